What follows belongs to an exercise in optimizing a design on an open flow for small area, a short achievable clock period and few clock cycles per item; a production flow would make more cautious choices.
Where RTL was checked, it was by simulation tests only, not by an equivalence proof against the original.
Order is by start time. A run may have started before the one above it ended, and the first run may already hold edits.
Not every run is shown, and edits may drop behaviour that the tests do not exercise.
The RTL of runs 2 to 6, 8, 10 and 16 was laid out without a check of its function.
Power and IR drop assume default switching activity.

### flow/config.mk
export PLATFORM = sky130hd
export DESIGN_NAME = smult16_err_acc
export DESIGN_NICKNAME = smult16_err_acc
export VERILOG_FILES = /design/flow/design.v
export SDC_FILE = /design/flow/constraint.sdc
export NUM_CORES = 4
export LEC_CHECK = 0
export CAP_MARGIN = 20
export CORE_MARGIN = 2
export CORE_UTILIZATION = 40
export SLEW_MARGIN = 20
### flow/constraint.sdc
create_clock -name core_clock -period 8.5 [get_ports {clk}]
set_input_delay 1.7000 -clock core_clock [delete_from_list [all_inputs] [get_ports {clk}]]
set_output_delay 1.7000 -clock core_clock [all_outputs]
set_load 0.01 [all_outputs]
### flow/design.v
module smult16_err_acc #(
  parameter int WIDTH = 16,
  parameter int OUTW  = 32,
  parameter int CNTW  = 16,
  parameter int ACCW  = 48
) (
  input  logic              clk,
  input  logic              rst_n,
  input  logic              start,
  input  logic [CNTW-1:0]   num_samples,
  input  logic              in_valid,
  output logic              in_ready,
  input  logic [WIDTH-1:0]  op_a,
  input  logic [WIDTH-1:0]  op_b,
  input  logic [OUTW-1:0]   p_approx,
  output logic              busy,
  output logic              done,
  output logic [CNTW-1:0]   err_count,
  output logic [ACCW-1:0]   sum_err,
  output logic [ACCW-1:0]   sum_abs_err,
  output logic [OUTW:0]     max_abs_err,
  output logic              overflow
);
  localparam logic [1:0] ST_IDLE  = 2'd0;
  localparam logic [1:0] ST_RUN   = 2'd1;
  localparam logic [1:0] ST_DRAIN = 2'd2;
  localparam logic [1:0] ST_DONE  = 2'd3;
  logic [1:0]       state_q, state_d;
  logic [CNTW-1:0]  n_q, n_d;
  logic [CNTW-1:0]  acc_cnt_q, acc_cnt_d;
  logic             s1_valid_q, s1_valid_d;
  logic [OUTW-1:0]  s1_exact_q, s1_exact_d;
  logic [OUTW-1:0]  s1_approx_q, s1_approx_d;
  logic             s2_valid_q, s2_valid_d;
  logic [OUTW:0]    s2_diff_q, s2_diff_d;
  logic [OUTW:0]    s2_abs_q, s2_abs_d;
  logic [CNTW-1:0]  err_count_q, err_count_d;
  logic [ACCW-1:0]  sum_err_q, sum_err_d;
  logic [ACCW-1:0]  sum_abs_q, sum_abs_d;
  logic [OUTW:0]    max_abs_q, max_abs_d;
  logic             overflow_q, overflow_d;
  logic             accept;
  logic             clear_results;
  logic [CNTW-1:0]  acc_cnt_inc;
  logic [OUTW-1:0]  a_ext;
  logic [OUTW-1:0]  b_ext;
  logic [OUTW-1:0]  exact_prod;
  logic [OUTW:0]    diff;
  logic [ACCW-1:0]  diff_ext;
  logic [ACCW-1:0]  sum_err_nxt;
  logic             sum_err_wrap;
  logic [ACCW:0]    sum_abs_full;
  assign in_ready      = (state_q == ST_RUN) && (acc_cnt_q < n_q);
  assign accept        = in_ready && in_valid;
  assign clear_results = (state_q == ST_IDLE) && start;
  assign acc_cnt_inc   = acc_cnt_q + CNTW'(1);
  always_comb begin
    state_d   = state_q;
    n_d       = n_q;
    acc_cnt_d = acc_cnt_q;
    case (state_q)
      ST_IDLE: begin
        if (start) begin
          acc_cnt_d = '0;
          n_d       = num_samples;
          state_d   = (num_samples == '0) ? ST_DONE : ST_RUN;
        end
      end
      ST_RUN: begin
        if (accept) begin
          acc_cnt_d = acc_cnt_inc;
          if (acc_cnt_inc == n_q) begin
            state_d = ST_DRAIN;
          end
        end
      end
      ST_DRAIN: begin
        if (s2_valid_q && !s1_valid_q) begin
          state_d = ST_DONE;
        end
      end
      ST_DONE: begin
        state_d = ST_IDLE;
      end
      default: begin
        state_d = ST_IDLE;
      end
    endcase
  end
  always_comb begin
    a_ext       = {{(OUTW-WIDTH){op_a[WIDTH-1]}}, op_a};
    b_ext       = {{(OUTW-WIDTH){op_b[WIDTH-1]}}, op_b};
    exact_prod  = a_ext * b_ext;
    s1_valid_d  = accept;
    s1_exact_d  = s1_exact_q;
    s1_approx_d = s1_approx_q;
    if (accept) begin
      s1_exact_d  = exact_prod;
      s1_approx_d = p_approx;
    end
  end
  always_comb begin
    diff       = {s1_approx_q[OUTW-1], s1_approx_q} - {s1_exact_q[OUTW-1], s1_exact_q};
    s2_valid_d = s1_valid_q;
    s2_diff_d  = s2_diff_q;
    s2_abs_d   = s2_abs_q;
    if (s1_valid_q) begin
      s2_diff_d = diff;
      s2_abs_d  = diff[OUTW] ? (~diff + (OUTW+1)'(1)) : diff;
    end
  end
  always_comb begin
    diff_ext     = {{(ACCW-OUTW-1){s2_diff_q[OUTW]}}, s2_diff_q};
    sum_err_nxt  = sum_err_q + diff_ext;
    sum_err_wrap = (sum_err_q[ACCW-1] == diff_ext[ACCW-1]) &&
                   (sum_err_nxt[ACCW-1] != sum_err_q[ACCW-1]);
    sum_abs_full = {1'b0, sum_abs_q} + {{(ACCW-OUTW){1'b0}}, s2_abs_q};
    err_count_d  = err_count_q;
    sum_err_d    = sum_err_q;
    sum_abs_d    = sum_abs_q;
    max_abs_d    = max_abs_q;
    overflow_d   = overflow_q;
    if (clear_results) begin
      err_count_d = '0;
      sum_err_d   = '0;
      sum_abs_d   = '0;
      max_abs_d   = '0;
      overflow_d  = 1'b0;
    end else if (s2_valid_q) begin
      sum_err_d = sum_err_nxt;
      if (sum_err_wrap) begin
        overflow_d = 1'b1;
      end
      if (sum_abs_full[ACCW]) begin
        sum_abs_d  = '1;
        overflow_d = 1'b1;
      end else begin
        sum_abs_d = sum_abs_full[ACCW-1:0];
      end
      if (s2_abs_q > max_abs_q) begin
        max_abs_d = s2_abs_q;
      end
      if (s2_diff_q != '0) begin
        err_count_d = err_count_q + CNTW'(1);
      end
    end
  end
  always_ff @(posedge clk or negedge rst_n) begin
    if (!rst_n) begin
      state_q     <= ST_IDLE;
      n_q         <= '0;
      acc_cnt_q   <= '0;
      s1_valid_q  <= 1'b0;
      s1_exact_q  <= '0;
      s1_approx_q <= '0;
      s2_valid_q  <= 1'b0;
      s2_diff_q   <= '0;
      s2_abs_q    <= '0;
      err_count_q <= '0;
      sum_err_q   <= '0;
      sum_abs_q   <= '0;
      max_abs_q   <= '0;
      overflow_q  <= 1'b0;
    end else begin
      state_q     <= state_d;
      n_q         <= n_d;
      acc_cnt_q   <= acc_cnt_d;
      s1_valid_q  <= s1_valid_d;
      s1_exact_q  <= s1_exact_d;
      s1_approx_q <= s1_approx_d;
      s2_valid_q  <= s2_valid_d;
      s2_diff_q   <= s2_diff_d;
      s2_abs_q    <= s2_abs_d;
      err_count_q <= err_count_d;
      sum_err_q   <= sum_err_d;
      sum_abs_q   <= sum_abs_d;
      max_abs_q   <= max_abs_d;
      overflow_q  <= overflow_d;
    end
  end
  assign busy        = (state_q == ST_RUN) || (state_q == ST_DRAIN);
  assign done        = (state_q == ST_DONE);
  assign err_count   = err_count_q;
  assign sum_err     = sum_err_q;
  assign sum_abs_err = sum_abs_q;
  assign max_abs_err = max_abs_q;
  assign overflow    = overflow_q;
endmodule
### flow/run.sh
#!/bin/bash
# synth_recipe.tcl (not shown) runs the flow's synth.tcl, then flattens the netlist and writes it again
# the make line also repeats each setting of config.mk as NAME=value (left out here)
make -C /OpenROAD-flow-scripts/flow DESIGN_CONFIG=/design/flow/config.mk WORK_HOME=/design/flow/orfs CLKGATE_MAP_FILE= SYNTH_SCRIPT=/design/flow/synth_recipe.tcl finish
==> results of run 1 <==
## metrics by stage
| stage | cell area, µm² | power, µW | instances | utilization, % |
|---|---|---|---|---|
| after floorplan | 31100 | 6600 | 3568 | - |
| after global placement | 34800 | 8320 | 4778 | 45.1 |
| after detailed placement | 34800 | 8390 | 4778 | 45.1 |
| after CTS | 36000 | 10000 | 4842 | 46.6 |
| after global routing | 36000 | 11100 | 4842 | 46.6 |
| final | 36000 | 9880 | 4842 | 46.6 |
## cell type report
cell class                 instances  area share, %
multi-input combinational       2637           58.4
sequential                       311           21.6
timing repair buffer             307           8.06
inverter                         483           5.03
tap                             1040           3.61
clock buffer                      48           2.79
clock inverter                    16          0.521
## logic make-up (layout without fill, tap and decap cells)
group / after synthesis / after routing / synth area share, %
and+or+nand+nor: 1105 / 1105 / 17.2
adders and majority gates: 516 / 516 / 27.1
buffers and inverters: 620 / 854 / 7.51
AOI/OAI and AO/OA: 739 / 739 / 14.8
DFF: 311 / 311 / 25.0
muxes: 98 / 98 / 3.27
xor gates and xnor gates: 179 / 179 / 5.06
## cell usage after synthesis, types with 21 or more instances
library cell  number  area share [%]
inv_1            481             5.8
nand2_1          380             4.6
dfrtp_1          311              25
fa_1             265              17
nor2_1           253             3.1
ha_1             251              10
a21oi_1          217             3.5
o21ai_0          183             2.9
and2_1           130             2.6
clkbuf_1         124             1.5
xnor2_1          114             3.2
a21o_1            97             2.3
mux2i_1           69             2.2
a31oi_1           67             1.3
xor2_1            64             1.8
nand3_1           56            0.90
nor3_1            56            0.90
and3_1            45            0.90
nand4_1           36            0.72
mux2_2            29             1.0
nor2b_1           29            0.58
nand2b_1          25            0.50
o21bai_1          23            0.55
nor4_1            21            0.42
o21a_1            21            0.51
## tightest hold or removal path: cells and delay by family, from the launching register on
kind          cells  cell delay, ns
simple gates      2            0.10
flops             1            0.34
## worst max path at each step
stage	endpoint	from	slack [ns]	cells after the start
6_report	s1_exact_q[28]	op_b[2]	0.61	26
5_1_grt	s1_exact_q[28]	op_b[2]	0.25	26
4_1_cts	s1_exact_q[28]	op_b[2]	0.60	26
3_5_place_dp	s1_exact_q[28]	op_b[2]	0.04	26
3_3_place_gp	s1_exact_q[28]	op_b[6]	0.12	26
2_1_floorplan	s1_exact_q[31]	op_b[9]	0.81	25
## where the power goes
part           switching [µW]  internal [µW]
Clock                     657            929
Combinational            3710           3100
Sequential                  0           1480
Total                    4360           5510
## sequential cells by signal (all words and copies together) (netlist names), 2 cells and up
name / cells
acc_cnt_q: 16
err_count_q: 16
max_abs_q: 33
n_q: 16
s1_approx_q: 32
s1_exact_q: 32
s2_abs_q: 32
s2_diff_q: 33
state_q: 2
sum_abs_q: 48
sum_err_q: 48
## metal layers
metal  up-vias  wire, µm
li1      12348         -
met1     12094     38800
met2       512     39200
met3        96      3510
met4         6      2060
met5         -        43
## cells in the final DEF (no fill, tap or decap), types with 74 or more instances in the layout
cell	netlist	final
inv_1	481	481
nand2_1	380	379
dfrtp_1	311	309
fa_1	265	265
nor2_1	253	253
ha_1	251	251
clkdlybuf4s50_1	0	231
a21oi_1	217	217
o21ai_0	183	183
and2_1	130	129
xnor2_1	114	114
a21o_1	97	97
buf_4	0	74
==> impl_metrics.csv, run 1 <==
group,metric,value,unit
final_layout,fill_cells,7564,
hold_path,whs_path_depth,2,
yosys,synth.cell_area,31100,µm²
timing,setup_viol,0,
cts,root_buffer,"clkbuf_16",
critical_path,crit_family,"adder cells",
final_layout,regArea,7790,µm²
cts,cts_hold_buffers,0,
floorplan,rows,102,
yosys,synthesis.instances,3568,
pwr,power_density,274,nW/µm²
drt,wl_per_cell,17.3,µm
critical_path,crit_arrival,8.27,ns
cts,numCtsBuffers,35,
floorplan,pin_count,233,
final_layout,antenna_cells,0,
global_route,use_met2,35.3,%
final_layout,area_delta_synth_final,15.8,%
yosys,synth_top_flop_cell,"dfrtp_1",
cts,clock-sinks,311,
final_layout,layout.nets,4375,
drt,drtIter0Drc,1547,
global_route,antenna_found_initial,3,
critical_path,critPathLaunchType,"primary input",
timing,final_hold_viol_count,0,
global_route,grt_pass1_wl,135000,µm
critical_path,critPathMostFrequentCell,"fa_1",
yosys,synth_edf_count,0,
critical_path,slowest_delay,0.65,ns
floorplan,die_h,283,µm
timing,slew_violations,0,
critical_path,slowest_stage,"clkdlybuf4s50_1",
yosys,ys_async_sr_fraction,100,%
floorplan,start_util,40.3,%
timing,tightest_slew,1.10,ns
place,dpl.hpwl,67200,µm
critical_path,worst_r2r_endpoint,"s2_abs_q[26]",
drt,vias,25056,
cts,htree_levels,2,
global_route,gr-usage-met3,2.46,%
global_route,grt.busiest_layer,"met2",
cts,path_clk_slew,0.06,ns
global_route,grt_pass1_vias,24794,
timing,worst_slack,0.606,ns
place,io_buffers,232,
critical_path,r2r_cells,15,
timing,tns,0,ns
job,maxCapViolCount,0,
cts,cts_resized,0,
floorplan,die-area,80000,µm²
place,pre_cts_ws,0.0353,ns
drt,drt_wl_total,83600,µm
critical_path,r2r_start,"s1_approx_q[0]",
critical_path,crit_required,8.88,ns
pwr,ir_drop,0.427,mV
floorplan,die_width,283,µm
timing,fmax,127,MHz
global_route,met1_usage,29.1,%
hold_path,min_from,"s1_approx_q[25]",
place,gp_congestion,0.894,
critical_path,cp-end-kind,"register",
timing,fin_crit,7.89,ns
drt,drc,0,
timing,fin_crit_sh,92.9,%
yosys,syn_area_per_cell,8.72,µm²
global_route,grt-ovfl-total,0,
timing,fin_hold_ws,0.479,ns
cts,cts_tree,"done",
floorplan,core_area,77200,µm²
cts,clockBufferDepth,3,
final_layout,layout-drive-gt1-share,5.47,%
cts,post_cts_buffers,0,
drt,drtPass1Iterations,5,
yosys,yosys_warnings,1,
timing,grt_setup_unrepaired,"no",
critical_path,reg2reg_slack,4.16,ns
timing,maxSlewHeadroom,26.5,%
drt,ant_nets,0,
global_route,grt_max_degree,160,
hold_path,hold_end,"s1_approx_q[25]",
critical_path,critPathKind,"primary input to register",
cts,insertion_delay,0.56,ns
outcome,status,"complete, no violations",
hold_path,hp-class,"register to register",
critical_path,cp_max_fo,10,
final_layout,multi_input_area,21000,µm²
critical_path,worst-path-buf-inv,7,
global_route,grt.total_usage,21.1,%
yosys,ys_types,86,
timing,clock_skew,0.0350,ns
pwr,leakage,0.0178,µW
yosys,ys_ff_latch,311,
drt,vias_per_cell,5.17,
yosys,ys_seq_area_share,25.0,%
Testbench counts, summed over its fixed seeds: cycles 24,497, items 24,113.
==> run 2, diff against run 1 <==
==> flow/design.v (replaced) <==
module smult16_err_acc #(
  parameter int WIDTH = 16,
  parameter int OUTW  = 32,
  parameter int CNTW  = 16,
  parameter int ACCW  = 48
) (
  input  logic              clk,
  input  logic              rst_n,
  input  logic              start,
  input  logic [CNTW-1:0]   num_samples,
  input  logic              in_valid,
  output logic              in_ready,
  input  logic [WIDTH-1:0]  op_a,
  input  logic [WIDTH-1:0]  op_b,
  input  logic [OUTW-1:0]   p_approx,
  output logic              busy,
  output logic              done,
  output logic [CNTW-1:0]   err_count,
  output logic [ACCW-1:0]   sum_err,
  output logic [ACCW-1:0]   sum_abs_err,
  output logic [OUTW:0]     max_abs_err,
  output logic              overflow
);
  logic             busy_q, done_q, rdy_q;
  logic [CNTW-1:0]  rem_q;           
  logic             l1_q, l2_q, l3_q;   
  logic             v1_q, v2_q;
  logic             clr_q;           
  logic             z_q;             
  wire go       = !busy_q && !done_q && start;
  wire accept   = rdy_q && in_valid;
  wire last_acc = accept && (rem_q == CNTW'(1));
  wire empty    = (num_samples == '0);
  always_ff @(posedge clk or negedge rst_n) begin
    if (!rst_n) begin
      busy_q <= 1'b0;
      done_q <= 1'b0;
      rdy_q  <= 1'b0;
      l1_q   <= 1'b0;
      l2_q   <= 1'b0;
      l3_q   <= 1'b0;
      v1_q   <= 1'b0;
      v2_q   <= 1'b0;
      clr_q  <= 1'b0;
      z_q    <= 1'b0;
    end else begin
      done_q <= l3_q || z_q;
      busy_q <= go || (busy_q && !l3_q && !z_q);
      z_q    <= go && empty;
      rdy_q  <= go ? !empty : (rdy_q && !last_acc);
      l1_q   <= last_acc;
      l2_q   <= l1_q;
      l3_q   <= l2_q;
      v1_q   <= accept;
      v2_q   <= v1_q;
      clr_q  <= go;
    end
  end
  always_ff @(posedge clk) begin
    if (go) rem_q <= num_samples;
    else if (accept) rem_q <= rem_q - CNTW'(1);
  end
  logic [15:0] a_q;
  logic [31:0] p_q;
  logic        pc19_q;
  logic [7:0]  bone, btwo, bneg;
  wire  [16:0] bx = {op_b, 1'b0};
  wire  [5:0]  p_mid = {1'b0, p_approx[18:14]} + {5'b0, ~op_b[15]};
  always_ff @(posedge clk) begin
    a_q    <= op_a;
    p_q    <= {p_approx[31:19], p_mid[4:0], p_approx[13:0]};
    pc19_q <= p_mid[5];
    for (int i = 0; i < 8; i++) begin
      bone[i] <= bx[2*i+1] ^ bx[2*i];
      btwo[i] <= (bx[2*i+2] & ~bx[2*i+1] & ~bx[2*i]) | (~bx[2*i+2] & bx[2*i+1] & bx[2*i]);
      bneg[i] <= ~bx[2*i+2];
    end
  end
  wire pp0_0 = (bone[0] & a_q[0]) ^ bneg[0];
  wire pp0_1 = ((bone[0] & a_q[1]) | (btwo[0] & a_q[0])) ^ bneg[0];
  wire pp0_2 = ((bone[0] & a_q[2]) | (btwo[0] & a_q[1])) ^ bneg[0];
  wire pp0_3 = ((bone[0] & a_q[3]) | (btwo[0] & a_q[2])) ^ bneg[0];
  wire pp0_4 = ((bone[0] & a_q[4]) | (btwo[0] & a_q[3])) ^ bneg[0];
  wire pp0_5 = ((bone[0] & a_q[5]) | (btwo[0] & a_q[4])) ^ bneg[0];
  wire pp0_6 = ((bone[0] & a_q[6]) | (btwo[0] & a_q[5])) ^ bneg[0];
  wire pp0_7 = ((bone[0] & a_q[7]) | (btwo[0] & a_q[6])) ^ bneg[0];
  wire pp0_8 = ((bone[0] & a_q[8]) | (btwo[0] & a_q[7])) ^ bneg[0];
  wire pp0_9 = ((bone[0] & a_q[9]) | (btwo[0] & a_q[8])) ^ bneg[0];
  wire pp0_10 = ((bone[0] & a_q[10]) | (btwo[0] & a_q[9])) ^ bneg[0];
  wire pp0_11 = ((bone[0] & a_q[11]) | (btwo[0] & a_q[10])) ^ bneg[0];
  wire pp0_12 = ((bone[0] & a_q[12]) | (btwo[0] & a_q[11])) ^ bneg[0];
  wire pp0_13 = ((bone[0] & a_q[13]) | (btwo[0] & a_q[12])) ^ bneg[0];
  wire pp0_14 = ((bone[0] & a_q[14]) | (btwo[0] & a_q[13])) ^ bneg[0];
  wire pp0_15 = ((bone[0] & a_q[15]) | (btwo[0] & a_q[14])) ^ bneg[0];
  wire pp0_16 = ((bone[0] | btwo[0]) & a_q[15]) ^ bneg[0];
  wire pp1_0 = (bone[1] & a_q[0]) ^ bneg[1];
  wire pp1_1 = ((bone[1] & a_q[1]) | (btwo[1] & a_q[0])) ^ bneg[1];
  wire pp1_2 = ((bone[1] & a_q[2]) | (btwo[1] & a_q[1])) ^ bneg[1];
  wire pp1_3 = ((bone[1] & a_q[3]) | (btwo[1] & a_q[2])) ^ bneg[1];
  wire pp1_4 = ((bone[1] & a_q[4]) | (btwo[1] & a_q[3])) ^ bneg[1];
  wire pp1_5 = ((bone[1] & a_q[5]) | (btwo[1] & a_q[4])) ^ bneg[1];
  wire pp1_6 = ((bone[1] & a_q[6]) | (btwo[1] & a_q[5])) ^ bneg[1];
  wire pp1_7 = ((bone[1] & a_q[7]) | (btwo[1] & a_q[6])) ^ bneg[1];
  wire pp1_8 = ((bone[1] & a_q[8]) | (btwo[1] & a_q[7])) ^ bneg[1];
  wire pp1_9 = ((bone[1] & a_q[9]) | (btwo[1] & a_q[8])) ^ bneg[1];
  wire pp1_10 = ((bone[1] & a_q[10]) | (btwo[1] & a_q[9])) ^ bneg[1];
  wire pp1_11 = ((bone[1] & a_q[11]) | (btwo[1] & a_q[10])) ^ bneg[1];
  wire pp1_12 = ((bone[1] & a_q[12]) | (btwo[1] & a_q[11])) ^ bneg[1];
  wire pp1_13 = ((bone[1] & a_q[13]) | (btwo[1] & a_q[12])) ^ bneg[1];
  wire pp1_14 = ((bone[1] & a_q[14]) | (btwo[1] & a_q[13])) ^ bneg[1];
  wire pp1_15 = ((bone[1] & a_q[15]) | (btwo[1] & a_q[14])) ^ bneg[1];
  wire pp1_16 = ((bone[1] | btwo[1]) & a_q[15]) ^ bneg[1];
  wire ppn1 = ~pp1_16;
  wire pp2_0 = (bone[2] & a_q[0]) ^ bneg[2];
  wire pp2_1 = ((bone[2] & a_q[1]) | (btwo[2] & a_q[0])) ^ bneg[2];
  wire pp2_2 = ((bone[2] & a_q[2]) | (btwo[2] & a_q[1])) ^ bneg[2];
  wire pp2_3 = ((bone[2] & a_q[3]) | (btwo[2] & a_q[2])) ^ bneg[2];
  wire pp2_4 = ((bone[2] & a_q[4]) | (btwo[2] & a_q[3])) ^ bneg[2];
  wire pp2_5 = ((bone[2] & a_q[5]) | (btwo[2] & a_q[4])) ^ bneg[2];
  wire pp2_6 = ((bone[2] & a_q[6]) | (btwo[2] & a_q[5])) ^ bneg[2];
  wire pp2_7 = ((bone[2] & a_q[7]) | (btwo[2] & a_q[6])) ^ bneg[2];
  wire pp2_8 = ((bone[2] & a_q[8]) | (btwo[2] & a_q[7])) ^ bneg[2];
  wire pp2_9 = ((bone[2] & a_q[9]) | (btwo[2] & a_q[8])) ^ bneg[2];
  wire pp2_10 = ((bone[2] & a_q[10]) | (btwo[2] & a_q[9])) ^ bneg[2];
  wire pp2_11 = ((bone[2] & a_q[11]) | (btwo[2] & a_q[10])) ^ bneg[2];
  wire pp2_12 = ((bone[2] & a_q[12]) | (btwo[2] & a_q[11])) ^ bneg[2];
  wire pp2_13 = ((bone[2] & a_q[13]) | (btwo[2] & a_q[12])) ^ bneg[2];
  wire pp2_14 = ((bone[2] & a_q[14]) | (btwo[2] & a_q[13])) ^ bneg[2];
  wire pp2_15 = ((bone[2] & a_q[15]) | (btwo[2] & a_q[14])) ^ bneg[2];
  wire pp2_16 = ((bone[2] | btwo[2]) & a_q[15]) ^ bneg[2];
  wire ppn2 = ~pp2_16;
  wire pp3_0 = (bone[3] & a_q[0]) ^ bneg[3];
  wire pp3_1 = ((bone[3] & a_q[1]) | (btwo[3] & a_q[0])) ^ bneg[3];
  wire pp3_2 = ((bone[3] & a_q[2]) | (btwo[3] & a_q[1])) ^ bneg[3];
  wire pp3_3 = ((bone[3] & a_q[3]) | (btwo[3] & a_q[2])) ^ bneg[3];
  wire pp3_4 = ((bone[3] & a_q[4]) | (btwo[3] & a_q[3])) ^ bneg[3];
  wire pp3_5 = ((bone[3] & a_q[5]) | (btwo[3] & a_q[4])) ^ bneg[3];
  wire pp3_6 = ((bone[3] & a_q[6]) | (btwo[3] & a_q[5])) ^ bneg[3];
  wire pp3_7 = ((bone[3] & a_q[7]) | (btwo[3] & a_q[6])) ^ bneg[3];
  wire pp3_8 = ((bone[3] & a_q[8]) | (btwo[3] & a_q[7])) ^ bneg[3];
  wire pp3_9 = ((bone[3] & a_q[9]) | (btwo[3] & a_q[8])) ^ bneg[3];
  wire pp3_10 = ((bone[3] & a_q[10]) | (btwo[3] & a_q[9])) ^ bneg[3];
  wire pp3_11 = ((bone[3] & a_q[11]) | (btwo[3] & a_q[10])) ^ bneg[3];
  wire pp3_12 = ((bone[3] & a_q[12]) | (btwo[3] & a_q[11])) ^ bneg[3];
  wire pp3_13 = ((bone[3] & a_q[13]) | (btwo[3] & a_q[12])) ^ bneg[3];
  wire pp3_14 = ((bone[3] & a_q[14]) | (btwo[3] & a_q[13])) ^ bneg[3];
  wire pp3_15 = ((bone[3] & a_q[15]) | (btwo[3] & a_q[14])) ^ bneg[3];
  wire pp3_16 = ((bone[3] | btwo[3]) & a_q[15]) ^ bneg[3];
  wire ppn3 = ~pp3_16;
  wire pp4_0 = (bone[4] & a_q[0]) ^ bneg[4];
  wire pp4_1 = ((bone[4] & a_q[1]) | (btwo[4] & a_q[0])) ^ bneg[4];
  wire pp4_2 = ((bone[4] & a_q[2]) | (btwo[4] & a_q[1])) ^ bneg[4];
  wire pp4_3 = ((bone[4] & a_q[3]) | (btwo[4] & a_q[2])) ^ bneg[4];
  wire pp4_4 = ((bone[4] & a_q[4]) | (btwo[4] & a_q[3])) ^ bneg[4];
  wire pp4_5 = ((bone[4] & a_q[5]) | (btwo[4] & a_q[4])) ^ bneg[4];
  wire pp4_6 = ((bone[4] & a_q[6]) | (btwo[4] & a_q[5])) ^ bneg[4];
  wire pp4_7 = ((bone[4] & a_q[7]) | (btwo[4] & a_q[6])) ^ bneg[4];
  wire pp4_8 = ((bone[4] & a_q[8]) | (btwo[4] & a_q[7])) ^ bneg[4];
  wire pp4_9 = ((bone[4] & a_q[9]) | (btwo[4] & a_q[8])) ^ bneg[4];
  wire pp4_10 = ((bone[4] & a_q[10]) | (btwo[4] & a_q[9])) ^ bneg[4];
  wire pp4_11 = ((bone[4] & a_q[11]) | (btwo[4] & a_q[10])) ^ bneg[4];
  wire pp4_12 = ((bone[4] & a_q[12]) | (btwo[4] & a_q[11])) ^ bneg[4];
  wire pp4_13 = ((bone[4] & a_q[13]) | (btwo[4] & a_q[12])) ^ bneg[4];
  wire pp4_14 = ((bone[4] & a_q[14]) | (btwo[4] & a_q[13])) ^ bneg[4];
  wire pp4_15 = ((bone[4] & a_q[15]) | (btwo[4] & a_q[14])) ^ bneg[4];
  wire pp4_16 = ((bone[4] | btwo[4]) & a_q[15]) ^ bneg[4];
  wire ppn4 = ~pp4_16;
  wire pp5_0 = (bone[5] & a_q[0]) ^ bneg[5];
  wire pp5_1 = ((bone[5] & a_q[1]) | (btwo[5] & a_q[0])) ^ bneg[5];
  wire pp5_2 = ((bone[5] & a_q[2]) | (btwo[5] & a_q[1])) ^ bneg[5];
  wire pp5_3 = ((bone[5] & a_q[3]) | (btwo[5] & a_q[2])) ^ bneg[5];
  wire pp5_4 = ((bone[5] & a_q[4]) | (btwo[5] & a_q[3])) ^ bneg[5];
  wire pp5_5 = ((bone[5] & a_q[5]) | (btwo[5] & a_q[4])) ^ bneg[5];
  wire pp5_6 = ((bone[5] & a_q[6]) | (btwo[5] & a_q[5])) ^ bneg[5];
  wire pp5_7 = ((bone[5] & a_q[7]) | (btwo[5] & a_q[6])) ^ bneg[5];
  wire pp5_8 = ((bone[5] & a_q[8]) | (btwo[5] & a_q[7])) ^ bneg[5];
  wire pp5_9 = ((bone[5] & a_q[9]) | (btwo[5] & a_q[8])) ^ bneg[5];
  wire pp5_10 = ((bone[5] & a_q[10]) | (btwo[5] & a_q[9])) ^ bneg[5];
  wire pp5_11 = ((bone[5] & a_q[11]) | (btwo[5] & a_q[10])) ^ bneg[5];
  wire pp5_12 = ((bone[5] & a_q[12]) | (btwo[5] & a_q[11])) ^ bneg[5];
  wire pp5_13 = ((bone[5] & a_q[13]) | (btwo[5] & a_q[12])) ^ bneg[5];
  wire pp5_14 = ((bone[5] & a_q[14]) | (btwo[5] & a_q[13])) ^ bneg[5];
  wire pp5_15 = ((bone[5] & a_q[15]) | (btwo[5] & a_q[14])) ^ bneg[5];
  wire pp5_16 = ((bone[5] | btwo[5]) & a_q[15]) ^ bneg[5];
  wire ppn5 = ~pp5_16;
  wire pp6_0 = (bone[6] & a_q[0]) ^ bneg[6];
  wire pp6_1 = ((bone[6] & a_q[1]) | (btwo[6] & a_q[0])) ^ bneg[6];
  wire pp6_2 = ((bone[6] & a_q[2]) | (btwo[6] & a_q[1])) ^ bneg[6];
  wire pp6_3 = ((bone[6] & a_q[3]) | (btwo[6] & a_q[2])) ^ bneg[6];
  wire pp6_4 = ((bone[6] & a_q[4]) | (btwo[6] & a_q[3])) ^ bneg[6];
  wire pp6_5 = ((bone[6] & a_q[5]) | (btwo[6] & a_q[4])) ^ bneg[6];
  wire pp6_6 = ((bone[6] & a_q[6]) | (btwo[6] & a_q[5])) ^ bneg[6];
  wire pp6_7 = ((bone[6] & a_q[7]) | (btwo[6] & a_q[6])) ^ bneg[6];
  wire pp6_8 = ((bone[6] & a_q[8]) | (btwo[6] & a_q[7])) ^ bneg[6];
  wire pp6_9 = ((bone[6] & a_q[9]) | (btwo[6] & a_q[8])) ^ bneg[6];
  wire pp6_10 = ((bone[6] & a_q[10]) | (btwo[6] & a_q[9])) ^ bneg[6];
  wire pp6_11 = ((bone[6] & a_q[11]) | (btwo[6] & a_q[10])) ^ bneg[6];
  wire pp6_12 = ((bone[6] & a_q[12]) | (btwo[6] & a_q[11])) ^ bneg[6];
  wire pp6_13 = ((bone[6] & a_q[13]) | (btwo[6] & a_q[12])) ^ bneg[6];
  wire pp6_14 = ((bone[6] & a_q[14]) | (btwo[6] & a_q[13])) ^ bneg[6];
  wire pp6_15 = ((bone[6] & a_q[15]) | (btwo[6] & a_q[14])) ^ bneg[6];
  wire pp6_16 = ((bone[6] | btwo[6]) & a_q[15]) ^ bneg[6];
  wire ppn6 = ~pp6_16;
  wire pp7_0 = (bone[7] & a_q[0]) ^ bneg[7];
  wire pp7_1 = ((bone[7] & a_q[1]) | (btwo[7] & a_q[0])) ^ bneg[7];
  wire pp7_2 = ((bone[7] & a_q[2]) | (btwo[7] & a_q[1])) ^ bneg[7];
  wire pp7_3 = ((bone[7] & a_q[3]) | (btwo[7] & a_q[2])) ^ bneg[7];
  wire pp7_4 = ((bone[7] & a_q[4]) | (btwo[7] & a_q[3])) ^ bneg[7];
  wire pp7_5 = ((bone[7] & a_q[5]) | (btwo[7] & a_q[4])) ^ bneg[7];
  wire pp7_6 = ((bone[7] & a_q[6]) | (btwo[7] & a_q[5])) ^ bneg[7];
  wire pp7_7 = ((bone[7] & a_q[7]) | (btwo[7] & a_q[6])) ^ bneg[7];
  wire pp7_8 = ((bone[7] & a_q[8]) | (btwo[7] & a_q[7])) ^ bneg[7];
  wire pp7_9 = ((bone[7] & a_q[9]) | (btwo[7] & a_q[8])) ^ bneg[7];
  wire pp7_10 = ((bone[7] & a_q[10]) | (btwo[7] & a_q[9])) ^ bneg[7];
  wire pp7_11 = ((bone[7] & a_q[11]) | (btwo[7] & a_q[10])) ^ bneg[7];
  wire pp7_12 = ((bone[7] & a_q[12]) | (btwo[7] & a_q[11])) ^ bneg[7];
  wire pp7_13 = ((bone[7] & a_q[13]) | (btwo[7] & a_q[12])) ^ bneg[7];
  wire pp7_14 = ((bone[7] & a_q[14]) | (btwo[7] & a_q[13])) ^ bneg[7];
  wire pp7_15 = ((bone[7] & a_q[15]) | (btwo[7] & a_q[14])) ^ bneg[7];
  wire pp7_16 = ((bone[7] | btwo[7]) & a_q[15]) ^ bneg[7];
  wire ppn7 = ~pp7_16;
  wire ppn0 = ~pp0_16;
  wire pn31 = ~p_q[31];
  wire s1 = bneg[4] ^ p_q[8];
  wire c2 = bneg[4] & p_q[8];
  wire s3 = p_q[9] ^ pp0_9;
  wire c4 = p_q[9] & pp0_9;
  wire s5 = bneg[5] ^ p_q[10] ^ pp0_10;
  wire c6 = (bneg[5] & p_q[10]) | (pp0_10 & (bneg[5] ^ p_q[10]));
  wire s7 = pp1_8 ^ pp2_6;
  wire c8 = pp1_8 & pp2_6;
  wire s9 = p_q[11] ^ pp0_11 ^ pp1_9;
  wire c10 = (p_q[11] & pp0_11) | (pp1_9 & (p_q[11] ^ pp0_11));
  wire s11 = pp2_7 ^ pp3_5;
  wire c12 = pp2_7 & pp3_5;
  wire s13 = bneg[6] ^ p_q[12] ^ pp0_12;
  wire c14 = (bneg[6] & p_q[12]) | (pp0_12 & (bneg[6] ^ p_q[12]));
  wire s15 = pp1_10 ^ pp2_8 ^ pp3_6;
  wire c16 = (pp1_10 & pp2_8) | (pp3_6 & (pp1_10 ^ pp2_8));
  wire s17 = pp4_4 ^ pp5_2;
  wire c18 = pp4_4 & pp5_2;
  wire s19 = p_q[13] ^ pp0_13 ^ pp1_11;
  wire c20 = (p_q[13] & pp0_13) | (pp1_11 & (p_q[13] ^ pp0_13));
  wire s21 = pp2_9 ^ pp3_7 ^ pp4_5;
  wire c22 = (pp2_9 & pp3_7) | (pp4_5 & (pp2_9 ^ pp3_7));
  wire s23 = pp5_3 ^ pp6_1;
  wire c24 = pp5_3 & pp6_1;
  wire s25 = p_q[14] ^ pp0_14 ^ pp1_12;
  wire c26 = (p_q[14] & pp0_14) | (pp1_12 & (p_q[14] ^ pp0_14));
  wire s27 = pp2_10 ^ pp3_8 ^ pp4_6;
  wire c28 = (pp2_10 & pp3_8) | (pp4_6 & (pp2_10 ^ pp3_8));
  wire s29 = pp5_4 ^ pp6_2 ^ pp7_0;
  wire c30 = (pp5_4 & pp6_2) | (pp7_0 & (pp5_4 ^ pp6_2));
  wire s31 = p_q[15] ^ pp0_15 ^ pp1_13;
  wire c32 = (p_q[15] & pp0_15) | (pp1_13 & (p_q[15] ^ pp0_15));
  wire s33 = pp2_11 ^ pp3_9 ^ pp4_7;
  wire c34 = (pp2_11 & pp3_9) | (pp4_7 & (pp2_11 ^ pp3_9));
  wire s35 = pp5_5 ^ pp6_3 ^ pp7_1;
  wire c36 = (pp5_5 & pp6_3) | (pp7_1 & (pp5_5 ^ pp6_3));
  wire s37 = p_q[16] ^ pp1_14 ^ pp2_12;
  wire c38 = (p_q[16] & pp1_14) | (pp2_12 & (p_q[16] ^ pp1_14));
  wire s39 = pp3_10 ^ pp4_8 ^ pp5_6;
  wire c40 = (pp3_10 & pp4_8) | (pp5_6 & (pp3_10 ^ pp4_8));
  wire s41 = pp6_4 ^ pp7_2 ^ pp0_16;
  wire c42 = (pp6_4 & pp7_2) | (pp0_16 & (pp6_4 ^ pp7_2));
  wire s43 = p_q[17] ^ pp1_15 ^ pp2_13;
  wire c44 = (p_q[17] & pp1_15) | (pp2_13 & (p_q[17] ^ pp1_15));
  wire s45 = pp3_11 ^ pp4_9 ^ pp5_7;
  wire c46 = (pp3_11 & pp4_9) | (pp5_7 & (pp3_11 ^ pp4_9));
  wire s47 = pp6_5 ^ pp7_3 ^ pp0_16;
  wire c48 = (pp6_5 & pp7_3) | (pp0_16 & (pp6_5 ^ pp7_3));
  wire s49 = p_q[18] ^ pp2_14 ^ pp3_12;
  wire c50 = (p_q[18] & pp2_14) | (pp3_12 & (p_q[18] ^ pp2_14));
  wire s51 = pp4_10 ^ pp5_8 ^ pp6_6;
  wire c52 = (pp4_10 & pp5_8) | (pp6_6 & (pp4_10 ^ pp5_8));
  wire s53 = pp7_4 ^ ppn1 ^ ppn0;
  wire c54 = (pp7_4 & ppn1) | (ppn0 & (pp7_4 ^ ppn1));
  wire s55 = ~(p_q[19] ^ pc19_q);
  wire c56 = p_q[19] | pc19_q;
  wire s57 = pp2_15 ^ pp3_13 ^ pp4_11;
  wire c58 = (pp2_15 & pp3_13) | (pp4_11 & (pp2_15 ^ pp3_13));
  wire s59 = pp5_9 ^ pp6_7 ^ pp7_5;
  wire c60 = (pp5_9 & pp6_7) | (pp7_5 & (pp5_9 ^ pp6_7));
  wire s61 = p_q[20] ^ pp3_14 ^ pp4_12;
  wire c62 = (p_q[20] & pp3_14) | (pp4_12 & (p_q[20] ^ pp3_14));
  wire s63 = pp5_10 ^ pp6_8 ^ pp7_6;
  wire c64 = (pp5_10 & pp6_8) | (pp7_6 & (pp5_10 ^ pp6_8));
  wire s65 = ~(p_q[21] ^ pp3_15);
  wire c66 = p_q[21] | pp3_15;
  wire s67 = pp4_13 ^ pp5_11;
  wire c68 = pp4_13 & pp5_11;
  wire s69 = p_q[22] ^ pp4_14 ^ pp5_12;
  wire c70 = (p_q[22] & pp4_14) | (pp5_12 & (p_q[22] ^ pp4_14));
  wire s71 = ~p_q[23];
  wire s73 = bneg[2] ^ p_q[4];
  wire c74 = bneg[2] & p_q[4];
  wire s75 = p_q[5] ^ pp0_5;
  wire c76 = p_q[5] & pp0_5;
  wire s77 = bneg[3] ^ p_q[6] ^ pp0_6;
  wire c78 = (bneg[3] & p_q[6]) | (pp0_6 & (bneg[3] ^ p_q[6]));
  wire s79 = pp1_4 ^ pp2_2;
  wire c80 = pp1_4 & pp2_2;
  wire s81 = p_q[7] ^ pp0_7 ^ pp1_5;
  wire c82 = (p_q[7] & pp0_7) | (pp1_5 & (p_q[7] ^ pp0_7));
  wire s83 = pp2_3 ^ pp3_1;
  wire c84 = pp2_3 & pp3_1;
  wire s85 = s1 ^ pp0_8 ^ pp1_6;
  wire c86 = (s1 & pp0_8) | (pp1_6 & (s1 ^ pp0_8));
  wire s87 = pp2_4 ^ pp3_2 ^ pp4_0;
  wire c88 = (pp2_4 & pp3_2) | (pp4_0 & (pp2_4 ^ pp3_2));
  wire s89 = c2 ^ pp1_7 ^ pp2_5;
  wire c90 = (c2 & pp1_7) | (pp2_5 & (c2 ^ pp1_7));
  wire s91 = pp3_3 ^ pp4_1 ^ s3;
  wire c92 = (pp3_3 & pp4_1) | (s3 & (pp3_3 ^ pp4_1));
  wire s93 = pp3_4 ^ pp4_2 ^ pp5_0;
  wire c94 = (pp3_4 & pp4_2) | (pp5_0 & (pp3_4 ^ pp4_2));
  wire s95 = c4 ^ s7 ^ s5;
  wire c96 = (c4 & s7) | (s5 & (c4 ^ s7));
  wire s97 = pp4_3 ^ pp5_1 ^ c8;
  wire c98 = (pp4_3 & pp5_1) | (c8 & (pp4_3 ^ pp5_1));
  wire s99 = s11 ^ c6 ^ s9;
  wire c100 = (s11 & c6) | (s9 & (s11 ^ c6));
  wire s101 = pp6_0 ^ c12 ^ s17;
  wire c102 = (pp6_0 & c12) | (s17 & (pp6_0 ^ c12));
  wire s103 = c10 ^ s13 ^ s15;
  wire c104 = (c10 & s13) | (s15 & (c10 ^ s13));
  wire s105 = c18 ^ s23 ^ c14;
  wire c106 = (c18 & s23) | (c14 & (c18 ^ s23));
  wire s107 = c16 ^ s19 ^ s21;
  wire c108 = (c16 & s19) | (s21 & (c16 ^ s19));
  wire s109 = c24 ^ c20 ^ c22;
  wire c110 = (c24 & c20) | (c22 & (c24 ^ c20));
  wire s111 = s25 ^ s27 ^ s29;
  wire c112 = (s25 & s27) | (s29 & (s25 ^ s27));
  wire s113 = c26 ^ c28 ^ c30;
  wire c114 = (c26 & c28) | (c30 & (c26 ^ c28));
  wire s115 = s31 ^ s33 ^ s35;
  wire c116 = (s31 & s33) | (s35 & (s31 ^ s33));
  wire s117 = c32 ^ c34 ^ c36;
  wire c118 = (c32 & c34) | (c36 & (c32 ^ c34));
  wire s119 = s37 ^ s39 ^ s41;
  wire c120 = (s37 & s39) | (s41 & (s37 ^ s39));
  wire s121 = c38 ^ c40 ^ c42;
  wire c122 = (c38 & c40) | (c42 & (c38 ^ c40));
  wire s123 = s43 ^ s45 ^ s47;
  wire c124 = (s43 & s45) | (s47 & (s43 ^ s45));
  wire s125 = c44 ^ c46 ^ c48;
  wire c126 = (c44 & c46) | (c48 & (c44 ^ c46));
  wire s127 = s49 ^ s51 ^ s53;
  wire c128 = (s49 & s51) | (s53 & (s49 ^ s51));
  wire s129 = s55 ^ c50 ^ c52;
  wire c130 = (s55 & c50) | (c52 & (s55 ^ c50));
  wire s131 = c54 ^ s57 ^ s59;
  wire c132 = (c54 & s57) | (s59 & (c54 ^ s57));
  wire s133 = c56 ^ ppn2 ^ c58;
  wire c134 = (c56 & ppn2) | (c58 & (c56 ^ ppn2));
  wire s135 = c60 ^ s61 ^ s63;
  wire c136 = (c60 & s61) | (s63 & (c60 ^ s61));
  wire s137 = pp6_9 ^ pp7_7 ^ s65;
  wire c138 = (pp6_9 & pp7_7) | (s65 & (pp6_9 ^ pp7_7));
  wire s139 = s67 ^ c62 ^ c64;
  wire c140 = (s67 & c62) | (c64 & (s67 ^ c62));
  wire s141 = pp6_10 ^ pp7_8 ^ ppn3;
  wire c142 = (pp6_10 & pp7_8) | (ppn3 & (pp6_10 ^ pp7_8));
  wire s143 = c66 ^ c68 ^ s69;
  wire c144 = (c66 & c68) | (s69 & (c66 ^ c68));
  wire s145 = s71 ^ pp4_15 ^ pp5_13;
  wire c146 = (s71 & pp4_15) | (pp5_13 & (s71 ^ pp4_15));
  wire s147 = pp6_11 ^ pp7_9 ^ c70;
  wire c148 = (pp6_11 & pp7_9) | (c70 & (pp6_11 ^ pp7_9));
  wire s149 = p_q[23] ^ p_q[24] ^ pp5_14;
  wire c150 = (p_q[23] & p_q[24]) | (pp5_14 & (p_q[23] ^ p_q[24]));
  wire s151 = pp6_12 ^ pp7_10 ^ ppn4;
  wire c152 = (pp6_12 & pp7_10) | (ppn4 & (pp6_12 ^ pp7_10));
  wire s153 = ~(p_q[25] ^ pp5_15);
  wire c154 = p_q[25] | pp5_15;
  wire s155 = pp6_13 ^ pp7_11;
  wire c156 = pp6_13 & pp7_11;
  wire s157 = p_q[26] ^ pp6_14 ^ pp7_12;
  wire c158 = (p_q[26] & pp6_14) | (pp7_12 & (p_q[26] ^ pp6_14));
  wire s159 = ~p_q[27];
  wire s161 = bneg[1] ^ p_q[2];
  wire c162 = bneg[1] & p_q[2];
  wire s163 = p_q[3] ^ pp0_3;
  wire c164 = p_q[3] & pp0_3;
  wire s165 = s73 ^ pp0_4 ^ pp1_2;
  wire c166 = (s73 & pp0_4) | (pp1_2 & (s73 ^ pp0_4));
  wire s167 = c74 ^ pp1_3 ^ pp2_1;
  wire c168 = (c74 & pp1_3) | (pp2_1 & (c74 ^ pp1_3));
  wire s169 = pp3_0 ^ c76 ^ s79;
  wire c170 = (pp3_0 & c76) | (s79 & (pp3_0 ^ c76));
  wire s171 = c80 ^ s83 ^ c78;
  wire c172 = (c80 & s83) | (c78 & (c80 ^ s83));
  wire s173 = c84 ^ c82 ^ s85;
  wire c174 = (c84 & c82) | (s85 & (c84 ^ c82));
  wire s175 = c86 ^ c88 ^ s89;
  wire c176 = (c86 & c88) | (s89 & (c86 ^ c88));
  wire s177 = c90 ^ s93 ^ c92;
  wire c178 = (c90 & s93) | (c92 & (c90 ^ s93));
  wire s179 = c94 ^ s97 ^ c96;
  wire c180 = (c94 & s97) | (c96 & (c94 ^ s97));
  wire s181 = c98 ^ s101 ^ c100;
  wire c182 = (c98 & s101) | (c100 & (c98 ^ s101));
  wire s183 = c102 ^ s105 ^ c104;
  wire c184 = (c102 & s105) | (c104 & (c102 ^ s105));
  wire s185 = c106 ^ s109 ^ c108;
  wire c186 = (c106 & s109) | (c108 & (c106 ^ s109));
  wire s187 = c110 ^ s113 ^ c112;
  wire c188 = (c110 & s113) | (c112 & (c110 ^ s113));
  wire s189 = c114 ^ s117 ^ c116;
  wire c190 = (c114 & s117) | (c116 & (c114 ^ s117));
  wire s191 = c118 ^ s121 ^ c120;
  wire c192 = (c118 & s121) | (c120 & (c118 ^ s121));
  wire s193 = c122 ^ s125 ^ c124;
  wire c194 = (c122 & s125) | (c124 & (c122 ^ s125));
  wire s195 = c126 ^ s129 ^ c128;
  wire c196 = (c126 & s129) | (c128 & (c126 ^ s129));
  wire s197 = c130 ^ s133 ^ c132;
  wire c198 = (c130 & s133) | (c132 & (c130 ^ s133));
  wire s199 = s137 ^ c134 ^ s139;
  wire c200 = (s137 & c134) | (s139 & (s137 ^ c134));
  wire s201 = s141 ^ c138 ^ c140;
  wire c202 = (s141 & c138) | (c140 & (s141 ^ c138));
  wire s203 = c142 ^ s145 ^ s147;
  wire c204 = (c142 & s145) | (s147 & (c142 ^ s145));
  wire s205 = c146 ^ s149 ^ s151;
  wire c206 = (c146 & s149) | (s151 & (c146 ^ s149));
  wire s207 = s153 ^ s155 ^ c150;
  wire c208 = (s153 & s155) | (c150 & (s153 ^ s155));
  wire s209 = ppn5 ^ c154 ^ c156;
  wire c210 = (ppn5 & c154) | (c156 & (ppn5 ^ c154));
  wire s211 = s159 ^ pp6_15 ^ pp7_13;
  wire c212 = (s159 & pp6_15) | (pp7_13 & (s159 ^ pp6_15));
  wire s213 = p_q[27] ^ p_q[28] ^ pp7_14;
  wire c214 = (p_q[27] & p_q[28]) | (pp7_14 & (p_q[27] ^ p_q[28]));
  wire s215 = ~p_q[29];
  wire s217 = bneg[0] ^ p_q[0];
  wire c218 = bneg[0] & p_q[0];
  wire s219 = p_q[1] ^ pp0_1;
  wire c220 = p_q[1] & pp0_1;
  wire s221 = s161 ^ pp0_2 ^ pp1_0;
  wire c222 = (s161 & pp0_2) | (pp1_0 & (s161 ^ pp0_2));
  wire s223 = c162 ^ pp1_1 ^ s163;
  wire c224 = (c162 & pp1_1) | (s163 & (c162 ^ pp1_1));
  wire s225 = pp2_0 ^ c164 ^ s165;
  wire c226 = (pp2_0 & c164) | (s165 & (pp2_0 ^ c164));
  wire s227 = s75 ^ c166 ^ s167;
  wire c228 = (s75 & c166) | (s167 & (s75 ^ c166));
  wire s229 = c168 ^ s77 ^ s169;
  wire c230 = (c168 & s77) | (s169 & (c168 ^ s77));
  wire s231 = s81 ^ c170 ^ s171;
  wire c232 = (s81 & c170) | (s171 & (s81 ^ c170));
  wire s233 = s87 ^ c172 ^ s173;
  wire c234 = (s87 & c172) | (s173 & (s87 ^ c172));
  wire s235 = s91 ^ c174 ^ s175;
  wire c236 = (s91 & c174) | (s175 & (s91 ^ c174));
  wire s237 = c176 ^ s95 ^ s177;
  wire c238 = (c176 & s95) | (s177 & (c176 ^ s95));
  wire s239 = s99 ^ c178 ^ s179;
  wire c240 = (s99 & c178) | (s179 & (s99 ^ c178));
  wire s241 = s103 ^ c180 ^ s181;
  wire c242 = (s103 & c180) | (s181 & (s103 ^ c180));
  wire s243 = s107 ^ c182 ^ s183;
  wire c244 = (s107 & c182) | (s183 & (s107 ^ c182));
  wire s245 = s111 ^ c184 ^ s185;
  wire c246 = (s111 & c184) | (s185 & (s111 ^ c184));
  wire s247 = s115 ^ c186 ^ s187;
  wire c248 = (s115 & c186) | (s187 & (s115 ^ c186));
  wire s249 = s119 ^ c188 ^ s189;
  wire c250 = (s119 & c188) | (s189 & (s119 ^ c188));
  wire s251 = s123 ^ c190 ^ s191;
  wire c252 = (s123 & c190) | (s191 & (s123 ^ c190));
  wire s253 = s127 ^ c192 ^ s193;
  wire c254 = (s127 & c192) | (s193 & (s127 ^ c192));
  wire s255 = s131 ^ c194 ^ s195;
  wire c256 = (s131 & c194) | (s195 & (s131 ^ c194));
  wire s257 = s135 ^ c196 ^ s197;
  wire c258 = (s135 & c196) | (s197 & (s135 ^ c196));
  wire s259 = c136 ^ c198 ^ s199;
  wire c260 = (c136 & c198) | (s199 & (c136 ^ c198));
  wire s261 = s143 ^ c200 ^ s201;
  wire c262 = (s143 & c200) | (s201 & (s143 ^ c200));
  wire s263 = c144 ^ c202 ^ s203;
  wire c264 = (c144 & c202) | (s203 & (c144 ^ c202));
  wire s265 = c148 ^ s205 ^ c204;
  wire c266 = (c148 & s205) | (c204 & (c148 ^ s205));
  wire s267 = c152 ^ s207 ^ c206;
  wire c268 = (c152 & s207) | (c206 & (c152 ^ s207));
  wire s269 = s157 ^ s209 ^ c208;
  wire c270 = (s157 & s209) | (c208 & (s157 ^ s209));
  wire s271 = c158 ^ s211 ^ c210;
  wire c272 = (c158 & s211) | (c210 & (c158 ^ s211));
  wire s273 = ppn6 ^ c212 ^ s213;
  wire c274 = (ppn6 & c212) | (s213 & (ppn6 ^ c212));
  wire s275 = s215 ^ pp7_15 ^ c214;
  wire c276 = (s215 & pp7_15) | (c214 & (s215 ^ pp7_15));
  wire s277 = p_q[29] ^ p_q[30] ^ ppn7;
  wire c278 = (p_q[29] & p_q[30]) | (ppn7 & (p_q[29] ^ p_q[30]));
  wire [32:0] row0 = {1'b1, c278, c276, c274, c272, c270, c268, c266, c264, c262, c260, c258, c256, c254, c252, c250, c248, c246, c244, c242, c240, c238, c236, c234, c232, c230, c228, c226, c224, c222, c220, c218, s217};
  wire [32:0] row1 = {1'b0, pn31, s277, s275, s273, s271, s269, s267, s265, s263, s261, s259, s257, s255, s253, s251, s249, s247, s245, s243, s241, s239, s237, s235, s233, s231, s229, s227, s225, s223, s221, s219, pp0_0};
  logic [32:0] r0_q, r1_q;
  always_ff @(posedge clk) begin
    r0_q <= row0;
    r1_q <= row1;
  end
  wire [32:0] d  = r0_q + r1_q;
  wire        ds = d[32];
  wire [32:0] nd = -d;
  wire [31:0] du = ds ? nd[31:0] : d[31:0];    
  logic [32:0] d_q;
  logic [31:0] u_q;
  always_ff @(posedge clk or negedge rst_n) begin
    if (!rst_n) begin
      d_q <= '0;
      u_q <= '0;
    end else begin
      d_q <= v2_q ? d : '0;
      u_q <= v2_q ? du : '0;
    end
  end
  logic [CNTW-1:0] cnt_q;
  logic [ACCW-1:0] sum_q, abs_q;
  logic [31:0]     max_q;
  logic            ovf_q;
  wire [CNTW-1:0] cnt_f = clr_q ? '0 : cnt_q;
  wire [ACCW-1:0] sum_f = clr_q ? '0 : sum_q;
  wire [ACCW-1:0] abs_f = clr_q ? '0 : abs_q;
  wire [31:0]     max_f = clr_q ? '0 : max_q;
  wire            ovf_f = clr_q ? 1'b0 : ovf_q;
  wire            s       = d_q[32];
  wire [ACCW-1:0] sum_nxt = sum_f + {{(ACCW-33){s}}, d_q};
  wire            wrap    = (sum_f[ACCW-1] == s) && (sum_nxt[ACCW-1] != s);
  always_ff @(posedge clk or negedge rst_n) begin
    if (!rst_n) begin
      cnt_q <= '0;
      sum_q <= '0;
      abs_q <= '0;
      max_q <= '0;
      ovf_q <= 1'b0;
    end else begin
      cnt_q <= cnt_f + CNTW'(|u_q);
      sum_q <= sum_nxt;
      abs_q <= abs_f + {{(ACCW-32){1'b0}}, u_q};
      max_q <= (u_q > max_f) ? u_q : max_f;
      ovf_q <= ovf_f | wrap;
    end
  end
  assign in_ready    = rdy_q;
  assign busy        = busy_q;
  assign done        = done_q;
  assign err_count   = cnt_q;
  assign sum_err     = sum_q;
  assign sum_abs_err = abs_q;
  assign max_abs_err = {1'b0, max_q};
  assign overflow    = ovf_q;
endmodule
==> flow/flow/run.sh (new file) <==
#!/bin/bash
set -e
export SETUP_SLACK_MARGIN=${SETUP_SLACK_MARGIN:-5.6}
export BUFFER_PORTS_ARGS="-buffer_cell sky130_fd_sc_hd__buf_2"
bash standard.sh > standard_flow.log 2>&1
==> flow/standard.sh (new file) <==
#!/bin/bash
# synth_recipe.tcl (not shown) runs the flow's synth.tcl, then flattens the netlist and writes it again
# the make line also repeats each setting of config.mk as NAME=value (left out here)
make -C /OpenROAD-flow-scripts/flow DESIGN_CONFIG=/design/flow/config.mk WORK_HOME=/design/flow/orfs CLKGATE_MAP_FILE= SYNTH_SCRIPT=/design/flow/synth_recipe.tcl "${@:-finish}"
removed: flow/run.sh
==> run 2 against run 1 <==
  * Critical endpoint is now abs_q[41]
  * Hold slack got worse by 0.13 ns
  * Clock skew increased by 0.0024 ns
  * Largest power group unchanged
  * Total power down 16%
  * Largest cell class unchanged
==> impl_metrics.csv, run 2 <==
group,metric,value,unit
outcome,status,"complete, no violations",
floorplan,rows,91,
hold_path,hp-class,"register to register",
drt,wl_per_cell,19.8,µm
timing,slew_violations,0,
pwr,power_density,242,nW/µm²
cts,cts_hold_buffers,0,
drt,ant_nets,0,
timing,fin_crit,3.60,ns
pwr,leakage,0.0159,µW
drt,vias_per_cell,5.45,
cts,htree_levels,2,
cts,path_clk_slew,0.06,ns
timing,fin_crit_sh,42.3,%
yosys,synthesis.instances,2618,
floorplan,die_width,255,µm
final_layout,top_regs,"abs_q: 48 flops, sum_q: 48 flops",
timing,final_hold_viol_count,0,
pwr,power_frac_seq,24.8,%
job,maxCapViolCount,0,
global_route,grt_pass1_wl,114000,µm
drt,vias,21587,
hold_path,min_from,"l2_q",
yosys,synth.area.top_cells,"dfrtp_1, dfxtp_1, fa_1, ha_1, xnor2_1",
final_layout,layout_common_cells,"buf_4, buf_2, dfrtp_1",
place,dp.cells,3554,
yosys,synth_top_flop_cell,"dfrtp_1",
place,dpl.hpwl,50500,µm
cts,cts_tree,"done",
pwr,ir_drop,0.167,mV
critical_path,crit_arrival,4.11,ns
place,io_buffers,231,
final_layout,antenna_cells,0,
pwr,p_sw_share,40.5,%
timing,tightest_slew,0.991,ns
final_layout,final_common_cell,"buf_4",
drt,drtIter0Drc,1599,
pwr,power.total,8340,µW
final_layout,layout.nets,3466,
timing,tns,0,ns
drt,drc,0,
cts,numCtsBuffers,45,
yosys,synth.cell_area,25100,µm²
yosys,ys_seq_area_share,34.6,%
floorplan,die_h,255,µm
critical_path,crit_required,9.01,ns
yosys,synth_edf_count,16,
place,gp_congestion,0.911,
yosys,yosys_warnings,1,
critical_path,r2r_start,"clr_q",
floorplan,start_util,40.6,%
yosys,ys_ff_latch,372,
global_route,grt_max_degree,85,
final_layout,area_delta_synth_final,37.2,%
global_route,grt_pass1_vias,21247,
floorplan,die-area,64900,µm²
global_route,antenna_found_initial,0,
yosys,synth_top_area_share,21.8,%
global_route,grt-ovfl-total,0,
pwr,power_switching,3380,µW
drt,drtPass1Iterations,6,
timing,clock_skew,0.0374,ns
floorplan,pin_count,233,
yosys,syn_area_per_cell,9.60,µm²
yosys,ys_async_sr_fraction,58.9,%
pwr,combPwrFrac,51.9,%
final_layout,fin_cells,3963,
yosys,synth_common_cells,"dfrtp_1, inv_1, xnor2_1",
timing,setup_viol,0,
cts,root_buffer,"clkbuf_16",
critical_path,cp-end-kind,"register",
pwr,internal_power,4960,µW
cts,clockBufferDepth,3,
pwr,pwr-share-clk,23.3,%
cts,insertion_delay,0.59,ns
timing,grt_setup_unrepaired,"yes",
yosys,yosysMostFrequentCell,"dfrtp_1",
yosys,ys_types,88,
yosys,synth_top_area_cell,"dfrtp_1",
timing,fmax,278,MHz
critical_path,critPathLaunch,"clr_q",
global_route,grt.total_usage,22.2,%
timing,maxSlewHeadroom,33.9,%
floorplan,core_area,61900,µm²
critical_path,critPathLaunchType,"register",
critical_path,cp_max_fo,8,
drt,drt_wl_total,78500,µm
critical_path,critPathKind,"register to register",
final_layout,layout-drive-gt1-share,36.7,%
cts,clock-sinks,372,
final_layout,final_util,55.7,%
## run 2: final timing paths
| check | endpoint | slack, ns | depth (start not counted) |
|---|---|---|---|
| setup / recovery | abs_q[41] | 4.90 | 16 |
| hold / removal | l3_q | 0.35 | 0 |
| setup reg to reg | abs_q[41] | 4.90 | 16 |
| hold reg to reg | l3_q | 0.35 | 0 |
| max in group asynchronous | abs_q[44] | 5.88 | 2 |
| min in group asynchronous | max_q[9] | 1.11 | 1 |
## run 2: area by class of cell
cell class	instances	area, µm²
clock buffers	62	1280
inverters	215	821
repair inverters	1	7.51
flip-flops and latches	372	8860
fillers	5320	27400
well taps	837	1050
multi-input cells	1896	17800
repair buffers	562	4440
clock inverters	18	203
## run 2: kinds of logic after synthesis
logic type | synth area share [%]
XOR/XNOR | 10.2
multiplexers | 1.61
buffers and inverters | 5.34
other | 0.0149
AND/OR/NAND/NOR | 14.2
AO/OA/AOI/OAI | 16.1
adder cells (fa/ha/maj) | 18.0
flip-flops | 34.6
## run 2: power by group through the flow
stage	clock network, µW	logic (µW)	registers (µW)
detailed placement	0	3330	2110
finish	1940	4330	2070
CTS	1990	3630	2070
global route	2060	4780	2080
floorplan	0	2670	2030
global placement	0	3280	2110
## run 2: metal layers
layer  part of all wire, %  global-route usage (%)  wire (µm)
met1                    41                    28.5      32300
met2                    49                    38.0      38600
met3                   5.8                    3.47       4520
met4                   3.9                    7.62       3090
met5                     0                       0          0
## run 2: worst max-delay path, stage by stage (launching register included)
cell and delay [ns]:
dfrtp_4 0.50, buf_12 0.14, buf_6 0.11, buf_6 0.12, buf_16 0.15, buf_8 0.14
nor2b_4 0.15, ha_4 0.19, and3_2 0.28, nand3_1 0.18, a21oi_2 0.20, o21ai_4 0.09
a311oi_4 0.30, a21oi_2 0.12, o211a_4 0.28, or4_4 0.43, a21oi_2 0.13
## run 2: through the flow
stage / hold slack, ns / cell area (µm²) / worst slack (ns)
5_1_grt: 0.368 / 34500 / 4.77
3_5_place_dp: 0.339 / 27100 / 4.11
4_1_cts: 0.352 / 31600 / 4.86
2_1_floorplan: 0.331 / 25600 / 5.14
3_3_place_gp: 0.338 / 27100 / 4.23
6_report: 0.350 / 34500 / 4.90
## run 2: repair_timing
action / in CTS / in global routing
cloned: 11 / 4
setup buffers: 151 / 163
endpoints found under the setup margin: 209 / 195
resized for setup: 377 / 368
pin swaps: 149 / 198
==> run 3, diff against run 2 <==
==> flow/run.sh (new file) <==
#!/bin/bash
# synth_recipe.tcl (not shown) runs the flow's synth.tcl, then flattens the netlist and writes it again
# the make line also repeats each setting of config.mk as NAME=value (left out here)
make -C /OpenROAD-flow-scripts/flow DESIGN_CONFIG=/design/flow/config.mk WORK_HOME=/design/flow/orfs CLKGATE_MAP_FILE= SYNTH_SCRIPT=/design/flow/synth_recipe.tcl finish
--- a/flow/config.mk
+++ b/flow/config.mk
@@ -8,4 +8,5 @@
 export CAP_MARGIN = 20
 export CORE_MARGIN = 2
 export CORE_UTILIZATION = 40
+export SETUP_SLACK_MARGIN = 5
 export SLEW_MARGIN = 20
removed: flow/flow/run.sh
removed: flow/standard.sh
==> run 3 against run 2 <==
  * Still clean on timing, DRC and antenna
  * Cell count fell by 6.3%
  * Synthesized cell count unchanged
  * Maximum frequency grew 0.88%
  * Hold slack better by 0.0048 ns
  * Sequential share of layout area up 2.2 points
  * Routed wire length shrank 9.9%
  * First-iteration DRC count is 15% lower
  * Combinational power is 15% lower
  * Count of clock-buffer cells in the layout decreased by 2
  * Synthesized area unchanged
  * Critical endpoint is now u_q[31]
  * Largest power group unchanged
  * Highest routed layer unchanged
==> impl_metrics.csv, run 3 <==
group,metric,value,unit
yosys,ys_async_sr_fraction,58.9,%
timing,slew_violations,0,
global_route,grt_pass1_wl,110000,µm
drt,ant_nets,0,
floorplan,die_width,255,µm
timing,fin_crit_sh,42.0,%
drt,vias_per_cell,5.37,
final_layout,layout_common_cells,"clkdlybuf4s50_1, dfrtp_1, inv_1",
place,io_buffers,231,
final_layout,final_common_cell,"clkdlybuf4s50_1",
global_route,grt_max_degree,98,
floorplan,core_area,61900,µm²
pwr,internal_power,4720,µW
yosys,synth_common_cells,"dfrtp_1, inv_1, xnor2_1",
cts,clock-sinks,372,
pwr,ir_drop,0.160,mV
critical_path,slowest_delay,0.48,ns
yosys,synthesis.instances,2618,
yosys,ys_ff_latch,372,
pwr,leakage,0.0140,µW
timing,clock_skew,0.0435,ns
drt,wl_per_cell,19.0,µm
hold_path,hp-class,"register to register",
final_layout,multi_input_area,16000,µm²
yosys,ys_seq_area_share,34.6,%
floorplan,start_util,40.6,%
yosys,synth_top_flop_cell,"dfrtp_1",
cts,insertion_delay,0.59,ns
yosys,syn_area_per_cell,9.60,µm²
final_layout,top_regs,"abs_q: 48 flops, sum_q: 48 flops",
timing,fmax,280,MHz
job,maxCapViolCount,0,
cts,numCtsBuffers,44,
global_route,grt_pass1_vias,20198,
pwr,pwr-share-clk,26.0,%
yosys,yosys_warnings,1,
floorplan,die_h,255,µm
pwr,power_frac_seq,26.8,%
yosys,synth_edf_count,16,
floorplan,die-area,64900,µm²
place,pre_cts_ws,4.03,ns
yosys,synth_top_area_share,21.8,%
final_layout,area_delta_synth_final,24.4,%
yosys,ys_types,88,
global_route,grt-ovfl-total,0,
timing,worst_slack,4.93,ns
timing,fin_crit,3.57,ns
global_route,grt.total_usage,21.3,%
critical_path,worst-path-buf-inv,2,
pwr,power_switching,3040,µW
drt,vias,19948,
cts,path_clk_slew,0.06,ns
cts,clockBufferDepth,3,
pwr,combPwrFrac,47.2,%
timing,maxSlewHeadroom,28.3,%
critical_path,cp_max_fo,3,
floorplan,rows,91,
critical_path,slowest_stage,"or4_1",
cts,htree_levels,2,
final_layout,fill_cells,5652,
pwr,p_sw_share,39.1,%
final_layout,layout-drive-gt1-share,11.6,%
cts,cts_tree,"done",
critical_path,critPathMostFrequentCell,"buf_4",
final_layout,layout.nets,3212,
place,gp_congestion,0.924,
critical_path,reg2reg_slack,4.93,ns
place,dpl.hpwl,51200,µm
timing,final_hold_viol_count,0,
final_layout,fin_cells,3713,
critical_path,crit_family,"simple AND/OR/NAND/NOR gates",
global_route,antenna_found_initial,0,
cts,cts_hold_buffers,0,
critical_path,crit_arrival,4.05,ns
pwr,power_density,248,nW/µm²
timing,tightest_slew,1.06,ns
critical_path,critPathLaunchType,"register",
pwr,power.total,7760,µW
timing,grt_setup_unrepaired,"yes",
yosys,synth.cell_area,25100,µm²
critical_path,path_cells,"ha_4, fa_2, a21o_1, a221oi_4, buf_4, nor3_4, nor3b_4, xnor2_2, or3_4, nor4b_4, buf_4, nand2_2, or4_1, nand4b_1",
outcome,status,"complete, no violations",
drt,drc,0,
critical_path,cp-end-kind,"register",
drt,drt_wl_total,70700,µm
drt,drtPass1Iterations,5,
yosys,synth_top_area_cell,"dfrtp_1",
drt,drtIter0Drc,1352,
yosys,synth.area.top_cells,"dfrtp_1, dfxtp_1, fa_1, ha_1, xnor2_1",
timing,setup_viol,0,
cts,root_buffer,"clkbuf_16",
floorplan,pin_count,233,
yosys,yosysMostFrequentCell,"dfrtp_1",
critical_path,crit_required,8.99,ns
final_layout,regArea,8730,µm²
timing,tns,0,ns
place,dp.cells,3555,
critical_path,critPathKind,"register to register",
run 3: layer usage:
layer	vias to the layer above	global-route usage, %	wire [µm]
met3	119	3.02	3900
met1	9721	27.7	30700
met4	0	7.07	1710
met5	-	0	0
li1	9497	-	-
met2	611	36.3	34400
run 3: repair_timing:
| item | in CTS | in global routing |
|---|---|---|
| pin swaps | 35 | 55 |
| resized for setup | 72 | 138 |
| setup buffers | 46 | 25 |
| endpoints found under the setup margin | 135 | 92 |
| gates cloned | 1 | 3 |
run 3: path summary, 6_finish.rpt:
kind,start,end,cells after the start
max,r1_q[0],u_q[31],14
min,l1_q,l2_q,0
max reg2reg,r1_q[0],u_q[31],14
min reg2reg,l1_q,l2_q,0
max in group asynchronous,rst_n,clr_q,2
min in group asynchronous,rst_n,abs_q[10],1
run 3: layout make-up:
type	count	share of cell area, %
inverter	215	2.60
clock inverter	22	0.992
timing repair buffer	313	9.99
sequential	372	27.9
antenna	1	0.00800
multi-input combinational	1893	51.1
clock buffer	60	4.01
tap	837	3.35
run 3: logic make-up after synthesis:
kind of cell             Yosys count  share of synthesized area [%]
buffers and inverters            353                           5.34
multiplexers                      40                           1.61
other                              1                         0.0149
adder cells (fa/ha/maj)          289                           18.0
AO/OA/AOI/OAI                    604                           16.1
flip-flops                       372                           34.6
XOR/XNOR                         293                           10.2
AND/OR/NAND/NOR                  666                           14.2
run 3: power by group through the flow:
stage	clock, µW	sequential, µW	combinational (µW)
after floorplan	0	2030	2610
after global placement	0	2110	3250
after detailed placement	0	2110	3290
after CTS	2080	2080	3520
after global routing	2140	2100	4120
final	2020	2080	3660
run 3: stage by stage:
stage	instance area (µm²)	utilization (%)	hold WS, ns
4_1_cts	30400	49.1	0.356
6_report	31300	50.5	0.355
2_1_floorplan	25200	-	0.331
3_3_place_gp	28100	45.3	0.343
3_5_place_dp	28100	45.3	0.338
5_1_grt	31300	50.5	0.368
==> run 4, diff against run 3 <==
--- a/flow/design.v
+++ b/flow/design.v
@@ -505,31 +505,29 @@
   end
   wire [32:0] d  = r0_q + r1_q;
   wire        ds = d[32];
-  wire [32:0] nd = -d;
-  wire [31:0] du = ds ? nd[31:0] : d[31:0];    
-  logic [32:0] d_q;
-  logic [31:0] u_q;
+  wire [31:0] dx = d[31:0] ^ {32{ds}};
+  logic [31:0] x_q;
+  logic        s_q;
   always_ff @(posedge clk or negedge rst_n) begin
     if (!rst_n) begin
-      d_q <= '0;
-      u_q <= '0;
+      x_q <= '0;
+      s_q <= 1'b0;
     end else begin
-      d_q <= v2_q ? d : '0;
-      u_q <= v2_q ? du : '0;
+      x_q <= v2_q ? dx : '0;
+      s_q <= v2_q & ds;
     end
   end
   logic [CNTW-1:0] cnt_q;
   logic [ACCW-1:0] sum_q, abs_q;
   logic [31:0]     max_q;
   logic            ovf_q;
-  wire [CNTW-1:0] cnt_f = clr_q ? '0 : cnt_q;
-  wire [ACCW-1:0] sum_f = clr_q ? '0 : sum_q;
-  wire [ACCW-1:0] abs_f = clr_q ? '0 : abs_q;
-  wire [31:0]     max_f = clr_q ? '0 : max_q;
-  wire            ovf_f = clr_q ? 1'b0 : ovf_q;
-  wire            s       = d_q[32];
-  wire [ACCW-1:0] sum_nxt = sum_f + {{(ACCW-33){s}}, d_q};
-  wire            wrap    = (sum_f[ACCW-1] == s) && (sum_nxt[ACCW-1] != s);
+  wire [ACCW-1:0] d_ext   = {{(ACCW-32){s_q}}, x_q ^ {32{s_q}}};
+  wire [ACCW-1:0] sum_nxt = sum_q + d_ext;
+  wire            wrap    = (sum_q[ACCW-1] == s_q) && (sum_nxt[ACCW-1] != s_q);
+  wire [ACCW:0]   abs_sh  = {abs_q, 1'b1} + {{(ACCW-32){1'b0}}, x_q, s_q};
+  wire [32:0]     cmp     = {1'b0, x_q} + {1'b0, ~max_q} + {32'b0, s_q};
+  wire [31:0]     absd    = x_q + {31'b0, s_q};
+  wire            nz      = s_q | (|x_q);
   always_ff @(posedge clk or negedge rst_n) begin
     if (!rst_n) begin
       cnt_q <= '0;
@@ -537,12 +535,18 @@
       abs_q <= '0;
       max_q <= '0;
       ovf_q <= 1'b0;
+    end else if (clr_q) begin
+      cnt_q <= '0;
+      sum_q <= '0;
+      abs_q <= '0;
+      max_q <= '0;
+      ovf_q <= 1'b0;
     end else begin
-      cnt_q <= cnt_f + CNTW'(|u_q);
+      cnt_q <= cnt_q + CNTW'(nz);
       sum_q <= sum_nxt;
-      abs_q <= abs_f + {{(ACCW-32){1'b0}}, u_q};
-      max_q <= (u_q > max_f) ? u_q : max_f;
-      ovf_q <= ovf_f | wrap;
+      abs_q <= abs_sh[ACCW:1];
+      if (cmp[32]) max_q <= absd;
+      ovf_q <= ovf_q | wrap;
     end
   end
   assign in_ready    = rdy_q;
==> flow/flow/run.sh (new file) <==
#!/bin/bash
# The standard layout (standard.sh: unchanged synthesis and steps), with two changes:
# ports are buffered with buf_1 cells, and the resizer's setup repair aims for a margin.
set -e
export SETUP_SLACK_MARGIN=5.0
export BUFFER_PORTS_ARGS="-buffer_cell sky130_fd_sc_hd__buf_1"
bash standard.sh > standard_flow.log 2>&1
==> flow/standard.sh (new file) <==
#!/bin/bash
# synth_recipe.tcl (not shown) runs the flow's synth.tcl, then flattens the netlist and writes it again
# the make line also repeats each setting of config.mk as NAME=value (left out here)
make -C /OpenROAD-flow-scripts/flow DESIGN_CONFIG=/design/flow/config.mk WORK_HOME=/design/flow/orfs CLKGATE_MAP_FILE= SYNTH_SCRIPT=/design/flow/synth_recipe.tcl "${@:-finish}"
--- a/flow/config.mk
+++ b/flow/config.mk
@@ -8,5 +8,4 @@
 export CAP_MARGIN = 20
 export CORE_MARGIN = 2
 export CORE_UTILIZATION = 40
-export SETUP_SLACK_MARGIN = 5
 export SLEW_MARGIN = 20
removed: flow/run.sh
==> run 4 against run 3 <==
  * Sequential power fell by 7%
  * Critical endpoint is now sum_q[41]
  * Still clean
  * Synthesized cell count fell by 2.2%
  * Non-clock buffer count fell by 55
  * Critical path depth fell by 2
  * Design area fell by 12%
  * Hold slack got worse by 0.0067 ns
  * Cell count fell by 4.9%
  * Total power fell by 17%
  * First-iteration DRC count fell by 1.8%
  * Die area fell by 4.4%
==> impl_metrics.csv, run 4 <==
group,metric,value,unit
outcome,status,"complete, no violations",
timing,worst_slack,5.06,ns
timing,clock_skew,0.0358,ns
yosys,synth_top_area_cell,"dfrtp_1",
pwr,leakage,0.0126,µW
timing,fmax,290,MHz
cts,path_clk_slew,0.06,ns
yosys,yosys_warnings,1,
floorplan,die_h,249,µm
yosys,synth_edf_count,16,
final_layout,final_common_cell,"nor2_1",
critical_path,critPathLaunchType,"register",
final_layout,final_area,27500,µm²
cts,clockBufferDepth,3,
place,pre_cts_ws,4.27,ns
final_layout,layout-drive-gt1-share,7.98,%
critical_path,critPathLaunch,"s_q",
cts,clock-sinks,341,
yosys,ys_seq_area_share,33.0,%
floorplan,rows,89,
yosys,syn_area_per_cell,9.38,µm²
timing,grt_setup_unrepaired,"yes",
drt,drt_wl_total,65500,µm
floorplan,pin_count,233,
critical_path,reg2reg_slack,5.06,ns
drt,wl_per_cell,18.5,µm
place,detailed_place.area,25300,µm²
hold_path,hp-class,"register to register",
final_layout,fin_cells,3531,
global_route,grt.total_usage,20.8,%
timing,fin_crit_sh,40.5,%
global_route,grt_max_degree,146,
yosys,synth_common_cells,"nor2_1, inv_1, xnor2_1",
place,gp_congestion,0.918,
place,dp.cells,3430,
yosys,synth.cell_area,24000,µm²
yosys,synth.area.top_cells,"dfrtp_1, dfxtp_1, fa_1, ha_1, xnor2_1",
timing,tns,0,ns
yosys,ys_async_sr_fraction,55.1,%
global_route,grt-ovfl-total,0,
final_layout,layout_common_cells,"nor2_1, buf_1, inv_1",
drt,ant_nets,0,
critical_path,crit_arrival,3.90,ns
drt,vias,18935,
floorplan,core_area,59200,µm²
yosys,ys_ff_latch,341,
cts,cts_hold_buffers,0,
critical_path,cp_max_fo,14,
job,maxCapViolCount,0,
cts,root_buffer,"clkbuf_16",
final_layout,area_delta_synth_final,14.5,%
timing,tightest_slew,1.01,ns
yosys,ys_types,80,
yosys,synth_top_flop_cell,"dfrtp_1",
critical_path,endpoint,"sum_q[41]",
timing,setup_viol,0,
cts,insertion_delay,0.57,ns
critical_path,r2r_start,"s_q",
cts,htree_levels,2,
critical_path,path_cells,"buf_16, xor2_1, ha_1, a211oi_2, o21bai_1, a2111oi_4, nor4_4, nor2_4, o31ai_2, nand2b_2, a221oi_2, mux2_2",
global_route,antenna_found_initial,0,
yosys,yosysMostFrequentCell,"nor2_1",
critical_path,slowest_delay,0.47,ns
floorplan,die-area,62000,µm²
floorplan,die_width,249,µm
yosys,synthesis.instances,2560,
global_route,grt_pass1_vias,19239,
place,dpl.hpwl,48000,µm
critical_path,worst_r2r_endpoint,"sum_q[41]",
timing,fin_crit,3.44,ns
drt,drtPass1Iterations,7,
drt,drc,0,
critical_path,slowest_stage,"dfrtp_2",
final_layout,antenna_cells,0,
pwr,ir_drop,0.148,mV
cts,cts_tree,"done",
critical_path,crit_required,8.96,ns
timing,maxSlewHeadroom,32.4,%
final_layout,top_regs,"abs_q: 48 flops, sum_q: 48 flops",
yosys,synth_top_area_share,19.6,%
critical_path,cp-end-kind,"register",
floorplan,start_util,40.5,%
drt,vias_per_cell,5.36,
cts,numCtsBuffers,42,
final_layout,layout.nets,3099,
pwr,power.total,6460,µW
timing,final_hold_viol_count,0,
critical_path,r2r_cells,12,
timing,slew_violations,0,
global_route,grt_pass1_wl,105000,µm
critical_path,critPathKind,"register to register",
place,io_buffers,231,
drt,drtIter0Drc,1327,
pwr,power_density,235,nW/µm²
run 4: cell types whose count changed in the layout (fill, tap and decap cells not counted), moves of 34 or more:
cell and change:
nor2_1 +118, nor2b_1 -65, clkdlybuf4s50_1 -230, mux2i_1 -34, buf_4 -47, xor2_1 +73
buf_1 +230, nand2b_1 -43
run 4: worst min path at each step:
stage	startpoint	to	slack, ns	cells past startpoint
CTS	l1_q	l2_q	0.35	0
global route	l1_q	l2_q	0.36	0
global placement	l1_q	l2_q	0.34	0
finish	l1_q	l2_q	0.35	0
floorplan	l1_q	l2_q	0.33	0
detailed placement	l2_q	l3_q	0.34	0
run 4: cell type report:
class                           count  area (µm²)
Clock buffer                       55        1240
Inverter                          212         803
Tap cell                          773         967
Sequential cell                   341        7950
Fill cell                        5672       31700
Multi-Input combinational cell   1870       15000
Timing Repair Buffer              258        1170
Clock inverter                     22         314
run 4: where the power goes:
group / internal (µW) / switching (µW)
clock: 1250 / 738
sequential: 1810 / 123
combinational: 1140 / 1410
run 4: repair_timing:
| item | 4_1_cts | 5_1_grt |
|---|---|---|
| setup endpoints to repair | 77 | 72 |
| pin swaps | 6 | 15 |
| gates cloned | 2 | 1 |
| setup buffers | 7 | 14 |
| gates resized for setup | 25 | 57 |
run 4: critical path, delay by kind of cell, from the launching register on:
family,cells,cell delay (ns)
AO/OA/AOI/OAI,5,1.24
XOR/XNOR,1,0.23
adder cells (fa/ha/maj),1,0.30
buffers and inverters,1,0.20
flip-flops,1,0.47
multiplexers,1,0.36
AND/OR/NAND/NOR,3,0.50
run 4: per-layer routing:
layer | track usage [%] | wire length (µm) | vias to the layer above
met5 | 0 | 0 | -
met4 | 6.88 | 2030 | 0
met3 | 3.04 | 3670 | 122
met2 | 35.3 | 31100 | 592
met1 | 27.3 | 28700 | 9140
li1 | - | - | 9081
run 4: stage by stage:
step | hold slack [ns] | util, %
finish | 0.348 | 46.4
global route | 0.360 | 46.4
CTS | 0.354 | 45.7
detailed placement | 0.343 | 42.8
global placement | 0.335 | 42.8
floorplan | 0.331 | -
run 4: kinds of logic after synthesis:
group | count (synthesis) | synth area share, %
and+or+nand+nor | 615 | 12.0
AOI/OAI and AO/OA | 561 | 15.4
xor gates and xnor gates | 367 | 13.4
buffers and inverters | 350 | 5.71
DFF | 341 | 33.0
adders and majority gates | 290 | 18.9
muxes | 35 | 1.63
other | 1 | 0.0156
==> run 5, diff against run 4 <==
==> flow/run.sh (new file) <==
#!/bin/bash
# synth_recipe.tcl (not shown) runs the flow's synth.tcl, then flattens the netlist and writes it again
# the make line also repeats each setting of config.mk as NAME=value (left out here)
make -C /OpenROAD-flow-scripts/flow DESIGN_CONFIG=/design/flow/config.mk WORK_HOME=/design/flow/orfs CLKGATE_MAP_FILE= SYNTH_SCRIPT=/design/flow/synth_recipe.tcl finish
--- a/flow/config.mk
+++ b/flow/config.mk
@@ -8,4 +8,5 @@
 export CAP_MARGIN = 20
 export CORE_MARGIN = 2
 export CORE_UTILIZATION = 40
+export SETUP_SLACK_MARGIN = 5
 export SLEW_MARGIN = 20
removed: flow/flow/run.sh
removed: flow/standard.sh
==> run 5 against run 4 <==
  * Clock power fell by 8%
  * Routed wire length rose by 0.20%
  * Die area did not move
  * Design area rose by 5.1%
  * Register-to-register slack improved by 0.05 ns
  * Maximum frequency rose by 1.4%
  * Utilization rose by 2.3 points
  * Non-clock buffer count rose by 12
  * Hold slack got worse by 0.0074 ns
  * Flip-flop and latch count did not move
  * Combinational power barely moved
  * Clock skew fell by 0.0099 ns
  * Critical path type unchanged
  * Largest power group unchanged
  * Highest routed layer unchanged
==> impl_metrics.csv, run 5 <==
group,metric,value,unit
outcome,status,"complete, no violations",
timing,fin_crit_sh,40.0,%
drt,vias,18960,
global_route,antenna_found_initial,0,
hold_path,whs_path_depth,0,
pwr,internal_power,4100,µW
drt,drt_wl_total,65600,µm
drt,drc,0,
critical_path,cp_max_fo,7,
pwr,power_density,219,nW/µm²
final_layout,fill_cells,5563,
timing,grt_setup_unrepaired,"yes",
drt,wl_per_cell,18.5,µm
hold_path,min_from,"l1_q",
yosys,synth_top_area_cell,"dfrtp_1",
critical_path,r2r_cells,15,
yosys,yosys_warnings,1,
yosys,synth_top_flop_cell,"dfrtp_1",
drt,vias_per_cell,5.35,
yosys,ys_seq_area_share,33.0,%
floorplan,core_area,59200,µm²
final_layout,layout_common_cells,"nor2_1, clkdlybuf4s50_1, inv_1",
timing,fmax,294,MHz
final_layout,layout.nets,3111,
pwr,power_switching,2230,µW
critical_path,critPathLaunchType,"register",
cts,numCtsBuffers,42,
critical_path,cp-end-kind,"register",
critical_path,crit_arrival,3.82,ns
pwr,ir_drop,0.148,mV
yosys,synth.area.top_cells,"dfrtp_1, dfxtp_1, fa_1, ha_1, xnor2_1",
drt,ant_nets,0,
pwr,combPwrFrac,40.4,%
timing,setup_viol,0,
pwr,power_frac_seq,30.5,%
critical_path,crit_required,8.93,ns
global_route,grt-ovfl-total,0,
timing,worst_slack,5.10,ns
pwr,p_sw_share,35.3,%
floorplan,rows,89,
timing,clock_skew,0.0260,ns
place,io_buffers,231,
cts,clockBufferDepth,3,
floorplan,die_h,249,µm
final_layout,layout-drive-gt1-share,8.19,%
cts,path_clk_slew,0.06,ns
pwr,leakage,0.0131,µW
timing,tns,0,ns
cts,cts_tree,"done",
timing,maxSlewHeadroom,24.4,%
place,pre_cts_ws,4.32,ns
yosys,synth_common_cells,"nor2_1, inv_1, xnor2_1",
cts,root_buffer,"clkbuf_16",
yosys,synthesis.instances,2560,
yosys,yosysMostFrequentCell,"nor2_1",
final_layout,area_delta_synth_final,20.3,%
yosys,synth.cell_area,24000,µm²
yosys,synth_top_area_share,19.6,%
place,dpl.hpwl,48800,µm
global_route,grt_max_degree,97,
hold_path,hp-class,"register to register",
timing,slew_violations,0,
timing,final_hold_viol_count,0,
job,maxCapViolCount,0,
cts,htree_levels,2,
cts,cts_hold_buffers,0,
floorplan,die_width,249,µm
global_route,grt_pass1_wl,106000,µm
cts,insertion_delay,0.57,ns
yosys,synth_edf_count,16,
yosys,syn_area_per_cell,9.38,µm²
drt,drtIter0Drc,1090,
timing,tightest_slew,1.12,ns
floorplan,start_util,40.5,%
yosys,ys_async_sr_fraction,55.1,%
critical_path,critPathKind,"register to register",
global_route,grt.total_usage,21.0,%
final_layout,final_area,28900,µm²
cts,clock-sinks,341,
critical_path,r2r_start,"s_q",
critical_path,worst_r2r_endpoint,"sum_q[28]",
timing,fin_crit,3.40,ns
yosys,ys_types,80,
yosys,ys_ff_latch,341,
place,gp_congestion,0.881,
critical_path,reg2reg_slack,5.10,ns
floorplan,die-area,62000,µm²
place,detailed_place.area,26800,µm²
drt,drtPass1Iterations,5,
global_route,grt_pass1_vias,19564,
final_layout,antenna_cells,0,
hold_path,hold_end,"l2_q",
final_layout,top_regs,"abs_q: 48 flops, sum_q: 48 flops",
final_layout,final_common_cell,"nor2_1",
floorplan,pin_count,233,
pwr,pwr-share-clk,29.1,%
run 5: metrics by stage:
step                total power [µW]  utilization, %  hold slack, ns  instances
global placement                4470            45.2           0.341       3432
floorplan                       3930               -           0.331       2560
detailed placement              4520            45.2           0.347       3432
global route                    6840            48.8           0.347       3543
CTS                             6410            47.9           0.342       3520
finish                          6330            48.8           0.340       3543
run 5: area by class of cell:
| type | count | area (µm²) | share of cell area [%] |
|---|---|---|---|
| Multi-Input combinational cell | 1870 | 15000 | 52.0 |
| Sequential cell | 341 | 7950 | 27.5 |
| Timing Repair Buffer | 270 | 2730 | 9.44 |
| Tap cell | 773 | 967 | 3.35 |
| Inverter | 212 | 806 | 2.79 |
| Clock buffer | 60 | 1200 | 4.15 |
| Clock inverter | 17 | 225 | 0.780 |
run 5: timing repair:
| item | CTS | global route |
|---|---|---|
| cloned | 2 | 2 |
| gates resized for setup | 19 | 64 |
| setup buffers | 9 | 21 |
| setup endpoints to repair | 72 | 85 |
| pin swaps | 6 | 24 |
run 5: worst max-delay path by stage:
stage,start,slack (ns),to,cells past startpoint
after floorplan,s_q,5.01,ovf_q,14
final,s_q,5.10,sum_q[28],15
after detailed placement,s_q,4.32,sum_q[41],12
after global routing,s_q,4.91,sum_q[32],14
after global placement,s_q,4.41,sum_q[32],14
after CTS,s_q,4.90,sum_q[41],12
run 5: power groups by stage:
| stage | registers, µW | logic, µW | clock network (µW) |
|---|---|---|---|
| 2_1_floorplan | 1880 | 2050 | 0 |
| 3_3_place_gp | 1960 | 2510 | 0 |
| 3_5_place_dp | 1960 | 2560 | 0 |
| 4_1_cts | 1930 | 2570 | 1900 |
| 5_1_grt | 1950 | 2940 | 1960 |
| 6_report | 1930 | 2560 | 1840 |
run 5: kinds of logic after synthesis:
logic type / synth area share [%]
XOR/XNOR: 13.4
flip-flops: 33.0
AND/OR/NAND/NOR: 12.0
AO/OA/AOI/OAI: 15.4
multiplexers: 1.63
adder cells (fa/ha/maj): 18.9
buffers and inverters: 5.71
other: 0.0156
run 5: layer usage:
layer	vias up	track usage (%)	share of wire (%)
li1	9121	-	-
met1	9236	27.2	44
met3	117	2.92	4.4
met5	-	0	0
met4	0	7.14	2.9
met2	486	35.9	49
run 5: worst max-delay path: stages, from the launching register on:
cell       delay (ns)
dfrtp_2          0.49
clkbuf_16        0.21
ha_4             0.29
ha_4             0.16
inv_4            0.03
fa_2             0.38
nor2b_4          0.14
o31a_1           0.23
o21ai_2          0.09
o31ai_2          0.26
buf_4            0.19
a21oi_4          0.08
o41ai_4          0.38
buf_4            0.18
xnor2_2          0.10
nor2_1           0.05
==> run 6, diff against run 5 <==
==> flow/flow/run.sh (new file) <==
#!/bin/bash
# The standard layout (standard.sh: unchanged synthesis and steps), with two changes:
# ports are buffered with buf_1 cells, and the resizer's setup repair aims for a margin.
set -e
export SETUP_SLACK_MARGIN=5.4
export BUFFER_PORTS_ARGS="-buffer_cell sky130_fd_sc_hd__buf_1"
bash standard.sh > standard_flow.log 2>&1
==> flow/standard.sh (new file) <==
#!/bin/bash
# synth_recipe.tcl (not shown) runs the flow's synth.tcl, then flattens the netlist and writes it again
# the make line also repeats each setting of config.mk as NAME=value (left out here)
make -C /OpenROAD-flow-scripts/flow DESIGN_CONFIG=/design/flow/config.mk WORK_HOME=/design/flow/orfs CLKGATE_MAP_FILE= SYNTH_SCRIPT=/design/flow/synth_recipe.tcl "${@:-finish}"
--- a/flow/config.mk
+++ b/flow/config.mk
@@ -8,5 +8,4 @@
 export CAP_MARGIN = 20
 export CORE_MARGIN = 2
 export CORE_UTILIZATION = 40
-export SETUP_SLACK_MARGIN = 5
 export SLEW_MARGIN = 20
removed: flow/run.sh
==> run 6 against run 5 <==
  * Maximum frequency grew 1.7%
  * Design area grew 1.5%
  * Non-clock buffer count grew 69
  * Synthesized area is the same
  * Sequential share of layout area is essentially flat
  * Still clean on timing, DRC and antenna
  * Setup slack gained 0.058 ns
  * Global-route usage grew 0.078 points
==> impl_metrics.csv, run 6 <==
group,metric,value,unit
timing,fmax,299,MHz
floorplan,die_width,249,µm
drt,drtIter0Drc,1470,
pwr,power_density,218,nW/µm²
drt,drc,0,
yosys,syn_area_per_cell,9.38,µm²
cts,root_buffer,"clkbuf_16",
final_layout,layout.nets,3182,
cts,path_clk_slew,0.06,ns
timing,clock_skew,0.0176,ns
floorplan,die-area,62000,µm²
place,io_buffers,231,
critical_path,critPathLaunchType,"register",
global_route,grt-ovfl-total,0,
yosys,ys_types,80,
timing,final_hold_viol_count,0,
place,pre_cts_ws,4.38,ns
cts,numCtsBuffers,42,
hold_path,hp-class,"register to register",
drt,vias,19611,
drt,drt_wl_total,68300,µm
timing,worst_slack,5.16,ns
timing,tns,0,ns
final_layout,final_util,49.5,%
yosys,synth.area.top_cells,"dfrtp_1, dfxtp_1, fa_1, ha_1, xnor2_1",
final_layout,top_regs,"abs_q: 48 flops, sum_q: 48 flops",
yosys,ys_async_sr_fraction,55.1,%
floorplan,start_util,40.5,%
global_route,grt.busiest_layer,"met2",
drt,vias_per_cell,5.43,
pwr,ir_drop,0.175,mV
final_layout,fill_cells,5443,
critical_path,crit_required,8.95,ns
yosys,synth_common_cells,"nor2_1, inv_1, xnor2_1",
global_route,use_met2,36.2,%
yosys,synth_top_area_share,19.6,%
timing,slew_violations,0,
timing,setup_viol,0,
yosys,synth_top_area_cell,"dfrtp_1",
floorplan,core_area,59200,µm²
yosys,ys_seq_area_share,33.0,%
final_layout,antenna_cells,0,
yosys,synth_edf_count,16,
final_layout,layout_common_cells,"nor2_1, buf_1, inv_1",
critical_path,cp-end-kind,"register",
timing,tightest_slew,0.912,ns
timing,fin_crit,3.34,ns
floorplan,die_h,249,µm
cts,cts_tree,"done",
timing,fin_crit_sh,39.3,%
floorplan,rows,89,
drt,drtPass1Iterations,5,
job,maxCapViolCount,0,
final_layout,fin_cells,3612,
cts,htree_levels,2,
yosys,synthesis.instances,2560,
yosys,ys_ff_latch,341,
global_route,grt_max_degree,73,
pwr,leakage,0.0132,µW
yosys,yosysMostFrequentCell,"nor2_1",
yosys,yosys_warnings,1,
global_route,grt_pass1_vias,19471,
final_layout,layout-drive-gt1-share,15.7,%
floorplan,pin_count,233,
final_layout,area_delta_synth_final,22.1,%
global_route,antenna_found_initial,0,
yosys,synth.cell_area,24000,µm²
cts,cts_hold_buffers,0,
critical_path,cp_max_fo,6,
drt,ant_nets,0,
drt,wl_per_cell,18.9,µm
global_route,met1_usage,27.1,%
timing,grt_setup_unrepaired,"yes",
place,dpl.hpwl,48400,µm
global_route,grt.total_usage,21.1,%
timing,maxSlewHeadroom,38.6,%
global_route,gr-usage-met3,2.74,%
global_route,grt_pass1_wl,106000,µm
place,dp.cells,3432,
outcome,status,"complete, no violations",
cts,clock-sinks,341,
critical_path,critPathKind,"register to register",
final_layout,final_common_cell,"nor2_1",
yosys,synth_top_flop_cell,"dfrtp_1",
place,gp_congestion,0.910,
cts,insertion_delay,0.57,ns
cts,clockBufferDepth,3,
critical_path,crit_arrival,3.79,ns
## run 6: cell types whose count changed in the layout (fill, tap and decap cells not counted), sizes merged
cell           delta
bufinv            -2
a21bo             +2
clkdlybuf4s50   -230
clkinvlp          +1
clkinv            +1
bufbuf            +1
buf             +297
inv               +1
clkbuf            -2
## run 6: path summary, 6_finish.rpt
kind,startpoint,to,slack [ns],depth (start not counted)
max,s_q,sum_q[41],5.16,13
min,l1_q,l2_q,0.35,0
max reg2reg,s_q,sum_q[41],5.16,13
min reg2reg,l1_q,l2_q,0.35,0
max in group asynchronous,rst_n,abs_q[33],5.88,2
min in group asynchronous,rst_n,cnt_q[2],1.29,1
## run 6: logic make-up (layout without fill, tap and decap cells)
| group | Yosys count | count (layout) | synth area share, % |
|---|---|---|---|
| and+or+nand+nor | 615 | 615 | 12.0 |
| AOI/OAI and AO/OA | 561 | 564 | 15.4 |
| xor gates and xnor gates | 367 | 367 | 13.4 |
| buffers and inverters | 350 | 626 | 5.71 |
| DFF | 341 | 341 | 33.0 |
| adders and majority gates | 290 | 290 | 18.9 |
| muxes | 35 | 35 | 1.63 |
| other | 1 | 1 | 0.0156 |
## run 6: routing by layer
layer	wire length (µm)	up-vias
met2	33300	640
met5	0	-
li1	-	9251
met3	3470	134
met4	2210	0
met1	29300	9586
## run 6: final cells by class
class | count | area, µm² | area share (%)
Tap cell | 773 | 967 | 3.30
Clock buffer | 57 | 1240 | 4.24
Sequential cell | 341 | 8070 | 27.5
Clock inverter | 18 | 184 | 0.627
Inverter | 212 | 803 | 2.74
Multi-Input combinational cell | 1872 | 16100 | 54.8
Timing Repair Buffer | 339 | 2000 | 6.82
## run 6: where the power goes
part | switching, µW | internal, µW
sequential | 120 | 1810
combinational | 1440 | 1180
clock | 721 | 1120
total | 2280 | 4110
## run 6: through the flow
step,cell area [µm²],total power (µW),hold slack (ns)
6_report,29300,6390,0.351
5_1_grt,29300,6890,0.358
4_1_cts,27900,6420,0.355
3_5_place_dp,25400,4500,0.339
3_3_place_gp,25400,4450,0.336
2_1_floorplan,24100,3930,0.331
## run 6: critical path, cell delays in order (launching register included)
cell       delay (ns)
dfrtp_2          0.47
buf_12           0.18
buf_6            0.12
ha_4             0.23
ha_4             0.18
a211oi_4         0.26
o21bai_2         0.15
a2111oi_4        0.42
nor4_2           0.09
nor2_2           0.26
o31ai_2          0.11
nand2b_4         0.18
a221oi_4         0.25
mux2_4           0.32
## run 6: what timing repair did
item | 4_1_cts | 5_1_grt
resized for setup | 157 | 202
setup buffers | 42 | 54
pin swaps | 58 | 73
setup endpoints to repair | 151 | 137
cloned | 6 | 3
==> run 7, diff against run 6 <==
--- a/flow/design.v
+++ b/flow/design.v
@@ -23,7 +23,7 @@
 );
   logic             busy_q, done_q, rdy_q;
   logic [CNTW-1:0]  rem_q;           
-  logic             l1_q, l2_q, l3_q;   
+  logic             l1_q, l2_q, l3_q, l4_q, l5_q;   
   logic             v1_q, v2_q;
   logic             clr_q;           
   logic             z_q;             
@@ -39,18 +39,22 @@
       l1_q   <= 1'b0;
       l2_q   <= 1'b0;
       l3_q   <= 1'b0;
+      l4_q   <= 1'b0;
+      l5_q   <= 1'b0;
       v1_q   <= 1'b0;
       v2_q   <= 1'b0;
       clr_q  <= 1'b0;
       z_q    <= 1'b0;
     end else begin
-      done_q <= l3_q || z_q;
-      busy_q <= go || (busy_q && !l3_q && !z_q);
+      done_q <= l5_q || z_q;
+      busy_q <= go || (busy_q && !l5_q && !z_q);
       z_q    <= go && empty;
       rdy_q  <= go ? !empty : (rdy_q && !last_acc);
       l1_q   <= last_acc;
       l2_q   <= l1_q;
       l3_q   <= l2_q;
+      l4_q   <= l3_q;
+      l5_q   <= l4_q;
       v1_q   <= accept;
       v2_q   <= v1_q;
       clr_q  <= go;
@@ -518,43 +522,77 @@
     end
   end
   logic [CNTW-1:0] cnt_q;
-  logic [ACCW-1:0] sum_q, abs_q;
+  logic [15:0]     el_q, em_q, eh_q;      
+  logic [15:0]     al_q, am_q, ah_q;      
   logic [31:0]     max_q;
   logic            ovf_q;
-  wire [ACCW-1:0] d_ext   = {{(ACCW-32){s_q}}, x_q ^ {32{s_q}}};
-  wire [ACCW-1:0] sum_nxt = sum_q + d_ext;
-  wire            wrap    = (sum_q[ACCW-1] == s_q) && (sum_nxt[ACCW-1] != s_q);
-  wire [ACCW:0]   abs_sh  = {abs_q, 1'b1} + {{(ACCW-32){1'b0}}, x_q, s_q};
-  wire [32:0]     cmp     = {1'b0, x_q} + {1'b0, ~max_q} + {32'b0, s_q};
-  wire [31:0]     absd    = x_q + {31'b0, s_q};
-  wire            nz      = s_q | (|x_q);
+  logic            ecl_q, ecm_q;          
+  logic            acl_q, acm_q;          
+  logic [15:0]     dm_q;                  
+  logic            sm_q, sh_q;            
+  wire [CNTW-1:0] cnt_f = clr_q ? '0 : cnt_q;
+  wire [15:0]     el_f  = clr_q ? '0 : el_q;
+  wire [15:0]     em_f  = clr_q ? '0 : em_q;
+  wire [15:0]     eh_f  = clr_q ? '0 : eh_q;
+  wire [15:0]     al_f  = clr_q ? '0 : al_q;
+  wire [15:0]     am_f  = clr_q ? '0 : am_q;
+  wire [15:0]     ah_f  = clr_q ? '0 : ah_q;
+  wire [31:0]     max_f = clr_q ? '0 : max_q;
+  wire            ovf_f = clr_q ? 1'b0 : ovf_q;
+  wire [31:0] dd    = x_q ^ {32{s_q}};                        
+  wire [16:0] el_n  = {1'b0, el_f} + {1'b0, dd[15:0]};
+  wire [16:0] em_n  = {1'b0, em_f} + {1'b0, dm_q} + {16'b0, ecl_q};
+  wire [15:0] eh_n  = eh_f + {16{sh_q}} + {15'b0, ecm_q};
+  wire        wrap  = (eh_f[15] == sh_q) && (eh_n[15] != sh_q);
+  wire [17:0] al_n  = {1'b0, al_f, 1'b1} + {1'b0, x_q[15:0], s_q};   
+  wire [16:0] am_n  = {1'b0, am_f} + {1'b0, x_q[31:16]} + {16'b0, acl_q};
+  wire [15:0] ah_n  = ah_f + {15'b0, acm_q};
+  wire [32:0] cmp   = {1'b0, x_q} + {1'b0, ~max_f} + {32'b0, s_q};    
+  wire [31:0] absd  = x_q + {31'b0, s_q};
+  wire        nz    = s_q | (|x_q);
   always_ff @(posedge clk or negedge rst_n) begin
     if (!rst_n) begin
       cnt_q <= '0;
-      sum_q <= '0;
-      abs_q <= '0;
-      max_q <= '0;
-      ovf_q <= 1'b0;
-    end else if (clr_q) begin
-      cnt_q <= '0;
-      sum_q <= '0;
-      abs_q <= '0;
+      el_q  <= '0;
+      em_q  <= '0;
+      eh_q  <= '0;
+      al_q  <= '0;
+      am_q  <= '0;
+      ah_q  <= '0;
       max_q <= '0;
       ovf_q <= 1'b0;
+      ecl_q <= 1'b0;
+      ecm_q <= 1'b0;
+      acl_q <= 1'b0;
+      acm_q <= 1'b0;
+      dm_q  <= '0;
+      sm_q  <= 1'b0;
+      sh_q  <= 1'b0;
     end else begin
-      cnt_q <= cnt_q + CNTW'(nz);
-      sum_q <= sum_nxt;
-      abs_q <= abs_sh[ACCW:1];
-      if (cmp[32]) max_q <= absd;
-      ovf_q <= ovf_q | wrap;
+      cnt_q <= cnt_f + CNTW'(nz);
+      el_q  <= el_n[15:0];
+      ecl_q <= el_n[16];
+      dm_q  <= dd[31:16];
+      sm_q  <= s_q;
+      em_q  <= em_n[15:0];
+      ecm_q <= em_n[16];
+      sh_q  <= sm_q;
+      eh_q  <= eh_n;
+      ovf_q <= ovf_f | wrap;
+      al_q  <= al_n[16:1];
+      acl_q <= al_n[17];
+      am_q  <= am_n[15:0];
+      acm_q <= am_n[16];
+      ah_q  <= ah_n;
+      max_q <= cmp[32] ? absd : max_f;
     end
   end
   assign in_ready    = rdy_q;
   assign busy        = busy_q;
   assign done        = done_q;
   assign err_count   = cnt_q;
-  assign sum_err     = sum_q;
-  assign sum_abs_err = abs_q;
+  assign sum_err     = {eh_q, em_q, el_q};
+  assign sum_abs_err = {ah_q, am_q, al_q};
   assign max_abs_err = {1'b0, max_q};
   assign overflow    = ovf_q;
 endmodule
==> run 7 against run 6 <==
  * Critical path type unchanged
  * Critical path depth stayed put
  * Highest routed layer unchanged
  * Critical endpoint is now eh_q[14]
  * Clock power is 3% higher
  * Non-clock buffer count is 31 lower
==> impl_metrics.csv, run 7 <==
group,metric,value,unit
outcome,status,"complete, no violations",
final_layout,fill_cells,5456,
pwr,internal_power,4320,µW
global_route,grt_max_degree,139,
timing,maxSlewHeadroom,46.0,%
floorplan,core_area,58800,µm²
timing,fin_crit_sh,36.3,%
pwr,p_sw_share,35.4,%
drt,drtIter0Drc,984,
cts,numCtsBuffers,44,
yosys,synth.cell_area,23700,µm²
floorplan,die-area,61100,µm²
timing,slew_violations,0,
yosys,ys_seq_area_share,36.1,%
pwr,power_density,238,nW/µm²
yosys,synth_top_area_cell,"dfrtp_1",
pwr,power_frac_seq,30.6,%
floorplan,start_util,40.2,%
floorplan,die_width,247,µm
critical_path,critPathLaunchType,"register",
cts,clock-sinks,365,
pwr,leakage,0.0130,µW
final_layout,layout.nets,2945,
yosys,synth.area.top_cells,"dfrtp_1, dfxtp_1, fa_1, ha_1, xnor2_1",
final_layout,final_area,28100,µm²
timing,tightest_slew,0.809,ns
yosys,synth_top_flop_cell,"dfrtp_1",
global_route,grt_pass1_wl,96000,µm
final_layout,layout_common_cells,"buf_1, xnor2_1, dfrtp_1",
pwr,power_switching,2370,µW
cts,path_clk_slew,0.06,ns
floorplan,pin_count,233,
timing,final_hold_viol_count,0,
global_route,antenna_found_initial,0,
final_layout,layout-drive-gt1-share,12.3,%
global_route,grt_pass1_vias,17925,
pwr,combPwrFrac,41.2,%
timing,clock_skew,0.0263,ns
place,detailed_place.area,25100,µm²
place,io_buffers,231,
pwr,ir_drop,0.161,mV
yosys,synth_top_area_share,22.4,%
cts,clockBufferDepth,3,
yosys,syn_area_per_cell,10.1,µm²
drt,vias_per_cell,5.18,
cts,htree_levels,2,
floorplan,rows,89,
critical_path,crit_required,9.01,ns
cts,cts_hold_buffers,0,
cts,insertion_delay,0.60,ns
cts,root_buffer,"clkbuf_16",
critical_path,critPathKind,"register to register",
timing,fmax,324,MHz
yosys,ys_types,74,
yosys,ys_ff_latch,365,
timing,fin_crit,3.09,ns
yosys,yosysMostFrequentCell,"xnor2_1",
yosys,ys_async_sr_fraction,58.1,%
job,maxCapViolCount,0,
timing,tns,0,ns
timing,grt_setup_unrepaired,"yes",
drt,drt_wl_total,61600,µm
drt,ant_nets,0,
final_layout,antenna_cells,0,
floorplan,die_h,247,µm
pwr,pwr-share-clk,28.2,%
drt,drc,0,
critical_path,cp_max_fo,4,
critical_path,crit_arrival,3.59,ns
yosys,synth_common_cells,"xnor2_1, dfrtp_1, inv_1",
critical_path,cp-end-kind,"register",
yosys,yosys_warnings,1,
drt,vias,17461,
yosys,synth_edf_count,16,
cts,cts_tree,"done",
yosys,synthesis.instances,2334,
final_layout,final_util,47.7,%
hold_path,hp-class,"register to register",
final_layout,final_common_cell,"buf_1",
place,gp_congestion,0.901,
final_layout,area_delta_synth_final,18.6,%
drt,drtPass1Iterations,5,
drt,wl_per_cell,18.3,µm
global_route,grt-ovfl-total,0,
global_route,grt.total_usage,19.6,%
timing,setup_viol,0,
place,dpl.hpwl,42900,µm
[run 7: cell types whose count changed after synthesis, sizes merged, moves of 23 or more]
cell    before  now
a21oi      133   87
dfrtp      188  212
inv        212  180
mux2        33    1
mux2i        2   32
nand2      129   91
nand2b      17   48
nor2       239  116
nor2b       24   98
o21ai      109   78
xor2       167  144
[run 7: logic make-up (layout without fill, tap and decap cells)]
logic type | count (synthesis) | count (layout) | synth area share (%)
and+or+nand+nor | 551 | 551 | 12.1
AOI/OAI and AO/OA | 424 | 424 | 12.0
xor gates and xnor gates | 362 | 362 | 13.7
adders and majority gates | 295 | 295 | 19.6
buffers and inverters | 303 | 570 | 5.16
DFF | 365 | 365 | 36.1
muxes | 33 | 33 | 1.40
other | 1 | 1 | 0.0159
[run 7: repair_timing]
item,CTS,global route
cloned,5,3
gates resized for setup,129,96
setup buffers,39,22
pin swaps,44,61
endpoints found under the hold margin,0,0
endpoints found under the setup margin,141,97
[run 7: path summary, 6_finish.rpt]
path	from	end	slack (ns)	cells past startpoint
hold reg to reg	l3_q	l4_q	0.35	0
min in group asynchronous	rst_n	el_q[6]	1.06	1
setup / recovery	clr_q	eh_q[14]	5.41	13
hold / removal	l3_q	l4_q	0.35	0
max in group asynchronous	rst_n	clr_q	5.70	3
setup reg to reg	clr_q	eh_q[14]	5.41	13
[run 7: metal layers]
layer	track usage [%]	vias up	share of wire, %
met5	0	-	0
met4	6.62	0	3.0
met3	3.17	108	5.5
met2	33.5	476	48
met1	25.3	8505	43
li1	-	8372	-
[run 7: cell type report]
class | count | area [µm²] | area share (%)
clock buffer | 65 | 1270 | 4.53
clock inverter | 16 | 180 | 0.642
inverter | 181 | 692 | 2.47
tap | 773 | 967 | 3.45
timing repair buffer | 308 | 1750 | 6.23
sequential | 365 | 8650 | 30.8
multi-input combinational | 1666 | 14500 | 51.9
[run 7: worst max-delay path, cell delays in order (launching register included)]
cell,delay [ns]
dfrtp_4,0.44
buf_12,0.14
nor2b_1,0.07
fa_2,0.41
fa_2,0.40
a21o_1,0.18
a21oi_2,0.17
o21bai_2,0.11
a211o_1,0.31
nand3_2,0.08
nand4_1,0.12
a31o_2,0.24
a21oi_2,0.15
xnor2_1,0.15
[run 7: power groups by stage]
stage	Sequential (µW)	Combinational, µW	Clock, µW
6_report	2040	2750	1890
2_1_floorplan	2000	2170	0
3_5_place_dp	2080	2610	0
3_3_place_gp	2070	2580	0
4_1_cts	2050	2730	1940
5_1_grt	2060	3130	2020
[run 7: through the flow]
step / hold slack (ns) / std cells / total power [µW] / setup WS, ns
2_1_floorplan: 0.331 / 2334 / 4160 / 5.34
3_3_place_gp: 0.332 / 3224 / 4650 / 4.44
3_5_place_dp: 0.343 / 3224 / 4690 / 4.35
4_1_cts: 0.348 / 3349 / 6720 / 5.34
5_1_grt: 0.366 / 3374 / 7210 / 5.26
6_report: 0.347 / 3374 / 6680 / 5.41
Testbench counts for the RTL of run 7, summed over its fixed seeds: cycles 24,785, items 24,113.
==> run 8, diff against run 7 <==
--- a/flow/design.v
+++ b/flow/design.v
@@ -80,6 +80,110 @@
       bneg[i] <= ~bx[2*i+2];
     end
   end
+  logic [32:0] row0, row1;
+  smult16_err_acc_tree u_tree (
+    .a_q(a_q), .bone(bone), .btwo(btwo), .bneg(bneg), .p_q(p_q), .pc19_q(pc19_q),
+    .row0(row0), .row1(row1)
+  );
+  logic [32:0] r0_q, r1_q;
+  always_ff @(posedge clk) begin
+    r0_q <= row0;
+    r1_q <= row1;
+  end
+  logic [31:0] dx;
+  logic        ds;
+  smult16_err_acc_cpa u_cpa (.r0(r0_q), .r1(r1_q), .x(dx), .s(ds));
+  logic [31:0] x_q;
+  logic        s_q;
+  always_ff @(posedge clk or negedge rst_n) begin
+    if (!rst_n) begin
+      x_q <= '0;
+      s_q <= 1'b0;
+    end else begin
+      x_q <= v2_q ? dx : '0;
+      s_q <= v2_q & ds;
+    end
+  end
+  logic [CNTW-1:0] cnt_q;
+  logic [15:0]     el_q, em_q, eh_q;      
+  logic [15:0]     al_q, am_q, ah_q;      
+  logic [31:0]     max_q;
+  logic            ovf_q;
+  logic            ecl_q, ecm_q;          
+  logic            acl_q, acm_q;          
+  logic [15:0]     dm_q;                  
+  logic            sm_q, sh_q;            
+  logic [16:0] el_n, em_n, eh_n, al_n, am_n;
+  logic [15:0] ah_n;
+  logic [31:0] max_n;
+  logic [CNTW-1:0] cnt_n;
+  wire  [31:0] dd = x_q ^ {32{s_q}};                           
+  smult16_err_acc_slice u_el (.acc(el_q), .clr(clr_q), .b(dd[15:0]),  .ci(1'b0),  .s(el_n));
+  smult16_err_acc_slice u_em (.acc(em_q), .clr(clr_q), .b(dm_q),      .ci(ecl_q), .s(em_n));
+  smult16_err_acc_slice u_eh (.acc(eh_q), .clr(clr_q), .b({16{sh_q}}), .ci(ecm_q), .s(eh_n));
+  smult16_err_acc_slice u_al (.acc(al_q), .clr(clr_q), .b(x_q[15:0]), .ci(s_q),   .s(al_n));
+  smult16_err_acc_slice u_am (.acc(am_q), .clr(clr_q), .b(x_q[31:16]), .ci(acl_q), .s(am_n));
+  smult16_err_acc_inc   u_ah (.acc(ah_q), .clr(clr_q), .ci(acm_q), .s(ah_n));
+  smult16_err_acc_max   u_max (.m(max_q), .clr(clr_q), .x(x_q), .s(s_q), .n(max_n));
+  smult16_err_acc_cnt   u_cnt (.c(cnt_q), .clr(clr_q), .x(x_q), .s(s_q), .n(cnt_n));
+  wire eh_s = eh_q[15] & ~clr_q;
+  wire wrap = (eh_s == sh_q) && (eh_n[15] != sh_q);
+  always_ff @(posedge clk or negedge rst_n) begin
+    if (!rst_n) begin
+      cnt_q <= '0;
+      el_q  <= '0;
+      em_q  <= '0;
+      eh_q  <= '0;
+      al_q  <= '0;
+      am_q  <= '0;
+      ah_q  <= '0;
+      max_q <= '0;
+      ovf_q <= 1'b0;
+      ecl_q <= 1'b0;
+      ecm_q <= 1'b0;
+      acl_q <= 1'b0;
+      acm_q <= 1'b0;
+      dm_q  <= '0;
+      sm_q  <= 1'b0;
+      sh_q  <= 1'b0;
+    end else begin
+      cnt_q <= cnt_n;
+      el_q  <= el_n[15:0];
+      ecl_q <= el_n[16];
+      dm_q  <= dd[31:16];
+      sm_q  <= s_q;
+      em_q  <= em_n[15:0];
+      ecm_q <= em_n[16];
+      sh_q  <= sm_q;
+      eh_q  <= eh_n[15:0];
+      ovf_q <= (ovf_q & ~clr_q) | wrap;
+      al_q  <= al_n[15:0];
+      acl_q <= al_n[16];
+      am_q  <= am_n[15:0];
+      acm_q <= am_n[16];
+      ah_q  <= ah_n;
+      max_q <= max_n;
+    end
+  end
+  assign in_ready    = rdy_q;
+  assign busy        = busy_q;
+  assign done        = done_q;
+  assign err_count   = cnt_q;
+  assign sum_err     = {eh_q, em_q, el_q};
+  assign sum_abs_err = {ah_q, am_q, al_q};
+  assign max_abs_err = {1'b0, max_q};
+  assign overflow    = ovf_q;
+endmodule
+module smult16_err_acc_tree (
+  input  logic [15:0] a_q,
+  input  logic [7:0]  bone,
+  input  logic [7:0]  btwo,
+  input  logic [7:0]  bneg,
+  input  logic [31:0] p_q,
+  input  logic        pc19_q,
+  output logic [32:0] row0,
+  output logic [32:0] row1
+);
   wire pp0_0 = (bone[0] & a_q[0]) ^ bneg[0];
   wire pp0_1 = ((bone[0] & a_q[1]) | (btwo[0] & a_q[0])) ^ bneg[0];
   wire pp0_2 = ((bone[0] & a_q[2]) | (btwo[0] & a_q[1])) ^ bneg[0];
@@ -500,99 +604,57 @@
   wire c276 = (s215 & pp7_15) | (c214 & (s215 ^ pp7_15));
   wire s277 = p_q[29] ^ p_q[30] ^ ppn7;
   wire c278 = (p_q[29] & p_q[30]) | (ppn7 & (p_q[29] ^ p_q[30]));
-  wire [32:0] row0 = {1'b1, c278, c276, c274, c272, c270, c268, c266, c264, c262, c260, c258, c256, c254, c252, c250, c248, c246, c244, c242, c240, c238, c236, c234, c232, c230, c228, c226, c224, c222, c220, c218, s217};
-  wire [32:0] row1 = {1'b0, pn31, s277, s275, s273, s271, s269, s267, s265, s263, s261, s259, s257, s255, s253, s251, s249, s247, s245, s243, s241, s239, s237, s235, s233, s231, s229, s227, s225, s223, s221, s219, pp0_0};
-  logic [32:0] r0_q, r1_q;
-  always_ff @(posedge clk) begin
-    r0_q <= row0;
-    r1_q <= row1;
-  end
-  wire [32:0] d  = r0_q + r1_q;
-  wire        ds = d[32];
-  wire [31:0] dx = d[31:0] ^ {32{ds}};
-  logic [31:0] x_q;
-  logic        s_q;
-  always_ff @(posedge clk or negedge rst_n) begin
-    if (!rst_n) begin
-      x_q <= '0;
-      s_q <= 1'b0;
-    end else begin
-      x_q <= v2_q ? dx : '0;
-      s_q <= v2_q & ds;
-    end
-  end
-  logic [CNTW-1:0] cnt_q;
-  logic [15:0]     el_q, em_q, eh_q;      
-  logic [15:0]     al_q, am_q, ah_q;      
-  logic [31:0]     max_q;
-  logic            ovf_q;
-  logic            ecl_q, ecm_q;          
-  logic            acl_q, acm_q;          
-  logic [15:0]     dm_q;                  
-  logic            sm_q, sh_q;            
-  wire [CNTW-1:0] cnt_f = clr_q ? '0 : cnt_q;
-  wire [15:0]     el_f  = clr_q ? '0 : el_q;
-  wire [15:0]     em_f  = clr_q ? '0 : em_q;
-  wire [15:0]     eh_f  = clr_q ? '0 : eh_q;
-  wire [15:0]     al_f  = clr_q ? '0 : al_q;
-  wire [15:0]     am_f  = clr_q ? '0 : am_q;
-  wire [15:0]     ah_f  = clr_q ? '0 : ah_q;
-  wire [31:0]     max_f = clr_q ? '0 : max_q;
-  wire            ovf_f = clr_q ? 1'b0 : ovf_q;
-  wire [31:0] dd    = x_q ^ {32{s_q}};                        
-  wire [16:0] el_n  = {1'b0, el_f} + {1'b0, dd[15:0]};
-  wire [16:0] em_n  = {1'b0, em_f} + {1'b0, dm_q} + {16'b0, ecl_q};
-  wire [15:0] eh_n  = eh_f + {16{sh_q}} + {15'b0, ecm_q};
-  wire        wrap  = (eh_f[15] == sh_q) && (eh_n[15] != sh_q);
-  wire [17:0] al_n  = {1'b0, al_f, 1'b1} + {1'b0, x_q[15:0], s_q};   
-  wire [16:0] am_n  = {1'b0, am_f} + {1'b0, x_q[31:16]} + {16'b0, acl_q};
-  wire [15:0] ah_n  = ah_f + {15'b0, acm_q};
-  wire [32:0] cmp   = {1'b0, x_q} + {1'b0, ~max_f} + {32'b0, s_q};    
-  wire [31:0] absd  = x_q + {31'b0, s_q};
-  wire        nz    = s_q | (|x_q);
-  always_ff @(posedge clk or negedge rst_n) begin
-    if (!rst_n) begin
-      cnt_q <= '0;
-      el_q  <= '0;
-      em_q  <= '0;
-      eh_q  <= '0;
-      al_q  <= '0;
-      am_q  <= '0;
-      ah_q  <= '0;
-      max_q <= '0;
-      ovf_q <= 1'b0;
-      ecl_q <= 1'b0;
-      ecm_q <= 1'b0;
-      acl_q <= 1'b0;
-      acm_q <= 1'b0;
-      dm_q  <= '0;
-      sm_q  <= 1'b0;
-      sh_q  <= 1'b0;
-    end else begin
-      cnt_q <= cnt_f + CNTW'(nz);
-      el_q  <= el_n[15:0];
-      ecl_q <= el_n[16];
-      dm_q  <= dd[31:16];
-      sm_q  <= s_q;
-      em_q  <= em_n[15:0];
-      ecm_q <= em_n[16];
-      sh_q  <= sm_q;
-      eh_q  <= eh_n;
-      ovf_q <= ovf_f | wrap;
-      al_q  <= al_n[16:1];
-      acl_q <= al_n[17];
-      am_q  <= am_n[15:0];
-      acm_q <= am_n[16];
-      ah_q  <= ah_n;
-      max_q <= cmp[32] ? absd : max_f;
-    end
-  end
-  assign in_ready    = rdy_q;
-  assign busy        = busy_q;
-  assign done        = done_q;
-  assign err_count   = cnt_q;
-  assign sum_err     = {eh_q, em_q, el_q};
-  assign sum_abs_err = {ah_q, am_q, al_q};
-  assign max_abs_err = {1'b0, max_q};
-  assign overflow    = ovf_q;
+  assign row0 = {1'b1, c278, c276, c274, c272, c270, c268, c266, c264, c262, c260, c258, c256, c254, c252, c250, c248, c246, c244, c242, c240, c238, c236, c234, c232, c230, c228, c226, c224, c222, c220, c218, s217};
+  assign row1 = {1'b0, pn31, s277, s275, s273, s271, s269, s267, s265, s263, s261, s259, s257, s255, s253, s251, s249, s247, s245, s243, s241, s239, s237, s235, s233, s231, s229, s227, s225, s223, s221, s219, pp0_0};
+endmodule
+module smult16_err_acc_cpa (
+  input  logic [32:0] r0,
+  input  logic [32:0] r1,
+  output logic [31:0] x,
+  output logic        s
+);
+  wire [32:0] d = r0 + r1;
+  assign s = d[32];
+  assign x = d[31:0] ^ {32{d[32]}};
+endmodule
+module smult16_err_acc_slice (
+  input  logic [15:0] acc,
+  input  logic        clr,
+  input  logic [15:0] b,
+  input  logic        ci,
+  output logic [16:0] s
+);
+  wire [15:0] a = clr ? 16'b0 : acc;
+  assign s = {1'b0, a} + {1'b0, b} + {16'b0, ci};
+endmodule
+module smult16_err_acc_inc (
+  input  logic [15:0] acc,
+  input  logic        clr,
+  input  logic        ci,
+  output logic [15:0] s
+);
+  wire [15:0] a = clr ? 16'b0 : acc;
+  assign s = a + {15'b0, ci};
+endmodule
+module smult16_err_acc_max (
+  input  logic [31:0] m,
+  input  logic        clr,
+  input  logic [31:0] x,
+  input  logic        s,
+  output logic [31:0] n
+);
+  wire [31:0] mf   = clr ? 32'b0 : m;
+  wire [32:0] cmp  = {1'b0, x} + {1'b0, ~mf} + {32'b0, s};    
+  wire [31:0] absd = x + {31'b0, s};
+  assign n = cmp[32] ? absd : mf;
+endmodule
+module smult16_err_acc_cnt (
+  input  logic [15:0] c,
+  input  logic        clr,
+  input  logic [31:0] x,
+  input  logic        s,
+  output logic [15:0] n
+);
+  wire [15:0] cf = clr ? 16'b0 : c;
+  assign n = cf + {15'b0, s | (|x)};
 endmodule
==> flow/flow/run.sh (replaced) <==
#!/bin/bash
# The standard layout (standard.sh: unchanged synthesis and steps), with these changes:
# ports are buffered with buf_1 cells, and the resizer's setup repair aims for a margin
# on the worst path only (no total-negative-slack repair).
set -e
export SETUP_SLACK_MARGIN=5.4
export TNS_END_PERCENT=0
export BUFFER_PORTS_ARGS="-buffer_cell sky130_fd_sc_hd__buf_1"
bash standard.sh > standard_flow.log 2>&1
--- a/flow/config.mk
+++ b/flow/config.mk
@@ -9,3 +9,4 @@
 export CORE_MARGIN = 2
 export CORE_UTILIZATION = 40
 export SLEW_MARGIN = 20
+export SYNTH_HIERARCHICAL = 1
==> run 8 against run 7 <==
  * Global-route usage is 0.69 points lower
  * Setup slack lost 0.016 ns
  * Largest power group unchanged
  * Count of clock-buffer cells in the layout decreased by 5
  * Synthesized cell count increased by 8.5%
  * Largest cell class unchanged
  * Design area rose by 1.5%
==> impl_metrics.csv, run 8 <==
group,metric,value,unit
final_layout,top_regs,"r0_q: 33 flops, r1_q: 33 flops",
global_route,grt.total_usage,19.0,%
cts,htree_levels,2,
hold_path,hp-class,"register to register",
cts,numCtsBuffers,46,
pwr,ir_drop,0.194,mV
final_layout,layout.nets,3041,
yosys,syn_area_per_cell,10.2,µm²
yosys,synth.cell_area,25700,µm²
timing,fin_crit_sh,36.5,%
cts,root_buffer,"clkbuf_16",
timing,fmax,322,MHz
outcome,status,"complete, no violations",
final_layout,final_common_cell,"buf_1",
global_route,grt_max_degree,65,
global_route,antenna_found_initial,0,
critical_path,critPathKind,"register to register",
critical_path,critPathLaunchType,"register",
floorplan,start_util,40.6,%
timing,maxSlewHeadroom,44.0,%
floorplan,pin_count,233,
yosys,synthesis.instances,2532,
pwr,power_density,250,nW/µm²
drt,ant_nets,0,
final_layout,area_delta_synth_final,10.7,%
timing,tns,0,ns
job,maxCapViolCount,0,
drt,drtPass1Iterations,5,
floorplan,die_width,258,µm
critical_path,cp_max_fo,17,
final_layout,layout-drive-gt1-share,8.79,%
timing,final_hold_viol_count,0,
critical_path,cp-end-kind,"register",
timing,slew_violations,0,
global_route,grt_pass1_wl,102000,µm
cts,cts_tree,"done",
drt,drc,0,
floorplan,rows,92,
drt,drtIter0Drc,1179,
final_layout,antenna_cells,0,
final_layout,layout_common_cells,"buf_1, dfrtp_1, xnor2_1",
drt,vias_per_cell,5.19,
timing,fin_crit,3.10,ns
critical_path,crit_required,8.94,ns
cts,clockBufferDepth,3,
place,io_buffers,231,
timing,clock_skew,0.0327,ns
timing,fin_hold_ws,0.345,ns
final_layout,fill_cells,6106,
floorplan,die-area,66400,µm²
yosys,yosys_warnings,7,
drt,wl_per_cell,18.0,µm
cts,clock-sinks,367,
timing,setup_viol,0,
timing,grt_setup_unrepaired,"yes",
cts,path_clk_slew,0.06,ns
critical_path,crit_arrival,3.54,ns
drt,drt_wl_total,63700,µm
timing,tightest_slew,0.841,ns
floorplan,die_h,258,µm
global_route,grt-ovfl-total,0,
place,dpl.hpwl,47000,µm
place,gp_congestion,0.890,
global_route,grt_pass1_vias,19025,
floorplan,core_area,63300,µm²
pwr,leakage,0.0135,µW
cts,insertion_delay,0.59,ns
drt,vias,18403,
==> run 8: path summary, 6_finish.rpt <==
kind / from / cells past startpoint / slack (ns) / endpoint
max: bone[5] / 9 / 5.40 / r1_q[15]
min in group asynchronous: rst_n / 1 / 1.17 / eh_q[14]
max reg2reg: bone[5] / 9 / 5.40 / r1_q[15]
max in group asynchronous: rst_n / 2 / 5.90 / clr_q
min: sm_q / 0 / 0.34 / sh_q
min reg2reg: sm_q / 0 / 0.34 / sh_q
==> run 8: critical path, cell delays in order (launching register included) <==
cell and delay (ns):
dfxtp_2 0.59, a22oi_1 0.18, xnor2_1 0.19, fa_1 0.56, inv_1 0.05, fa_1 0.36, inv_1 0.08, fa_1 0.46
inv_1 0.10, fa_1 0.40
==> run 8: repair_timing <==
item                       CTS  global route
cloned                       1             0
pin swaps                    7             9
setup buffers               13             5
setup endpoints to repair  112            97
resized for setup           59            35
hold buffers                 0             0
==> run 8: report_power, final <==
| part | internal (µW) | total (µW) | switching (µW) |
|---|---|---|---|
| Clock | 1250 | 2040 | 792 |
| Combinational | 1380 | 2960 | 1580 |
| Sequential | 1960 | 2110 | 147 |
| Total | 4590 | 7110 | 2520 |
==> run 8: final cells by class <==
class	count	area, µm²	area share [%]
Multi-Input combinational cell	1795	15300	53.6
Sequential cell	367	8650	30.4
Clock buffer	60	1270	4.48
Timing Repair Buffer	260	1180	4.14
Tap cell	846	1060	3.72
Inverter	191	724	2.54
Clock inverter	24	318	1.12
==> run 8: layer usage <==
layer  vias to the layer above  routed length (µm)  global-route usage, %
met1                      8937               28200                   25.2
li1                       8861                   -                      -
met5                         -                   0                      0
met3                        86                3450                   2.89
met4                         0                1440                   5.46
met2                       519               30600                   32.0
==> run 8: through the flow <==
stage               utilization (%)  area (µm²)  std cells  setup WS [ns]  total power (µW)
floorplan                         -       25700       2533           5.48              4830
global placement               41.7       26400       3440           4.50              4870
detailed placement             41.7       26400       3440           4.38              4930
CTS                            44.7       28300       3538           5.33              7120
global route                   45.0       28500       3543           5.29              7660
finish                         45.0       28500       3543           5.40              7110
==> run 9, diff against run 8 <==
==> flow/design.v: back to that of run 7 <==
==> flow/flow/run.sh (replaced) <==
#!/bin/bash
# The standard layout (standard.sh: unchanged synthesis and steps), with these changes:
# ports are buffered with buf_1 cells, and the resizer's setup repair aims for a margin
# on the worst path only (no total-negative-slack repair).
set -e
export SETUP_SLACK_MARGIN=5.6
export TNS_END_PERCENT=0
export BUFFER_PORTS_ARGS="-buffer_cell sky130_fd_sc_hd__buf_1"
bash standard.sh > standard_flow.log 2>&1
--- a/flow/config.mk
+++ b/flow/config.mk
@@ -7,6 +7,5 @@
 export LEC_CHECK = 0
 export CAP_MARGIN = 20
 export CORE_MARGIN = 2
-export CORE_UTILIZATION = 40
+export CORE_UTILIZATION = 60
 export SLEW_MARGIN = 20
-export SYNTH_HIERARCHICAL = 1
==> run 9 against run 8 <==
  * Still clean on timing, DRC and antenna
  * Combinational power down 6%
  * Global-route usage up 9.0 points
  * Maximum frequency down 0.23%
  * Die area down 38%
  * First-iteration DRC count down 17%
  * Sequential power down 3%
  * Cell count down 12%
  * Critical endpoint is now em_q[15]
  * Highest routed layer unchanged
==> impl_metrics.csv, run 9 <==
group,metric,value,unit
critical_path,crit_arrival,3.59,ns
global_route,grt_pass1_vias,18072,
timing,tightest_slew,0.902,ns
floorplan,start_util,60.9,%
yosys,synth_top_area_cell,"dfrtp_1",
place,dpl.hpwl,39600,µm
critical_path,crit_required,8.98,ns
cts,insertion_delay,0.56,ns
yosys,synth_top_flop_cell,"dfrtp_1",
yosys,ys_async_sr_fraction,58.1,%
critical_path,critPathLaunchType,"register",
drt,drc,0,
critical_path,reg2reg_slack,5.39,ns
yosys,yosysMostFrequentCell,"xnor2_1",
global_route,grt.total_usage,28.0,%
drt,vias,17557,
critical_path,slowest_delay,0.56,ns
yosys,synth_common_cells,"xnor2_1, dfrtp_1, inv_1",
pwr,power.total,6670,µW
cts,root_buffer,"clkbuf_16",
timing,slew_violations,0,
final_layout,area_delta_synth_final,15.6,%
global_route,grt_pass1_wl,92300,µm
yosys,ys_seq_area_share,36.1,%
yosys,synth_top_area_share,22.4,%
critical_path,critPathKind,"register to register",
timing,fin_crit_sh,36.6,%
global_route,grt-ovfl-total,0,
floorplan,core_area,38800,µm²
global_route,grt_max_degree,151,
timing,grt_setup_unrepaired,"yes",
final_layout,layout_common_cells,"buf_1, xnor2_1, dfrtp_1",
cts,clock-sinks,365,
place,io_buffers,231,
floorplan,die_width,203,µm
pwr,power_frac_seq,30.6,%
global_route,antenna_found_initial,0,
drt,drtIter0Drc,979,
timing,clock_skew,0.0148,ns
cts,clockBufferDepth,3,
final_layout,multi_input_area,14300,µm²
cts,path_clk_slew,0.06,ns
cts,cts_tree,"done",
timing,final_hold_viol_count,0,
timing,setup_viol,0,
yosys,synth.area.top_cells,"dfrtp_1, dfxtp_1, fa_1, ha_1, xnor2_1",
drt,ant_nets,0,
yosys,synth.cell_area,23700,µm²
yosys,syn_area_per_cell,10.1,µm²
pwr,power_density,244,nW/µm²
final_layout,regArea,8600,µm²
place,dp.cells,2971,
pwr,pwr-share-clk,27.7,%
floorplan,pin_count,233,
critical_path,path_cells,"buf_4, buf_4, bufbuf_16, nor2b_1, ha_1, o21ai_1, a21oi_1, a311oi_1, nor3_2, a211o_1, a21oi_1, xnor2_1",
timing,tns,0,ns
drt,drtPass1Iterations,5,
final_layout,layout.nets,2933,
yosys,yosys_warnings,1,
cts,numCtsBuffers,41,
pwr,power_switching,2340,µW
final_layout,fin_cells,3105,
final_layout,layout-drive-gt1-share,9.97,%
cts,htree_levels,2,
final_layout,final_util,70.5,%
final_layout,final_common_cell,"buf_1",
drt,vias_per_cell,5.65,
floorplan,die_h,203,µm
final_layout,fill_cells,2980,
yosys,synthesis.instances,2334,
drt,drt_wl_total,57400,µm
pwr,p_sw_share,35.1,%
timing,fin_hold_ws,0.349,ns
yosys,ys_types,74,
drt,wl_per_cell,18.5,µm
timing,fmax,322,MHz
cts,cts_hold_buffers,0,
pwr,leakage,0.0129,µW
critical_path,slowest_stage,"dfrtp_4",
hold_path,hp-class,"register to register",
floorplan,rows,72,
timing,maxSlewHeadroom,39.8,%
pwr,internal_power,4330,µW
floorplan,die-area,41000,µm²
outcome,status,"complete, no violations",
final_layout,antenna_cells,0,
job,maxCapViolCount,0,
critical_path,cp_max_fo,19,
pwr,ir_drop,0.186,mV
place,gp_congestion,0.899,
yosys,synth_edf_count,16,
timing,fin_crit,3.11,ns
pwr,combPwrFrac,41.7,%
yosys,ys_ff_latch,365,
critical_path,cp-end-kind,"register",
-- run 9: cell type report --
type,count,share of cell area [%]
Sequential cell,365,31.5
Clock inverter,13,0.567
Timing Repair Buffer,298,6.01
Inverter,181,2.53
Clock buffer,63,4.66
Tap cell,518,2.37
Multi-Input combinational cell,1667,52.4
-- run 9: repair_timing --
item	4_1_cts	5_1_grt
gates cloned	6	2
pin swaps	31	16
resized for setup	112	30
endpoints found under the setup margin	166	138
setup buffers	42	8
-- run 9: path summary, 6_finish.rpt --
check / startpoint / to / cells after the start
min reg2reg: l2_q / l3_q / 0
max reg2reg: clr_q / em_q[15] / 12
min: l2_q / l3_q / 0
max in group asynchronous: rst_n / clr_q / 2
max: clr_q / em_q[15] / 12
min in group asynchronous: rst_n / eh_q[2] / 1
-- run 9: stage by stage --
stage	cell area [µm²]	setup WS, ns
after global routing	27400	5.28
after CTS	27100	5.47
after global placement	24800	4.56
final	27400	5.39
after detailed placement	24800	4.44
after floorplan	23800	5.43
-- run 9: per-layer routing --
metal | vias to the layer above | track usage [%] | share of wire [%]
li1 | 8337 | - | -
met4 | 0 | 11.2 | 4.1
met1 | 8496 | 35.1 | 41
met3 | 159 | 4.41 | 5.4
met2 | 565 | 48.4 | 49
met5 | - | 0 | 0
-- run 9: cells by family (layout without fill, tap and decap cells) --
group	count (synthesis)	after routing	synth area share [%]
mux	33	33	1.40
simple gates	551	551	12.1
fa+ha+maj	295	295	19.6
buf+inv	303	555	5.16
flops	365	365	36.1
compound gates	424	425	12.0
other cells	1	1	0.0159
xor+xnor	362	362	13.7
-- run 9: worst max-delay path, delay by kind of cell, from the launching register on --
kind                     cells  cell delay (ns)
AO/OA/AOI/OAI                5             1.14
buffers and inverters        3             0.60
flip-flops                   1             0.56
AND/OR/NAND/NOR              2             0.29
adder cells (fa/ha/maj)      1             0.29
XOR/XNOR                     1             0.13
-- run 9: power groups by stage --
stage	logic (µW)	registers, µW	clock network (µW)
after global routing	3130	2060	1970
after CTS	2760	2040	1890
after detailed placement	2620	2070	0
final	2780	2040	1850
after floorplan	2170	2000	0
after global placement	2550	2070	0
Testbench counts for the RTL of run 9, summed over its fixed seeds: cycles 24,785, items 24,113.
==> run 10, diff against run 9 <==
--- a/flow/design.v
+++ b/flow/design.v
@@ -23,7 +23,7 @@
 );
   logic             busy_q, done_q, rdy_q;
   logic [CNTW-1:0]  rem_q;           
-  logic             l1_q, l2_q, l3_q, l4_q, l5_q;   
+  logic             l1_q, l2_q, l3_q, l4_q;   
   logic             v1_q, v2_q;
   logic             clr_q;           
   logic             z_q;             
@@ -40,21 +40,19 @@
       l2_q   <= 1'b0;
       l3_q   <= 1'b0;
       l4_q   <= 1'b0;
-      l5_q   <= 1'b0;
       v1_q   <= 1'b0;
       v2_q   <= 1'b0;
       clr_q  <= 1'b0;
       z_q    <= 1'b0;
     end else begin
-      done_q <= l5_q || z_q;
-      busy_q <= go || (busy_q && !l5_q && !z_q);
+      done_q <= l4_q || z_q;
+      busy_q <= go || (busy_q && !l4_q && !z_q);
       z_q    <= go && empty;
       rdy_q  <= go ? !empty : (rdy_q && !last_acc);
       l1_q   <= last_acc;
       l2_q   <= l1_q;
       l3_q   <= l2_q;
       l4_q   <= l3_q;
-      l5_q   <= l4_q;
       v1_q   <= accept;
       v2_q   <= v1_q;
       clr_q  <= go;
@@ -502,12 +500,18 @@
   wire c278 = (p_q[29] & p_q[30]) | (ppn7 & (p_q[29] ^ p_q[30]));
   wire [32:0] row0 = {1'b1, c278, c276, c274, c272, c270, c268, c266, c264, c262, c260, c258, c256, c254, c252, c250, c248, c246, c244, c242, c240, c238, c236, c234, c232, c230, c228, c226, c224, c222, c220, c218, s217};
   wire [32:0] row1 = {1'b0, pn31, s277, s275, s273, s271, s269, s267, s265, s263, s261, s259, s257, s255, s253, s251, s249, s247, s245, s243, s241, s239, s237, s235, s233, s231, s229, s227, s225, s223, s221, s219, pp0_0};
-  logic [32:0] r0_q, r1_q;
+  localparam int LO = 6;
+  wire  [LO:0]   lo_sum = {1'b0, row0[LO-1:0]} + {1'b0, row1[LO-1:0]};
+  logic [32:0]   r0_q;
+  logic [32:LO]  r1_q;
+  logic          rc_q;
   always_ff @(posedge clk) begin
-    r0_q <= row0;
-    r1_q <= row1;
+    r0_q <= {row0[32:LO], lo_sum[LO-1:0]};
+    r1_q <= row1[32:LO];
+    rc_q <= lo_sum[LO];
   end
-  wire [32:0] d  = r0_q + r1_q;
+  wire [33-LO:0] d_hi = {r0_q[32:LO], 1'b1} + {r1_q, rc_q};
+  wire [32:0]    d    = {d_hi[33-LO:1], r0_q[LO-1:0]};
   wire        ds = d[32];
   wire [31:0] dx = d[31:0] ^ {32{ds}};
   logic [31:0] x_q;
@@ -522,31 +526,25 @@
     end
   end
   logic [CNTW-1:0] cnt_q;
-  logic [15:0]     el_q, em_q, eh_q;      
-  logic [15:0]     al_q, am_q, ah_q;      
+  logic [23:0]     el_q, eh_q;            
+  logic [23:0]     al_q, ah_q;            
   logic [31:0]     max_q;
   logic            ovf_q;
-  logic            ecl_q, ecm_q;          
-  logic            acl_q, acm_q;          
-  logic [15:0]     dm_q;                  
-  logic            sm_q, sh_q;            
+  logic            ec_q, ac_q;            
+  logic [8:0]      dh_q;                  
   wire [CNTW-1:0] cnt_f = clr_q ? '0 : cnt_q;
-  wire [15:0]     el_f  = clr_q ? '0 : el_q;
-  wire [15:0]     em_f  = clr_q ? '0 : em_q;
-  wire [15:0]     eh_f  = clr_q ? '0 : eh_q;
-  wire [15:0]     al_f  = clr_q ? '0 : al_q;
-  wire [15:0]     am_f  = clr_q ? '0 : am_q;
-  wire [15:0]     ah_f  = clr_q ? '0 : ah_q;
+  wire [23:0]     el_f  = clr_q ? '0 : el_q;
+  wire [23:0]     eh_f  = clr_q ? '0 : eh_q;
+  wire [23:0]     al_f  = clr_q ? '0 : al_q;
+  wire [23:0]     ah_f  = clr_q ? '0 : ah_q;
   wire [31:0]     max_f = clr_q ? '0 : max_q;
   wire            ovf_f = clr_q ? 1'b0 : ovf_q;
   wire [31:0] dd    = x_q ^ {32{s_q}};                        
-  wire [16:0] el_n  = {1'b0, el_f} + {1'b0, dd[15:0]};
-  wire [16:0] em_n  = {1'b0, em_f} + {1'b0, dm_q} + {16'b0, ecl_q};
-  wire [15:0] eh_n  = eh_f + {16{sh_q}} + {15'b0, ecm_q};
-  wire        wrap  = (eh_f[15] == sh_q) && (eh_n[15] != sh_q);
-  wire [17:0] al_n  = {1'b0, al_f, 1'b1} + {1'b0, x_q[15:0], s_q};   
-  wire [16:0] am_n  = {1'b0, am_f} + {1'b0, x_q[31:16]} + {16'b0, acl_q};
-  wire [15:0] ah_n  = ah_f + {15'b0, acm_q};
+  wire [24:0] el_n  = {1'b0, el_f} + {1'b0, dd[23:0]};
+  wire [23:0] eh_n  = eh_f + {{15{dh_q[8]}}, dh_q} + {23'b0, ec_q};
+  wire        wrap  = (eh_f[23] == dh_q[8]) && (eh_n[23] != dh_q[8]);
+  wire [25:0] al_n  = {1'b0, al_f, 1'b1} + {1'b0, x_q[23:0], s_q};   
+  wire [23:0] ah_n  = ah_f + {16'b0, x_q[31:24]} + {23'b0, ac_q};
   wire [32:0] cmp   = {1'b0, x_q} + {1'b0, ~max_f} + {32'b0, s_q};    
   wire [31:0] absd  = x_q + {31'b0, s_q};
   wire        nz    = s_q | (|x_q);
@@ -554,35 +552,23 @@
     if (!rst_n) begin
       cnt_q <= '0;
       el_q  <= '0;
-      em_q  <= '0;
       eh_q  <= '0;
       al_q  <= '0;
-      am_q  <= '0;
       ah_q  <= '0;
       max_q <= '0;
       ovf_q <= 1'b0;
-      ecl_q <= 1'b0;
-      ecm_q <= 1'b0;
-      acl_q <= 1'b0;
-      acm_q <= 1'b0;
-      dm_q  <= '0;
-      sm_q  <= 1'b0;
-      sh_q  <= 1'b0;
+      ec_q  <= 1'b0;
+      ac_q  <= 1'b0;
+      dh_q  <= '0;
     end else begin
       cnt_q <= cnt_f + CNTW'(nz);
-      el_q  <= el_n[15:0];
-      ecl_q <= el_n[16];
-      dm_q  <= dd[31:16];
-      sm_q  <= s_q;
-      em_q  <= em_n[15:0];
-      ecm_q <= em_n[16];
-      sh_q  <= sm_q;
+      el_q  <= el_n[23:0];
+      ec_q  <= el_n[24];
+      dh_q  <= {s_q, dd[31:24]};
       eh_q  <= eh_n;
       ovf_q <= ovf_f | wrap;
-      al_q  <= al_n[16:1];
-      acl_q <= al_n[17];
-      am_q  <= am_n[15:0];
-      acm_q <= am_n[16];
+      al_q  <= al_n[24:1];
+      ac_q  <= al_n[25];
       ah_q  <= ah_n;
       max_q <= cmp[32] ? absd : max_f;
     end
@@ -591,8 +577,8 @@
   assign busy        = busy_q;
   assign done        = done_q;
   assign err_count   = cnt_q;
-  assign sum_err     = {eh_q, em_q, el_q};
-  assign sum_abs_err = {ah_q, am_q, al_q};
+  assign sum_err     = {eh_q, el_q};
+  assign sum_abs_err = {ah_q, al_q};
   assign max_abs_err = {1'b0, max_q};
   assign overflow    = ovf_q;
 endmodule
==> flow/flow/run.sh (replaced) <==
#!/bin/bash
# The standard layout (standard.sh: unchanged synthesis and steps), with two changes:
# ports are buffered with buf_1 cells, and the resizer's setup repair aims for a margin.
set -e
export SETUP_SLACK_MARGIN=5.4
export BUFFER_PORTS_ARGS="-buffer_cell sky130_fd_sc_hd__buf_1"
bash standard.sh > standard_flow.log 2>&1
--- a/flow/config.mk
+++ b/flow/config.mk
@@ -7,5 +7,5 @@
 export LEC_CHECK = 0
 export CAP_MARGIN = 20
 export CORE_MARGIN = 2
-export CORE_UTILIZATION = 60
+export CORE_UTILIZATION = 40
 export SLEW_MARGIN = 20
==> run 10 against run 9 <==
  * Still clean on timing, DRC and antenna
  * Total power is 8.3% lower
  * Count of clock-buffer cells in the layout fell by 9
  * Maximum frequency grew 0.66%
  * Combinational power down 19%
  * Critical path depth unchanged
  * Synthesized cell count increased by 6.3%
  * Hold slack got worse by 0.0020 ns
  * Setup slack better by 0.021 ns
  * Cell count is 13% higher
  * Via count rose by 6.2%
  * Critical endpoint is now el_q[20]
  * Largest cell class unchanged
==> impl_metrics.csv, run 10 <==
group,metric,value,unit
outcome,status,"complete, no violations",
yosys,yosysMostFrequentCell,"dfrtp_1",
yosys,synth_top_area_share,20.9,%
timing,fin_crit_sh,36.3,%
final_layout,final_util,47.8,%
yosys,ys_async_sr_fraction,57.5,%
critical_path,cp_max_fo,19,
drt,ant_nets,0,
timing,final_hold_viol_count,0,
timing,fmax,324,MHz
place,io_buffers,231,
final_layout,antenna_cells,0,
pwr,ir_drop,0.145,mV
global_route,antenna_found_initial,0,
timing,clock_skew,0.0183,ns
global_route,grt_max_degree,158,
pwr,pwr-share-clk,31.0,%
floorplan,pin_count,233,
yosys,synth_top_flop_cell,"dfrtp_1",
timing,tns,0,ns
critical_path,critPathMostFrequentCell,"a21oi_2",
cts,insertion_delay,0.59,ns
critical_path,critPathLaunchType,"register",
pwr,combPwrFrac,36.9,%
cts,numCtsBuffers,42,
final_layout,fill_cells,5518,
yosys,synth.area.top_cells,"dfrtp_1, dfxtp_1, fa_1, ha_1, xnor2_1",
drt,drtPass1Iterations,5,
hold_path,hp-class,"register to register",
yosys,ys_seq_area_share,33.9,%
critical_path,critPathKind,"register to register",
final_layout,final_common_cell,"buf_1",
yosys,synthesis.instances,2480,
place,gp_congestion,0.889,
yosys,synth.cell_area,24000,µm²
yosys,yosys_warnings,1,
pwr,power_switching,2180,µW
pwr,leakage,0.0128,µW
cts,root_buffer,"clkbuf_16",
global_route,grt-ovfl-total,0,
critical_path,crit_required,9.01,ns
drt,drc,0,
pwr,p_sw_share,35.6,%
critical_path,cp-end-kind,"register",
place,dp.cells,3366,
final_layout,layout-drive-gt1-share,10.7,%
critical_path,slowest_delay,0.42,ns
hold_path,min_from,"l1_q",
global_route,grt.total_usage,19.7,%
drt,drt_wl_total,63100,µm
timing,fin_crit,3.09,ns
floorplan,die-area,61900,µm²
pwr,power_density,217,nW/µm²
critical_path,path_cells,"buf_12, ha_4, ha_1, fa_2, a21o_1, a21oi_2, o21a_1, o211ai_1, a31o_2, a311o_1, a21oi_2, xnor2_1",
final_layout,multi_input_area,15000,µm²
cts,cts_hold_buffers,0,
final_layout,area_delta_synth_final,17.8,%
critical_path,slowest_stage,"dfrtp_2",
yosys,ys_ff_latch,348,
floorplan,start_util,40.5,%
global_route,grt_pass1_vias,18954,
cts,clockBufferDepth,3,
drt,vias,18644,
final_layout,fin_cells,3511,
timing,setup_viol,0,
timing,maxSlewHeadroom,40.1,%
critical_path,r2r_start,"s_q",
drt,wl_per_cell,18.0,µm
floorplan,core_area,59100,µm²
critical_path,crit_arrival,3.60,ns
cts,htree_levels,2,
yosys,ys_types,78,
drt,drtIter0Drc,1089,
yosys,synth_common_cells,"dfrtp_1, inv_1, xnor2_1",
timing,slew_violations,0,
timing,grt_setup_unrepaired,"yes",
cts,path_clk_slew,0.06,ns
final_layout,layout.nets,3084,
final_layout,regArea,8250,µm²
cts,cts_tree,"done",
floorplan,die_h,249,µm
yosys,syn_area_per_cell,9.66,µm²
drt,vias_per_cell,5.31,
global_route,grt_pass1_wl,99900,µm
pwr,internal_power,3940,µW
pwr,power.total,6120,µW
yosys,synth_edf_count,16,
place,dpl.hpwl,44500,µm
timing,tightest_slew,0.897,ns
floorplan,rows,89,
critical_path,critPathLaunch,"s_q",
pwr,power_frac_seq,32.1,%
final_layout,layout_common_cells,"buf_1, dfrtp_1, inv_1",
yosys,synth_top_area_cell,"dfrtp_1",
floorplan,die_width,249,µm
cts,clock-sinks,348,
timing,fin_hold_ws,0.347,ns
job,maxCapViolCount,0,
[run 10: path summary, 6_finish.rpt]
check / to / slack [ns] / depth (start not counted)
worst max register to register: el_q[20] / 5.41 / 12
min in group asynchronous: el_q[4] / 1.15 / 1
worst min-delay path: l2_q / 0.35 / 0
worst min register to register: l2_q / 0.35 / 0
max in group asynchronous: clr_q / 5.95 / 2
worst max-delay path: el_q[20] / 5.41 / 12
[run 10: critical path, delay by kind of cell (launching register included)]
kind | cells | cell delay, ns
fa+ha+maj | 3 | 0.82
xor+xnor | 1 | 0.12
flops | 1 | 0.42
buf+inv | 1 | 0.16
compound gates | 7 | 1.46
[run 10: cell families after synthesis]
group,Yosys count,synth area share (%)
AO/OA/AOI/OAI,559,15.5
XOR/XNOR,314,11.5
adder cells (fa/ha/maj),293,19.2
buffers and inverters,327,5.31
flip-flops,348,33.9
multiplexers,39,1.65
other,1,0.0156
AND/OR/NAND/NOR,599,13.0
[run 10: stage by stage]
stage	area, µm²	setup slack, ns
after floorplan	24000	5.39
after global placement	25400	4.38
after detailed placement	25400	4.29
after CTS	27500	5.37
after global routing	28200	5.27
final	28200	5.41
[run 10: area by class of cell]
type,instances,area share (%)
Multi-Input combinational cell,1805,53.2
Inverter,198,2.68
Clock buffer,54,4.28
Clock inverter,21,0.930
Sequential cell,348,29.2
Tap cell,773,3.42
Timing Repair Buffer,312,6.26
[run 10: metal layers]
layer	track usage, %	routed length (µm)	up-vias
met3	3.06	3420	114
met1	25.9	27700	8993
met4	6.67	2070	0
met2	33.3	29900	551
li1	-	-	8986
met5	0	0	-
[run 10: timing repair]
| item | CTS | global route |
|---|---|---|
| gates cloned | 3 | 7 |
| setup buffers | 39 | 21 |
| resized for setup | 82 | 110 |
| pin swaps | 12 | 32 |
| endpoints found under the setup margin | 132 | 91 |
[run 10: power groups by stage]
stage	Combinational, µW	Sequential [µW]	Clock [µW]
finish	2260	1970	1900
global route	2650	1980	2010
CTS	2260	1970	1960
detailed placement	2250	2000	0
global placement	2190	2000	0
floorplan	1770	1920	0
==> run 11, diff against run 10 <==
--- a/flow/design.v
+++ b/flow/design.v
@@ -500,18 +500,12 @@
   wire c278 = (p_q[29] & p_q[30]) | (ppn7 & (p_q[29] ^ p_q[30]));
   wire [32:0] row0 = {1'b1, c278, c276, c274, c272, c270, c268, c266, c264, c262, c260, c258, c256, c254, c252, c250, c248, c246, c244, c242, c240, c238, c236, c234, c232, c230, c228, c226, c224, c222, c220, c218, s217};
   wire [32:0] row1 = {1'b0, pn31, s277, s275, s273, s271, s269, s267, s265, s263, s261, s259, s257, s255, s253, s251, s249, s247, s245, s243, s241, s239, s237, s235, s233, s231, s229, s227, s225, s223, s221, s219, pp0_0};
-  localparam int LO = 6;
-  wire  [LO:0]   lo_sum = {1'b0, row0[LO-1:0]} + {1'b0, row1[LO-1:0]};
-  logic [32:0]   r0_q;
-  logic [32:LO]  r1_q;
-  logic          rc_q;
+  logic [32:0] r0_q, r1_q;
   always_ff @(posedge clk) begin
-    r0_q <= {row0[32:LO], lo_sum[LO-1:0]};
-    r1_q <= row1[32:LO];
-    rc_q <= lo_sum[LO];
+    r0_q <= row0;
+    r1_q <= row1;
   end
-  wire [33-LO:0] d_hi = {r0_q[32:LO], 1'b1} + {r1_q, rc_q};
-  wire [32:0]    d    = {d_hi[33-LO:1], r0_q[LO-1:0]};
+  wire [32:0] d  = r0_q + r1_q;
   wire        ds = d[32];
   wire [31:0] dx = d[31:0] ^ {32{ds}};
   logic [31:0] x_q;
==> run 11 against run 10 <==
  * Still clean on timing, DRC and antenna
  * Clock power fell by 4%
  * Cell count fell by 2.4%
  * Synthesized area fell by 0.77%
  * Global-route usage rose by 0.13 points
  * Utilization fell by 0.31 points
  * Total power rose by 6.4%
  * Count of clock-buffer cells in the layout rose by 3
  * Register-to-register slack barely moved
  * Critical endpoint is now eh_q[22]
==> impl_metrics.csv, run 11 <==
group,metric,value,unit
hold_path,whs_path_depth,0,
yosys,syn_area_per_cell,9.90,µm²
final_layout,area_delta_synth_final,17.5,%
yosys,synth_top_flop_cell,"dfrtp_1",
critical_path,r2r_start,"clr_q",
drt,drc,0,
yosys,yosys_warnings,1,
cts,path_clk_slew,0.06,ns
timing,grt_setup_unrepaired,"yes",
floorplan,die-area,61400,µm²
floorplan,pin_count,233,
yosys,synth_top_area_share,21.0,%
drt,vias,17823,
hold_path,hp-class,"register to register",
timing,fin_crit,3.08,ns
yosys,ys_ff_latch,353,
critical_path,critPathLaunchType,"register",
critical_path,cp-end-kind,"register",
cts,root_buffer,"clkbuf_16",
global_route,grt-ovfl-total,0,
critical_path,crit_required,8.96,ns
critical_path,slowest_delay,0.43,ns
critical_path,r2r_cells,13,
yosys,yosysMostFrequentCell,"xnor2_1",
final_layout,antenna_cells,0,
place,io_buffers,231,
critical_path,crit_arrival,3.54,ns
cts,insertion_delay,0.57,ns
drt,drt_wl_total,62500,µm
pwr,power_density,233,nW/µm²
yosys,synth.area.top_cells,"dfrtp_1, dfxtp_1, fa_1, ha_1, xnor2_1",
timing,tns,0,ns
cts,cts_tree,"done",
drt,ant_nets,0,
critical_path,cp_max_fo,6,
critical_path,reg2reg_slack,5.42,ns
final_layout,final_common_cell,"buf_1",
global_route,grt_pass1_wl,96500,µm
timing,clock_skew,0.0138,ns
floorplan,die_h,248,µm
floorplan,die_width,248,µm
global_route,grt.total_usage,19.9,%
critical_path,critPathKind,"register to register",
hold_path,min_from,"l3_q",
critical_path,worst_r2r_endpoint,"eh_q[22]",
timing,final_hold_viol_count,0,
timing,fmax,325,MHz
critical_path,slowest_stage,"dfrtp_4",
floorplan,start_util,40.4,%
cts,clockBufferDepth,3,
timing,fin_crit_sh,36.2,%
cts,htree_levels,2,
yosys,synth_common_cells,"xnor2_1, dfrtp_1, inv_1",
cts,clock-sinks,353,
critical_path,crit_cells,13,
final_layout,layout-drive-gt1-share,10.9,%
critical_path,path_cells,"buf_12, nor2b_4, fa_2, fa_2, a21o_1, a21oi_2, o31ai_2, a2111o_1, nand3_2, a31oi_4, a41o_1, a21o_1, xor2_1",
pwr,ir_drop,0.144,mV
yosys,synthesis.instances,2402,
timing,fin_hold_ws,0.343,ns
job,maxCapViolCount,0,
timing,slew_violations,0,
final_layout,layout_common_cells,"buf_1, xnor2_1, dfrtp_1",
cts,numCtsBuffers,42,
drt,wl_per_cell,18.2,µm
yosys,synth.cell_area,23800,µm²
place,gp_congestion,0.896,
timing,setup_viol,0,
yosys,ys_seq_area_share,34.6,%
yosys,synth_top_area_cell,"dfrtp_1",
global_route,grt_pass1_vias,17638,
drt,vias_per_cell,5.20,
hold_path,hold_end,"l4_q",
critical_path,crit_family,"compound AO/OA/AOI/OAI gates",
yosys,ys_types,72,
timing,maxSlewHeadroom,49.0,%
drt,drtPass1Iterations,5,
global_route,grt_max_degree,184,
floorplan,core_area,58900,µm²
global_route,antenna_found_initial,0,
place,dpl.hpwl,44700,µm
yosys,synth_edf_count,16,
pwr,leakage,0.0130,µW
yosys,ys_async_sr_fraction,56.7,%
floorplan,rows,89,
final_layout,layout.nets,2998,
critical_path,worst-path-buf-inv,1,
outcome,status,"complete, no violations",
drt,drtIter0Drc,1080,
timing,tightest_slew,0.764,ns
-- run 11: changes by cell type in the layout (fill, tap and decap cells not counted), sizes merged, moves of 14 or more --
cell and change:
a21oi -38, and2 +39, buf -15, inv -14, nand2 -21, o211ai -14, o21ai -26, or3 -15
xnor2 +41
-- run 11: how the worst max path moves through the flow --
stage,startpoint,endpoint,slack (ns)
floorplan,clr_q,eh_q[22],5.33
global placement,clr_q,max_q[26],4.49
detailed placement,clr_q,max_q[9],4.44
CTS,clr_q,al_q[23],5.35
global route,clr_q,ah_q[11],5.33
finish,clr_q,eh_q[22],5.42
-- run 11: metal layers --
metal	up-vias	part of all wire, %	track usage, %
met5	-	0	0
met4	0	2.8	6.76
met3	105	5.2	3.31
met2	469	49	33.3
met1	8695	43	26.0
li1	8554	-	-
-- run 11: report_power, final --
part           total (µW)  internal (µW)  switching [µW]
registers            1980           1870             117
clock network        1830           1090             737
logic                2700           1250            1450
-- run 11: what timing repair did --
item	CTS	global route
setup endpoints to repair	137	108
hold buffers	0	0
pin swaps	22	37
setup buffers	27	23
cloned	2	3
resized for setup	102	99
-- run 11: cell families (layout without fill, tap and decap cells) --
group | after synthesis | count (layout) | synth area share [%]
and+or+nand+nor | 579 | 580 | 12.8
buffers and inverters | 303 | 554 | 4.91
DFF | 353 | 353 | 34.6
adders and majority gates | 292 | 292 | 19.3
xor gates and xnor gates | 369 | 369 | 13.7
other | 1 | 1 | 0.0158
AOI/OAI and AO/OA | 467 | 467 | 13.1
muxes | 38 | 38 | 1.62
-- run 11: worst register-to-register path, cell delays in order (launching register included) --
cell and delay, ns:
dfrtp_4 0.43, buf_12 0.15, nor2b_4 0.05, fa_2 0.35, fa_2 0.36, a21o_1 0.20, a21oi_2 0.17, o31ai_2 0.09
a2111o_1 0.40, nand3_2 0.12, a31oi_4 0.10, a41o_1 0.22, a21o_1 0.19, xor2_1 0.14
-- run 11: cell type report --
| type | instances | area (µm²) |
|---|---|---|
| clock buffer | 57 | 1210 |
| clock inverter | 19 | 196 |
| fill | 5542 | 31000 |
| inverter | 186 | 711 |
| multi-input combinational | 1747 | 15000 |
| sequential | 353 | 8330 |
| tap | 773 | 967 |
| timing repair buffer | 292 | 1570 |
-- run 11: stage by stage --
| stage | worst slack (ns) | cells | total power [µW] | cell area, µm² | util, % |
|---|---|---|---|---|---|
| after floorplan | 5.33 | 2402 | 4020 | 23900 | - |
| after global placement | 4.49 | 3295 | 4530 | 25300 | 42.9 |
| after detailed placement | 4.44 | 3295 | 4580 | 25300 | 42.9 |
| after CTS | 5.35 | 3400 | 6510 | 27300 | 46.3 |
| after global routing | 5.33 | 3427 | 7030 | 28000 | 47.4 |
| final | 5.42 | 3427 | 6510 | 28000 | 47.4 |
Testbench counts for the RTL of run 11, summed over its fixed seeds: cycles 24,689, items 24,113.
==> run 12, diff against run 11 <==
==> flow/flow/run.sh (replaced) <==
#!/bin/bash
# The standard layout (standard.sh: unchanged synthesis and steps), with these changes:
# ports are buffered with buf_1 cells, and the resizer's setup repair aims for a margin
# on the worst path only (no total-negative-slack repair).
set -e
export SETUP_SLACK_MARGIN=5.4
export TNS_END_PERCENT=0
export BUFFER_PORTS_ARGS="-buffer_cell sky130_fd_sc_hd__buf_1"
bash standard.sh > standard_flow.log 2>&1
--- a/flow/config.mk
+++ b/flow/config.mk
@@ -7,5 +7,5 @@
 export LEC_CHECK = 0
 export CAP_MARGIN = 20
 export CORE_MARGIN = 2
-export CORE_UTILIZATION = 40
+export CORE_UTILIZATION = 60
 export SLEW_MARGIN = 20
==> run 12 against run 11 <==
  * Synthesized area did not move
  * Clock power fell by 8%
  * Largest power group unchanged
  * Clock skew rose by 0.0077 ns
  * Flip-flop and latch count did not move
  * Sequential power barely moved
  * Count of clock-buffer cells in the layout rose by 5
  * Via count fell by 0.17%
==> impl_metrics.csv, run 12 <==
group,metric,value,unit
floorplan,rows,72,
job,maxCapViolCount,0,
yosys,synthesis.instances,2402,
timing,slew_violations,0,
critical_path,crit_arrival,3.72,ns
critical_path,slowest_delay,0.78,ns
drt,vias_per_cell,5.66,
timing,final_hold_viol_count,0,
timing,clock_skew,0.0215,ns
floorplan,die-area,41200,µm²
timing,tightest_slew,0.889,ns
critical_path,cp_max_fo,16,
final_layout,antenna_cells,0,
yosys,synth_common_cells,"xnor2_1, dfrtp_1, inv_1",
global_route,grt-ovfl-total,0,
yosys,ys_types,72,
final_layout,layout.nets,2967,
global_route,antenna_found_initial,1,
drt,drc,0,
place,io_buffers,231,
yosys,ys_ff_latch,353,
cts,cts_hold_buffers,0,
cts,clockBufferDepth,3,
yosys,yosys_warnings,1,
yosys,synth.cell_area,23800,µm²
cts,cts_tree,"done",
yosys,synth_top_area_share,21.0,%
critical_path,worst_r2r_endpoint,"r1_q[18]",
pwr,ir_drop,0.184,mV
cts,htree_levels,2,
place,gp_congestion,0.918,
final_layout,layout-drive-gt1-share,6.67,%
critical_path,r2r_cells,9,
yosys,ys_async_sr_fraction,56.7,%
critical_path,crit_required,8.93,ns
timing,maxSlewHeadroom,40.8,%
yosys,synth_edf_count,16,
floorplan,die_h,203,µm
cts,clock-sinks,353,
critical_path,r2r_start,"a_q[8]",
timing,fin_crit_sh,38.7,%
drt,drtIter0Drc,1264,
drt,drtPass1Iterations,6,
drt,wl_met3,3090,µm
final_layout,layout_common_cells,"buf_1, xnor2_1, dfrtp_1",
pwr,power_density,233,nW/µm²
hold_path,min_from,"l1_q",
global_route,grt_pass1_vias,17856,
global_route,grt_max_degree,66,
critical_path,reg2reg_slack,5.21,ns
cts,insertion_delay,0.57,ns
drt,ant_nets,0,
final_layout,fill_cells,3134,
yosys,synth_top_flop_cell,"dfrtp_1",
final_layout,final_common_cell,"buf_1",
drt,wl_met2,27300,µm
drt,met1Wirelength,24900,µm
timing,grt_setup_unrepaired,"yes",
drt,vias,17792,
drt,top_layer,"met4",
timing,tns,0,ns
drt,drt_wl_total,56900,µm
hold_path,whs_path_depth,0,
drt,wl_per_cell,18.1,µm
place,dpl.hpwl,40600,µm
final_layout,area_delta_synth_final,12.8,%
yosys,yosysMostFrequentCell,"xnor2_1",
floorplan,pin_count,233,
yosys,syn_area_per_cell,9.90,µm²
outcome,status,"complete, no violations",
floorplan,start_util,61.1,%
yosys,synth_top_area_cell,"dfrtp_1",
critical_path,critPathLaunchType,"register",
critical_path,cp-end-kind,"register",
yosys,ys_seq_area_share,34.6,%
floorplan,core_area,38900,µm²
critical_path,slowest_stage,"dfxtp_1",
global_route,grt.total_usage,28.1,%
cts,path_clk_slew,0.06,ns
hold_path,hold_end,"l2_q",
critical_path,critPathMostFrequentCell,"fa_1",
critical_path,path_cells,"a22oi_1, xor2_1, fa_1, inv_1, fa_1, inv_1, fa_1, inv_1, fa_1",
hold_path,hp-class,"register to register",
timing,setup_viol,0,
global_route,grt_pass1_wl,92800,µm
critical_path,critPathKind,"register to register",
cts,numCtsBuffers,40,
floorplan,die_width,203,µm
timing,fin_crit,3.29,ns
timing,fmax,304,MHz
yosys,synth.area.top_cells,"dfrtp_1, dfxtp_1, fa_1, ha_1, xnor2_1",
pwr,leakage,0.0127,µW
final_layout,final_util,68.9,%
cts,root_buffer,"clkbuf_16",
[run 12: cell types whose count changed in the layout (fill, tap and decap cells not counted), sizes merged]
cell | previous run | this run
clkinvlp | 5 | 3
bufinv | 3 | 0
inv | 185 | 187
buf | 288 | 258
clkbuf | 60 | 63
clkinv | 12 | 8
bufbuf | 1 | 4
[run 12: metrics by stage]
stage / hold slack [ns] / instances / setup slack, ns / area, µm² / total power [µW]
5_1_grt: 0.361 / 3141 / 5.09 / 26800 / 6760
3_3_place_gp: 0.337 / 3042 / 4.45 / 24900 / 4500
3_5_place_dp: 0.338 / 3042 / 4.37 / 24900 / 4560
2_1_floorplan: 0.331 / 2402 / 5.33 / 23900 / 4020
6_report: 0.353 / 3141 / 5.21 / 26800 / 6260
4_1_cts: 0.354 / 3140 / 5.23 / 26700 / 6300
[run 12: final cells by class]
| class | instances | area (µm²) | area share [%] |
|---|---|---|---|
| timing repair buffer | 263 | 1310 | 4.86 |
| clock inverter | 12 | 81.3 | 0.303 |
| sequential | 353 | 8270 | 30.8 |
| tap | 518 | 648 | 2.42 |
| multi-input combinational | 1747 | 14600 | 54.4 |
| clock buffer | 62 | 1220 | 4.53 |
| inverter | 186 | 711 | 2.65 |
[run 12: cell families after synthesis]
group	share of synthesized area, %
simple gates	12.8
compound gates	13.1
xor+xnor	13.7
flops	34.6
buf+inv	4.91
fa+ha+maj	19.3
mux	1.62
other cells	0.0158
[run 12: how the worst max path moves through the flow]
stage          cells after the start     from       end
6_report                           9   a_q[8]  r1_q[18]
5_1_grt                           13    clr_q  eh_q[20]
3_5_place_dp                      13    clr_q      ec_q
4_1_cts                           13    clr_q  eh_q[22]
2_1_floorplan                      9  bneg[5]  r1_q[15]
3_3_place_gp                      13    clr_q  eh_q[22]
[run 12: report_power, final]
| group | switching (µW) | total, µW | internal, µW |
|---|---|---|---|
| combinational | 1410 | 2590 | 1170 |
| clock | 698 | 1690 | 991 |
| sequential | 118 | 1990 | 1870 |
| total | 2230 | 6260 | 4030 |
[run 12: worst max-delay path, delay by kind of cell (launching register included)]
family | cells | cell delay [ns]
adder cells (fa/ha/maj) | 4 | 1.72
flip-flops | 1 | 0.78
AO/OA/AOI/OAI | 1 | 0.24
buffers and inverters | 3 | 0.21
XOR/XNOR | 1 | 0.21
[run 12: metal layers]
| metal | up-vias | track usage [%] |
|---|---|---|
| li1 | 8524 | - |
| met5 | - | 0 |
| met2 | 547 | 47.6 |
| met3 | 117 | 3.72 |
| met4 | 0 | 9.65 |
| met1 | 8604 | 37.2 |
[run 12: repair_timing]
action,in CTS,in global routing
setup buffers,19,1
setup endpoints to repair,166,189
resized for setup,43,32
gates cloned,5,0
pin swaps,7,15
==> run 13, diff against run 12 <==
==> flow/flow/run.sh (replaced) <==
#!/bin/bash
# The standard layout (standard.sh: unchanged synthesis and steps), with two changes:
# ports are buffered with buf_1 cells, and the resizer's setup repair aims for a margin.
set -e
export SETUP_SLACK_MARGIN=5.4
export BUFFER_PORTS_ARGS="-buffer_cell sky130_fd_sc_hd__buf_1"
bash standard.sh > standard_flow.log 2>&1
--- a/flow/config.mk
+++ b/flow/config.mk
@@ -7,5 +7,7 @@
 export LEC_CHECK = 0
 export CAP_MARGIN = 20
 export CORE_MARGIN = 2
-export CORE_UTILIZATION = 60
+export CORE_UTILIZATION = 40
+export CTS_CLUSTER_DIAMETER = 80
+export CTS_CLUSTER_SIZE = 40
 export SLEW_MARGIN = 20
==> run 13 against run 12 <==
  * Via count grew 0.44%
  * Clock power shrank 16%
  * Synthesized cell count is the same
  * Die area grew 49%
  * Cell count grew 8.6%
  * Clock skew grew 0.0040 ns
  * Global-route usage shrank 8.4 points
  * Setup slack gained 0.15 ns
==> impl_metrics.csv, run 13 <==
group,metric,value,unit
critical_path,critPathLaunchType,"register",
timing,final_hold_viol_count,0,
drt,drtPass1Iterations,6,
drt,vias_per_cell,5.24,
drt,drc,0,
job,maxCapViolCount,0,
cts,cts_tree,"done",
cts,htree_levels,1,
hold_path,hp-class,"register to register",
floorplan,die-area,61400,µm²
timing,setup_viol,0,
yosys,ys_seq_area_share,34.6,%
final_layout,layout_common_cells,"buf_1, xnor2_1, dfrtp_1",
final_layout,final_area,27900,µm²
outcome,status,"complete, no violations",
global_route,grt-ovfl-total,0,
floorplan,die_h,248,µm
final_layout,final_util,47.3,%
timing,fin_crit,3.14,ns
final_layout,layout.nets,2993,
drt,vias,17870,
critical_path,cp-end-kind,"register",
timing,clock_skew,0.0256,ns
final_layout,fin_cells,3411,
place,dp.cells,3295,
yosys,synth.cell_area,23800,µm²
yosys,ys_async_sr_fraction,56.7,%
place,dpl.hpwl,44700,µm
cts,insertion_delay,0.60,ns
drt,wl_per_cell,18.3,µm
timing,fin_crit_sh,36.9,%
cts,path_clk_slew,0.09,ns
cts,cts_hold_buffers,0,
yosys,synthesis.instances,2402,
yosys,synth_common_cells,"xnor2_1, dfrtp_1, inv_1",
cts,clockBufferDepth,3,
critical_path,critPathKind,"register to register",
final_layout,antenna_cells,0,
pwr,ir_drop,0.183,mV
global_route,grt_pass1_wl,96200,µm
yosys,synth_top_area_share,21.0,%
yosys,synth_edf_count,16,
floorplan,pin_count,233,
drt,ant_nets,0,
floorplan,start_util,40.4,%
timing,fmax,319,MHz
pwr,leakage,0.0129,µW
final_layout,final_common_cell,"buf_1",
place,io_buffers,231,
timing,slew_violations,0,
yosys,synth.area.top_cells,"dfrtp_1, dfxtp_1, fa_1, ha_1, xnor2_1",
global_route,grt_pass1_vias,17559,
timing,grt_setup_unrepaired,"yes",
global_route,grt.total_usage,19.7,%
critical_path,crit_arrival,3.63,ns
yosys,syn_area_per_cell,9.90,µm²
critical_path,cp_max_fo,5,
cts,numCtsBuffers,27,
drt,drtIter0Drc,1142,
global_route,use_met2,33.7,%
pwr,power_density,224,nW/µm²
yosys,ys_ff_latch,353,
yosys,synth_top_area_cell,"dfrtp_1",
global_route,grt.busiest_layer,"met2",
global_route,antenna_found_initial,0,
timing,maxSlewHeadroom,48.4,%
place,gp_congestion,0.896,
global_route,gr-usage-met3,2.52,%
timing,tightest_slew,0.773,ns
final_layout,area_delta_synth_final,17.2,%
floorplan,rows,89,
cts,clock-sinks,353,
yosys,yosys_warnings,1,
place,detailed_place.area,25300,µm²
drt,drt_wl_total,62500,µm
cts,root_buffer,"clkbuf_16",
timing,tns,0,ns
global_route,grt_max_degree,184,
floorplan,die_width,248,µm
floorplan,core_area,58900,µm²
yosys,synth_top_flop_cell,"dfrtp_1",
critical_path,crit_required,8.99,ns
global_route,met1_usage,26.0,%
yosys,ys_types,72,
final_layout,layout-drive-gt1-share,11.6,%
yosys,yosysMostFrequentCell,"xnor2_1",
-- run 13: cell types whose count changed in the layout (fill, tap and decap cells not counted), moves of 12 or more --
cell | before | now
xnor2_1 | 227 | 212
dfxtp_4 | 2 | 21
a21oi_1 | 92 | 79
buf_4 | 21 | 47
xnor2_2 | 0 | 15
a21oi_2 | 8 | 20
dfxtp_1 | 115 | 98
-- run 13: through the flow --
step	power (µW)	setup slack (ns)	hold WS [ns]
after floorplan	4020	5.33	0.331
after global placement	4530	4.49	0.335
after detailed placement	4580	4.44	0.339
after CTS	6110	5.34	0.357
after global routing	6750	5.28	0.355
final	6250	5.36	0.338
-- run 13: power breakdown --
group	internal (µW)	switching [µW]	total [µW]
clock	712	710	1420
sequential	1860	117	1980
combinational	1340	1500	2840
-- run 13: path summary, 6_finish.rpt --
kind	from	endpoint	slack, ns	cells after the start
worst max-delay path	clr_q	eh_q[22]	5.36	13
worst min-delay path	l1_q	l2_q	0.34	0
worst max register to register	clr_q	eh_q[22]	5.36	13
worst min register to register	l1_q	l2_q	0.34	0
max in group asynchronous	rst_n	clr_q	6.18	3
min in group asynchronous	rst_n	el_q[19]	1.01	1
-- run 13: routing by layer --
metal  vias to the layer above  share of wire, %
met5                         -                 0
met4                         0               3.0
met3                        96               4.8
met2                       468                49
met1                      8746                43
li1                       8560                 -
-- run 13: logic make-up after synthesis --
family                     count (synthesis)  share of synthesized area, %
xor gates and xnor gates                 369                          13.7
and+or+nand+nor                          579                          12.8
other                                      1                        0.0158
AOI/OAI and AO/OA                        467                          13.1
adders and majority gates                292                          19.3
DFF                                      353                          34.6
muxes                                     38                          1.62
buffers and inverters                    303                          4.91
-- run 13: final cells by class --
cell class,instances,area (µm²)
clock inverters,20,277
flip-flops and latches,353,8340
well taps,773,967
repair buffers,302,1710
fillers,5554,31000
clock buffers,30,718
inverters,186,711
multi-input cells,1747,15200
-- run 13: repair_timing --
item	CTS	global route
endpoints found under the setup margin	137	117
gates cloned	3	5
setup buffers	34	23
resized for setup	106	133
pin swaps	27	73
-- run 13: worst max-delay path, stage by stage (launching register included) --
cell and delay, ns:
dfrtp_4 0.49, buf_8 0.16, nor2b_4 0.04, fa_2 0.35, fa_2 0.35, a21o_1 0.20
a21oi_2 0.17, o31ai_2 0.09, a2111o_1 0.40, nand3_2 0.12, a31oi_4 0.10, a41o_1 0.22
a21o_1 0.19, xor2_1 0.14
==> run 14, diff against run 13 <==
--- a/flow/design.v
+++ b/flow/design.v
@@ -500,12 +500,18 @@
   wire c278 = (p_q[29] & p_q[30]) | (ppn7 & (p_q[29] ^ p_q[30]));
   wire [32:0] row0 = {1'b1, c278, c276, c274, c272, c270, c268, c266, c264, c262, c260, c258, c256, c254, c252, c250, c248, c246, c244, c242, c240, c238, c236, c234, c232, c230, c228, c226, c224, c222, c220, c218, s217};
   wire [32:0] row1 = {1'b0, pn31, s277, s275, s273, s271, s269, s267, s265, s263, s261, s259, s257, s255, s253, s251, s249, s247, s245, s243, s241, s239, s237, s235, s233, s231, s229, s227, s225, s223, s221, s219, pp0_0};
-  logic [32:0] r0_q, r1_q;
+  localparam int LO = 6;
+  wire  [LO:0]   lo_sum = {1'b0, row0[LO-1:0]} + {1'b0, row1[LO-1:0]};
+  logic [32:0]   r0_q;
+  logic [32:LO]  r1_q;
+  logic          rc_q;
   always_ff @(posedge clk) begin
-    r0_q <= row0;
-    r1_q <= row1;
+    r0_q <= {row0[32:LO], lo_sum[LO-1:0]};
+    r1_q <= row1[32:LO];
+    rc_q <= lo_sum[LO];
   end
-  wire [32:0] d  = r0_q + r1_q;
+  wire [33-LO:0] d_hi = {r0_q[32:LO], 1'b1} + {r1_q, rc_q};
+  wire [32:0]    d    = {d_hi[33-LO:1], r0_q[LO-1:0]};
   wire        ds = d[32];
   wire [31:0] dx = d[31:0] ^ {32{ds}};
   logic [31:0] x_q;
@@ -526,20 +532,16 @@
   logic            ovf_q;
   logic            ec_q, ac_q;            
   logic [8:0]      dh_q;                  
-  wire [CNTW-1:0] cnt_f = clr_q ? '0 : cnt_q;
-  wire [23:0]     el_f  = clr_q ? '0 : el_q;
-  wire [23:0]     eh_f  = clr_q ? '0 : eh_q;
-  wire [23:0]     al_f  = clr_q ? '0 : al_q;
-  wire [23:0]     ah_f  = clr_q ? '0 : ah_q;
-  wire [31:0]     max_f = clr_q ? '0 : max_q;
-  wire            ovf_f = clr_q ? 1'b0 : ovf_q;
+  wire kp = ~clr_q;
   wire [31:0] dd    = x_q ^ {32{s_q}};                        
-  wire [24:0] el_n  = {1'b0, el_f} + {1'b0, dd[23:0]};
-  wire [23:0] eh_n  = eh_f + {{15{dh_q[8]}}, dh_q} + {23'b0, ec_q};
-  wire        wrap  = (eh_f[23] == dh_q[8]) && (eh_n[23] != dh_q[8]);
-  wire [25:0] al_n  = {1'b0, al_f, 1'b1} + {1'b0, x_q[23:0], s_q};   
-  wire [23:0] ah_n  = ah_f + {16'b0, x_q[31:24]} + {23'b0, ac_q};
-  wire [32:0] cmp   = {1'b0, x_q} + {1'b0, ~max_f} + {32'b0, s_q};    
+  wire [24:0] el_n  = {1'b0, el_q} + {1'b0, dd[23:0]};
+  wire [24:0] eh_c  = {eh_q, 1'b1} + {{15{dh_q[8]}}, dh_q, ec_q};   
+  wire [23:0] eh_n  = eh_c[24:1];
+  wire        wrap  = (eh_q[23] == dh_q[8]) && (eh_n[23] != dh_q[8]);
+  wire [25:0] al_n  = {1'b0, al_q, 1'b1} + {1'b0, x_q[23:0], s_q};   
+  wire [24:0] ah_c  = {ah_q, 1'b1} + {16'b0, x_q[31:24], ac_q};    
+  wire [23:0] ah_n  = ah_c[24:1];
+  wire [33:0] cmp   = {1'b0, x_q, 1'b1} + {1'b0, ~max_q, s_q};    
   wire [31:0] absd  = x_q + {31'b0, s_q};
   wire        nz    = s_q | (|x_q);
   always_ff @(posedge clk or negedge rst_n) begin
@@ -555,16 +557,16 @@
       ac_q  <= 1'b0;
       dh_q  <= '0;
     end else begin
-      cnt_q <= cnt_f + CNTW'(nz);
-      el_q  <= el_n[23:0];
+      cnt_q <= (cnt_q + CNTW'(nz)) & {CNTW{kp}};
+      el_q  <= el_n[23:0] & {24{kp}};
       ec_q  <= el_n[24];
       dh_q  <= {s_q, dd[31:24]};
-      eh_q  <= eh_n;
-      ovf_q <= ovf_f | wrap;
-      al_q  <= al_n[24:1];
+      eh_q  <= eh_n & {24{kp}};
+      ovf_q <= (ovf_q | wrap) & kp;
+      al_q  <= al_n[24:1] & {24{kp}};
       ac_q  <= al_n[25];
-      ah_q  <= ah_n;
-      max_q <= cmp[32] ? absd : max_f;
+      ah_q  <= ah_n & {24{kp}};
+      max_q <= (cmp[33] ? absd : max_q) & {32{kp}};
     end
   end
   assign in_ready    = rdy_q;
==> flow/flow/run.sh (replaced) <==
#!/bin/bash
# The standard layout (standard.sh: unchanged synthesis and steps), with two changes:
# ports are buffered with buf_1 cells, and the resizer's setup repair aims for a margin.
set -e
export SETUP_SLACK_MARGIN=5.6
export BUFFER_PORTS_ARGS="-buffer_cell sky130_fd_sc_hd__buf_1"
bash standard.sh > standard_flow.log 2>&1
--- a/flow/config.mk
+++ b/flow/config.mk
@@ -8,6 +8,4 @@
 export CAP_MARGIN = 20
 export CORE_MARGIN = 2
 export CORE_UTILIZATION = 40
-export CTS_CLUSTER_DIAMETER = 80
-export CTS_CLUSTER_SIZE = 40
 export SLEW_MARGIN = 20
==> run 14 against run 13 <==
  * Synthesized area down 1.5%
  * Critical path type unchanged
  * Via count up 6.2%
  * Routed wire length up 3.8%
  * Die area down 1.4%
  * Synthesized cell count up 1.0%
==> impl_metrics.csv, run 14 <==
group,metric,value,unit
critical_path,r2r_start,"s_q",
yosys,synth.cell_area,23400,µm²
global_route,grt_max_degree,111,
place,dpl.hpwl,44500,µm
timing,fin_crit_sh,35.3,%
critical_path,crit_required,8.90,ns
floorplan,die_width,246,µm
final_layout,layout.nets,3155,
timing,fmax,333,MHz
yosys,synth_edf_count,16,
timing,setup_viol,0,
drt,drtIter0Drc,1238,
global_route,grt.total_usage,20.3,%
yosys,synth_top_area_share,21.4,%
critical_path,r2r_cells,15,
critical_path,critPathMostFrequentCell,"buf_4",
pwr,ir_drop,0.146,mV
yosys,synth_common_cells,"nor2_1, inv_1, xnor2_1",
critical_path,reg2reg_slack,5.50,ns
drt,drc,0,
global_route,antenna_found_initial,0,
yosys,synth.area.top_cells,"dfrtp_1, dfxtp_1, fa_1, ha_1, xnor2_1",
critical_path,worst-path-buf-inv,6,
pwr,power.total,6380,µW
cts,root_buffer,"clkbuf_16",
drt,vias_per_cell,5.31,
critical_path,critPathKind,"register to register",
cts,insertion_delay,0.58,ns
hold_path,min_from,"l3_q",
floorplan,rows,88,
timing,worst_slack,5.50,ns
yosys,ys_types,77,
cts,clockBufferDepth,3,
floorplan,core_area,57800,µm²
floorplan,start_util,40.5,%
timing,final_hold_viol_count,0,
cts,path_clk_slew,0.06,ns
drt,vias,18980,
floorplan,die-area,60500,µm²
timing,tightest_slew,0.980,ns
critical_path,path_cells,"buf_12, buf_4, xor2_2, ha_1, and4_4, nand2_1, a211oi_2, o21ai_2, buf_4, buf_4, buf_4, buf_4, a21oi_4, xnor2_2, nor2_1",
hold_path,hold_end,"l4_q",
yosys,yosysMostFrequentCell,"nor2_1",
place,io_buffers,231,
global_route,grt_pass1_wl,98900,µm
timing,fin_hold_ws,0.347,ns
drt,ant_nets,0,
drt,drtPass1Iterations,5,
final_layout,antenna_cells,0,
yosys,ys_async_sr_fraction,57.5,%
cts,numCtsBuffers,41,
yosys,ys_ff_latch,348,
pwr,power_density,220,nW/µm²
critical_path,cp_max_fo,11,
final_layout,area_delta_synth_final,23.5,%
global_route,grt_pass1_vias,18819,
hold_path,whs_path_depth,0,
yosys,ys_seq_area_share,34.7,%
timing,grt_setup_unrepaired,"yes",
timing,clock_skew,0.0213,ns
final_layout,final_common_cell,"nor2_1",
place,pre_cts_ws,4.88,ns
yosys,yosys_warnings,1,
floorplan,pin_count,233,
cts,clock-sinks,348,
pwr,leakage,0.0135,µW
place,dp.cells,3314,
job,maxCapViolCount,0,
cts,htree_levels,2,
drt,wl_per_cell,18.2,µm
critical_path,crit_family,"buffers and inverters",
yosys,syn_area_per_cell,9.66,µm²
global_route,grt-ovfl-total,0,
critical_path,cp-end-kind,"register",
yosys,synth_top_flop_cell,"dfrtp_1",
hold_path,hp-class,"register to register",
critical_path,slowest_stage,"dfrtp_2",
outcome,status,"complete, no violations",
drt,drt_wl_total,64900,µm
final_layout,layout_common_cells,"nor2_1, dfrtp_1, inv_1, buf_1, xnor2_1",
timing,tns,0,ns
timing,maxSlewHeadroom,34.7,%
yosys,synth_top_area_cell,"dfrtp_1",
critical_path,crit_arrival,3.40,ns
timing,slew_violations,0,
place,gp_congestion,0.907,
yosys,synthesis.instances,2427,
cts,cts_tree,"done",
final_layout,layout-drive-gt1-share,20.6,%
final_layout,fin_cells,3575,
critical_path,worst_r2r_endpoint,"el_q[17]",
timing,fin_crit,3.00,ns
critical_path,slowest_delay,0.42,ns
floorplan,die_h,246,µm
critical_path,critPathLaunchType,"register",
[run 14: metrics by stage]
| stage | area, µm² | utilization (%) |
|---|---|---|
| after CTS | 27200 | 47.0 |
| final | 28900 | 50.1 |
| after global routing | 28900 | 50.1 |
| after detailed placement | 24900 | 43.1 |
| after floorplan | 23600 | - |
| after global placement | 24900 | 43.1 |
[run 14: how the worst max path moves through the flow]
stage / endpoint / from / depth (start not counted) / slack [ns]
5_1_grt: el_q[22] / s_q / 12 / 5.36
3_5_place_dp: s_q / rst_n / 3 / 4.88
3_3_place_gp: s_q / rst_n / 3 / 4.87
6_report: el_q[17] / s_q / 15 / 5.50
4_1_cts: el_q[22] / s_q / 12 / 5.52
2_1_floorplan: r1_q[10] / a_q[4] / 9 / 5.59
[run 14: cell families (layout without fill, tap and decap cells)]
family | count (synthesis) | count (layout) | share of synthesized area, %
buf+inv | 327 | 710 | 5.35
other cells | 1 | 1 | 0.0160
simple gates | 565 | 565 | 11.4
flops | 348 | 348 | 34.7
xor+xnor | 353 | 353 | 13.3
fa+ha+maj | 293 | 293 | 19.6
compound gates | 533 | 533 | 15.3
mux | 7 | 7 | 0.326
[run 14: repair_timing]
| item | 4_1_cts | 5_1_grt |
|---|---|---|
| pin swaps | 35 | 101 |
| setup endpoints to repair | 192 | 131 |
| hold buffers | 0 | 0 |
| gates cloned | 1 | 1 |
| resized for setup | 161 | 221 |
| setup buffers | 63 | 121 |
[run 14: cell type report]
type,instances,area (µm²)
inverters,210,812
well taps,765,957
multi-input cells,1752,14900
clock inverters,18,175
fillers,5264,28900
repair buffers,424,2620
flip-flops and latches,348,8290
clock buffers,57,1190
repair inverters,1,5.00
[run 14: layer usage]
| metal | up-vias | track usage [%] | routed length [µm] |
|---|---|---|---|
| li1 | 8990 | - | - |
| met1 | 9137 | 26.5 | 27800 |
| met2 | 675 | 34.1 | 30500 |
| met3 | 178 | 3.04 | 3820 |
| met4 | 0 | 6.99 | 2860 |
| met5 | - | 0 | 0 |
[run 14: power breakdown]
| group | internal (µW) | switching [µW] |
|---|---|---|
| Clock | 1020 | 730 |
| Sequential | 1840 | 109 |
| Combinational | 1220 | 1450 |
| Total | 4090 | 2290 |
Testbench counts for the RTL of run 14, summed over its fixed seeds: cycles 24,689, items 24,113.
==> run 15, diff against run 14 <==
==> flow/flow/run.sh (replaced) <==
#!/bin/bash
# The standard layout (standard.sh: unchanged synthesis and steps), with two changes:
# ports are buffered with buf_1 cells, and the resizer's setup repair aims for a margin.
set -e
export SETUP_SLACK_MARGIN=5.4
export BUFFER_PORTS_ARGS="-buffer_cell sky130_fd_sc_hd__buf_1"
bash standard.sh > standard_flow.log 2>&1
==> run 15 against run 14 <==
  * Flip-flop and latch count did not move
  * Synthesized area did not move
  * Maximum frequency fell by 2.3%
  * Global-route usage fell by 0.37 points
  * Die area did not move
  * Non-clock buffer count fell by 158
  * Clock skew rose by 0.0029 ns
  * Via count fell by 5.4%
  * Utilization fell by 3.5 points
  * Setup slack got worse by 0.069 ns
  * Critical endpoint is now el_q[23]
==> impl_metrics.csv, run 15 <==
group,metric,value,unit
outcome,status,"complete, no violations",
yosys,yosysMostFrequentCell,"nor2_1",
yosys,ys_async_sr_fraction,57.5,%
drt,drt_wl_total,60100,µm
place,detailed_place.area,24900,µm²
critical_path,critPathKind,"register to register",
yosys,yosys_warnings,1,
global_route,grt_pass1_wl,96700,µm
cts,root_buffer,"clkbuf_16",
drt,drtIter0Drc,1017,
timing,maxSlewHeadroom,32.2,%
yosys,synth_top_area_cell,"dfrtp_1",
critical_path,crit_required,8.97,ns
yosys,synth_top_flop_cell,"dfrtp_1",
timing,setup_viol,0,
yosys,ys_ff_latch,348,
critical_path,slowest_stage,"dfrtp_2",
yosys,syn_area_per_cell,9.66,µm²
final_layout,layout.nets,2997,
floorplan,pin_count,233,
floorplan,die_h,246,µm
critical_path,path_cells,"buf_12, xor2_1, ha_1, and4_1, nand2_1, a211oi_1, o21ai_1, a211oi_2, o21bai_2, o211a_1, mux2_1",
timing,fin_crit_sh,36.1,%
floorplan,start_util,40.5,%
cts,numCtsBuffers,42,
critical_path,critPathLaunchType,"register",
critical_path,crit_cells,11,
drt,vias,17964,
yosys,synth_common_cells,"nor2_1, inv_1, xnor2_1",
critical_path,reg2reg_slack,5.43,ns
timing,clock_skew,0.0242,ns
critical_path,worst-path-buf-inv,1,
timing,grt_setup_unrepaired,"yes",
timing,fmax,326,MHz
critical_path,worst_r2r_endpoint,"el_q[23]",
timing,tns,0,ns
global_route,grt.total_usage,19.9,%
critical_path,cp_max_fo,19,
critical_path,crit_arrival,3.54,ns
critical_path,r2r_cells,11,
final_layout,final_area,26900,µm²
yosys,synth.area.top_cells,"dfrtp_1, dfxtp_1, fa_1, ha_1, xnor2_1",
floorplan,rows,88,
drt,drtPass1Iterations,5,
yosys,synth_edf_count,16,
global_route,grt_max_degree,164,
pwr,power.total,6440,µW
floorplan,die_width,246,µm
critical_path,crit_family,"compound AO/OA/AOI/OAI gates",
timing,fin_crit,3.07,ns
job,maxCapViolCount,0,
cts,clock-sinks,348,
cts,clockBufferDepth,3,
critical_path,r2r_start,"s_q",
drt,wl_per_cell,17.6,µm
yosys,synthesis.instances,2427,
final_layout,antenna_cells,0,
global_route,grt_pass1_vias,18307,
final_layout,final_common_cell,"buf_1",
place,dpl.hpwl,44000,µm
cts,htree_levels,2,
drt,vias_per_cell,5.25,
final_layout,final_util,46.5,%
timing,final_hold_viol_count,0,
yosys,synth_top_area_share,21.4,%
global_route,grt-ovfl-total,0,
cts,cts_tree,"done",
floorplan,die-area,60500,µm²
yosys,ys_seq_area_share,34.7,%
pwr,ir_drop,0.176,mV
final_layout,area_delta_synth_final,14.8,%
critical_path,endpoint,"el_q[23]",
drt,drc,0,
pwr,power_density,239,nW/µm²
hold_path,hp-class,"register to register",
timing,slew_violations,0,
global_route,antenna_found_initial,0,
cts,path_clk_slew,0.06,ns
cts,insertion_delay,0.59,ns
place,io_buffers,231,
critical_path,cp-end-kind,"register",
pwr,leakage,0.0125,µW
timing,tightest_slew,1.02,ns
place,gp_congestion,0.859,
critical_path,slowest_delay,0.42,ns
critical_path,critPathLaunch,"s_q",
final_layout,layout_common_cells,"buf_1, nor2_1, inv_1",
yosys,ys_types,77,
floorplan,core_area,57800,µm²
yosys,synth.cell_area,23400,µm²
drt,ant_nets,0,
final_layout,layout-drive-gt1-share,7.72,%
run 15: cell counts after synthesis:
Identical to the previous run, type by type.
run 15: cell families (layout without fill, tap and decap cells):
group | count (synthesis) | in the layout | synth area share, %
multiplexers | 7 | 7 | 0.326
XOR/XNOR | 353 | 353 | 13.3
AND/OR/NAND/NOR | 565 | 565 | 11.4
adder cells (fa/ha/maj) | 293 | 293 | 19.6
AO/OA/AOI/OAI | 533 | 533 | 15.3
buffers and inverters | 327 | 554 | 5.35
flip-flops | 348 | 348 | 34.7
other | 1 | 1 | 0.0160
run 15: per-layer routing:
metal  global-route usage, %  wire length [µm]
met3                    3.58              3620
met2                    33.2             28600
met1                    26.0             26200
met5                       0                 0
met4                    6.38              1670
run 15: cell type report:
class | instances | area, µm²
multi-input combinational | 1752 | 14200
clock inverter | 25 | 397
clock buffer | 53 | 1150
inverter | 210 | 801
sequential | 348 | 8250
tap | 765 | 957
timing repair buffer | 266 | 1190
fill | 5539 | 30900
run 15: how the worst min path moves through the flow:
stage | cells past startpoint | from | slack (ns) | end
6_report | 0 | l2_q | 0.35 | l3_q
5_1_grt | 0 | v1_q | 0.36 | v2_q
3_3_place_gp | 0 | l1_q | 0.34 | l2_q
4_1_cts | 0 | v1_q | 0.35 | v2_q
3_5_place_dp | 0 | v1_q | 0.34 | v2_q
2_1_floorplan | 0 | l1_q | 0.33 | l2_q
run 15: repair_timing:
item	4_1_cts	5_1_grt
setup endpoints to repair	50	53
pin swaps	7	13
gates cloned	1	0
setup buffers	10	16
hold buffers	0	0
resized for setup	59	37
run 15: metrics by stage:
stage	worst slack, ns	instances	hold slack [ns]
2_1_floorplan	5.40	2427	0.331
3_3_place_gp	4.85	3314	0.339
3_5_place_dp	4.69	3314	0.340
4_1_cts	5.41	3403	0.351
5_1_grt	5.26	3419	0.359
6_report	5.43	3419	0.349
run 15: report_power, final:
part | leakage, µW | internal (µW) | switching (µW) | total [µW]
logic | 0.00760 | 1110 | 1350 | 2470
clock network | 0.000766 | 1240 | 752 | 2000
registers | 0.00410 | 1850 | 128 | 1970
total | 0.0125 | 4200 | 2230 | 6440
==> run 16, diff against run 15 <==
--- a/flow/design.v
+++ b/flow/design.v
@@ -526,18 +526,19 @@
     end
   end
   logic [CNTW-1:0] cnt_q;
-  logic [23:0]     el_q, eh_q;            
+  logic [19:0]     el_q;                  
+  logic [27:0]     eh_q;
   logic [23:0]     al_q, ah_q;            
   logic [31:0]     max_q;
   logic            ovf_q;
   logic            ec_q, ac_q;            
-  logic [8:0]      dh_q;                  
+  logic [12:0]     dh_q;                  
   wire kp = ~clr_q;
   wire [31:0] dd    = x_q ^ {32{s_q}};                        
-  wire [24:0] el_n  = {1'b0, el_q} + {1'b0, dd[23:0]};
-  wire [24:0] eh_c  = {eh_q, 1'b1} + {{15{dh_q[8]}}, dh_q, ec_q};   
-  wire [23:0] eh_n  = eh_c[24:1];
-  wire        wrap  = (eh_q[23] == dh_q[8]) && (eh_n[23] != dh_q[8]);
+  wire [20:0] el_n  = {1'b0, el_q} + {1'b0, dd[19:0]};
+  wire [28:0] eh_c  = {eh_q, 1'b1} + {{15{dh_q[12]}}, dh_q, ec_q};   
+  wire [27:0] eh_n  = eh_c[28:1];
+  wire        wrap  = (eh_q[27] == dh_q[12]) && (eh_n[27] != dh_q[12]);
   wire [25:0] al_n  = {1'b0, al_q, 1'b1} + {1'b0, x_q[23:0], s_q};   
   wire [24:0] ah_c  = {ah_q, 1'b1} + {16'b0, x_q[31:24], ac_q};    
   wire [23:0] ah_n  = ah_c[24:1];
@@ -558,10 +559,10 @@
       dh_q  <= '0;
     end else begin
       cnt_q <= (cnt_q + CNTW'(nz)) & {CNTW{kp}};
-      el_q  <= el_n[23:0] & {24{kp}};
-      ec_q  <= el_n[24];
-      dh_q  <= {s_q, dd[31:24]};
-      eh_q  <= eh_n & {24{kp}};
+      el_q  <= el_n[19:0] & {20{kp}};
+      ec_q  <= el_n[20];
+      dh_q  <= {s_q, dd[31:20]};
+      eh_q  <= eh_n & {28{kp}};
       ovf_q <= (ovf_q | wrap) & kp;
       al_q  <= al_n[24:1] & {24{kp}};
       ac_q  <= al_n[25];
==> run 16 against run 15 <==
  * Via count fell by 2.2%
  * Highest routed layer unchanged
  * Still clean
  * Critical endpoint is now el_q[18]
  * Critical path type unchanged
  * Design area fell by 1.1%
  * Routed wire length fell by 1.7%
  * Setup slack got worse by 0.13 ns
==> impl_metrics.csv, run 16 <==
group,metric,value,unit
floorplan,die-area,60000,µm²
global_route,grt-ovfl-total,0,
drt,vias,17568,
critical_path,endpoint,"el_q[18]",
pwr,power_density,232,nW/µm²
drt,wl_met3,2970,µm
critical_path,cp_max_fo,3,
yosys,synth.cell_area,23200,µm²
drt,top_layer,"met4",
cts,htree_levels,2,
place,gp_congestion,0.905,
pwr,power_switching,2130,µW
pwr,pwr-share-clk,29.1,%
drt,vias_per_cell,5.23,
floorplan,core_area,57600,µm²
global_route,grt.total_usage,19.2,%
final_layout,layout.nets,2942,
timing,slew_violations,0,
final_layout,area_delta_synth_final,14.6,%
yosys,synth_top_area_share,22.0,%
job,maxCapViolCount,0,
final_layout,multi_input_area,13900,µm²
critical_path,worst_r2r_endpoint,"el_q[18]",
timing,setup_viol,0,
cts,cts_hold_buffers,0,
floorplan,rows,88,
floorplan,pin_count,233,
floorplan,start_util,40.3,%
cts,clock-sinks,352,
critical_path,crit_arrival,3.66,ns
yosys,synth_edf_count,16,
final_layout,fin_cells,3361,
timing,maxSlewHeadroom,41.8,%
drt,drc,0,
critical_path,cp-end-kind,"register",
yosys,synthesis.instances,2374,
cts,cts_tree,"done",
final_layout,layout-drive-gt1-share,7.40,%
timing,fin_crit_sh,37.7,%
pwr,leakage,0.0124,µW
place,dp.cells,3259,
global_route,grt_pass1_wl,93500,µm
drt,drt_wl_total,59100,µm
cts,clockBufferDepth,3,
yosys,yosysMostFrequentCell,"nor2_1",
global_route,grt_pass1_vias,17644,
cts,path_clk_slew,0.06,ns
floorplan,die_width,245,µm
timing,clock_skew,0.0232,ns
critical_path,critPathLaunch,"s_q",
yosys,syn_area_per_cell,9.78,µm²
pwr,p_sw_share,34.5,%
hold_path,hp-class,"register to register",
timing,grt_setup_unrepaired,"yes",
place,dpl.hpwl,42800,µm
yosys,ys_types,68,
drt,met1Wirelength,26200,µm
timing,tightest_slew,0.873,ns
timing,fin_crit,3.20,ns
cts,root_buffer,"clkbuf_16",
pwr,power_frac_seq,32.2,%
drt,drtPass1Iterations,6,
final_layout,final_util,46.2,%
drt,drtIter0Drc,1048,
pwr,combPwrFrac,38.7,%
timing,tns,0,ns
critical_path,r2r_start,"s_q",
critical_path,critPathKind,"register to register",
yosys,synth_top_area_cell,"dfrtp_1",
global_route,antenna_found_initial,0,
final_layout,layout_common_cells,"buf_1, nor2_1, inv_1",
yosys,ys_ff_latch,352,
final_layout,antenna_cells,0,
yosys,ys_seq_area_share,35.4,%
place,io_buffers,231,
cts,insertion_delay,0.58,ns
yosys,synth.area.top_cells,"dfrtp_1, dfxtp_1, fa_1, ha_1, xnor2_1",
drt,ant_nets,0,
critical_path,r2r_cells,12,
global_route,grt_max_degree,77,
yosys,synth_common_cells,"nor2_1, inv_1, dfrtp_1",
floorplan,die_h,245,µm
final_layout,regArea,8350,µm²
pwr,internal_power,4050,µW
timing,fmax,312,MHz
timing,final_hold_viol_count,0,
critical_path,critPathLaunchType,"register",
drt,wl_per_cell,17.6,µm
yosys,synth_top_flop_cell,"dfrtp_1",
final_layout,fill_cells,5437,
pwr,ir_drop,0.124,mV
drt,wl_met2,28300,µm
yosys,yosys_warnings,1,
outcome,status,"complete, no violations",
cts,numCtsBuffers,41,
final_layout,final_common_cell,"buf_1",
yosys,ys_async_sr_fraction,58.0,%
critical_path,crit_required,8.95,ns
critical_path,reg2reg_slack,5.30,ns
run 16: per-stage QoR:
step | total power, µW | hold slack, ns | setup WS [ns] | cell area, µm²
final | 6180 | 0.346 | 5.30 | 26600
after global routing | 6680 | 0.355 | 5.21 | 26600
after CTS | 6220 | 0.351 | 5.26 | 26200
after detailed placement | 4380 | 0.336 | 4.52 | 24600
after global placement | 4310 | 0.332 | 4.55 | 24600
after floorplan | 3850 | 0.331 | 5.39 | 23200
run 16: worst min-delay path by stage:
stage | start | endpoint | slack, ns | cells after the start
final | l1_q | l2_q | 0.35 | 0
after detailed placement | l1_q | l2_q | 0.34 | 0
after floorplan | l1_q | l2_q | 0.33 | 0
after global routing | l2_q | l3_q | 0.36 | 0
after global placement | l1_q | l2_q | 0.33 | 0
after CTS | l2_q | l3_q | 0.35 | 0
run 16: kinds of logic (layout without fill, tap and decap cells):
logic type               after synthesis  after routing  share of synthesized area (%)
AO/OA/AOI/OAI                        504            504                           14.6
AND/OR/NAND/NOR                      530            530                           10.8
XOR/XNOR                             353            353                           13.3
other                                  1              1                         0.0161
buffers and inverters                327            549                           5.49
multiplexers                          14             14                          0.619
flip-flops                           352            352                           35.4
adder cells (fa/ha/maj)              293            293                           19.8
run 16: layout make-up:
type,instances,area share [%]
Clock buffer,63,4.72
Clock inverter,11,0.494
Inverter,207,2.97
Multi-Input combinational cell,1695,52.1
Sequential cell,352,31.4
Tap cell,765,3.60
Timing Repair Buffer,268,4.73
run 16: routing by layer:
metal / up-vias / GRT usage (%)
met1: 8482 / 25.3
met2: 493 / 32.1
met3: 119 / 3.19
met4: 0 / 6.47
li1: 8474 / -
met5: - / 0
run 16: power groups by stage:
stage                     Sequential, µW  Combinational (µW)  Clock [µW]
final                               1990                2390        1800
after global routing                2000                2750        1920
after CTS                           1990                2370        1860
after detailed placement            2020                2350           0
after global placement              2020                2290           0
after floorplan                     1940                1910           0
run 16: worst max-delay path, cell delays in order (launching register included):
cell	delay [ns]
dfrtp_4	0.50
ha_1	0.31
ha_1	0.22
fa_1	0.41
a21o_1	0.18
a21oi_2	0.18
o21ba_2	0.19
o21a_1	0.11
o21ai_0	0.14
a211oi_2	0.25
o21bai_1	0.11
a21oi_2	0.17
mux2_2	0.34
run 16: what timing repair did:
item	CTS	global route
setup buffers	10	15
pin swaps	2	12
setup endpoints to repair	109	76
cloned	0	3
resized for setup	58	56
==> run 17, diff against run 16 <==
--- a/flow/design.v
+++ b/flow/design.v
@@ -526,19 +526,18 @@
     end
   end
   logic [CNTW-1:0] cnt_q;
-  logic [19:0]     el_q;                  
-  logic [27:0]     eh_q;
+  logic [23:0]     el_q, eh_q;            
   logic [23:0]     al_q, ah_q;            
   logic [31:0]     max_q;
   logic            ovf_q;
   logic            ec_q, ac_q;            
-  logic [12:0]     dh_q;                  
+  logic [8:0]      dh_q;                  
   wire kp = ~clr_q;
   wire [31:0] dd    = x_q ^ {32{s_q}};                        
-  wire [20:0] el_n  = {1'b0, el_q} + {1'b0, dd[19:0]};
-  wire [28:0] eh_c  = {eh_q, 1'b1} + {{15{dh_q[12]}}, dh_q, ec_q};   
-  wire [27:0] eh_n  = eh_c[28:1];
-  wire        wrap  = (eh_q[27] == dh_q[12]) && (eh_n[27] != dh_q[12]);
+  wire [24:0] el_n  = {1'b0, el_q} + {1'b0, dd[23:0]};
+  wire [24:0] eh_c  = {eh_q, 1'b1} + {{15{dh_q[8]}}, dh_q, ec_q};   
+  wire [23:0] eh_n  = eh_c[24:1];
+  wire        wrap  = (eh_q[23] == dh_q[8]) && (eh_n[23] != dh_q[8]);
   wire [25:0] al_n  = {1'b0, al_q, 1'b1} + {1'b0, x_q[23:0], s_q};   
   wire [24:0] ah_c  = {ah_q, 1'b1} + {16'b0, x_q[31:24], ac_q};    
   wire [23:0] ah_n  = ah_c[24:1];
@@ -559,10 +558,10 @@
       dh_q  <= '0;
     end else begin
       cnt_q <= (cnt_q + CNTW'(nz)) & {CNTW{kp}};
-      el_q  <= el_n[19:0] & {20{kp}};
-      ec_q  <= el_n[20];
-      dh_q  <= {s_q, dd[31:20]};
-      eh_q  <= eh_n & {28{kp}};
+      el_q  <= el_n[23:0] & {24{kp}};
+      ec_q  <= el_n[24];
+      dh_q  <= {s_q, dd[31:24]};
+      eh_q  <= eh_n & {24{kp}};
       ovf_q <= (ovf_q | wrap) & kp;
       al_q  <= al_n[24:1] & {24{kp}};
       ac_q  <= al_n[25];
--- a/flow/config.mk
+++ b/flow/config.mk
@@ -7,5 +7,5 @@
 export LEC_CHECK = 0
 export CAP_MARGIN = 20
 export CORE_MARGIN = 2
-export CORE_UTILIZATION = 40
+export CORE_UTILIZATION = 55
 export SLEW_MARGIN = 20
==> run 17 against run 16 <==
  * Still clean
  * Synthesized cell count increased by 2.2%
  * Cell count shrank 4.9%
  * Die area decreased by 26%
  * Clock power up 2%
  * Critical endpoint is now r1_q[13]
  * Largest cell class unchanged
==> impl_metrics.csv, run 17 <==
group,metric,value,unit
yosys,synth.cell_area,23400,µm²
timing,setup_viol,0,
critical_path,critPathKind,"register to register",
floorplan,die-area,44300,µm²
hold_path,hp-class,"register to register",
drt,drc,0,
final_layout,area_delta_synth_final,13.3,%
yosys,synth_top_flop_cell,"dfrtp_1",
final_layout,fin_cells,3196,
final_layout,multi_input_area,14200,µm²
yosys,yosys_warnings,1,
yosys,synth_top_area_share,21.4,%
cts,clockBufferDepth,3,
global_route,grt_pass1_wl,93600,µm
floorplan,die_h,210,µm
yosys,syn_area_per_cell,9.66,µm²
timing,fmax,331,MHz
drt,drt_wl_total,58100,µm
job,maxCapViolCount,0,
final_layout,final_common_cell,"buf_1",
critical_path,crit_arrival,3.45,ns
timing,fin_crit_sh,35.5,%
pwr,ir_drop,0.172,mV
yosys,ys_seq_area_share,34.7,%
yosys,ys_types,77,
cts,cts_tree,"done",
timing,clock_skew,0.0193,ns
drt,ant_nets,0,
place,io_buffers,231,
final_layout,regArea,8260,µm²
global_route,grt_pass1_vias,17757,
yosys,synth_common_cells,"nor2_1, inv_1, xnor2_1",
floorplan,core_area,42000,µm²
global_route,antenna_found_initial,0,
cts,cts_hold_buffers,0,
critical_path,cp_max_fo,16,
place,gp_congestion,0.903,
timing,maxSlewHeadroom,46.0,%
place,dpl.hpwl,42700,µm
critical_path,cp-end-kind,"register",
timing,slew_violations,0,
cts,clock-sinks,348,
floorplan,start_util,55.7,%
yosys,synth_edf_count,16,
yosys,yosysMostFrequentCell,"nor2_1",
global_route,grt.total_usage,26.4,%
drt,drtIter0Drc,1328,
yosys,ys_ff_latch,348,
outcome,status,"complete, no violations",
critical_path,slowest_delay,0.55,ns
critical_path,path_cells,"a22oi_1, xnor2_1, fa_1, fa_1, inv_1, fa_1, inv_1, fa_1",
global_route,grt-ovfl-total,0,
final_layout,layout.nets,3001,
yosys,synth.area.top_cells,"dfrtp_1, dfxtp_1, fa_1, ha_1, xnor2_1",
critical_path,slowest_stage,"dfxtp_2",
timing,tns,0,ns
critical_path,crit_family,"adder cells",
place,detailed_place.area,24600,µm²
drt,drtPass1Iterations,6,
yosys,ys_async_sr_fraction,57.5,%
drt,vias,17838,
timing,final_hold_viol_count,0,
timing,tightest_slew,0.810,ns
floorplan,pin_count,233,
cts,root_buffer,"clkbuf_16",
final_layout,final_area,26600,µm²
timing,worst_slack,5.48,ns
place,dp.cells,3090,
timing,fin_crit,3.02,ns
place,pre_cts_ws,4.78,ns
critical_path,critPathMostFrequentCell,"fa_1",
cts,insertion_delay,0.57,ns
drt,wl_per_cell,18.2,µm
timing,grt_setup_unrepaired,"yes",
critical_path,crit_required,8.93,ns
critical_path,critPathLaunchType,"register",
final_layout,layout_common_cells,"buf_1, nor2_1, inv_1",
cts,htree_levels,2,
pwr,leakage,0.0124,µW
cts,numCtsBuffers,41,
yosys,synth_top_area_cell,"dfrtp_1",
yosys,synthesis.instances,2427,
pwr,power_density,236,nW/µm²
cts,path_clk_slew,0.06,ns
final_layout,fill_cells,3627,
final_layout,antenna_cells,0,
drt,vias_per_cell,5.58,
floorplan,rows,75,
critical_path,worst-path-buf-inv,2,
global_route,grt_max_degree,63,
floorplan,die_width,210,µm
final_layout,layout-drive-gt1-share,7.72,%
run 17: cell count changes after synthesis, moves of 6 or more:
cell       change
xor2_1        -10
xnor2_1        +8
nand2_1       +25
a21oi_1       +13
o21ai_1        +8
nor3_1        -11
o21bai_1       -6
a2111oi_0      -6
o21a_1         -6
mux2i_1        -9
run 17: power by group:
| part | internal, µW | switching, µW | total, µW | leakage (µW) |
|---|---|---|---|---|
| registers | 1850 | 122 | 1970 | 0.00409 |
| logic | 1110 | 1350 | 2450 | 0.00763 |
| clock network | 1130 | 705 | 1840 | 0.000691 |
| total | 4080 | 2170 | 6260 | 0.0124 |
run 17: path summary, 6_finish.rpt:
path,from,end,slack [ns],cells past startpoint
max,btwo[7],r1_q[13],5.48,8
min,l1_q,l2_q,0.34,0
max reg2reg,btwo[7],r1_q[13],5.48,8
min reg2reg,l1_q,l2_q,0.34,0
max in group asynchronous,rst_n,s_q,5.86,3
min in group asynchronous,rst_n,el_q[6],1.13,1
run 17: per-stage QoR:
stage	total power (µW)	util [%]	hold WS (ns)
final	6260	63.2	0.343
after global routing	6760	63.2	0.360
after CTS	6320	62.5	0.344
after detailed placement	4450	58.5	0.339
after global placement	4380	58.5	0.335
after floorplan	3920	-	0.331
run 17: cell type report:
class	count	share of cell area, %
repair buffers	270	4.57
clock buffers	64	4.69
clock inverters	12	0.660
inverters	210	3.02
flip-flops and latches	348	31.1
multi-input cells	1753	53.4
well taps	539	2.54
run 17: worst reg2reg max path, cell delays in order (launching register included):
cell and delay, ns:
dfxtp_2 0.55, a22oi_1 0.16, xnor2_1 0.34, fa_1 0.51, fa_1 0.38, inv_1 0.08
fa_1 0.40, inv_1 0.08, fa_1 0.40
run 17: layer usage:
layer	global-route usage, %	part of all wire [%]
met2	43.9	48
met4	9.54	2.8
met3	3.81	4.9
met1	35.3	44
met5	0	0
run 17: cell families after synthesis:
group / after synthesis / share of synthesized area (%)
compound gates: 533 / 15.3
xor+xnor: 353 / 13.3
fa+ha+maj: 293 / 19.6
buf+inv: 327 / 5.35
flops: 348 / 34.7
mux: 7 / 0.326
other cells: 1 / 0.0160
simple gates: 565 / 11.4
run 17: timing repair:
action,4_1_cts,5_1_grt
resized for setup,58,48
endpoints found under the hold margin,0,0
setup endpoints to repair,59,106
cloned,2,0
setup buffers,12,16
pin swaps,9,12
Testbench counts for the RTL of run 17, summed over its fixed seeds: cycles 24,689, items 24,113.
==> run 18, diff against run 17 <==
==> flow/flow/run.sh (replaced) <==
#!/bin/bash
set -e
export SETUP_SLACK_MARGIN=5.4
export BUFFER_PORTS_ARGS="-buffer_cell sky130_fd_sc_hd__buf_1"
bash standard.sh > standard_flow.log 2>&1
==> run 18 against run 17 <==
  * Still clean
  * Register-to-register slack barely moved
  * Die area unchanged
  * Flip-flop and latch count is the same
  * Total power unchanged
  * Routed wire length unchanged
  * Sequential power about the same
  * Critical path type unchanged
  * Largest power group unchanged
  * Highest routed layer unchanged
==> impl_metrics.csv, run 18 <==
group,metric,value,unit
final_layout,regArea,8260,µm²
critical_path,critPathKind,"register to register",
drt,ant_nets,0,
cts,cts_hold_buffers,0,
timing,fin_hold_ws,0.343,ns
yosys,synth.cell_area,23400,µm²
cts,root_buffer,"clkbuf_16",
pwr,ir_drop,0.172,mV
place,io_buffers,231,
place,detailed_place.area,24600,µm²
final_layout,final_util,63.2,%
timing,fin_crit_sh,35.5,%
drt,drtIter0Drc,1328,
yosys,synth.area.top_cells,"dfrtp_1, dfxtp_1, fa_1, ha_1, xnor2_1",
yosys,synth_top_area_share,21.4,%
cts,numCtsBuffers,41,
timing,fin_crit,3.02,ns
global_route,met1_usage,35.3,%
timing,tightest_slew,0.810,ns
global_route,grt_max_degree,63,
timing,fmax,331,MHz
timing,setup_viol,0,
final_layout,area_delta_synth_final,13.3,%
critical_path,cp_max_fo,16,
critical_path,critPathLaunchType,"register",
final_layout,layout_common_cells,"buf_1, nor2_1, inv_1",
job,maxCapViolCount,0,
global_route,grt-ovfl-total,0,
final_layout,multi_input_area,14200,µm²
final_layout,layout-drive-gt1-share,7.72,%
critical_path,crit_required,8.93,ns
cts,insertion_delay,0.57,ns
timing,slew_violations,0,
drt,drt_wl_total,58100,µm
yosys,syn_area_per_cell,9.66,µm²
critical_path,crit_arrival,3.45,ns
yosys,synth_top_flop_cell,"dfrtp_1",
yosys,ys_seq_area_share,34.7,%
pwr,leakage,0.0124,µW
timing,worst_slack,5.48,ns
global_route,grt.busiest_layer,"met2",
yosys,ys_ff_latch,348,
timing,clock_skew,0.0193,ns
outcome,status,"complete, no violations",
yosys,synthesis.instances,2427,
drt,wl_per_cell,18.2,µm
final_layout,final_area,26600,µm²
final_layout,final_common_cell,"buf_1",
yosys,yosysMostFrequentCell,"nor2_1",
floorplan,core_area,42000,µm²
cts,clockBufferDepth,3,
drt,vias,17838,
floorplan,die-area,44300,µm²
global_route,gr-usage-met3,3.81,%
drt,drc,0,
critical_path,cp-end-kind,"register",
yosys,yosys_warnings,1,
global_route,grt_pass1_wl,93600,µm
drt,vias_per_cell,5.58,
floorplan,rows,75,
yosys,synth_edf_count,16,
timing,tns,0,ns
global_route,grt_pass1_vias,17757,
cts,htree_levels,2,
global_route,grt.total_usage,26.4,%
hold_path,hp-class,"register to register",
floorplan,start_util,55.7,%
timing,maxSlewHeadroom,46.0,%
yosys,synth_common_cells,"nor2_1, inv_1, xnor2_1",
place,pre_cts_ws,4.78,ns
pwr,power_density,236,nW/µm²
global_route,use_met2,43.9,%
drt,drtPass1Iterations,6,
global_route,antenna_found_initial,0,
cts,cts_tree,"done",
timing,final_hold_viol_count,0,
place,dpl.hpwl,42700,µm
yosys,ys_async_sr_fraction,57.5,%
final_layout,antenna_cells,0,
timing,grt_setup_unrepaired,"yes",
yosys,ys_types,77,
cts,path_clk_slew,0.06,ns
floorplan,pin_count,233,
yosys,synth_top_area_cell,"dfrtp_1",
place,gp_congestion,0.903,
final_layout,layout.nets,3001,
floorplan,die_h,210,µm
floorplan,die_width,210,µm
cts,clock-sinks,348,
final_layout,fill_cells,3627,
[run 18: cell families after synthesis]
group                      after synthesis  share of synthesized area (%)
AOI/OAI and AO/OA                      533                           15.3
adders and majority gates              293                           19.6
buffers and inverters                  327                           5.35
DFF                                    348                           34.7
other                                    1                         0.0160
xor gates and xnor gates               353                           13.3
muxes                                    7                          0.326
and+or+nand+nor                        565                           11.4
[run 18: layout make-up]
type / count / area share (%)
clock buffer: 64 / 4.69
clock inverter: 12 / 0.660
inverter: 210 / 3.02
multi-input combinational: 1753 / 53.4
sequential: 348 / 31.1
tap: 539 / 2.54
timing repair buffer: 270 / 4.57
[run 18: final timing paths]
kind | slack, ns | to | depth (start not counted) | startpoint
setup / recovery | 5.48 | r1_q[13] | 8 | btwo[7]
hold / removal | 0.34 | l2_q | 0 | l1_q
setup reg to reg | 5.48 | r1_q[13] | 8 | btwo[7]
hold reg to reg | 0.34 | l2_q | 0 | l1_q
max in group asynchronous | 5.86 | s_q | 3 | rst_n
min in group asynchronous | 1.13 | el_q[6] | 1 | rst_n
[run 18: worst max-delay path, stage by stage, from the launching register on]
cell	delay [ns]
dfxtp_2	0.55
a22oi_1	0.15
xnor2_1	0.34
fa_1	0.51
fa_1	0.38
inv_1	0.08
fa_1	0.40
inv_1	0.08
fa_1	0.40
[run 18: timing repair]
action,4_1_cts,5_1_grt
resized for setup,58,48
cloned,2,0
setup buffers,12,16
pin swaps,9,12
hold endpoints to repair,0,0
setup endpoints to repair,59,106
[run 18: per-layer routing]
metal / routed length, µm / up-vias / share of wire, %
met5: 0 / - / 0
met4: 1650 / 0 / 2.8
met3: 2820 / 94 / 4.9
met1: 25700 / 8563 / 44
met2: 27900 / 482 / 48
li1: - / 8699 / -
[run 18: report_power, final]
part,switching (µW),leakage (µW),internal (µW)
clock,705,0.000691,1130
sequential,122,0.00409,1850
combinational,1350,0.00763,1110
[run 18: through the flow]
stage | std cells | total power, µW
2_1_floorplan | 2427 | 3920
3_3_place_gp | 3090 | 4380
3_5_place_dp | 3090 | 4450
4_1_cts | 3180 | 6320
5_1_grt | 3196 | 6760
6_report | 3196 | 6260
==> run 19, diff against run 18 <==
--- a/flow/config.mk
+++ b/flow/config.mk
@@ -7,5 +7,5 @@
 export LEC_CHECK = 0
 export CAP_MARGIN = 20
 export CORE_MARGIN = 2
-export CORE_UTILIZATION = 55
+export CORE_UTILIZATION = 65
 export SLEW_MARGIN = 20
==> run 19 against run 18 <==
  * Still clean
  * Design area down 1.1%
  * Utilization increased by 11 points
  * Largest cell class unchanged
  * Critical endpoint is now el_q[23]
  * Global-route usage grew 3.0 points
  * Clock skew down 0.00088 ns
==> impl_metrics.csv, run 19 <==
group,metric,value,unit
outcome,status,"complete, no violations",
yosys,synth_top_flop_cell,"dfrtp_1",
yosys,synth.cell_area,23400,µm²
final_layout,multi_input_area,14100,µm²
yosys,synth_top_area_share,21.4,%
critical_path,worst_r2r_endpoint,"el_q[23]",
yosys,ys_async_sr_fraction,57.5,%
global_route,grt.total_usage,29.4,%
critical_path,endpoint,"el_q[23]",
timing,final_hold_viol_count,0,
cts,root_buffer,"clkbuf_16",
final_layout,antenna_cells,0,
drt,wl_per_cell,17.9,µm
critical_path,critPathLaunch,"s_q",
yosys,synth_common_cells,"nor2_1, inv_1, xnor2_1",
yosys,yosysMostFrequentCell,"nor2_1",
hold_path,hp-class,"register to register",
critical_path,slowest_delay,0.43,ns
yosys,synth.area.top_cells,"dfrtp_1, dfxtp_1, fa_1, ha_1, xnor2_1",
yosys,syn_area_per_cell,9.66,µm²
critical_path,crit_required,8.93,ns
final_layout,final_common_cell,"buf_1",
yosys,ys_ff_latch,348,
final_layout,final_area,26300,µm²
timing,maxSlewHeadroom,35.2,%
critical_path,critPathKind,"register to register",
final_layout,layout.nets,2985,
timing,grt_setup_unrepaired,"yes",
global_route,grt_max_degree,86,
cts,cts_tree,"done",
drt,drc,0,
yosys,ys_seq_area_share,34.7,%
final_layout,regArea,8250,µm²
job,maxCapViolCount,0,
timing,fmax,328,MHz
place,gp_congestion,0.952,
cts,clock-sinks,348,
timing,clock_skew,0.0184,ns
global_route,grt_pass1_vias,18113,
global_route,antenna_found_initial,0,
floorplan,pin_count,233,
critical_path,slowest_stage,"dfrtp_2",
pwr,leakage,0.0123,µW
yosys,synth_edf_count,16,
floorplan,die-area,37600,µm²
yosys,yosys_warnings,1,
pwr,power_density,236,nW/µm²
timing,tightest_slew,0.971,ns
floorplan,core_area,35600,µm²
final_layout,fill_cells,2625,
cts,path_clk_slew,0.06,ns
drt,drt_wl_total,55300,µm
cts,numCtsBuffers,38,
yosys,synthesis.instances,2427,
drt,drtIter0Drc,1275,
timing,tns,0,ns
global_route,grt-ovfl-total,0,
critical_path,reg2reg_slack,5.45,ns
critical_path,critPathLaunchType,"register",
critical_path,crit_arrival,3.48,ns
global_route,grt_pass1_wl,90300,µm
drt,vias_per_cell,5.83,
critical_path,r2r_start,"s_q",
critical_path,path_cells,"buf_12, xor2_1, ha_1, and4_1, nand2_1, a211oi_2, o21ai_1, a211oi_1, o21bai_1, o211a_1, mux2_1",
critical_path,cp_max_fo,19,
critical_path,cp-end-kind,"register",
critical_path,r2r_cells,11,
yosys,ys_types,77,
place,detailed_place.area,24500,µm²
final_layout,layout_common_cells,"buf_1, nor2_1, inv_1",
floorplan,die_h,194,µm
pwr,ir_drop,0.212,mV
drt,vias,18066,
critical_path,crit_cells,11,
place,dpl.hpwl,40100,µm
drt,ant_nets,0,
final_layout,layout-drive-gt1-share,6.94,%
yosys,synth_top_area_cell,"dfrtp_1",
cts,insertion_delay,0.56,ns
cts,cts_hold_buffers,0,
place,io_buffers,231,
critical_path,crit_family,"compound AO/OA/AOI/OAI gates",
cts,clockBufferDepth,3,
final_layout,area_delta_synth_final,12.0,%
timing,setup_viol,0,
floorplan,start_util,65.9,%
timing,fin_crit_sh,35.9,%
timing,slew_violations,0,
drt,drtPass1Iterations,7,
cts,htree_levels,2,
timing,fin_crit,3.05,ns
critical_path,worst-path-buf-inv,1,
floorplan,die_width,194,µm
floorplan,rows,69,
-- run 19: worst min-delay path by stage --
stage,start,to,slack (ns),depth (start not counted)
final,l3_q,l4_q,0.36,0
after global routing,l1_q,l2_q,0.37,0
after CTS,l2_q,l3_q,0.36,0
after detailed placement,l3_q,l4_q,0.34,0
after global placement,l2_q,l3_q,0.34,0
after floorplan,l1_q,l2_q,0.33,0
-- run 19: metal layers --
layer  wire length (µm)  share of wire [%]  track usage, %  up-vias
met5                  0                  0               0        -
li1                   -                  -               -     8638
met2              26000                 47            48.7      666
met1              23700                 43            38.9     8605
met4               2270                4.1            12.3        0
met3               3330                6.0            4.17      157
-- run 19: kinds of logic after synthesis --
family / share of synthesized area (%)
fa+ha+maj: 19.6
buf+inv: 5.35
other cells: 0.0160
simple gates: 11.4
mux: 0.326
compound gates: 15.3
xor+xnor: 13.3
flops: 34.7
-- run 19: where the power goes --
| group | internal (µW) | switching (µW) |
|---|---|---|
| Clock | 1100 | 677 |
| Combinational | 1110 | 1340 |
| Sequential | 1840 | 125 |
-- run 19: cell type report --
type,instances,share of cell area (%)
multi-input combinational,1752,53.8
clock buffer,54,4.40
sequential,348,31.4
timing repair buffer,258,4.26
tap,461,2.20
inverter,210,3.05
clock inverter,15,0.829
-- run 19: what timing repair did --
item,in CTS,in global routing
setup endpoints to repair,44,46
setup buffers,11,8
gates resized for setup,58,36
pin swaps,7,8
gates cloned,1,0
-- run 19: stage by stage --
stage          utilization, %  total power, µW  instances  setup slack [ns]  hold WS [ns]
2_1_floorplan               -             3920       2427              5.40         0.331
3_3_place_gp             68.8             4360       3009              4.95         0.337
3_5_place_dp             68.8             4430       3009              4.87         0.338
4_1_cts                  73.4             6240       3090              5.41         0.360
5_1_grt                  73.8             6680       3098              5.30         0.366
6_report                 73.8             6190       3098              5.45         0.356
-- run 19: worst reg2reg max path, stage by stage (launching register included) --
cell and delay (ns):
dfrtp_2 0.43, buf_12 0.17, xor2_1 0.22, ha_1 0.42, and4_1 0.25, nand2_1 0.07
a211oi_2 0.25, o21ai_1 0.15, a211oi_1 0.30, o21bai_1 0.14, o211a_1 0.24, mux2_1 0.31
==> run 20, diff against run 19 <==
==> flow/flow/run.sh (replaced) <==
#!/bin/bash
set -e
export SETUP_SLACK_MARGIN=5.5
export BUFFER_PORTS_ARGS="-buffer_cell sky130_fd_sc_hd__buf_1"
bash standard.sh > standard_flow.log 2>&1
--- a/flow/config.mk
+++ b/flow/config.mk
@@ -7,5 +7,5 @@
 export LEC_CHECK = 0
 export CAP_MARGIN = 20
 export CORE_MARGIN = 2
-export CORE_UTILIZATION = 65
+export CORE_UTILIZATION = 55
 export SLEW_MARGIN = 20
==> run 20 against run 19 <==
  * Global-route usage shrank 3.3 points
  * Routed wire length grew 5.3%
  * Setup slack gained 0.028 ns
  * Clock skew grew 0.0021 ns
  * Die area grew 18%
  * Largest power group unchanged
  * First-iteration DRC count grew 3.8%
  * Combinational power grew 2%
  * Critical path type unchanged
  * Highest routed layer unchanged
  * Cell count grew 3.4%
  * Synthesized area is the same
  * Critical endpoint unchanged
  * Flip-flop and latch count is the same
==> impl_metrics.csv, run 20 <==
group,metric,value,unit
yosys,ys_types,77,
yosys,synth_top_flop_cell,"dfrtp_1",
cts,root_buffer,"clkbuf_16",
floorplan,rows,75,
outcome,status,"complete, no violations",
global_route,antenna_found_initial,0,
floorplan,start_util,55.7,%
drt,drt_wl_total,58300,µm
cts,path_clk_slew,0.06,ns
floorplan,core_area,42000,µm²
final_layout,final_common_cell,"buf_1",
critical_path,critPathMostFrequentCell,"a211oi_2",
critical_path,crit_arrival,3.46,ns
yosys,synth_top_area_share,21.4,%
drt,vias,18055,
yosys,synthesis.instances,2427,
global_route,grt.total_usage,26.1,%
place,dpl.hpwl,41900,µm
critical_path,crit_required,8.94,ns
timing,tightest_slew,1.04,ns
drt,ant_nets,0,
yosys,syn_area_per_cell,9.66,µm²
global_route,grt-ovfl-total,0,
critical_path,cp-end-kind,"register",
timing,tns,0,ns
critical_path,reg2reg_slack,5.48,ns
timing,clock_skew,0.0205,ns
global_route,grt_pass1_vias,17810,
hold_path,min_from,"v1_q",
final_layout,area_delta_synth_final,13.8,%
global_route,grt_max_degree,177,
cts,clock-sinks,348,
yosys,yosysMostFrequentCell,"nor2_1",
yosys,ys_ff_latch,348,
pwr,power.total,6170,µW
drt,drtIter0Drc,1324,
hold_path,hold_end,"v2_q",
yosys,synth_edf_count,16,
critical_path,cp_max_fo,15,
global_route,grt_pass1_wl,92500,µm
pwr,ir_drop,0.209,mV
yosys,synth_top_area_cell,"dfrtp_1",
final_layout,layout-drive-gt1-share,9.01,%
floorplan,die-area,44300,µm²
drt,wl_per_cell,18.2,µm
critical_path,r2r_start,"s_q",
floorplan,die_width,210,µm
critical_path,path_cells,"buf_12, buf_4, xor2_1, ha_1, nand4b_1, a211oi_2, o21ai_2, a211oi_2, o21bai_2, o211a_1, mux2_1",
critical_path,slowest_delay,0.42,ns
yosys,synth_common_cells,"nor2_1, inv_1, xnor2_1",
drt,drc,0,
job,maxCapViolCount,0,
critical_path,critPathKind,"register to register",
timing,fmax,331,MHz
drt,vias_per_cell,5.64,
final_layout,antenna_cells,0,
yosys,synth.cell_area,23400,µm²
pwr,power_density,231,nW/µm²
timing,fin_crit,3.02,ns
timing,setup_viol,0,
cts,cts_tree,"done",
yosys,ys_async_sr_fraction,57.5,%
timing,final_hold_viol_count,0,
timing,fin_crit_sh,35.6,%
cts,htree_levels,2,
yosys,synth.area.top_cells,"dfrtp_1, dfxtp_1, fa_1, ha_1, xnor2_1",
yosys,yosys_warnings,1,
critical_path,critPathLaunchType,"register",
place,gp_congestion,0.929,
floorplan,pin_count,233,
final_layout,layout_common_cells,"buf_1, nor2_1, inv_1",
cts,numCtsBuffers,41,
critical_path,worst_r2r_endpoint,"el_q[23]",
place,io_buffers,231,
final_layout,layout.nets,3013,
floorplan,die_h,210,µm
drt,drtPass1Iterations,5,
critical_path,slowest_stage,"dfrtp_2",
timing,fin_hold_ws,0.347,ns
timing,maxSlewHeadroom,30.5,%
yosys,ys_seq_area_share,34.7,%
timing,slew_violations,0,
critical_path,r2r_cells,11,
timing,grt_setup_unrepaired,"yes",
pwr,leakage,0.0124,µW
hold_path,hp-class,"register to register",
cts,insertion_delay,0.57,ns
hold_path,whs_path_depth,0,
cts,clockBufferDepth,3,
-- run 20: cell count changes in the layout (fill, tap and decap cells not counted), sizes merged --
cell	previous run	this run
o21ai	99	100
clkbuf	55	57
buf	256	279
bufinv	5	2
clkinvlp	6	7
inv	210	209
clkinv	4	9
-- run 20: worst max-delay path, delay by kind of cell, from the launching register on --
| kind | cells | cell delay [ns] |
|---|---|---|
| buffers and inverters | 2 | 0.30 |
| XOR/XNOR | 1 | 0.16 |
| multiplexers | 1 | 0.31 |
| AND/OR/NAND/NOR | 1 | 0.17 |
| adder cells (fa/ha/maj) | 1 | 0.37 |
| flip-flops | 1 | 0.42 |
| AO/OA/AOI/OAI | 5 | 1.13 |
-- run 20: area by class of cell --
type	count	area, µm²
Clock buffer	56	1160
Clock inverter	16	143
Fill cell	3597	15400
Inverter	210	807
Multi-Input combinational cell	1753	14300
Sequential cell	348	8270
Tap cell	539	674
Timing Repair Buffer	281	1310
Timing Repair inverter	1	5.00
-- run 20: per-stage QoR --
step	util, %	std cells	area [µm²]	worst slack [ns]
after global placement	58.5	3089	24600	4.91
after global routing	63.5	3204	26700	5.36
after detailed placement	58.5	3089	24600	4.78
after CTS	62.6	3187	26300	5.49
final	63.5	3204	26700	5.48
after floorplan	-	2427	23500	5.50
-- run 20: timing repair --
action / 4_1_cts / 5_1_grt
hold buffers: 0 / 0
cloned: 2 / 1
gates resized for setup: 74 / 62
pin swaps: 13 / 29
setup buffers: 24 / 16
setup endpoints to repair: 77 / 76
-- run 20: cell families (layout without fill, tap and decap cells) --
kind of cell	after synthesis	in the layout	synth area share, %
and+or+nand+nor	565	565	11.4
adders and majority gates	293	293	19.6
AOI/OAI and AO/OA	533	534	15.3
buffers and inverters	327	564	5.35
DFF	348	348	34.7
other	1	1	0.0160
muxes	7	7	0.326
xor gates and xnor gates	353	353	13.3
-- run 20: power by group --
group / internal (µW) / switching (µW) / total (µW)
Clock: 1020 / 689 / 1710
Combinational: 1130 / 1370 / 2500
Sequential: 1840 / 115 / 1960
Total: 3990 / 2180 / 6170
-- run 20: worst max-delay path by stage --
| stage | startpoint | to | slack [ns] | cells past startpoint |
|---|---|---|---|---|
| 5_1_grt | s_q | el_q[23] | 5.36 | 11 |
| 6_report | s_q | el_q[23] | 5.48 | 11 |
| 2_1_floorplan | a_q[2] | r1_q[10] | 5.50 | 9 |
| 3_3_place_gp | s_q | el_q[20] | 4.91 | 12 |
| 3_5_place_dp | s_q | el_q[20] | 4.78 | 12 |
| 4_1_cts | s_q | el_q[22] | 5.49 | 12 |
-- run 20: layer usage --
layer | GRT usage, % | up-vias | wire length [µm] | share of wire, %
li1 | - | 8719 | - | -
met1 | 34.8 | 8667 | 25400 | 44
met2 | 43.8 | 547 | 27700 | 48
met3 | 3.53 | 122 | 3130 | 5.4
met4 | 9.30 | 0 | 2030 | 3.5
met5 | 0 | - | 0 | 0

==> static timing again, ports no longer ideal <==
How much do the figures lean on ideal ports? The routed layouts below were timed once more, with nothing changed but the port constraints. Step 1 sets driving cells, clkbuf_16 on the clock port and buf_2 on the other inputs (assumed; they add their load-dependent delay and slew). Step 2 times the ports against the registers' clock, not the clock port: input delays grow and output delays shrink by t, the midpoint of the rising clock arrivals with the driver on. a / b / c = no drivers / after step 1 / after step 2; a / b = the first two.
run | t (ns) | setup WS [ns] | worst setup path at the end | clock arrival spread, ns | worst register clock-pin slew, ns
run 1 | 0.607 | 0.606 / 0.648 / 0.040 | input to register | 0.035 / 0.035 | 0.07 / 0.07
run 2 | 0.627 | 4.903 / 4.903 / 4.903 | register to register | 0.038 / 0.038 | 0.06 / 0.06
run 3 | 0.627 | 4.934 / 4.934 / 4.656 | input to register | 0.045 / 0.044 | 0.07 / 0.07
run 4 | 0.613 | 5.057 / 5.057 / 5.040 | input to register | 0.035 / 0.036 | 0.06 / 0.06
run 5 | 0.616 | 5.103 / 5.087 / 4.670 | input to register | 0.029 / 0.028 | 0.06 / 0.06
run 6 | 0.615 | 5.161 / 5.161 / 5.059 | input to register | 0.019 / 0.019 | 0.07 / 0.07
run 7 | 0.639 | 5.413 / 5.413 / 5.093 | input, reset recovery | 0.029 / 0.028 | 0.06 / 0.06
run 8 | 0.635 | 5.397 / 5.397 / 5.058 | input to register | 0.033 / 0.033 | 0.07 / 0.07
run 9 | 0.613 | 5.390 / 5.390 / 5.241 | input, reset recovery | 0.019 / 0.019 | 0.07 / 0.07
run 10 | 0.634 | 5.411 / 5.411 / 5.058 | input to register | 0.018 / 0.018 | 0.06 / 0.06
run 11 | 0.627 | 5.421 / 5.421 / 5.068 | input to register | 0.017 / 0.017 | 0.06 / 0.06
run 12 | 0.609 | 5.213 / 5.213 / 4.944 | input, reset recovery | 0.022 / 0.023 | 0.06 / 0.06
run 13 | 0.643 | 5.362 / 5.362 / 5.082 | input to register | 0.028 / 0.029 | 0.09 / 0.09
run 14 | 0.625 | 5.499 / 5.499 / 5.123 | input to register | 0.024 / 0.023 | 0.06 / 0.06
run 15 | 0.634 | 5.430 / 5.430 / 5.017 | input to register | 0.025 / 0.026 | 0.06 / 0.06
run 16 | 0.625 | 5.297 / 5.297 / 5.081 | input to register | 0.026 / 0.027 | 0.06 / 0.06
run 17 | 0.621 | 5.480 / 5.480 / 5.060 | input to register | 0.019 / 0.019 | 0.06 / 0.06
run 18 | 0.621 | 5.480 / 5.480 / 5.060 | input to register | 0.019 / 0.019 | 0.06 / 0.06
run 19 | 0.599 | 5.450 / 5.450 / 5.071 | input to register | 0.022 / 0.022 | 0.07 / 0.07
run 20 | 0.613 | 5.478 / 5.478 / 5.155 | input to register | 0.020 / 0.021 | 0.06 / 0.06
After both steps every run listed still meets setup and hold. The setup slack of run 1, which loses most, moves by +0.042 ns with the drivers and by -0.566 ns with both steps. Setup slack includes reset recovery checks.
